What follows belongs to an exercise in optimizing a design on an open flow for small area and a short achievable clock period; a production flow would make more cautious choices.
RTL that was checked went through simulation tests only; none was proved equivalent to the original.
Order is by start time. A run may have started before the one above it ended, and the first run may already hold edits.
Not every run is shown, and edits may drop behaviour that the tests do not exercise.
For runs 3 to 7 and 27, only the layout was checked, not whether the RTL still works.

===== design/flow/design.v =====
module fifo_generator_1 (
    input  logic        clk,
    input  logic        srst,
    input  logic [7:0]  din,
    input  logic        wr_en,
    input  logic        rd_en,
    output logic [15:0] dout,
    output logic        full,
    output logic        empty,
    output logic [9:0]  rd_data_count,
    output logic [8:0]  wr_data_count
);
    localparam int WR_WIDTH = 8;
    localparam int RD_WIDTH = 16;
    localparam int WR_DEPTH = 256;
    localparam int ADDR_W   = $clog2(WR_DEPTH);
    localparam int PTR_W    = ADDR_W + 1;
    logic [WR_WIDTH-1:0] mem_r [WR_DEPTH];
    logic [PTR_W-1:0]    wr_ptr_r;
    logic [PTR_W-1:0]    rd_ptr_r;
    logic [RD_WIDTH-1:0] dout_r;
    logic                full_r;
    logic                empty_r;
    logic [8:0]          wr_cnt_r;
    logic [9:0]          rd_cnt_r;
    logic                wr_acc_s;
    logic                rd_acc_s;
    logic [PTR_W-1:0]    wr_ptr_nxt_s;
    logic [PTR_W-1:0]    rd_ptr_nxt_s;
    logic [PTR_W-1:0]    occ_nxt_s;
    logic [ADDR_W-1:0]   rd_addr0_s;
    logic [ADDR_W-1:0]   rd_addr1_s;
    logic [RD_WIDTH-1:0] rd_word_s;
    always_comb begin
        wr_acc_s     = 1'b0;
        rd_acc_s     = 1'b0;
        wr_ptr_nxt_s = wr_ptr_r;
        rd_ptr_nxt_s = rd_ptr_r;
        if (wr_en && !full_r) begin
            wr_acc_s     = 1'b1;
            wr_ptr_nxt_s = wr_ptr_r + 9'd1;
        end else begin
            wr_acc_s     = 1'b0;
        end
        if (rd_en && !empty_r) begin
            rd_acc_s     = 1'b1;
            rd_ptr_nxt_s = rd_ptr_r + 9'd2;
        end else begin
            rd_acc_s     = 1'b0;
        end
        occ_nxt_s = wr_ptr_nxt_s - rd_ptr_nxt_s;
    end
    always_comb begin
        rd_addr0_s = rd_ptr_r[ADDR_W-1:0];
        rd_addr1_s = rd_ptr_r[ADDR_W-1:0] + 8'd1;
        rd_word_s  = {mem_r[rd_addr0_s], mem_r[rd_addr1_s]};
    end
    always_ff @(posedge clk) begin
        if (srst && wr_acc_s) begin
            mem_r[wr_ptr_r[ADDR_W-1:0]] <= din;
        end
    end
    always_ff @(posedge clk or negedge srst) begin
        if (!srst) begin
            wr_ptr_r <= 9'd0;
            rd_ptr_r <= 9'd0;
            dout_r   <= 16'h0000;
            full_r   <= 1'b0;
            empty_r  <= 1'b1;
            wr_cnt_r <= 9'd0;
            rd_cnt_r <= 10'd0;
        end else begin
            wr_ptr_r <= wr_ptr_nxt_s;
            rd_ptr_r <= rd_ptr_nxt_s;
            if (rd_acc_s) begin
                dout_r <= rd_word_s;
            end
            full_r   <= (occ_nxt_s == PTR_W'(WR_DEPTH));
            empty_r  <= (occ_nxt_s < 9'd2);
            wr_cnt_r <= occ_nxt_s;
            rd_cnt_r <= {2'b00, occ_nxt_s[8:1]};
        end
    end
    assign dout          = dout_r;
    assign full          = full_r;
    assign empty         = empty_r;
    assign wr_data_count = wr_cnt_r;
    assign rd_data_count = rd_cnt_r;
endmodule

===== design/flow/run.sh =====
#!/bin/bash
# synth_recipe.tcl (not shown) runs the flow's synth.tcl, then flattens the netlist and writes it again
# the make line also repeats each setting of config.mk as NAME=value (left out here)
make -C /OpenROAD-flow-scripts/flow DESIGN_CONFIG=/design/flow/config.mk WORK_HOME=/design/flow/orfs CLKGATE_MAP_FILE= SYNTH_SCRIPT=/design/flow/synth_recipe.tcl finish

===== design/flow/config.mk =====
export PLATFORM = sky130hd
export DESIGN_NAME = fifo_generator_1
export DESIGN_NICKNAME = fifo_generator_1
export VERILOG_FILES = /design/flow/design.v
export SDC_FILE = /design/flow/constraint.sdc
export NUM_CORES = 4
export LEC_CHECK = 0
export CAP_MARGIN = 20
export CORE_MARGIN = 2
export CORE_UTILIZATION = 40
export SLEW_MARGIN = 20

===== design/flow/constraint.sdc =====
create_clock -name core_clock -period 5.0 [get_ports {clk}]
set_input_delay 1.0000 -clock core_clock [delete_from_list [all_inputs] [get_ports {clk}]]
set_output_delay 1.0000 -clock core_clock [all_outputs]
set_load 0.01 [all_outputs]

==> summary.txt, run 1 <==
STA
  • RSZ-0062 raised after global routing: no
  • Max Transition Viols Final: 0
  • Final worst-path cycle share: 79.2%
  • Setup_tns: 0 ns
  • Min cycle time layout: 3.96 ns
  • Worst slew pin tran: ~1.2 ns
  • Setup Viol. Count Final: 0
  • Relative slew slack: 22.0%
  • Final-report hold violation count: 0
  • Skew final: 0.0485 ns
  • Fmax: ~250 MHz

Cells and area
  • Commonest cells after routing, fill and taps aside: 2,048 x edfxtp_1, 439 x mux4_2, 313 x nor2_1
  • Fillers: between 15,000 and 20,000
  • Share of layout cells above drive strength 1: 22.7%
  • Area grow syn2layout: 13.9%
  • ANT cells: 0
  • Layout Nets: around 4,200
  • Most common cell after layout, fill and taps aside: edfxtp_1

Global route
  • Gr ovfl total: 0
  • First-pass GRT wire length: 302 mm
  • GRT Util Overall: between 20% and 30%
  • Initial antenna violation count: 3
  • Largest net degree at the start of global routing: ~140
  • Vias in the first global route: 40,800

Drt
  • DRT Wirelength: approximately 210 mm
  • Drt initial violations: 4,815
  • Via count: 40,600
  • Antenna-violating nets left: 0
  • Via/cell ratio: 5.76
  • # DRC: 0
  • Drt wl/cell: ~30 µm
  • First-pass detailed-route iteration total: 7

Setup path
  • Worst r2r path cells: 8
  • Crit path DAT: around 4.7 ns
  • Reg2Reg Setup Slack: 1.04 ns
  • Worst EP required: roughly 5.7 ns
  • Reg-to-Reg Start: rd_ptr_r[1]$_DFF_PN0_
  • Crit Reg-Reg Endpoint: dout_r[6]$_DFFE_PN0P_
  • CP Max Fanout: 30
  • Critical Path End Type: flop
  • Critical Path Source Type: flop
  • Critical path class: flop to flop

Clock tree
  • CTS tree: built
  • Clock sink count: 2,091
  • Post-cts resize count: 0
  • Setup bufs post-CTS: 0
  • Root Buffer: clkbuf_16
  • Num CTS Buffers: between 200 and 250
  • Hold Buf Count CTS: 0
  • Clock Pin Slew Worst Setup and Hold Paths: around 0.070 ns
  • CTS H-tree depth: 4
  • CTS max path bufs: 3
  • Worst skew pair latency: 0.85 ns

Synth
  • Xor and xnor area share after synthesis: less than 1%
  • Flops & latches, synth: about 2,100
  • Post-synthesis sequential area ratio: roughly three quarters
  • Main synth FF type: edfxtp_1
  • Simple-gate area share of the yosys netlist: approximately 2.7%
  • Count of cell types in the netlist: 64
  • Syn avg cell area: approximately 21 µm²
  • Largest family of logic cells by synthesized area: multiplexers
  • Adder-Cell Fraction of Synth Area: less than 1%
  • Compound-Gate Fraction of Synth Area: under 10%
  • Top cell type's share of synthesized area: around 75%
  • Post-synth ARST share: roughly 2.1%
  • Post-synth top area cell: edfxtp_1
  • Synthesized netlist cell count: between 3,000 and 4,000
  • Post-synth EDFFs: roughly 2,000
  • Mux cell area share after synthesis: around 16%
  • Synthesized area: around 82,000 µm²
  • Synth warnings: 1
  • Dominant cells by area after synthesis: edfxtp_1 75%, mux4_2 12%, mux2i_1 3.4%

Floorplan
  • Starting Density: between 40% and 50%
  • Die height: 456 µm
  • IO Count: 49
  • Core area: 204,000 µm²
  • Die width: ~460 µm
  • DIE AREA: 208,000 µm²
  • Placement Rows: around 170

Outcome
  • Status: finished clean

Job
  • Maxcap violations: 0

Hold path
  • HP Class: input pin to async pin

Place
  • Gpl congestion: between 0.8 and 0.9
  • PortBufs: 46
  • Post-DP HPWL: between 100 and 150 mm
cell families (layout without fill, tap and decap cells):
kind of cell    Yosys count  in the layout
simple gates            512            512
fa+ha+maj                12             12
compound gates          340            340
buf+inv                 268            659
flops                  2091           2091
mux                     724            724
xor+xnor                 17             17
other cells               1              2
worst max path at each step:
stage	to	depth (start not counted)	startpoint
final	dout_r[6]$_DFFE_PN0P_	8	rd_ptr_r[1]$_DFF_PN0_
after global routing	dout_r[6]$_DFFE_PN0P_	8	rd_ptr_r[1]$_DFF_PN0_
after CTS	dout_r[6]$_DFFE_PN0P_	8	rd_ptr_r[1]$_DFF_PN0_
after detailed placement	full_r$_DFF_PN0_	12	rd_en
after global placement	full_r$_DFF_PN0_	12	rd_en
after floorplan	empty_r$_DFF_PN1_	14	rd_ptr_r[4]$_DFF_PN0_
synthesized netlist by cell type (all sizes together) (4+ instances only):
| master | n |
|---|---|
| a2111oi | 6 |
| a211o | 6 |
| a211oi | 21 |
| a21oi | 65 |
| a221o | 23 |
| a221oi | 22 |
| a22o | 4 |
| a22oi | 19 |
| a31oi | 5 |
| and2 | 11 |
| and3 | 5 |
| buf | 146 |
| clkbuf | 101 |
| dfrtp | 42 |
| edfxtp | 2048 |
| ha | 11 |
| inv | 21 |
| mux2 | 6 |
| mux2i | 279 |
| mux4 | 439 |
| nand2 | 58 |
| nand2b | 16 |
| nand3 | 16 |
| nand4 | 7 |
| nor2 | 314 |
| nor2b | 22 |
| nor3 | 33 |
| nor4 | 15 |
| o21ai | 33 |
| o221ai | 66 |
| o22ai | 43 |
| o31ai | 12 |
| or3 | 4 |
| xnor2 | 12 |
| xor2 | 4 |
through the flow:
step	utilization, %	hold WS [ns]	std cells	setup slack, ns	cell area [µm²]
2_1_floorplan	-	0.488	3966	1.32	81800
3_3_place_gp	42.2	0.471	6649	0.422	86100
3_5_place_dp	42.2	0.473	6649	0.458	86100
4_1_cts	45.7	0.0215	7044	1.06	93200
5_1_grt	45.7	0.0371	7045	0.948	93200
6_report	45.7	0.0682	7045	1.04	93200
critical path, cell delays in order (launching register included):
cell and delay (ns):
dfrtp_4 0.94, buf_12 0.34, buf_12 0.29, mux4_2 0.57, mux4_2 0.53, mux2i_1 0.53
nor2_1 0.10, a211oi_1 0.31, o31ai_1 0.12
final cells by class:
class                           instances  area [µm²]  share of cell area [%]
Sequential cell                      2091       62600                    67.2
Multi-Input combinational cell       1607       17800                    19.1
Clock buffer                          250        5460                    5.86
Tap cell                             2688        3360                    3.61
Timing Repair Buffer                  243        2310                    2.48
Clock inverter                        145        1560                    1.67
Inverter                               21        83.8                  0.0900
flip-flops by register name, indices dropped and copies added (netlist names):
register / cells
empty_r: 1
mem_r: 2048
dout_r: 16
rd_ptr_r: 8
full_r: 1
wr_ptr_r: 8
rd_cnt_r: 1
wr_cnt_r: 8
metal layers:
layer | vias up | GRT usage [%] | wire length [µm]
li1 | 16900 | - | -
met1 | 21900 | 28.6 | 90600
met2 | 1555 | 31.6 | 99800
met3 | 268 | 3.45 | 13600
met4 | 0 | 5.99 | 6060
met5 | - | 0 | 0
Power of run 1 is not shown: the default activity estimate is doubtful for this run.
==> run 2: changes to the inputs <==
==> design/flow/design.v (replaced) <==
module fifo_generator_1 (
    input  logic        clk,
    input  logic        srst,
    input  logic [7:0]  din,
    input  logic        wr_en,
    input  logic        rd_en,
    output logic [15:0] dout,
    output logic        full,
    output logic        empty,
    output logic [9:0]  rd_data_count,
    output logic [8:0]  wr_data_count
);
    localparam int WORDS = 128;
    logic [15:0] mem_r [WORDS];
    logic [7:0]  wr_ptr_r;    
    logic [6:0]  rd_ptr_r;    
    logic [8:0]  cnt_r;       
    logic        empty_r;
    logic [15:0] dout_r;
    logic        full_s;
    logic        wr_acc_s;
    logic        rd_acc_s;
    assign full_s   = cnt_r[8];
    assign wr_acc_s = wr_en & ~full_s;
    assign rd_acc_s = rd_en & ~empty_r;
    for (genvar i = 0; i < WORDS; i++) begin : g_mem
        always_ff @(posedge clk) begin
            if (!full_s && wr_ptr_r[7:1] == 7'(i) && !wr_ptr_r[0])
                mem_r[i][15:8] <= din;
            if (!full_s && wr_ptr_r[7:1] == 7'(i) && wr_ptr_r[0])
                mem_r[i][7:0] <= din;
        end
    end
    logic [15:0] rd_word_s;
    assign rd_word_s = mem_r[rd_ptr_r];
    logic [8:0] cnt_nxt_s;
    logic       empty_nxt_s;
    always_comb begin
        case ({wr_acc_s, rd_acc_s})
            2'b10: begin
                cnt_nxt_s   = cnt_r + 9'd1;
                empty_nxt_s = (cnt_r == 9'd0);
            end
            2'b01: begin
                cnt_nxt_s   = cnt_r - 9'd2;
                empty_nxt_s = (cnt_r[8:2] == 7'd0) || (cnt_r == 9'd2) || (cnt_r == 9'd3);
            end
            2'b11: begin
                cnt_nxt_s   = cnt_r - 9'd1;
                empty_nxt_s = (cnt_r == 9'd2);
            end
            default: begin
                cnt_nxt_s   = cnt_r;
                empty_nxt_s = empty_r;
            end
        endcase
    end
    always_ff @(posedge clk or negedge srst) begin
        if (!srst) begin
            wr_ptr_r <= 8'd0;
            rd_ptr_r <= 7'd0;
            cnt_r    <= 9'd0;
            empty_r  <= 1'b1;
            dout_r   <= 16'h0000;
        end else begin
            if (wr_acc_s) wr_ptr_r <= wr_ptr_r + 8'd1;
            if (rd_acc_s) begin
                rd_ptr_r <= rd_ptr_r + 7'd1;
                dout_r   <= rd_word_s;
            end
            cnt_r   <= cnt_nxt_s;
            empty_r <= empty_nxt_s;
        end
    end
    assign dout          = dout_r;
    assign full          = cnt_r[8];
    assign empty         = empty_r;
    assign wr_data_count = cnt_r;
    assign rd_data_count = {2'b00, cnt_r[8:1]};
endmodule
==> run 2 against run 1 <==
Against the previous run: worst hold slack improved by 0.13 ns; synthesized cell count rose by 18%; still clean on timing, DRC and antenna; worst setup slack got worse by 0.88 ns; global-route usage rose by 25 points; flip-flop and latch count fell by 2; highest routed layer is now met5.
==> summary.txt, run 2 <==
Outcome
  • Status: finished clean

Setup path
  • Worst EP required: ~5.8 ns
  • Crit path DAT: around 5.6 ns
  • Critical Path Source Type: flop
  • CP Max Fanout: 28
  • Critical Path End Type: flop
  • Critical path class: flop to flop

Floorplan
  • Placement Rows: around 160
  • Core area: between 150,000 and 200,000 µm²
  • DIE AREA: 200,000 µm²
  • Die width: roughly 450 µm
  • IO Count: just under 50
  • Die height: 447 µm
  • Starting Density: approximately 40%

Cells and area
  • Register area: about 63,000 µm²
  • Share of layout cells above drive strength 1: approximately 24%
  • Fillers: between 15,000 and 20,000
  • Most common cell after layout, fill and taps aside: edfxtp_1
  • Area grow syn2layout: 20.4%
  • Multi-input logic area: between 15,000 and 20,000 µm²
  • End-of-flow core utilization: between 40% and 50%
  • Final Non-Filler Cells: 8,138
  • Layout Nets: about 5,300
  • Largest register FFs: approximately 2,000
  • Commonest cells after routing, fill and taps aside: 2,048 x edfxtp_1, 609 x buf_4, 604 x a22oi_1

Synth
  • Mux cell area share after synthesis: less than 1%
  • Dominant cells by area after synthesis: edfxtp_1 78%, a22oi_1 5.8%, nor2_1 1.9%
  • Flops & latches, synth: about 2,100
  • Xor and xnor area share after synthesis: less than 1%
  • Simple-gate area share of the yosys netlist: a little over 8%
  • Post-synth ARST share: around 2%
  • Synth warnings: 2
  • Most frequent cells after synthesis: 2,048 x edfxtp_1, 604 x a22oi_1, 407 x nor2_1
  • Top cell type's share of synthesized area: approximately four fifths
  • Adder-Cell Fraction of Synth Area: 0.233%
  • Post-synth top area cell: edfxtp_1
  • Count of cell types in the netlist: 77
  • Synthesized area: between 70,000 and 80,000 µm²
  • Compound-Gate Fraction of Synth Area: about a tenth
  • Syn avg cell area: 16.8 µm²
  • Main synth FF type: edfxtp_1
  • Synthesized netlist cell count: about 4,700
  • Post-synth EDFFs: 2,048
  • Largest family of logic cells by synthesized area: compound AO/OA/AOI/OAI gates
  • Post-synthesis sequential area ratio: 79.6%
  • Most frequent cell after synthesis: edfxtp_1

Global route
  • First-pass GRT wire length: 571 mm
  • Largest net degree at the start of global routing: 129
  • Initial antenna violation count: 80
  • GRT Util Overall: 45.4%
  • Gr ovfl total: 0
  • Vias in the first global route: 51,900

Place
  • PortBufs: 46
  • Post-DP HPWL: ~320 mm
  • Inst Count DP: roughly 7,700
  • Pre-CTS setup slack: 0.163 ns
  • Gpl congestion: 1.08

Job
  • Maxcap violations: 0

STA
  • Skew final: roughly 0.036 ns
  • Relative slew slack: under 10%
  • Min cycle time layout: approximately 4.8 ns
  • Max Transition Viols Final: 0
  • RSZ-0062 raised after global routing: no
  • Final-report hold violation count: 0
  • Fmax: between 200 and 250 MHz
  • Worst slew pin tran: 1.38 ns
  • Min Hold Slack: a little under 0.2 ns
  • Setup ws final: roughly 0.16 ns
  • Setup Viol. Count Final: 0
  • Final worst-path cycle share: 96.8%

Drt
  • Antenna-violating nets left: 0
  • First-pass detailed-route iteration total: 7
  • Drt initial violations: between 10,000 and 15,000
  • Via count: between 60,000 and 70,000
  • Drt wl/cell: ~56 µm
  • # DRC: 0
  • Via/cell ratio: 7.38
  • DRT Wirelength: about 460 mm

Clock tree
  • Num CTS Buffers: 210
  • Hold Buf Count CTS: 0
  • CTS tree: built
  • CTS max path bufs: 3
  • Clock sink count: around 2,100
  • CTS H-tree depth: 4
  • Worst skew pair latency: around 0.9 ns
  • Root Buffer: clkbuf_16
  • Clock Pin Slew Worst Setup and Hold Paths: about 0.08 ns

Hold path
  • HP Class: input pin to async pin
[run 2: cell count changes after synthesis, sizes merged, moves of 84 or more]
cell	previous run	this run
nor2	314	409
a22o	4	91
nand3	16	151
mux4	439	0
and3	5	208
buf	146	62
nand4	7	142
clkbuf	101	233
a22oi	19	604
mux2i	279	1
a221oi	22	109
[run 2: cells by family after synthesis]
kind of cell,after synthesis
flip-flops,2089
AND/OR/NAND/NOR,1237
AO/OA/AOI/OAI,989
buffers and inverters,309
XOR/XNOR,27
adder cells (fa/ha/maj),14
other,1
multiplexers,1
[run 2: critical path, stage by stage (launching register included)]
cell and delay [ns]:
dfrtp_1 0.92, or4b_1 0.69, nor2_1 0.18, buf_4 0.29, a2111oi_0 1.01, buf_4 0.28
nand3_1 0.22, or4_1 0.53, nor4_1 0.30, buf_4 0.18, a31oi_1 0.06
[run 2: path summary, 6_finish.rpt]
check,from,to,slack (ns),cells after the start
worst max-delay path,rd_ptr_r[5]$_DFFE_PN0P_,dout_r[4]$_DFFE_PN0P_,0.16,10
worst min-delay path,srst,cnt_r[4]$_DFFE_PN0P_,0.20,1
worst max register to register,rd_ptr_r[5]$_DFFE_PN0P_,dout_r[4]$_DFFE_PN0P_,0.16,10
worst min register to register,mem_r[0][14]$_DFFE_PP_,dout_r[14]$_DFFE_PN0P_,0.53,1
max in group asynchronous,srst,dout_r[11]$_DFFE_PN0P_,4.11,1
min in group core_clock,mem_r[0][14]$_DFFE_PP_,dout_r[14]$_DFFE_PN0P_,0.53,1
[run 2: final cells by class]
| cell class | count | area share (%) |
|---|---|---|
| sequential | 2089 | 66.1 |
| multi-input combinational | 2270 | 16.7 |
| timing repair buffer | 692 | 6.12 |
| clock buffer | 260 | 5.88 |
| tap | 2624 | 3.47 |
| clock inverter | 137 | 1.45 |
| antenna | 52 | 0.138 |
| inverter | 14 | 0.0556 |
[run 2: stage by stage]
step                setup TNS, ns  area [µm²]
floorplan                       0       78500
global placement            -1.15       87300
detailed placement              0       87400
CTS                             0       94300
global route                    0       94400
finish                          0       94500
[run 2: repair_timing]
item                       4_1_cts  5_1_grt
setup endpoints to repair        0        1
setup buffers                    0        0
resized for setup                0        1
[run 2: routing by layer]
metal | GRT usage (%) | part of all wire, % | wire [µm]
met1 | 57.2 | 34 | 158000
met2 | 58.0 | 38 | 174000
met3 | 27.8 | 20 | 92500
met4 | 27.6 | 7.5 | 34700
met5 | 0.391 | 0.054 | 249
Power of run 2 is not shown: the default activity estimate is doubtful for this run.
==> run 3: changes to the inputs <==
--- a/design/flow/design.v
+++ b/design/flow/design.v
@@ -13,7 +13,8 @@
     localparam int WORDS = 128;
     logic [15:0] mem_r [WORDS];
     logic [7:0]  wr_ptr_r;    
-    logic [6:0]  rd_ptr_r;    
+    logic [7:0]  rlo_r;       
+    logic [15:0] rhi_r;       
     logic [8:0]  cnt_r;       
     logic        empty_r;
     logic [15:0] dout_r;
@@ -32,7 +33,16 @@
         end
     end
     logic [15:0] rd_word_s;
-    assign rd_word_s = mem_r[rd_ptr_r];
+    always_comb begin
+        rd_word_s = '0;
+        for (int j = 0; j < 16; j++) begin
+            logic [15:0] grp;
+            grp = '0;
+            for (int i = 0; i < 8; i++)
+                grp = grp | (mem_r[8*j+i] & {16{rlo_r[i]}});
+            rd_word_s = rd_word_s | (grp & {16{rhi_r[j]}});
+        end
+    end
     logic [8:0] cnt_nxt_s;
     logic       empty_nxt_s;
     always_comb begin
@@ -43,7 +53,7 @@
             end
             2'b01: begin
                 cnt_nxt_s   = cnt_r - 9'd2;
-                empty_nxt_s = (cnt_r[8:2] == 7'd0) || (cnt_r == 9'd2) || (cnt_r == 9'd3);
+                empty_nxt_s = (cnt_r[8:2] == 7'd0);
             end
             2'b11: begin
                 cnt_nxt_s   = cnt_r - 9'd1;
@@ -58,15 +68,17 @@
     always_ff @(posedge clk or negedge srst) begin
         if (!srst) begin
             wr_ptr_r <= 8'd0;
-            rd_ptr_r <= 7'd0;
+            rlo_r    <= 8'd1;
+            rhi_r    <= 16'd1;
             cnt_r    <= 9'd0;
             empty_r  <= 1'b1;
             dout_r   <= 16'h0000;
         end else begin
             if (wr_acc_s) wr_ptr_r <= wr_ptr_r + 8'd1;
             if (rd_acc_s) begin
-                rd_ptr_r <= rd_ptr_r + 7'd1;
-                dout_r   <= rd_word_s;
+                rlo_r  <= {rlo_r[6:0], rlo_r[7]};
+                if (rlo_r[7]) rhi_r <= {rhi_r[14:0], rhi_r[15]};
+                dout_r <= rd_word_s;
             end
             cnt_r   <= cnt_nxt_s;
             empty_r <= empty_nxt_s;
--- a/design/flow/config.mk
+++ b/design/flow/config.mk
@@ -7,5 +7,6 @@
 export LEC_CHECK = 0
 export CAP_MARGIN = 20
 export CORE_MARGIN = 2
-export CORE_UTILIZATION = 40
+export CORE_UTILIZATION = 55
+export SETUP_SLACK_MARGIN = 2.5
 export SLEW_MARGIN = 20
==> run 3 against run 2 <==
Against the previous run: register-to-register slack improved by 1.9 ns; via count decreased by 25%; die area decreased by 28%; synthesized cell count decreased by 6.4%; utilization increased by 16 points; worst hold slack got worse by 0.12 ns; cell area decreased by 4.9%; worst setup slack improved by 1.9 ns; clock skew decreased by 0.0027 ns; highest routed layer is now met4.
==> summary.txt, run 3 <==
Floorplan
  • Starting Density: a little under three fifths
  • Placement Rows: ~140
  • DIE AREA: roughly 140,000 µm²
  • Die height: ~380 µm
  • Core area: about 140,000 µm²
  • IO Count: 49
  • Die width: ~380 µm

Setup path
  • Worst EP required: approximately 5.5 ns
  • Reg2Reg Setup Slack: 2.04 ns
  • Critical path class: flop to flop
  • Crit-path max cell delay: between 0.7 and 0.8 ns
  • Crit Reg-Reg Endpoint: mem_r[44][1]$_DFFE_PP_
  • Crit path to: mem_r[44][1]$_DFFE_PP_
  • CP Max Fanout: 16
  • Worst r2r path cells: 3
  • Worst Setup SP: wr_ptr_r[7]$_DFFE_PN0P_
  • Crit path DAT: 3.42 ns
  • Critical-path top delay cell: nor2_2
  • Reg-to-Reg Start: wr_ptr_r[7]$_DFFE_PN0P_
  • CP cell instances: nor2_1, nand3_2, nor2_2
  • Critical Path Source Type: flop
  • Critical Path End Type: flop

Cells and area
  • Layout Nets: around 4,500
  • Register area: ~63,000 µm²
  • Share of layout cells above drive strength 1: 20.3%
  • Multi-input logic area: around 15,000 µm²
  • Most common cell after layout, fill and taps aside: edfxtp_1
  • Fillers: approximately 9,700
  • Area grow syn2layout: 15.8%
  • Largest register FFs: 2,048
  • Commonest cells after routing, fill and taps aside: 2,048 x edfxtp_1, 1,076 x a22oi_1, 292 x nand4_1

Clock tree
  • CTS max path bufs: 3
  • Hold Buf Count CTS: 0
  • Worst skew pair latency: 0.83 ns
  • Num CTS Buffers: roughly 200
  • CTS tree: built
  • Clock Pin Slew Worst Setup and Hold Paths: about 0.060 ns
  • Root Buffer: clkbuf_16
  • Clock sink count: about 2,100
  • CTS H-tree depth: 4

Synth
  • Adder-Cell Fraction of Synth Area: less than 1%
  • Top cell type's share of synthesized area: a little under 80%
  • Synth warnings: 2
  • Largest family of logic cells by synthesized area: compound AO/OA/AOI/OAI gates
  • Post-synthesis sequential area ratio: about four fifths
  • Mux cell area share after synthesis: less than 1%
  • Syn avg cell area: around 18 µm²
  • Post-synth EDFFs: approximately 2,000
  • Post-synth ARST share: around 2.8%
  • Compound-Gate Fraction of Synth Area: between 10% and 20%
  • Dominant cells by area after synthesis: edfxtp_1 79%, a22oi_1 11%, nand4_1 2.4%
  • Most frequent cells after synthesis: 2,048 x edfxtp_1, 1,152 x a22oi_1, 292 x nand4_1
  • Synthesized area: about 78,000 µm²
  • Simple-gate area share of the yosys netlist: 4.40%
  • Main synth FF type: edfxtp_1
  • Synthesized netlist cell count: 4,368
  • Most frequent cell after synthesis: edfxtp_1
  • Count of cell types in the netlist: 47
  • Xor and xnor area share after synthesis: less than 1%
  • Post-synth top area cell: edfxtp_1
  • Flops & latches, synth: about 2,100

Place
  • Post-DP HPWL: approximately 120 mm
  • Gpl congestion: roughly 0.85
  • PortBufs: 46
  • Pre-CTS setup slack: 1.33 ns

STA
  • Relative slew slack: between 20% and 30%
  • Skew final: approximately 0.034 ns
  • Worst slew pin tran: around 1.1 ns
  • Setup ws final: just over 2 ns
  • Max Transition Viols Final: 0
  • Final-report hold violation count: 0
  • Setup_tns: 0 ns
  • Final worst-path cycle share: roughly 59%
  • Fmax: 338 MHz
  • Min cycle time layout: approximately 3 ns
  • Setup Viol. Count Final: 0
  • RSZ-0062 raised after global routing: yes

Global route
  • Largest net degree at the start of global routing: 144
  • GRT Util Overall: 30.8%
  • First-pass GRT wire length: about 320 mm
  • Met1 global-route usage: ~44%
  • M3 GR Usage: a little under 6%
  • Peak-usage layer in the global routing report: met2
  • Initial antenna violation count: 0
  • Global Route met2 Usage: a little under half
  • Gr ovfl total: 0
  • Vias in the first global route: approximately 43,000

Outcome
  • Status: finished clean

Drt
  • Drt initial violations: 5,908
  • First-pass detailed-route iteration total: 6
  • Antenna-violating nets left: 0
  • DRT Wirelength: approximately 230 mm
  • # DRC: 0
  • Via count: about 45,000
  • Via/cell ratio: about 6.8
  • Drt wl/cell: 34.6 µm

Job
  • Maxcap violations: 0

Hold path
  • HP Class: input pin to async pin
==> run 3: worst min path at each step <==
stage | start | end | slack [ns] | depth (start not counted)
floorplan | empty_r$_DFFE_PN1P_ | empty_r$_DFFE_PN1P_ | 0.49 | 2
detailed placement | dout_r[10]$_DFFE_PN0P_ | dout_r[10]$_DFFE_PN0P_ | 0.46 | 2
CTS | srst | dout_r[10]$_DFFE_PN0P_ | 0.04 | 1
global placement | dout_r[9]$_DFFE_PN0P_ | dout_r[9]$_DFFE_PN0P_ | 0.46 | 2
finish | srst | cnt_r[3]$_DFFE_PN0P_ | 0.08 | 1
global route | srst | dout_r[10]$_DFFE_PN0P_ | 0.07 | 1
==> run 3: critical path, delay by kind of cell, from the launching register on <==
| family | cells | cell delay, ns |
|---|---|---|
| AND/OR/NAND/NOR | 3 | 2.04 |
| flip-flops | 1 | 0.53 |
==> run 3: cells by family (layout without fill, tap and decap cells) <==
group,Yosys count,after routing
xor+xnor,18,18
fa+ha+maj,10,10
buf+inv,331,657
other cells,1,3
compound gates,1192,1192
simple gates,694,694
flops,2106,2106
mux,16,16
==> run 3: metal layers <==
metal  wire (µm)  up-vias  part of all wire, %
met5           0        -                    0
met4        8930        0                  3.9
met3       22200      377                  9.8
met2      106000     2565                   47
met1       89800    23400                   40
li1            -    18500                    -
==> run 3: cell type report <==
class                           instances  area share (%)
Sequential cell                      2106            70.1
Multi-Input combinational cell       1932            16.6
Clock buffer                          287            6.31
Timing Repair Buffer                  273            3.60
Tap cell                             1876            2.61
Clock inverter                         89           0.739
Inverter                                8          0.0418
Antenna cell                            1         0.00278
==> run 3: stage by stage <==
stage | hold slack [ns] | cell area [µm²] | utilization, % | std cells
after floorplan | 0.491 | 77700 | - | 4369
after global placement | 0.465 | 79800 | 57.0 | 6072
after detailed placement | 0.458 | 79800 | 57.0 | 6072
after CTS | 0.0417 | 87800 | 62.8 | 6518
after global routing | 0.0672 | 89900 | 64.3 | 6571
final | 0.0794 | 89900 | 64.3 | 6572
==> run 3: repair_timing <==
action / in CTS / in global routing
endpoints found under the setup margin: 2098 / 1969
gates cloned: 5 / 8
setup buffers: 65 / 44
resized for setup: 383 / 373
pin swaps: 24 / 64
hold endpoints to repair: 0 / 0
Power of run 3 is not shown: the default activity estimate is doubtful for this run.
==> run 4: changes to the inputs <==
--- a/design/flow/design.v
+++ b/design/flow/design.v
@@ -12,7 +12,8 @@
 );
     localparam int WORDS = 128;
     logic [15:0] mem_r [WORDS];
-    logic [7:0]  wr_ptr_r;    
+    logic [15:0] wlo_n_r;     
+    logic [15:0] whi_n_r;     
     logic [7:0]  rlo_r;       
     logic [15:0] rhi_r;       
     logic [8:0]  cnt_r;       
@@ -26,9 +27,9 @@
     assign rd_acc_s = rd_en & ~empty_r;
     for (genvar i = 0; i < WORDS; i++) begin : g_mem
         always_ff @(posedge clk) begin
-            if (!full_s && wr_ptr_r[7:1] == 7'(i) && !wr_ptr_r[0])
+            if (!(full_s | whi_n_r[i/8] | wlo_n_r[2*(i%8)]))
                 mem_r[i][15:8] <= din;
-            if (!full_s && wr_ptr_r[7:1] == 7'(i) && wr_ptr_r[0])
+            if (!(full_s | whi_n_r[i/8] | wlo_n_r[2*(i%8)+1]))
                 mem_r[i][7:0] <= din;
         end
     end
@@ -67,14 +68,18 @@
     end
     always_ff @(posedge clk or negedge srst) begin
         if (!srst) begin
-            wr_ptr_r <= 8'd0;
+            wlo_n_r  <= ~16'd1;
+            whi_n_r  <= ~16'd1;
             rlo_r    <= 8'd1;
             rhi_r    <= 16'd1;
             cnt_r    <= 9'd0;
             empty_r  <= 1'b1;
             dout_r   <= 16'h0000;
         end else begin
-            if (wr_acc_s) wr_ptr_r <= wr_ptr_r + 8'd1;
+            if (wr_acc_s) begin
+                wlo_n_r <= {wlo_n_r[14:0], wlo_n_r[15]};
+                if (!wlo_n_r[15]) whi_n_r <= {whi_n_r[14:0], whi_n_r[15]};
+            end
             if (rd_acc_s) begin
                 rlo_r  <= {rlo_r[6:0], rlo_r[7]};
                 if (rlo_r[7]) rhi_r <= {rhi_r[14:0], rhi_r[15]};
--- a/design/flow/config.mk
+++ b/design/flow/config.mk
@@ -8,5 +8,7 @@
 export CAP_MARGIN = 20
 export CORE_MARGIN = 2
 export CORE_UTILIZATION = 55
+export CTS_CLUSTER_DIAMETER = 60
+export CTS_CLUSTER_SIZE = 30
 export SETUP_SLACK_MARGIN = 2.5
 export SLEW_MARGIN = 20
==> run 4 against run 3 <==
Against the previous run: first-iteration DRC count decreased by 0.88%; worst setup slack improved by 0.40 ns; critical path depth grew 1; critical path type unchanged; non-clock buffer count down 61; worst hold slack better by 0.17 ns; via count decreased by 0.81%; clock-buffer cell count down 141; register-to-register slack improved by 0.40 ns; critical endpoint is now mem_r[41][15]$_DFFE_PN_.
==> summary.txt, run 4 <==
Floorplan
  • Die width: 382 µm
  • Core area: roughly 140,000 µm²
  • IO Count: 49
  • Placement Rows: between 100 and 150
  • DIE AREA: roughly 150,000 µm²
  • Die height: roughly 380 µm
  • Starting Density: between 50% and 60%

Synth
  • Synth warnings: 2
  • Main synth FF type: edfxtp_1
  • Post-synthesis sequential area ratio: approximately 81%
  • Synthesized area: 78,700 µm²
  • Post-synth EDFFs: 2,048
  • Xor and xnor area share after synthesis: less than 1%
  • Count of cell types in the netlist: 46
  • Largest family of logic cells by synthesized area: compound AO/OA/AOI/OAI gates
  • Compound-Gate Fraction of Synth Area: a little under an eighth
  • Flops & latches, synth: 2,130
  • Simple-gate area share of the yosys netlist: 4.35%
  • Most frequent cells after synthesis: 2,048 x edfxtp_1, 1,149 x a22oi_1, 289 x nand4_1
  • Most frequent cell after synthesis: edfxtp_1
  • Post-synth top area cell: edfxtp_1
  • Dominant cells by area after synthesis: edfxtp_1 78%, a22oi_1 11%, nand4_1 2.3%
  • Syn avg cell area: between 15 and 20 µm²
  • Post-synth ARST share: a little under 4%
  • Synthesized netlist cell count: ~4,400
  • Adder-Cell Fraction of Synth Area: less than 1%
  • Mux cell area share after synthesis: 0.458%
  • Top cell type's share of synthesized area: between 70% and 80%

STA
  • Setup_tns: 0 ns
  • Min Hold Slack: 0.249 ns
  • Setup Viol. Count Final: 0
  • Final worst-path cycle share: between 50% and 60%
  • Relative slew slack: 23.9%
  • Min cycle time layout: approximately 2.6 ns
  • Worst slew pin tran: 1.14 ns
  • Skew final: 0.0280 ns
  • RSZ-0062 raised after global routing: yes
  • Fmax: 390 MHz
  • Final-report hold violation count: 0
  • Max Transition Viols Final: 0

Place
  • Post-DP HPWL: between 100 and 150 mm
  • PortBufs: between 40 and 50
  • Gpl congestion: 0.825
  • Inst Count DP: around 6,000

Cells and area
  • Commonest cells after routing, fill and taps aside: 2,048 x edfxtp_1, 1,088 x a22oi_1, 289 x nand4_1
  • Register area: 63,700 µm²
  • End-of-flow core utilization: between 60 and 70%
  • Fillers: around 10,000
  • Multi-input logic area: approximately 14,000 µm²
  • Most common cell after layout, fill and taps aside: edfxtp_1
  • Final Non-Filler Cells: ~6,400
  • Share of layout cells above drive strength 1: ~17%
  • Layout Nets: approximately 4,500
  • Area grow syn2layout: 10.4%
  • ANT cells: 0
  • Largest register FFs: 2,048

Global route
  • Largest net degree at the start of global routing: 141
  • Initial antenna violation count: 5
  • GRT Util Overall: between 30 and 40%
  • Vias in the first global route: 42,300
  • First-pass GRT wire length: 321 mm
  • Gr ovfl total: 0

Drt
  • # DRC: 0
  • First-pass detailed-route iteration total: 8
  • Antenna-violating nets left: 0
  • Drt wl/cell: roughly 35 µm
  • Via/cell ratio: between 6 and 7
  • Drt initial violations: just under 6,000
  • Via count: roughly 44,000
  • DRT Wirelength: 228 mm

Setup path
  • Critical-path top delay cell: nor2_1
  • Critical Path Source Type: flop
  • Delay-heaviest family, CP: simple AND/OR/NAND/NOR gates
  • Critical Path End Type: flop
  • Reg2Reg Setup Slack: about 2.4 ns
  • CP Max Fanout: 16
  • Worst EP required: 5.42 ns
  • CP cell instances: buf_4, buf_6, or2_2, nor2_1
  • Crit path DAT: approximately 3 ns
  • Crit-path max cell delay: approximately 0.73 ns
  • Critical path class: flop to flop
  • Worst path bufs/invs: 2

Clock tree
  • CTS tree: built
  • Clock sink count: 2,130
  • Worst skew pair latency: 0.80 ns
  • Root Buffer: clkbuf_16
  • CTS H-tree depth: 4
  • Num CTS Buffers: 137
  • CTS max path bufs: 3
  • Clock Pin Slew Worst Setup and Hold Paths: roughly 0.09 ns

Hold path
  • HP Class: input pin to async pin

Outcome
  • Status: finished clean

Job
  • Maxcap violations: 0
==> run 4: cell types whose count changed after synthesis, sizes merged, moves of 6 or more <==
cell / before / now
clkbuf: 116 / 142
dfrtp: 55 / 49
dfstp: 3 / 33
mux2: 16 / 32
nand2: 100 / 116
nor2b: 7 / 1
or2: 0 / 16
xnor2: 11 / 5
==> run 4: through the flow <==
stage	instance area [µm²]	worst slack, ns
global route	86900	2.37
CTS	86500	2.35
floorplan	78700	2.14
finish	86900	2.44
detailed placement	80500	1.61
global placement	80500	1.60
==> run 4: layout make-up <==
type                    instances  share of cell area [%]
well taps                    1890                    2.72
flip-flops and latches       2130                    73.3
multi-input cells            1950                    15.7
inverters                       7                  0.0331
clock buffers                 146                    4.13
repair buffers                212                    2.75
clock inverters                99                    1.34
==> run 4: worst reg2reg max path: cells and delay by family, from the launching register on <==
kind / cells / cell delay (ns)
AND/OR/NAND/NOR: 2 / 1.26
flip-flops: 1 / 0.50
buffers and inverters: 2 / 0.41
==> run 4: what timing repair did <==
| item | 4_1_cts | 5_1_grt |
|---|---|---|
| resized for setup | 336 | 88 |
| hold endpoints to repair | 0 | 0 |
| hold buffers | 0 | 0 |
| endpoints found under the setup margin | 1891 | 337 |
| setup buffers | 55 | 6 |
| pin swaps | 12 | 32 |
| cloned | 0 | 1 |
==> run 4: worst paths after layout <==
path / from / endpoint / depth (start not counted)
setup / recovery: cnt_r[8]$_DFFE_PN0P_ / mem_r[41][15]$_DFFE_PN_ / 4
hold / removal: srst / cnt_r[2]$_DFFE_PN0P_ / 1
setup reg to reg: cnt_r[8]$_DFFE_PN0P_ / mem_r[41][15]$_DFFE_PN_ / 4
hold reg to reg: dout_r[10]$_DFFE_PN0P_ / dout_r[10]$_DFFE_PN0P_ / 2
max in group asynchronous: srst / rhi_r[0]$_DFFE_PN1P_ / 2
min in group core_clock: dout_r[10]$_DFFE_PN0P_ / dout_r[10]$_DFFE_PN0P_ / 2
==> run 4: per-layer routing <==
layer / up-vias / track usage, % / wire length (µm)
met5: - / 0 / 13
met4: 2 / 10.6 / 7520
met3: 343 / 5.30 / 22000
met2: 2477 / 48.0 / 107000
met1: 23400 / 45.3 / 91000
li1: 18300 / - / -
==> run 4: cell families after synthesis <==
group                      after synthesis
other                                    1
muxes                                   32
buffers and inverters                  361
AOI/OAI and AO/OA                     1198
adders and majority gates                9
DFF                                   2130
xor gates and xnor gates                10
and+or+nand+nor                        699
Power of run 4 is not shown: the default activity estimate is doubtful for this run.
==> run 5: changes to the inputs <==
--- a/design/flow/config.mk
+++ b/design/flow/config.mk
@@ -7,8 +7,8 @@
 export LEC_CHECK = 0
 export CAP_MARGIN = 20
 export CORE_MARGIN = 2
-export CORE_UTILIZATION = 55
-export CTS_CLUSTER_DIAMETER = 60
-export CTS_CLUSTER_SIZE = 30
+export CORE_UTILIZATION = 65
+export CTS_CLUSTER_DIAMETER = 50
+export CTS_CLUSTER_SIZE = 40
 export SETUP_SLACK_MARGIN = 2.5
 export SLEW_MARGIN = 20
==> run 5 against run 4 <==
Against the previous run: critical path depth up 4; worst setup slack gained 0.028 ns; worst hold slack worse by 0.023 ns; critical path type unchanged; via count up 1.7%; first-iteration DRC count increased by 28%; still clean on timing, DRC and antenna.
==> summary.txt, run 5 <==
Outcome
  • Status: finished clean

Cells and area
  • Register area: 63,700 µm²
  • Layout Nets: approximately 4,500
  • Multi-input logic area: ~14,000 µm²
  • Most common cell after layout, fill and taps aside: edfxtp_1
  • Largest register FFs: about 2,000
  • Share of layout cells above drive strength 1: roughly 17%
  • End-of-flow core utilization: a little over 70%
  • Fillers: roughly 7,400
  • Area grow syn2layout: 10.9%
  • Commonest cells after routing, fill and taps aside: 2,048 x edfxtp_1, 1,090 x a22oi_1, 289 x nand4_1
  • Final Cell Area: approximately 87,000 µm²

Setup path
  • Critical Path Source Type: flop
  • Critical path class: flop to flop
  • CP Max Fanout: 15
  • Worst EP required: 5.67 ns
  • Worst path bufs/invs: 2
  • Critical Path End Type: flop
  • Crit path DAT: around 3.2 ns
  • Crit-path most repeated cell: nand4_1
  • Crit-path max cell delay: 0.54 ns
  • Critical-path top delay cell: dfrtp_4
  • CP cell instances: buf_16, buf_4, a22oi_1, nand4_1, a22oi_2, nand4_1, o21ai_1, nand2_1
  • Delay-heaviest family, CP: compound AO/OA/AOI/OAI gates

Clock tree
  • Num CTS Buffers: between 150 and 200
  • CTS max path bufs: 3
  • Worst skew pair latency: approximately 0.8 ns
  • Clock sink count: ~2,100
  • Hold Buf Count CTS: 0
  • Clock Pin Slew Worst Setup and Hold Paths: about 0.090 ns
  • Root Buffer: clkbuf_16
  • CTS tree: built
  • CTS H-tree depth: 4

STA
  • Skew final: ~0.047 ns
  • Setup Viol. Count Final: 0
  • Relative slew slack: between 10% and 20%
  • Fmax: slightly below 400 MHz
  • Setup_tns: 0 ns
  • Final-report hold violation count: 0
  • Setup ws final: around 2.5 ns
  • Max Transition Viols Final: 0
  • Final worst-path cycle share: roughly 50%
  • Worst slew pin tran: 1.20 ns
  • RSZ-0062 raised after global routing: yes
  • Min cycle time layout: 2.53 ns

Synth
  • Count of cell types in the netlist: 46
  • Post-synth ARST share: between 3 and 4%
  • Post-synth EDFFs: between 2,000 and 2,500
  • Synth warnings: 2
  • Most frequent cell after synthesis: edfxtp_1
  • Main synth FF type: edfxtp_1
  • Top cell type's share of synthesized area: 78.2%
  • Most frequent cells after synthesis: 2,048 x edfxtp_1, 1,149 x a22oi_1, 289 x nand4_1
  • Syn avg cell area: roughly 18 µm²
  • Dominant cells by area after synthesis: edfxtp_1 78%, a22oi_1 11%, nand4_1 2.3%
  • Synthesized area: 78,700 µm²
  • Post-synthesis sequential area ratio: about four fifths
  • Post-synth top area cell: edfxtp_1
  • Flops & latches, synth: 2,130
  • Synthesized netlist cell count: 4,440

Global route
  • Gr ovfl total: 0
  • GRT Util Overall: between 30% and 40%
  • Vias in the first global route: 41,800
  • Largest net degree at the start of global routing: between 100 and 150
  • Initial antenna violation count: 11
  • First-pass GRT wire length: between 300 and 400 mm

Drt
  • Drt wl/cell: approximately 37 µm
  • Via count: 45,200
  • First-pass detailed-route iteration total: 6
  • Via/cell ratio: 7.30
  • Drt initial violations: 7,522
  • # DRC: 0
  • Antenna-violating nets left: 0
  • DRT Wirelength: 227 mm

Floorplan
  • Core area: roughly 120,000 µm²
  • Placement Rows: 127
  • DIE AREA: 124,000 µm²
  • Die width: 352 µm
  • Starting Density: around 66%
  • Die height: ~350 µm
  • IO Count: 49

Place
  • Gpl congestion: about 0.84
  • Post-DP HPWL: 124 mm
  • Placed cell areas: approximately 80,000 µm²
  • Pre-CTS setup slack: about 1.3 ns
  • PortBufs: 46

Job
  • Maxcap violations: 0

Hold path
  • HP Class: input pin to async pin
==> run 5: cell counts after synthesis <==
Identical to the previous run, type by type.
==> run 5: stage by stage <==
step,std cells,hold slack [ns]
4_1_cts,6170,0.215
3_3_place_gp,5842,0.487
5_1_grt,6193,0.251
3_5_place_dp,5842,0.491
6_report,6197,0.225
2_1_floorplan,4441,0.489
==> run 5: final cells by class <==
cell class / count / area share, %
Sequential cell: 2130 / 73.0
Multi-Input combinational cell: 1950 / 15.6
Clock buffer: 166 / 4.64
Timing Repair Buffer: 216 / 2.94
Tap cell: 1612 / 2.31
Clock inverter: 112 / 1.54
Inverter: 7 / 0.0359
Antenna cell: 4 / 0.0115
==> run 5: cells by family after synthesis <==
group / share of synthesized area [%]
flip-flops: 80.8
adder cells (fa/ha/maj): 0.153
AND/OR/NAND/NOR: 4.35
AO/OA/AOI/OAI: 11.4
XOR/XNOR: 0.111
buffers and inverters: 2.71
multiplexers: 0.458
other: 0.00477
==> run 5: worst reg2reg max path: stages (launching register included) <==
cell     delay [ns]
dfrtp_4        0.54
buf_16         0.19
buf_4          0.23
a22oi_1        0.21
nand4_1        0.43
a22oi_2        0.44
nand4_1        0.16
o21ai_1        0.17
nand2_1        0.06
==> run 5: timing repair <==
item / CTS / global route
pin swaps: 6 / 42
cloned: 1 / 6
endpoints found under the setup margin: 1002 / 587
resized for setup: 208 / 136
endpoints found under the hold margin: 0 / 0
setup buffers: 49 / 17
==> run 5: layer usage <==
layer  vias up  track usage [%]  part of all wire [%]
li1      18400                -                     -
met1     23400             56.1                    39
met3       397             7.24                    13
met4         6             12.2                   3.0
met2      3016             53.5                    46
met5         -                0                 0.019
==> run 5: worst paths after layout <==
| path | from | end | slack, ns | cells past startpoint |
|---|---|---|---|---|
| max | rlo_r[7]$_DFFE_PN0P_ | dout_r[14]$_DFFE_PN0P_ | 2.47 | 8 |
| min | srst | dout_r[12]$_DFFE_PN0P_ | 0.23 | 1 |
| max reg2reg | rlo_r[7]$_DFFE_PN0P_ | dout_r[14]$_DFFE_PN0P_ | 2.47 | 8 |
| min reg2reg | rhi_r[13]$_DFFE_PN0P_ | rhi_r[13]$_DFFE_PN0P_ | 0.51 | 1 |
| max in group asynchronous | srst | rhi_r[7]$_DFFE_PN0P_ | 3.62 | 2 |
| min in group core_clock | rhi_r[13]$_DFFE_PN0P_ | rhi_r[13]$_DFFE_PN0P_ | 0.51 | 1 |
Power of run 5 is not shown: the default activity estimate is doubtful for this run.
==> run 6: changes to the inputs <==
==> design/flow/design.v (replaced) <==
module fifo_generator_1 (
    input  logic        clk,
    input  logic        srst,
    input  logic [7:0]  din,
    input  logic        wr_en,
    input  logic        rd_en,
    output logic [15:0] dout,
    output logic        full,
    output logic        empty,
    output logic [9:0]  rd_data_count,
    output logic [8:0]  wr_data_count
);
    localparam int WORDS = 128;
    logic [15:0] mem_r [WORDS];
    logic [15:0] wlo_n_r;     
    logic [15:0] whe_n_r;     
    logic [7:0]  rlo_r;       
    logic [15:0] rhi_r;       
    logic [8:0]  cnt_r;       
    logic        empty_r;
    logic [15:0] dout_r;
    logic [8:0]  cnt_o_r;     
    logic        empty_o_r;   
    logic        full_s;
    logic        wr_acc_s;
    logic        rd_acc_s;
    assign full_s   = cnt_r[8];
    assign wr_acc_s = wr_en & ~full_s;
    assign rd_acc_s = rd_en & ~empty_r;
    for (genvar i = 0; i < WORDS; i++) begin : g_mem
        always_ff @(posedge clk) begin
            if (!(whe_n_r[i/8] | wlo_n_r[2*(i%8)]))
                mem_r[i][15:8] <= din;
            if (!(whe_n_r[i/8] | wlo_n_r[2*(i%8)+1]))
                mem_r[i][7:0] <= din;
        end
    end
    logic [15:0] rd_word_s;
    always_comb begin
        rd_word_s = '0;
        for (int j = 0; j < 16; j++) begin
            logic [15:0] grp;
            grp = '0;
            for (int i = 0; i < 8; i++)
                grp = grp | (mem_r[8*j+i] & {16{rlo_r[i]}});
            rd_word_s = rd_word_s | (grp & {16{rhi_r[j]}});
        end
    end
    logic       up_s, dn_s;
    logic [8:0] cnt_nxt_s;
    logic       empty_nxt_s;
    assign up_s = wr_acc_s & ~rd_acc_s & cnt_r[0];
    assign dn_s = rd_acc_s & ~(wr_acc_s & cnt_r[0]);
    always_comb begin
        cnt_nxt_s[0] = cnt_r[0] ^ wr_acc_s;
        if (up_s)      cnt_nxt_s[8:1] = cnt_r[8:1] + 8'd1;
        else if (dn_s) cnt_nxt_s[8:1] = cnt_r[8:1] - 8'd1;
        else           cnt_nxt_s[8:1] = cnt_r[8:1];
        empty_nxt_s = dn_s ? (cnt_r[8:1] == 8'd1) : (~up_s & empty_r);
    end
    logic       up_o_s, dn_o_s;
    logic [8:0] cnt_o_nxt_s;
    logic       empty_o_nxt_s;
    assign up_o_s = wr_acc_s & ~rd_acc_s & cnt_o_r[0];
    assign dn_o_s = rd_acc_s & ~(wr_acc_s & cnt_o_r[0]);
    always_comb begin
        cnt_o_nxt_s[0] = cnt_o_r[0] ^ wr_acc_s;
        if (up_o_s)      cnt_o_nxt_s[8:1] = cnt_o_r[8:1] + 8'd1;
        else if (dn_o_s) cnt_o_nxt_s[8:1] = cnt_o_r[8:1] - 8'd1;
        else             cnt_o_nxt_s[8:1] = cnt_o_r[8:1];
        empty_o_nxt_s = dn_o_s ? (cnt_o_r[8:1] == 8'd1) : (~up_o_s & empty_o_r);
    end
    logic [15:0] wlo_n_nxt_s;
    logic [15:0] whe_n_nxt_s;
    always_comb begin
        wlo_n_nxt_s = wlo_n_r;
        if (wr_acc_s) wlo_n_nxt_s = {wlo_n_r[14:0], wlo_n_r[15]};
        if (cnt_nxt_s[8])
            whe_n_nxt_s = '1;
        else if (full_s)
            whe_n_nxt_s = ~rhi_r;
        else if (wr_acc_s && !wlo_n_r[15])
            whe_n_nxt_s = {whe_n_r[14:0], whe_n_r[15]};
        else
            whe_n_nxt_s = whe_n_r;
    end
    always_ff @(posedge clk or negedge srst) begin
        if (!srst) begin
            wlo_n_r   <= ~16'd1;
            whe_n_r   <= ~16'd1;
            rlo_r     <= 8'd1;
            rhi_r     <= 16'd1;
            cnt_r     <= 9'd0;
            empty_r   <= 1'b1;
            dout_r    <= 16'h0000;
            cnt_o_r   <= 9'd0;
            empty_o_r <= 1'b1;
        end else begin
            wlo_n_r <= wlo_n_nxt_s;
            whe_n_r <= whe_n_nxt_s;
            if (rd_acc_s) begin
                rlo_r  <= {rlo_r[6:0], rlo_r[7]};
                if (rlo_r[7]) rhi_r <= {rhi_r[14:0], rhi_r[15]};
                dout_r <= rd_word_s;
            end
            cnt_r     <= cnt_nxt_s;
            empty_r   <= empty_nxt_s;
            cnt_o_r   <= cnt_o_nxt_s;
            empty_o_r <= empty_o_nxt_s;
        end
    end
    assign dout          = dout_r;
    assign full          = cnt_o_r[8];
    assign empty         = empty_o_r;
    assign wr_data_count = cnt_o_r;
    assign rd_data_count = {2'b00, cnt_o_r[8:1]};
endmodule
--- a/design/flow/config.mk
+++ b/design/flow/config.mk
@@ -7,8 +7,8 @@
 export LEC_CHECK = 0
 export CAP_MARGIN = 20
 export CORE_MARGIN = 2
-export CORE_UTILIZATION = 65
-export CTS_CLUSTER_DIAMETER = 50
-export CTS_CLUSTER_SIZE = 40
+export CORE_UTILIZATION = 55
+export CTS_CLUSTER_DIAMETER = 60
+export CTS_CLUSTER_SIZE = 30
 export SETUP_SLACK_MARGIN = 2.5
 export SLEW_MARGIN = 20
==> run 6 against run 5 <==
Against the previous run: critical path depth is 1 lower; die area is 18% higher; register-to-register slack hardly changed; area after synthesis is 0.39% lower; first-iteration DRC count is 23% lower; routed wire length is 3.9% lower; sequential share of layout area is 0.34 points higher; clock-buffer cell count is 7 lower; via count is 3.4% lower; worst setup slack worse by 0.0016 ns; maximum frequency hardly changed.
==> summary.txt, run 6 <==
Synth
  • Syn avg cell area: 17.7 µm²
  • Mux cell area share after synthesis: 0.460%
  • Xor and xnor area share after synthesis: less than 1%
  • Most frequent cells after synthesis: 2,048 x edfxtp_1, 1,122 x a22oi_1, 311 x clkbuf_1
  • Compound-Gate Fraction of Synth Area: 11.7%
  • Dominant cells by area after synthesis: edfxtp_1 78%, a22oi_1 11%, nand4_1 2.1%
  • Simple-gate area share of the yosys netlist: 4.23%
  • Synthesized netlist cell count: ~4,400
  • Most frequent cell after synthesis: edfxtp_1
  • Flops & latches, synth: between 2,000 and 2,500
  • Synth warnings: 2
  • Post-synth EDFFs: between 2,000 and 2,500
  • Synthesized area: about 80,000 µm²
  • Adder-Cell Fraction of Synth Area: less than 1%
  • Largest family of logic cells by synthesized area: compound AO/OA/AOI/OAI gates
  • Top cell type's share of synthesized area: around four fifths
  • Post-synthesis sequential area ratio: roughly four fifths
  • Post-synth ARST share: about 4.3%
  • Main synth FF type: edfxtp_1
  • Count of cell types in the netlist: 48
  • Post-synth top area cell: edfxtp_1

Clock tree
  • CTS tree: built
  • Root Buffer: clkbuf_16
  • Clock sink count: 2,140
  • CTS max path bufs: 3
  • Num CTS Buffers: 140
  • Hold Buf Count CTS: 0
  • CTS H-tree depth: 4
  • Clock Pin Slew Worst Setup and Hold Paths: ~0.090 ns
  • Worst skew pair latency: roughly 0.79 ns

Cells and area
  • Area grow syn2layout: 11.2%
  • Largest register FFs: about 2,000
  • Commonest cells after routing, fill and taps aside: 2,048 x edfxtp_1, 1,086 x a22oi_1, 276 x nor2_1
  • Most common cell after layout, fill and taps aside: edfxtp_1
  • Final Non-Filler Cells: between 6,000 and 7,000
  • Layout Nets: around 4,400
  • Share of layout cells above drive strength 1: approximately 13%
  • Multi-input logic area: around 13,000 µm²
  • Fillers: approximately 10,000
  • Register area: 63,900 µm²

STA
  • Skew final: 0.0302 ns
  • Final-report hold violation count: 0
  • Setup_tns: 0 ns
  • Setup Viol. Count Final: 0
  • Min cycle time layout: 2.54 ns
  • Relative slew slack: 15.9%
  • Worst slew pin tran: 1.26 ns
  • Fmax: a little under 400 MHz
  • Max Transition Viols Final: 0
  • RSZ-0062 raised after global routing: yes
  • Final worst-path cycle share: between 50 and 60%

Global route
  • Vias in the first global route: between 40,000 and 50,000
  • GRT Util Overall: between 20% and 30%
  • Initial antenna violation count: 6
  • First-pass GRT wire length: slightly above 300 mm
  • Largest net degree at the start of global routing: between 100 and 150
  • Gr ovfl total: 0

Floorplan
  • Starting Density: between 50 and 60%
  • Die height: 381 µm
  • IO Count: 49
  • Die width: 381 µm
  • Core area: 141,000 µm²
  • DIE AREA: 146,000 µm²
  • Placement Rows: between 100 and 150

Place
  • PortBufs: 46
  • Gpl congestion: between 0.8 and 0.9
  • Post-DP HPWL: around 120 mm
  • Inst Count DP: between 6,000 and 7,000

Drt
  • Drt wl/cell: about 34 µm
  • Drt initial violations: between 5,000 and 6,000
  • First-pass detailed-route iteration total: 8
  • # DRC: 0
  • Via count: approximately 44,000
  • DRT Wirelength: 219 mm
  • Via/cell ratio: approximately 6.8
  • Antenna-violating nets left: 0

Setup path
  • Crit path DAT: between 3 and 4 ns
  • Critical path class: flop to flop
  • Reg-to-Reg Start: rlo_r[3]$_DFFE_PN0P_
  • Reg2Reg Setup Slack: approximately 2.5 ns
  • Critical Path End Type: flop
  • Worst r2r path cells: 7
  • Critical Path Source Type: flop
  • Crit Reg-Reg Endpoint: dout_r[5]$_DFFE_PN0P_
  • Worst EP required: between 5 and 6 ns
  • CP Max Fanout: 40

Outcome
  • Status: finished clean

Job
  • Maxcap violations: 0

Hold path
  • HP Class: input pin to async pin
run 6: cell count changes after synthesis, moves of 17 or more:
cell      change
nor2b_1      +18
buf_6        -71
nand2_1      -78
o21ai_1      -18
nand4_1      -29
a22oi_1      -27
a31oi_1      +29
clkbuf_1    +169
and3_1       +17
buf_2        -93
run 6: routing by layer:
layer,GRT usage (%),vias to the layer above,wire [µm]
met4,9.22,8,7210
met3,5.06,372,19600
met5,0,-,54
met2,46.7,2189,104000
met1,43.1,22800,88300
li1,-,18400,-
run 6: repair_timing:
item / CTS / global route
setup buffers: 61 / 11
pin swaps: 18 / 33
setup endpoints to repair: 68 / 36
cloned: 8 / 4
gates resized for setup: 177 / 52
run 6: area by class of cell:
cell class / instances / area share, %
Sequential cell: 2140 / 73.3
Multi-Input combinational cell: 1921 / 15.3
Clock buffer: 159 / 4.27
Timing Repair Buffer: 217 / 3.13
Tap cell: 1890 / 2.71
Clock inverter: 90 / 1.19
Inverter: 6 / 0.0258
Antenna cell: 4 / 0.0115
run 6: cells by family (layout without fill, tap and decap cells):
family	after synthesis	after routing
adder cells (fa/ha/maj)	8	8
AND/OR/NAND/NOR	649	649
other	1	6
AO/OA/AOI/OAI	1216	1216
multiplexers	32	32
flip-flops	2140	2140
buffers and inverters	369	472
XOR/XNOR	14	14
run 6: worst max-delay path by stage:
stage | cells past startpoint | startpoint | end | slack (ns)
2_1_floorplan | 10 | wr_en | whe_n_r[10]$_DFFE_PN1P_ | 1.70
3_3_place_gp | 7 | rd_en | whe_n_r[1]$_DFFE_PN1P_ | 1.22
3_5_place_dp | 7 | rd_en | whe_n_r[5]$_DFFE_PN1P_ | 1.22
4_1_cts | 7 | rlo_r[1]$_DFFE_PN0P_ | dout_r[9]$_DFFE_PN0P_ | 2.48
5_1_grt | 9 | cnt_r[8]$_DFF_PN0_ | whe_n_r[9]$_DFFE_PN1P_ | 2.42
6_report | 7 | rlo_r[3]$_DFFE_PN0P_ | dout_r[5]$_DFFE_PN0P_ | 2.46
run 6: stage by stage:
stage               utilization [%]  setup slack (ns)  hold WS [ns]  instance area [µm²]
finish                         61.6              2.46         0.274                87200
global route                   61.6              2.42         0.292                87100
CTS                            61.3              2.48         0.256                86700
detailed placement             57.2              1.22         0.492                80900
global placement               57.2              1.22         0.497                80900
floorplan                         -              1.70         0.468                78400
run 6: critical path, stage by stage, from the launching register on:
cell and delay (ns):
dfrtp_4 0.59, buf_6 0.19, buf_12 0.20, a22oi_2 0.19, nand4_1 0.20, a222oi_1 0.63
and3_1 0.31, a31oi_1 0.09
Power of run 6 is not shown: the default activity estimate is doubtful for this run.
==> run 7: changes to the inputs <==
--- a/design/flow/config.mk
+++ b/design/flow/config.mk
@@ -10,5 +10,5 @@
 export CORE_UTILIZATION = 55
 export CTS_CLUSTER_DIAMETER = 60
 export CTS_CLUSTER_SIZE = 30
-export SETUP_SLACK_MARGIN = 2.5
+export SETUP_SLACK_MARGIN = 3.0
 export SLEW_MARGIN = 20
==> run 7 against run 6 <==
Against the previous run: critical endpoint is now dout_r[9]$_DFFE_PN0P_; critical path type unchanged; maximum frequency down 4.9%; register-to-register slack worse by 0.13 ns; first-iteration DRC count up 5.4%; critical path depth unchanged; sequential share of layout area down 2.2 points; routed wire length up 6.4%; non-clock buffer count up 99; die area unchanged; clock-buffer cell count down 4; global-route usage up 1.7 points.
==> summary.txt, run 7 <==
STA
  • Worst slew pin tran: approximately 1.2 ns
  • Setup_tns: 0 ns
  • Skew final: 0.0297 ns
  • Min cycle time layout: around 2.7 ns
  • Final-report hold violation count: 0
  • Setup Viol. Count Final: 0
  • Max Transition Viols Final: 0
  • Final worst-path cycle share: a little over half
  • RSZ-0062 raised after global routing: yes
  • Fmax: between 300 and 400 MHz
  • Relative slew slack: about a fifth

Synth
  • Post-synth EDFFs: approximately 2,000
  • Post-synth ARST share: around 4.3%
  • Most frequent cells after synthesis: 2,048 x edfxtp_1, 1,122 x a22oi_1, 311 x clkbuf_1
  • Synth warnings: 2
  • Main synth FF type: edfxtp_1
  • Syn avg cell area: roughly 18 µm²
  • Flops & latches, synth: approximately 2,100
  • Synthesized area: between 70,000 and 80,000 µm²
  • Largest family of logic cells by synthesized area: compound AO/OA/AOI/OAI gates
  • Xor and xnor area share after synthesis: less than 1%
  • Compound-Gate Fraction of Synth Area: between 10% and 20%
  • Top cell type's share of synthesized area: between 70% and 80%
  • Most frequent cell after synthesis: edfxtp_1
  • Post-synth top area cell: edfxtp_1
  • Mux cell area share after synthesis: 0.460%
  • Count of cell types in the netlist: 48
  • Synthesized netlist cell count: about 4,400
  • Post-synthesis sequential area ratio: between 80% and 90%
  • Dominant cells by area after synthesis: edfxtp_1 78%, a22oi_1 11%, nand4_1 2.1%
  • Simple-gate area share of the yosys netlist: approximately 4.2%
  • Adder-Cell Fraction of Synth Area: less than 1%

Drt
  • First-pass detailed-route iteration total: 6
  • Via count: between 40,000 and 50,000
  • DRT Wirelength: 233 mm
  • Drt wl/cell: 35.7 µm
  • # DRC: 0
  • Via/cell ratio: around 6.9
  • Antenna-violating nets left: 0
  • Drt initial violations: between 6,000 and 7,000

Global route
  • GRT Util Overall: 31.4%
  • Largest net degree at the start of global routing: 144
  • Initial antenna violation count: 5
  • Vias in the first global route: between 40,000 and 50,000
  • Gr ovfl total: 0
  • First-pass GRT wire length: approximately 320 mm

Place
  • Post-DP HPWL: between 100 and 150 mm
  • PortBufs: 46
  • Placed cell areas: 80,900 µm²
  • Gpl congestion: between 0.8 and 0.9

Clock tree
  • Worst skew pair latency: about 0.8 ns
  • Clock Pin Slew Worst Setup and Hold Paths: around 0.10 ns
  • Hold Buf Count CTS: 0
  • CTS H-tree depth: 4
  • Clock sink count: about 2,100
  • Num CTS Buffers: 140
  • CTS tree: built
  • CTS max path bufs: 3
  • Root Buffer: clkbuf_16

Setup path
  • Reg2Reg Setup Slack: between 2 and 2.5 ns
  • Critical Path End Type: flop
  • Critical Path Source Type: flop
  • Critical-path top delay cell: a222oi_1
  • CP cell instances: buf_12, buf_16, a22oi_2, nand4_1, a222oi_1, and3_1, a31oi_1
  • Critical path class: flop to flop
  • Reg-to-Reg Start: rlo_r[2]$_DFFE_PN0P_
  • Delay-heaviest family, CP: compound AO/OA/AOI/OAI gates
  • Worst path bufs/invs: 2
  • Worst r2r path cells: 7
  • Crit Reg-Reg Endpoint: dout_r[9]$_DFFE_PN0P_
  • Worst EP required: approximately 5.7 ns
  • CP Max Fanout: 8
  • Crit-path max cell delay: a little over 0.8 ns
  • Crit path DAT: between 3 and 4 ns

Outcome
  • Status: finished clean

Floorplan
  • Placement Rows: ~140
  • Starting Density: 55.4%
  • Die height: 381 µm
  • IO Count: just under 50
  • Die width: 381 µm
  • Core area: 141,000 µm²
  • DIE AREA: 146,000 µm²

Cells and area
  • Layout Nets: 4,545
  • Commonest cells after routing, fill and taps aside: 2,048 x edfxtp_1, 983 x a22oi_1, 261 x nor2_1
  • Largest register FFs: between 2,000 and 2,500
  • Area grow syn2layout: 14.7%
  • Share of layout cells above drive strength 1: ~18%
  • Final Cell Area: around 90,000 µm²
  • Most common cell after layout, fill and taps aside: edfxtp_1

Hold path
  • HP Class: input pin to async pin

Job
  • Maxcap violations: 0
-- run 7: cell types whose count changed in the layout (fill, tap and decap cells not counted), moves of 22 or more --
| cell | change |
|---|---|
| buf_16 | +22 |
| buf_6 | +70 |
| a22oi_2 | +103 |
| a22oi_1 | -103 |
-- run 7: final cells by class --
cell class	instances	area, µm²
clock buffer	155	3670
clock inverter	94	1170
sequential	2140	63900
timing repair buffer	316	4520
antenna	1	2.50
multi-input combinational	1921	14200
tap	1890	2360
inverter	6	22.5
fill	9769	51500
-- run 7: how the worst max path moves through the flow --
stage	cells past startpoint	endpoint	slack, ns	startpoint
3_5_place_dp	9	whe_n_r[1]$_DFFE_PN1P_	1.23	wr_en
3_3_place_gp	9	whe_n_r[1]$_DFFE_PN1P_	1.24	wr_en
2_1_floorplan	10	whe_n_r[10]$_DFFE_PN1P_	1.70	wr_en
4_1_cts	6	dout_r[11]$_DFFE_PN0P_	2.44	rlo_r[2]$_DFFE_PN0P_
6_report	7	dout_r[9]$_DFFE_PN0P_	2.33	rlo_r[2]$_DFFE_PN0P_
5_1_grt	8	dout_r[3]$_DFFE_PN0P_	2.40	rlo_r[5]$_DFFE_PN0P_
-- run 7: metal layers --
metal	wire, µm	up-vias	GRT usage [%]	share of wire [%]
li1	-	18600	-	-
met1	91900	23600	44.7	39
met2	109000	2431	48.8	47
met3	21300	417	5.26	9.1
met4	10500	0	12.9	4.5
met5	0	-	0	0
-- run 7: cells by family (layout without fill, tap and decap cells) --
| family | after synthesis | in the layout |
|---|---|---|
| muxes | 32 | 32 |
| xor gates and xnor gates | 14 | 14 |
| and+or+nand+nor | 649 | 649 |
| adders and majority gates | 8 | 8 |
| DFF | 2140 | 2140 |
| buffers and inverters | 369 | 571 |
| AOI/OAI and AO/OA | 1216 | 1216 |
| other | 1 | 3 |
-- run 7: worst reg2reg max path: cells and delay by family (launching register included) --
family          cells  cell delay (ns)
simple gates        2             0.44
compound gates      3             1.11
flops               1             0.62
buf+inv             2             0.38
-- run 7: timing repair --
action,4_1_cts,5_1_grt
endpoints found under the hold margin,0,0
endpoints found under the setup margin,449,276
cloned,27,11
gates resized for setup,440,130
setup buffers,103,32
pin swaps,105,109
-- run 7: metrics by stage --
stage                     utilization [%]  hold WS, ns  cells  setup WS, ns
after CTS                            62.8        0.310   6479          2.44
after global routing                 63.6        0.364   6522          2.40
after floorplan                         -        0.468   4430          1.70
after detailed placement             57.2        0.493   6100          1.23
final                                63.6        0.330   6523          2.33
after global placement               57.2        0.478   6100          1.24
Power of run 7 is not shown: the default activity estimate is doubtful for this run.
==> run 8: changes to the inputs <==
--- a/design/flow/design.v
+++ b/design/flow/design.v
@@ -75,7 +75,7 @@
     always_comb begin
         wlo_n_nxt_s = wlo_n_r;
         if (wr_acc_s) wlo_n_nxt_s = {wlo_n_r[14:0], wlo_n_r[15]};
-        if (cnt_nxt_s[8])
+        if ((up_s && cnt_r[8:1] == 8'd127) || (full_s && !rd_acc_s))
             whe_n_nxt_s = '1;
         else if (full_s)
             whe_n_nxt_s = ~rhi_r;
--- a/design/flow/config.mk
+++ b/design/flow/config.mk
@@ -8,7 +8,8 @@
 export CAP_MARGIN = 20
 export CORE_MARGIN = 2
 export CORE_UTILIZATION = 55
-export CTS_CLUSTER_DIAMETER = 60
-export CTS_CLUSTER_SIZE = 30
-export SETUP_SLACK_MARGIN = 3.0
+export CTS_BUF_LIST = sky130_fd_sc_hd__clkbuf_4 sky130_fd_sc_hd__clkbuf_8 sky130_fd_sc_hd__clkbuf_16
+export CTS_CLUSTER_DIAMETER = 40
+export CTS_CLUSTER_SIZE = 20
+export SETUP_SLACK_MARGIN = 2.5
 export SLEW_MARGIN = 20
==> run 8 against run 7 <==
Against the previous run: cell area increased by 0.96%; first-iteration DRC count increased by 2.6%; clock-buffer cell count increased by 89; area after synthesis about the same; worst hold slack got worse by 0.092 ns; maximum frequency increased by 4.4%; via count decreased by 0.31%; worst setup slack improved by 0.11 ns; utilization increased by 0.61 points.
==> summary.txt, run 8 <==
Outcome
  • Status: finished clean

Cells and area
  • Area grow syn2layout: 15.8%
  • Share of layout cells above drive strength 1: between 10% and 20%
  • Most common cell after layout, fill and taps aside: edfxtp_1
  • Commonest cells after routing, fill and taps aside: 2,048 x edfxtp_1, 1,065 x a22oi_1, 294 x nor2_1
  • Fillers: ~9,700
  • ANT cells: 0
  • Largest register FFs: 2,048
  • Layout Nets: approximately 4,500

Synth
  • Top cell type's share of synthesized area: roughly four fifths
  • Synthesized area: ~80,000 µm²
  • Count of cell types in the netlist: 43
  • Post-synth ARST share: under 10%
  • Most frequent cell after synthesis: edfxtp_1
  • Synth warnings: 2
  • Synthesized netlist cell count: ~4,400
  • Post-synthesis sequential area ratio: 81.5%
  • Most frequent cells after synthesis: 2,048 x edfxtp_1, 1,122 x a22oi_1, 294 x nor2_1
  • Post-synth EDFFs: slightly above 2,000
  • Syn avg cell area: 17.7 µm²
  • Post-synth top area cell: edfxtp_1
  • Main synth FF type: edfxtp_1
  • Dominant cells by area after synthesis: edfxtp_1 78%, a22oi_1 11%, nand4_1 2.1%
  • Flops & latches, synth: 2,140

Setup path
  • Crit path to: dout[7]
  • CP Max Fanout: 2
  • Critical path class: flop to primary output
  • CP cell instances: buf_6
  • Critical Path Source Type: flop
  • Worst path depth: 1
  • Critical Path End Type: primary output
  • Worst path bufs/invs: 1
  • Critical-path top delay cell: dfrtp_2
  • Crit path DAT: ~1.6 ns
  • Reg2Reg Setup Slack: between 2 and 2.5 ns
  • Crit-path max cell delay: ~0.51 ns
  • Worst r2r path cells: 7
  • Worst Setup SP: dout_r[7]$_DFFE_PN0P_
  • Crit Reg-Reg Endpoint: dout_r[7]$_DFFE_PN0P_
  • Reg-to-Reg Start: rlo_r[5]$_DFFE_PN0P_
  • Worst EP required: about 4.0 ns
  • Delay-heaviest family, CP: flip-flops

Floorplan
  • Placement Rows: between 100 and 150
  • Die width: 381 µm
  • Core area: approximately 140,000 µm²
  • DIE AREA: approximately 150,000 µm²
  • Starting Density: between 50% and 60%
  • IO Count: approximately 50
  • Die height: 381 µm

STA
  • Final-report hold violation count: 0
  • Skew final: around 0.033 ns
  • Setup_tns: 0 ns
  • Setup ws final: 2.45 ns
  • Setup Viol. Count Final: 0
  • Max Transition Viols Final: 0
  • Final worst-path cycle share: 51.1%
  • Min cycle time layout: roughly 2.6 ns
  • Fmax: 392 MHz
  • Relative slew slack: between 10% and 20%
  • RSZ-0062 raised after global routing: yes
  • Worst slew pin tran: ~1.3 ns

Clock tree
  • CTS max path bufs: 3
  • Hold Buf Count CTS: 0
  • Clock sink count: around 2,100
  • CTS tree: built
  • Root Buffer: clkbuf_16
  • Clock Pin Slew Worst Setup and Hold Paths: ~0.070 ns
  • CTS H-tree depth: 4
  • Worst skew pair latency: slightly below 0.9 ns
  • Num CTS Buffers: 235

Drt
  • # DRC: 0
  • Via count: between 40,000 and 50,000
  • DRT Wirelength: 224 mm
  • First-pass detailed-route iteration total: 6
  • Drt wl/cell: roughly 34 µm
  • Via/cell ratio: slightly below 7
  • Drt initial violations: 6,301
  • Antenna-violating nets left: 0

Place
  • PortBufs: 46
  • Gpl congestion: slightly above 0.8
  • Post-DP HPWL: about 120 mm
  • Pre-CTS setup slack: ~1.2 ns

Job
  • Maxcap violations: 0

Global route
  • Vias in the first global route: about 43,000
  • Initial antenna violation count: 8
  • First-pass GRT wire length: around 320 mm
  • Gr ovfl total: 0
  • Largest net degree at the start of global routing: between 100 and 150
  • GRT Util Overall: 30.5%

Hold path
  • HP Class: input pin to async pin
-- run 8: cell count changes after synthesis, moves of 14 or more --
cell / previous run / this run
buf_1: 19 / 38
nor2_1: 276 / 294
clkbuf_1: 311 / 227
a31oi_1: 31 / 17
nor2b_1: 19 / 1
buf_2: 18 / 77
a21oi_1: 15 / 35
o22a_1: 0 / 16
-- run 8: cell type report --
| cell class | instances | area (µm²) | area share [%] |
|---|---|---|---|
| flip-flops and latches | 2140 | 63900 | 70.4 |
| multi-input cells | 1923 | 13400 | 14.7 |
| clock buffers | 244 | 5970 | 6.57 |
| repair buffers | 207 | 2780 | 3.06 |
| well taps | 1890 | 2360 | 2.61 |
| clock inverters | 203 | 2350 | 2.59 |
| inverters | 7 | 26.3 | 0.0289 |
-- run 8: cell families (layout without fill, tap and decap cells) --
logic type | count (synthesis) | count (layout) | share of synthesized area [%]
AOI/OAI and AO/OA | 1223 | 1223 | 11.7
other | 1 | 2 | 0.00479
adders and majority gates | 8 | 8 | 0.128
and+or+nand+nor | 644 | 645 | 4.15
muxes | 31 | 31 | 0.445
buffers and inverters | 364 | 661 | 1.95
DFF | 2140 | 2140 | 81.5
xor gates and xnor gates | 14 | 14 | 0.156
-- run 8: worst min path at each step --
stage,startpoint,end,cells past startpoint,slack (ns)
after floorplan,empty_r$_DFF_PN1_,empty_r$_DFF_PN1_,2,0.46
after global placement,empty_o_r$_DFF_PN1_,empty_o_r$_DFF_PN1_,2,0.48
after detailed placement,empty_o_r$_DFF_PN1_,empty_o_r$_DFF_PN1_,2,0.48
after CTS,srst,rlo_r[3]$_DFFE_PN0P_,1,0.23
after global routing,srst,cnt_o_r[3]$_DFFE_PN0P_,1,0.29
final,srst,rlo_r[5]$_DFFE_PN0P_,1,0.24
-- run 8: repair_timing --
action,in CTS,in global routing
cloned,11,4
setup buffers,57,10
pin swaps,23,53
resized for setup,226,79
endpoints found under the setup margin,68,41
-- run 8: per-layer routing --
metal  vias to the layer above  track usage [%]  wire length, µm
met3                       343             5.32            22500
met4                         4             8.59             6040
met5                         -                0               27
met1                     23400             45.8            91500
met2                      2457             46.4           104000
li1                      18600                -                -
-- run 8: stage by stage --
stage               hold WS (ns)  util (%)  cell area [µm²]  std cells
finish                     0.238      64.2            90800       6614
floorplan                  0.462         -            78400       4426
detailed placement         0.482      57.1            80700       6085
CTS                        0.228      63.8            90200       6600
global placement           0.482      57.1            80700       6085
global route               0.288      64.2            90800       6614
-- run 8: worst reg2reg max path: stages, from the launching register on --
cell      delay [ns]
dfrtp_4         0.54
buf_12          0.18
buf_12          0.17
a22oi_2         0.18
nand4_1         0.17
a222oi_1        0.74
and3_4          0.34
a31oi_1         0.09
Power of run 8 is not shown: the default activity estimate is doubtful for this run.
==> run 9: changes to the inputs <==
==> design/flow/config.mk (replaced) <==
export PLATFORM = sky130hd
export DESIGN_NAME = fifo_generator_1
export DESIGN_NICKNAME = fifo_generator_1
export VERILOG_FILES = /design/flow/design.v
export SDC_FILE = /design/flow/constraint.sdc
export NUM_CORES = 4
export LEC_CHECK = 0
export CAP_MARGIN = 20
export CORE_MARGIN = 2
export CORE_UTILIZATION = 55
export CTS_BUF_LIST = sky130_fd_sc_hd__clkbuf_8 sky130_fd_sc_hd__clkbuf_16
export CTS_CLUSTER_DIAMETER = 60
export CTS_CLUSTER_SIZE = 30
export SETUP_SLACK_MARGIN = 2.5
export SLEW_MARGIN = 20
==> run 9 against run 8 <==
Against the previous run: global-route usage decreased by 0.53 points; cell area decreased by 4.2%; maximum frequency decreased by 0.29%; register-to-register slack got worse by 0.02 ns; critical path type is now flop to flop; largest cell class unchanged.
==> summary.txt, run 9 <==
Drt
  • Antenna-violating nets left: 0
  • Drt wl/cell: 34.4 µm
  • Via count: 43,900
  • DRT Wirelength: 221 mm
  • Drt initial violations: roughly 6,400
  • # DRC: 0
  • First-pass detailed-route iteration total: 6
  • Via/cell ratio: around 6.8

Synth
  • Flops & latches, synth: 2,140
  • Mux cell area share after synthesis: 0.445%
  • Post-synth top area cell: edfxtp_1
  • Post-synth EDFFs: 2,048
  • Synthesized netlist cell count: roughly 4,400
  • Post-synth ARST share: under 10%
  • Most frequent cell after synthesis: edfxtp_1
  • Most frequent cells after synthesis: 2,048 x edfxtp_1, 1,122 x a22oi_1, 294 x nor2_1
  • Synthesized area: 78,400 µm²
  • Simple-gate area share of the yosys netlist: 4.15%
  • Syn avg cell area: approximately 18 µm²
  • Compound-Gate Fraction of Synth Area: 11.7%
  • Post-synthesis sequential area ratio: 81.5%
  • Dominant cells by area after synthesis: edfxtp_1 78%, a22oi_1 11%, nand4_1 2.1%
  • Main synth FF type: edfxtp_1
  • Top cell type's share of synthesized area: 78.5%
  • Xor and xnor area share after synthesis: 0.156%
  • Largest family of logic cells by synthesized area: compound AO/OA/AOI/OAI gates
  • Adder-Cell Fraction of Synth Area: less than 1%
  • Synth warnings: 2
  • Count of cell types in the netlist: 43

Global route
  • Gr ovfl total: 0
  • Vias in the first global route: between 40,000 and 50,000
  • Initial antenna violation count: 4
  • First-pass GRT wire length: roughly 310 mm
  • GRT Util Overall: between 20% and 30%
  • Largest net degree at the start of global routing: roughly 130

STA
  • Min cycle time layout: roughly 2.6 ns
  • Worst slew pin tran: 1.21 ns
  • Setup Viol. Count Final: 0
  • Min Hold Slack: about 0.29 ns
  • Fmax: ~390 MHz
  • Final worst-path cycle share: between 50% and 60%
  • Relative slew slack: 19.5%
  • Setup_tns: 0 ns
  • Skew final: roughly 0.026 ns
  • RSZ-0062 raised after global routing: yes
  • Max Transition Viols Final: 0
  • Final-report hold violation count: 0

Cells and area
  • Largest register FFs: between 2,000 and 2,500
  • Register area: between 60,000 and 70,000 µm²
  • Commonest cells after routing, fill and taps aside: 2,048 x edfxtp_1, 1,076 x a22oi_1, 294 x nor2_1
  • Most common cell after layout, fill and taps aside: edfxtp_1
  • Multi-input logic area: ~13,000 µm²
  • Fillers: roughly 10,000
  • Area grow syn2layout: 11.0%
  • Share of layout cells above drive strength 1: 12.8%
  • Layout Nets: about 4,400
  • End-of-flow core utilization: 61.5%

Clock tree
  • Num CTS Buffers: about 140
  • Root Buffer: clkbuf_16
  • Clock sink count: between 2,000 and 2,500
  • Worst skew pair latency: 0.80 ns
  • CTS H-tree depth: 4
  • CTS max path bufs: 3
  • Clock Pin Slew Worst Setup and Hold Paths: around 0.09 ns
  • CTS tree: built

Setup path
  • CP cell instances: buf_12, buf_12, a22oi_2, nand4_1, a222oi_1, and3_4, a31oi_1
  • Critical-path top delay cell: a222oi_1
  • Critical Path Source Type: flop
  • Crit-path most repeated cell: buf_12
  • Crit path DAT: 3.25 ns
  • Worst EP required: approximately 5.7 ns
  • CP Max Fanout: 8
  • Critical path class: flop to flop
  • Crit-path max cell delay: ~0.76 ns
  • Critical Path End Type: flop

Floorplan
  • Die height: 381 µm
  • Core area: ~140,000 µm²
  • IO Count: between 40 and 50
  • Die width: 381 µm
  • Starting Density: a little under three fifths
  • Placement Rows: 138
  • DIE AREA: about 150,000 µm²

Place
  • Post-DP HPWL: between 100 and 150 mm
  • Gpl congestion: ~0.83
  • PortBufs: 46

Outcome
  • Status: finished clean

Job
  • Maxcap violations: 0

Hold path
  • HP Class: input pin to async pin
==> run 9: cell count changes in the layout (fill, tap and decap cells not counted), sizes merged, moves of 10 or more <==
cell | before | now
clkbuf | 257 | 159
clkinv | 73 | 36
inv | 78 | 47
buf | 186 | 169
bufinv | 30 | 13
clkinvlp | 29 | 14
clkdlybuf4s15 | 0 | 10
==> run 9: metrics by stage <==
| stage | worst slack [ns] | std cells | instance area [µm²] |
|---|---|---|---|
| floorplan | 2.35 | 4426 | 78400 |
| global placement | 1.25 | 6085 | 80700 |
| detailed placement | 1.21 | 6085 | 80700 |
| CTS | 2.29 | 6400 | 86600 |
| global route | 2.43 | 6411 | 87000 |
| finish | 2.44 | 6414 | 87000 |
==> run 9: cell families after synthesis <==
group	count (synthesis)
xor+xnor	14
mux	31
fa+ha+maj	8
simple gates	644
flops	2140
buf+inv	364
compound gates	1223
other cells	1
==> run 9: cell type report <==
type | count | share of cell area (%)
Antenna cell | 3 | 0.00863
Timing Repair Buffer | 204 | 3.05
Clock buffer | 144 | 4.13
Inverter | 7 | 0.0302
Tap cell | 1890 | 2.72
Multi-Input combinational cell | 1923 | 15.3
Clock inverter | 103 | 1.30
Sequential cell | 2140 | 73.4
==> run 9: worst max-delay path: cells and delay by family (launching register included) <==
family,cells,cell delay (ns)
DFF,1,0.55
buffers and inverters,2,0.34
AOI/OAI and AO/OA,3,1.01
and+or+nand+nor,2,0.52
==> run 9: worst paths after layout <==
path / from / to / cells after the start / slack (ns)
setup / recovery: rlo_r[5]$_DFFE_PN0P_ / dout_r[3]$_DFFE_PN0P_ / 7 / 2.44
hold / removal: srst / cnt_o_r[3]$_DFFE_PN0P_ / 1 / 0.29
setup reg to reg: rlo_r[5]$_DFFE_PN0P_ / dout_r[3]$_DFFE_PN0P_ / 7 / 2.44
hold reg to reg: empty_o_r$_DFF_PN1_ / empty_o_r$_DFF_PN1_ / 2 / 0.50
max in group asynchronous: srst / dout_r[6]$_DFFE_PN0P_ / 2 / 3.62
min in group core_clock: empty_o_r$_DFF_PN1_ / empty_o_r$_DFF_PN1_ / 2 / 0.50
==> run 9: routing by layer <==
metal | share of wire [%] | track usage, %
met4 | 2.8 | 8.44
met2 | 46 | 45.4
met5 | 0.0059 | 0
met3 | 9.4 | 4.94
met1 | 41 | 45.3
==> run 9: what timing repair did <==
action | 4_1_cts | 5_1_grt
pin swaps | 29 | 48
gates resized for setup | 195 | 54
gates cloned | 11 | 5
setup endpoints to repair | 70 | 40
hold buffers | 0 | 0
setup buffers | 57 | 6
Power of run 9 is not shown: the default activity estimate is doubtful for this run.
==> run 10: changes to the inputs <==
--- a/design/flow/design.v
+++ b/design/flow/design.v
@@ -14,7 +14,7 @@
     logic [15:0] mem_r [WORDS];
     logic [15:0] wlo_n_r;     
     logic [15:0] whe_n_r;     
-    logic [7:0]  rlo_r;       
+    logic [7:0]  rlo_r [4];   
     logic [15:0] rhi_r;       
     logic [8:0]  cnt_r;       
     logic        empty_r;
@@ -42,7 +42,7 @@
             logic [15:0] grp;
             grp = '0;
             for (int i = 0; i < 8; i++)
-                grp = grp | (mem_r[8*j+i] & {16{rlo_r[i]}});
+                grp = grp | (mem_r[8*j+i] & {16{rlo_r[j/4][i]}});
             rd_word_s = rd_word_s | (grp & {16{rhi_r[j]}});
         end
     end
@@ -88,7 +88,7 @@
         if (!srst) begin
             wlo_n_r   <= ~16'd1;
             whe_n_r   <= ~16'd1;
-            rlo_r     <= 8'd1;
+            for (int q = 0; q < 4; q++) rlo_r[q] <= 8'd1;
             rhi_r     <= 16'd1;
             cnt_r     <= 9'd0;
             empty_r   <= 1'b1;
@@ -99,8 +99,8 @@
             wlo_n_r <= wlo_n_nxt_s;
             whe_n_r <= whe_n_nxt_s;
             if (rd_acc_s) begin
-                rlo_r  <= {rlo_r[6:0], rlo_r[7]};
-                if (rlo_r[7]) rhi_r <= {rhi_r[14:0], rhi_r[15]};
+                for (int q = 0; q < 4; q++) rlo_r[q] <= {rlo_r[q][6:0], rlo_r[q][7]};
+                if (rlo_r[0][7]) rhi_r <= {rhi_r[14:0], rhi_r[15]};
                 dout_r <= rd_word_s;
             end
             cnt_r     <= cnt_nxt_s;
==> run 10 against run 9 <==
Against the previous run: clock-buffer cell count is 6 higher; flip-flop and latch count is 24 higher; highest routed layer unchanged; first-iteration DRC count is 13% lower; worst hold slack worse by 0.046 ns; non-clock buffer count is 9 higher; maximum frequency is 0.30% lower; register-to-register slack hardly changed; still clean on timing, DRC and antenna; cell count is 2.0% higher; critical endpoint is now dout_r[4]$_DFFE_PN0P_; area after synthesis is 0.96% higher.
==> summary.txt, run 10 <==
Outcome
  • Status: finished clean

Setup path
  • Delay-heaviest family, CP: compound AO/OA/AOI/OAI gates
  • Critical-path top delay cell: a222oi_1
  • Critical path class: flop to flop
  • Worst r2r path cells: 5
  • Reg-to-Reg Start: rlo_r[2][7]$_DFFE_PN0P_
  • Worst Setup SP: rlo_r[2][7]$_DFFE_PN0P_
  • Critical Path Source Type: flop
  • CP cell instances: a22oi_1, nand4_1, a222oi_1, and3_4, a31oi_1
  • Critical Path End Type: flop
  • Worst path bufs/invs: 0
  • CP Max Fanout: 18
  • Worst EP required: about 5.7 ns
  • Crit Reg-Reg Endpoint: dout_r[4]$_DFFE_PN0P_
  • Crit-path max cell delay: 0.81 ns
  • Reg2Reg Setup Slack: between 2 and 2.5 ns
  • Crit path DAT: 3.28 ns

Floorplan
  • Die height: ~380 µm
  • Placement Rows: between 100 and 150
  • Core area: about 140,000 µm²
  • Die width: 383 µm
  • Starting Density: 55.3%
  • DIE AREA: 147,000 µm²
  • IO Count: just under 50

Synth
  • Synth warnings: 3
  • Flops & latches, synth: around 2,200
  • Count of cell types in the netlist: between 40 and 50
  • Post-synth EDFFs: 2,048
  • Top cell type's share of synthesized area: 77.7%
  • Dominant cells by area after synthesis: edfxtp_1 78%, a22oi_1 11%, dfrtp_1 2.5%
  • Post-synthesis sequential area ratio: 81.5%
  • Synthesized area: between 70,000 and 80,000 µm²
  • Post-synth ARST share: under 10%
  • Most frequent cells after synthesis: 2,048 x edfxtp_1, 1,122 x a22oi_1, 294 x nor2_1
  • Synthesized netlist cell count: 4,518
  • Post-synth top area cell: edfxtp_1
  • Most frequent cell after synthesis: edfxtp_1
  • Main synth FF type: edfxtp_1
  • Syn avg cell area: roughly 18 µm²

Cells and area
  • Multi-input logic area: approximately 13,000 µm²
  • Area grow syn2layout: 10.9%
  • Most common cell after layout, fill and taps aside: edfxtp_1
  • Share of layout cells above drive strength 1: between 10% and 20%
  • Final Cell Area: slightly below 90,000 µm²
  • Layout Nets: approximately 4,500
  • Register area: roughly 65,000 µm²
  • Fillers: 10,300
  • Commonest cells after routing, fill and taps aside: 2,048 x edfxtp_1, 1,093 x a22oi_1, 294 x nor2_1
  • Final Non-Filler Cells: ~6,500
  • Largest register FFs: approximately 2,000

Drt
  • Antenna-violating nets left: 0
  • Via/cell ratio: just under 7
  • Drt initial violations: between 5,000 and 6,000
  • First-pass detailed-route iteration total: 7
  • # DRC: 0
  • Drt wl/cell: between 30 and 40 µm
  • Via count: between 40,000 and 50,000
  • DRT Wirelength: approximately 230 mm

STA
  • Fmax: between 300 and 400 MHz
  • Skew final: 0.0391 ns
  • Min Hold Slack: around 0.25 ns
  • Max Transition Viols Final: 0
  • Setup Viol. Count Final: 0
  • Setup_tns: 0 ns
  • Final worst-path cycle share: around half
  • RSZ-0062 raised after global routing: yes
  • Min cycle time layout: between 2 and 3 ns
  • Final-report hold violation count: 0
  • Relative slew slack: 19.1%
  • Worst slew pin tran: approximately 1.2 ns

Place
  • Inst Count DP: approximately 6,200
  • Gpl congestion: between 0.8 and 0.9
  • PortBufs: 46
  • Post-DP HPWL: about 130 mm
  • Placed cell areas: just over 80,000 µm²

Clock tree
  • Hold Buf Count CTS: 0
  • Root Buffer: clkbuf_16
  • CTS tree: built
  • CTS H-tree depth: 4
  • CTS max path bufs: 3
  • Clock sink count: around 2,200
  • Num CTS Buffers: 140
  • Worst skew pair latency: around 0.83 ns
  • Clock Pin Slew Worst Setup and Hold Paths: 0.09 ns

Global route
  • Initial antenna violation count: 12
  • First-pass GRT wire length: around 320 mm
  • GRT Util Overall: between 30% and 40%
  • Gr ovfl total: 0
  • Largest net degree at the start of global routing: 122
  • Vias in the first global route: around 42,000

Job
  • Maxcap violations: 0

Hold path
  • HP Class: input pin to async pin
-- run 10: stage by stage --
step	worst slack [ns]	util, %
after floorplan	2.54	-
after global placement	1.40	56.9
after detailed placement	1.36	56.9
after CTS	2.38	60.9
after global routing	2.45	61.3
final	2.43	61.3
-- run 10: cell families after synthesis --
logic type / share of synthesized area [%]
other: 0.00474
buffers and inverters: 1.82
XOR/XNOR: 0.155
flip-flops: 81.5
AO/OA/AOI/OAI: 11.5
adder cells (fa/ha/maj): 0.127
AND/OR/NAND/NOR: 4.47
multiplexers: 0.441
-- run 10: worst max path at each step --
stage                              endpoint  slack (ns)  cells past startpoint
finish                dout_r[4]$_DFFE_PN0P_        2.43                      5
global route         dout_r[12]$_DFFE_PN0P_        2.45                      7
CTS                                 dout[7]        2.38                      1
detailed placement  whe_n_r[11]$_DFFE_PN1P_        1.36                      6
global placement     whe_n_r[9]$_DFFE_PN1P_        1.40                      6
floorplan            cnt_o_r[8]$_DFFE_PN0P_        2.54                      8
-- run 10: worst register-to-register path, cell delays in order, from the launching register on --
cell and delay (ns):
dfrtp_4 0.61, a22oi_1 0.25, nand4_1 0.33, a222oi_1 0.81, and3_4 0.37, a31oi_1 0.10
-- run 10: final cells by class --
cell class              instances  area share (%)
repair buffers                213            2.61
diodes                          1         0.00285
flip-flops and latches       2164            73.6
well taps                    1903            2.71
inverters                       6          0.0257
multi-input cells            1996            15.4
clock buffers                 150            4.27
clock inverters               111            1.38
-- run 10: repair_timing --
item | 4_1_cts | 5_1_grt
pin swaps | 19 | 23
setup buffers | 45 | 34
resized for setup | 237 | 28
cloned | 3 | 2
endpoints found under the setup margin | 83 | 36
-- run 10: layer usage --
| layer | up-vias | track usage [%] | share of wire [%] |
|---|---|---|---|
| met1 | 23200 | 44.2 | 40 |
| met4 | 14 | 12.2 | 4.3 |
| li1 | 18600 | - | - |
| met5 | - | 0 | 0.040 |
| met3 | 383 | 6.41 | 10 |
| met2 | 2375 | 45.9 | 46 |
Power of run 10 is not shown: the default activity estimate is doubtful for this run.
==> run 11: changes to the inputs <==
--- a/design/flow/config.mk
+++ b/design/flow/config.mk
@@ -12,4 +12,4 @@
 export CTS_CLUSTER_DIAMETER = 60
 export CTS_CLUSTER_SIZE = 30
 export SETUP_SLACK_MARGIN = 2.5
-export SLEW_MARGIN = 20
+export SLEW_MARGIN = 65
==> run 11 against run 10 <==
Against the previous run: register-to-register slack gained 0.05 ns; die area is the same; cell area grew 3.4%; routed wire length shrank 1.3%; worst hold slack gained 0.24 ns; sequential share of layout area shrank 2.3 points; critical endpoint is now dout_r[5]$_DFFE_PN0P_; highest routed layer unchanged.
==> summary.txt, run 11 <==
Synth
  • Synthesized area: 79,100 µm²
  • Synth warnings: 3
  • Syn avg cell area: 17.5 µm²
  • Most frequent cells after synthesis: 2,048 x edfxtp_1, 1,122 x a22oi_1, 294 x nor2_1
  • Main synth FF type: edfxtp_1
  • Most frequent cell after synthesis: edfxtp_1
  • Top cell type's share of synthesized area: 77.7%
  • Post-synth top area cell: edfxtp_1
  • Flops & latches, synth: approximately 2,200
  • Synthesized netlist cell count: 4,518
  • Dominant cells by area after synthesis: edfxtp_1 78%, a22oi_1 11%, dfrtp_1 2.5%
  • Count of cell types in the netlist: 45
  • Post-synth EDFFs: 2,048
  • Post-synth ARST share: 5.36%
  • Post-synthesis sequential area ratio: between 80 and 90%

Floorplan
  • Placement Rows: 139
  • Core area: 143,000 µm²
  • Starting Density: around 55%
  • Die width: 383 µm
  • IO Count: between 40 and 50
  • DIE AREA: 147,000 µm²
  • Die height: around 380 µm

Clock tree
  • CTS H-tree depth: 4
  • CTS tree: built
  • Worst skew pair latency: 0.82 ns
  • Num CTS Buffers: roughly 140
  • Root Buffer: clkbuf_16
  • Clock sink count: ~2,200
  • CTS max path bufs: 3
  • Clock Pin Slew Worst Setup and Hold Paths: 0.09 ns

Setup path
  • Critical Path End Type: flop
  • Crit Reg-Reg Endpoint: dout_r[5]$_DFFE_PN0P_
  • Reg2Reg Setup Slack: 2.48 ns
  • Crit path DAT: 3.23 ns
  • Critical path class: flop to flop
  • Critical Path Source Type: flop
  • CP Max Fanout: 32
  • Worst EP required: 5.71 ns
  • Worst r2r path cells: 6
  • Reg-to-Reg Start: rlo_r[2][5]$_DFFE_PN0P_

Cells and area
  • Share of layout cells above drive strength 1: roughly a fifth
  • Layout Nets: roughly 4,600
  • Most common cell after layout, fill and taps aside: edfxtp_1
  • Largest register FFs: 2,048
  • Fillers: around 9,900
  • Commonest cells after routing, fill and taps aside: 2,048 x edfxtp_1, 1,099 x a22oi_1, 262 x nand4_1
  • Area grow syn2layout: 14.6%

Hold path
  • Hold Startpoint: empty_r$_DFF_PN1_
  • Hold Path Cell Cnt: 2
  • Hold EP: empty_r$_DFF_PN1_
  • HP Class: flop to flop

STA
  • Final-report hold violation count: 0
  • Setup Viol. Count Final: 0
  • Min cycle time layout: roughly 2.5 ns
  • Max Transition Viols Final: 0
  • Skew final: between 0.03 and 0.04 ns
  • Worst slew pin tran: between 0.5 and 0.6 ns
  • Setup_tns: 0 ns
  • RSZ-0062 raised after global routing: yes
  • Final worst-path cycle share: 50.4%
  • Fmax: 397 MHz
  • Relative slew slack: between 60% and 70%

Job
  • Maxcap violations: 0

Drt
  • First-pass detailed-route iteration total: 6
  • Via/cell ratio: around 6.8
  • Via count: between 40,000 and 50,000
  • Drt initial violations: 5,975
  • # DRC: 0
  • DRT Wirelength: roughly 220 mm
  • Drt wl/cell: about 34 µm
  • Antenna-violating nets left: 0

Global route
  • Largest net degree at the start of global routing: between 100 and 150
  • GRT Util Overall: between 30% and 40%
  • First-pass GRT wire length: between 300 and 400 mm
  • Vias in the first global route: about 42,000
  • Initial antenna violation count: 12
  • Gr ovfl total: 0

Place
  • Gpl congestion: ~0.86
  • PortBufs: 46
  • Post-DP HPWL: 138 mm

Outcome
  • Status: finished clean
## run 11: cell counts after synthesis
Identical to the previous run, type by type.
## run 11: what timing repair did
action / in CTS / in global routing
cloned: 0 / 0
resized for setup: 165 / 40
pin swaps: 10 / 12
hold buffers: 1 / 0
hold endpoints to repair: 7 / 0
setup buffers: 29 / 22
endpoints found under the setup margin: 66 / 33
## run 11: final cells by class
cell class                 count  area, µm²  area share (%)
sequential                  2164      64700            71.4
timing repair buffer         264       3460            3.81
clock inverter               111       1320            1.46
multi-input combinational   1993      15100            16.6
tap                         1903       2380            2.63
inverter                       6       22.5          0.0248
clock buffer                 148       3690            4.07
antenna                        2       5.00         0.00552
## run 11: cells by family (layout without fill, tap and decap cells)
group	after synthesis	after routing	synth area share [%]
other cells	1	4	0.00474
buf+inv	362	529	1.82
compound gates	1221	1221	11.5
fa+ha+maj	8	8	0.127
simple gates	717	717	4.47
xor+xnor	14	14	0.155
mux	31	31	0.441
flops	2164	2164	81.5
## run 11: through the flow
step                      util (%)  area, µm²  setup slack (ns)  cells  hold slack, ns
after floorplan                  -      79100              2.54   4519           0.442
after global routing          63.3      90700              2.43   6589           0.494
after detailed placement      59.1      84600              1.57   6266           0.479
after CTS                     62.9      90000              2.41   6555           0.492
after global placement        56.9      81500              1.40   6198           0.480
final                         63.3      90700              2.48   6591           0.487
## run 11: worst max-delay path by stage
stage / startpoint / end / slack, ns / cells after the start
after floorplan: wr_en / cnt_o_r[8]$_DFFE_PN0P_ / 2.54 / 8
after global placement: rd_en / whe_n_r[9]$_DFFE_PN1P_ / 1.40 / 6
after detailed placement: wr_en / whe_n_r[14]$_DFFE_PN1P_ / 1.57 / 7
after CTS: dout_r[7]$_DFFE_PN0P_ / dout[7] / 2.41 / 1
after global routing: rlo_r[0][0]$_DFFE_PN1P_ / dout_r[6]$_DFFE_PN0P_ / 2.43 / 7
final: rlo_r[2][5]$_DFFE_PN0P_ / dout_r[5]$_DFFE_PN0P_ / 2.48 / 6
## run 11: metal layers
layer / global-route usage [%] / part of all wire (%) / wire [µm]
met1: 44.6 / 41 / 92400
met4: 9.86 / 3.3 / 7440
met2: 46.8 / 47 / 105000
met5: 0 / 0.016 / 36
met3: 5.13 / 8.6 / 19300
## run 11: worst max-delay path, stage by stage, from the launching register on
cell and delay [ns]:
dfrtp_4 0.68, a22oi_1 0.28, nand4_1 0.31, a222oi_1 0.46, buf_2 0.23, and3_1 0.30
a31oi_1 0.12
Power of run 11 is not shown: the default activity estimate is doubtful for this run.
==> run 12: changes to the inputs <==
--- a/design/flow/config.mk
+++ b/design/flow/config.mk
@@ -7,9 +7,10 @@
 export LEC_CHECK = 0
 export CAP_MARGIN = 20
 export CORE_MARGIN = 2
-export CORE_UTILIZATION = 55
+export CORE_UTILIZATION = 65
 export CTS_BUF_LIST = sky130_fd_sc_hd__clkbuf_8 sky130_fd_sc_hd__clkbuf_16
 export CTS_CLUSTER_DIAMETER = 60
 export CTS_CLUSTER_SIZE = 30
+export PLACE_DENSITY = 0.72
 export SETUP_SLACK_MARGIN = 2.5
 export SLEW_MARGIN = 65
==> run 12 against run 11 <==
Against the previous run: utilization is 11 points higher; register-to-register slack got worse by 0.07 ns; sequential share of layout area is 0.88 points higher; first-iteration DRC count is 16% higher; critical path type unchanged; largest cell class unchanged.
==> summary.txt, run 12 <==
Outcome
  • Status: finished clean

Place
  • Post-DP HPWL: 130 mm
  • PortBufs: 46
  • Gpl congestion: between 0.8 and 0.9

Setup path
  • Critical-path top delay cell: a222oi_1
  • Crit Reg-Reg Endpoint: dout_r[5]$_DFFE_PN0P_
  • Worst path bufs/invs: 2
  • Worst r2r path cells: 7
  • Worst EP required: between 5 and 6 ns
  • Critical Path End Type: flop
  • Critical path class: flop to flop
  • CP cell instances: buf_6, a22oi_1, nand4_1, a222oi_1, buf_2, and3_2, a31oi_1
  • Reg-to-Reg Start: rlo_r[2][4]$_DFFE_PN0P_
  • CP Max Fanout: 24
  • Crit path DAT: roughly 3.3 ns
  • Crit-path max cell delay: 0.57 ns
  • Reg2Reg Setup Slack: 2.41 ns
  • Critical Path Source Type: flop
  • Delay-heaviest family, CP: compound AO/OA/AOI/OAI gates

Clock tree
  • Clock Pin Slew Worst Setup and Hold Paths: ~0.080 ns
  • Num CTS Buffers: between 100 and 150
  • CTS tree: built
  • Root Buffer: clkbuf_16
  • Worst skew pair latency: just under 0.8 ns
  • CTS H-tree depth: 4
  • CTS max path bufs: 3
  • Clock sink count: about 2,200
  • Hold Buf Count CTS: 0

STA
  • Setup Viol. Count Final: 0
  • Min cycle time layout: 2.59 ns
  • Skew final: roughly 0.052 ns
  • RSZ-0062 raised after global routing: yes
  • Worst slew pin tran: roughly 0.55 ns
  • Final-report hold violation count: 0
  • Fmax: 386 MHz
  • Setup_tns: 0 ns
  • Relative slew slack: 63.1%
  • Max Transition Viols Final: 0
  • Final worst-path cycle share: between 50% and 60%

Global route
  • Largest net degree at the start of global routing: 125
  • Initial antenna violation count: 12
  • Vias in the first global route: 43,100
  • GRT Util Overall: 34.0%
  • Gr ovfl total: 0
  • First-pass GRT wire length: around 300 mm

Synth
  • Count of cell types in the netlist: 45
  • Post-synth top area cell: edfxtp_1
  • Post-synthesis sequential area ratio: about four fifths
  • Most frequent cells after synthesis: 2,048 x edfxtp_1, 1,122 x a22oi_1, 294 x nor2_1
  • Main synth FF type: edfxtp_1
  • Dominant cells by area after synthesis: edfxtp_1 78%, a22oi_1 11%, dfrtp_1 2.5%
  • Synthesized area: between 70,000 and 80,000 µm²
  • Synthesized netlist cell count: 4,518
  • Post-synth ARST share: 5.36%
  • Post-synth EDFFs: just over 2,000
  • Syn avg cell area: 17.5 µm²
  • Top cell type's share of synthesized area: roughly 80%
  • Flops & latches, synth: about 2,200
  • Most frequent cell after synthesis: edfxtp_1
  • Synth warnings: 3

Drt
  • Via/cell ratio: a little over 7
  • # DRC: 0
  • Antenna-violating nets left: 0
  • DRT Wirelength: 214 mm
  • Via count: about 46,000
  • First-pass detailed-route iteration total: 8
  • Drt initial violations: just under 7,000
  • Drt wl/cell: between 30 and 40 µm

Floorplan
  • Starting Density: between 60% and 70%
  • Core area: 121,000 µm²
  • Placement Rows: approximately 130
  • DIE AREA: between 100,000 and 150,000 µm²
  • IO Count: 49
  • Die width: about 350 µm
  • Die height: about 350 µm

Hold path
  • HP Class: input pin to async pin

Cells and area
  • Most common cell after layout, fill and taps aside: edfxtp_1
  • Share of layout cells above drive strength 1: ~19%
  • Largest register FFs: between 2,000 and 2,500
  • Area grow syn2layout: 13.2%
  • Commonest cells after routing, fill and taps aside: 2,048 x edfxtp_1, 1,108 x a22oi_1, 262 x nand4_1
  • Layout Nets: between 4,000 and 5,000

Job
  • Maxcap violations: 0
run 12: cell counts after synthesis:
Identical to the previous run, type by type.
run 12: worst max-delay path by stage:
stage               depth (start not counted)                    start                 endpoint  slack (ns)
finish                                      7  rlo_r[2][4]$_DFFE_PN0P_    dout_r[5]$_DFFE_PN0P_        2.41
global route                                7  rlo_r[2][2]$_DFFE_PN0P_    dout_r[5]$_DFFE_PN0P_        2.46
CTS                                         1    dout_r[7]$_DFFE_PN0P_                  dout[7]        2.35
detailed placement                          7                    wr_en   whe_n_r[0]$_DFFE_PN0P_        1.78
global placement                            6                    rd_en  whe_n_r[13]$_DFFE_PN1P_        1.53
floorplan                                   8                    wr_en   cnt_o_r[8]$_DFFE_PN0P_        2.54
run 12: cell families after synthesis:
group | count (synthesis) | share of synthesized area [%]
buffers and inverters | 362 | 1.82
DFF | 2164 | 81.5
muxes | 31 | 0.441
AOI/OAI and AO/OA | 1221 | 11.5
adders and majority gates | 8 | 0.127
other | 1 | 0.00474
xor gates and xnor gates | 14 | 0.155
and+or+nand+nor | 717 | 4.47
run 12: cell type report:
cell class	count	area (µm²)
clock inverters	100	1280
repair buffers	239	2990
multi-input cells	1993	14900
diodes	3	7.51
well taps	1625	2030
flip-flops and latches	2164	64700
clock buffers	146	3620
fillers	6849	31700
inverters	6	22.5
run 12: per-stage QoR:
stage | instance area [µm²] | instances | util (%) | hold slack (ns) | setup WS (ns)
global placement | 81000 | 5920 | 66.8 | 0.481 | 1.53
finish | 89600 | 6276 | 73.9 | 0.115 | 2.41
floorplan | 79100 | 4519 | - | 0.442 | 2.54
CTS | 88800 | 6247 | 73.2 | 0.0867 | 2.35
detailed placement | 83700 | 5982 | 69.0 | 0.486 | 1.78
global route | 89600 | 6273 | 73.9 | 0.118 | 2.46
run 12: repair_timing:
item | CTS | global route
cloned | 0 | 0
pin swaps | 6 | 16
setup buffers | 19 | 14
gates resized for setup | 126 | 29
hold endpoints to repair | 0 | 0
setup endpoints to repair | 50 | 20
run 12: per-layer routing:
layer | vias up | track usage [%] | share of wire (%)
met4 | 8 | 15.3 | 5.0
met5 | - | 0 | 0.028
met3 | 469 | 8.24 | 12
met1 | 23300 | 48.9 | 37
li1 | 18700 | - | -
met2 | 3106 | 50.4 | 46
Power of run 12 is not shown: the default activity estimate is doubtful for this run.
==> run 13: changes to the inputs <==
--- a/design/flow/design.v
+++ b/design/flow/design.v
@@ -14,7 +14,7 @@
     logic [15:0] mem_r [WORDS];
     logic [15:0] wlo_n_r;     
     logic [15:0] whe_n_r;     
-    logic [7:0]  rlo_r [4];   
+    logic [7:0]  rlo_r;       
     logic [15:0] rhi_r;       
     logic [8:0]  cnt_r;       
     logic        empty_r;
@@ -42,7 +42,7 @@
             logic [15:0] grp;
             grp = '0;
             for (int i = 0; i < 8; i++)
-                grp = grp | (mem_r[8*j+i] & {16{rlo_r[j/4][i]}});
+                grp = grp | (mem_r[8*j+i] & {16{rlo_r[i]}});
             rd_word_s = rd_word_s | (grp & {16{rhi_r[j]}});
         end
     end
@@ -88,7 +88,7 @@
         if (!srst) begin
             wlo_n_r   <= ~16'd1;
             whe_n_r   <= ~16'd1;
-            for (int q = 0; q < 4; q++) rlo_r[q] <= 8'd1;
+            rlo_r     <= 8'd1;
             rhi_r     <= 16'd1;
             cnt_r     <= 9'd0;
             empty_r   <= 1'b1;
@@ -99,8 +99,8 @@
             wlo_n_r <= wlo_n_nxt_s;
             whe_n_r <= whe_n_nxt_s;
             if (rd_acc_s) begin
-                for (int q = 0; q < 4; q++) rlo_r[q] <= {rlo_r[q][6:0], rlo_r[q][7]};
-                if (rlo_r[0][7]) rhi_r <= {rhi_r[14:0], rhi_r[15]};
+                rlo_r  <= {rlo_r[6:0], rlo_r[7]};
+                if (rlo_r[7]) rhi_r <= {rhi_r[14:0], rhi_r[15]};
                 dout_r <= rd_word_s;
             end
             cnt_r     <= cnt_nxt_s;
==> design/flow/flow/run.sh (new file) <==
#!/bin/bash
# The standard layout, with clock tree synthesis told not to add dummy loads.
set -e
cat standard.sh > standard_sh.log
export CTS_ARGS="-sink_clustering_enable -repair_clock_nets -sink_clustering_size 30 -sink_clustering_max_diameter 60 -buf_list {sky130_fd_sc_hd__clkbuf_8 sky130_fd_sc_hd__clkbuf_16} -dont_use_dummy_load"
bash standard.sh finish > standard.log 2>&1
==> design/flow/standard.sh (new file) <==
#!/bin/bash
# synth_recipe.tcl (not shown) runs the flow's synth.tcl, then flattens the netlist and writes it again
# the make line also repeats each setting of config.mk as NAME=value (left out here)
make -C /OpenROAD-flow-scripts/flow DESIGN_CONFIG=/design/flow/config.mk WORK_HOME=/design/flow/orfs CLKGATE_MAP_FILE= SYNTH_SCRIPT=/design/flow/synth_recipe.tcl "${@:-finish}"
--- a/design/flow/config.mk
+++ b/design/flow/config.mk
@@ -7,10 +7,9 @@
 export LEC_CHECK = 0
 export CAP_MARGIN = 20
 export CORE_MARGIN = 2
-export CORE_UTILIZATION = 65
+export CORE_UTILIZATION = 55
 export CTS_BUF_LIST = sky130_fd_sc_hd__clkbuf_8 sky130_fd_sc_hd__clkbuf_16
 export CTS_CLUSTER_DIAMETER = 60
 export CTS_CLUSTER_SIZE = 30
-export PLACE_DENSITY = 0.72
 export SETUP_SLACK_MARGIN = 2.5
-export SLEW_MARGIN = 65
+export SLEW_MARGIN = 20
removed: design/flow/run.sh
==> run 13 against run 12 <==
Against the previous run: still clean on timing, DRC and antenna; utilization is 13 points lower; worst setup slack better by 0.029 ns; critical path depth stayed put; cell count is 0.56% higher; synthesized cell count is 2.1% lower; register-to-register slack better by 0.03 ns; global-route usage is 4.1 points lower; critical endpoint unchanged; highest routed layer unchanged.
==> summary.txt, run 13 <==
Synth
  • Flops & latches, synth: approximately 2,100
  • Post-synth ARST share: under 10%
  • Main synth FF type: edfxtp_1
  • Synth warnings: 2
  • Most frequent cells after synthesis: 2,048 x edfxtp_1, 1,122 x a22oi_1, 294 x nor2_1
  • Most frequent cell after synthesis: edfxtp_1
  • Top cell type's share of synthesized area: 78.5%
  • Synthesized netlist cell count: 4,425
  • Count of cell types in the netlist: 43
  • Synthesized area: 78,400 µm²
  • Syn avg cell area: around 18 µm²
  • Post-synth top area cell: edfxtp_1
  • Post-synthesis sequential area ratio: 81.5%
  • Dominant cells by area after synthesis: edfxtp_1 78%, a22oi_1 11%, nand4_1 2.1%
  • Post-synth EDFFs: between 2,000 and 2,500

Cells and area
  • Final Cell Area: 86,000 µm²
  • Layout Nets: approximately 4,400
  • Largest register FFs: around 2,000
  • Share of layout cells above drive strength 1: a little under an eighth
  • Commonest cells after routing, fill and taps aside: 2,048 x edfxtp_1, 1,058 x a22oi_1, 294 x nor2_1
  • Most common cell after layout, fill and taps aside: edfxtp_1
  • End-of-flow core utilization: just over 60%
  • Area grow syn2layout: 9.72%

Place
  • Pre-CTS setup slack: 1.21 ns
  • Post-DP HPWL: about 120 mm
  • Placed cell areas: 80,700 µm²
  • Gpl congestion: 0.831
  • PortBufs: 46

Floorplan
  • Core area: about 140,000 µm²
  • DIE AREA: around 150,000 µm²
  • Die height: roughly 380 µm
  • Placement Rows: 138
  • Starting Density: a little under three fifths
  • IO Count: just under 50
  • Die width: around 380 µm

Global route
  • Gr ovfl total: 0
  • Largest net degree at the start of global routing: 127
  • GRT Util Overall: between 20 and 30%
  • First-pass GRT wire length: about 310 mm
  • Initial antenna violation count: 5
  • Vias in the first global route: between 40,000 and 50,000

Drt
  • DRT Wirelength: roughly 220 mm
  • Via count: 43,800
  • Drt initial violations: 6,238
  • Drt wl/cell: 35.0 µm
  • First-pass detailed-route iteration total: 6
  • Via/cell ratio: a little under 7
  • # DRC: 0
  • Antenna-violating nets left: 0

STA
  • RSZ-0062 raised after global routing: yes
  • Fmax: ~400 MHz
  • Setup Viol. Count Final: 0
  • Skew final: 0.0520 ns
  • Max Transition Viols Final: 0
  • Final worst-path cycle share: between 50 and 60%
  • Relative slew slack: approximately an eighth
  • Final-report hold violation count: 0
  • Setup_tns: 0 ns
  • Setup ws final: about 2.4 ns
  • Min cycle time layout: between 2 and 3 ns
  • Worst slew pin tran: 1.31 ns

Outcome
  • Status: finished clean

Job
  • Maxcap violations: 0

Clock tree
  • Root Buffer: clkbuf_16
  • Clock Pin Slew Worst Setup and Hold Paths: approximately 0.090 ns
  • CTS max path bufs: 3
  • Worst skew pair latency: 0.79 ns
  • CTS H-tree depth: 4
  • Clock sink count: between 2,000 and 2,500
  • Num CTS Buffers: 139
  • CTS tree: built
  • Hold Buf Count CTS: 0

Setup path
  • CP cell instances: buf_12, bufbuf_16, a22oi_1, nand4_1, a222oi_1, and3_1, a31oi_1
  • Critical Path Source Type: flop
  • Crit-path max cell delay: slightly below 0.6 ns
  • Critical-path top delay cell: a222oi_1
  • Crit path DAT: around 3.2 ns
  • Critical path class: flop to flop
  • Critical Path End Type: flop
  • Worst EP required: ~5.7 ns
  • Delay-heaviest family, CP: compound AO/OA/AOI/OAI gates
  • Worst path bufs/invs: 2
  • CP Max Fanout: 5

Hold path
  • HP Class: input pin to async pin
-- run 13: changes by cell type after synthesis, sizes merged, moves of 2 or more --
cell / change
a22o: -2
buf: +21
clkbuf: -20
dfrtp: -21
dfstp: -3
nand2: -73
nand3: +3
nor3: -2
or3: +2
-- run 13: repair_timing --
action / 4_1_cts / 5_1_grt
setup buffers: 56 / 12
pin swaps: 24 / 51
gates cloned: 12 / 5
setup endpoints to repair: 70 / 20
gates resized for setup: 201 / 75
-- run 13: worst register-to-register path: stages (launching register included) --
cell       delay (ns)
dfrtp_4          0.53
buf_12           0.18
bufbuf_16        0.29
a22oi_1          0.19
nand4_1          0.31
a222oi_1         0.59
and3_1           0.28
a31oi_1          0.09
-- run 13: routing by layer --
| layer | track usage (%) | up-vias | part of all wire (%) |
|---|---|---|---|
| met4 | 7.99 | 2 | 2.7 |
| met1 | 45.0 | 23000 | 41 |
| met3 | 5.40 | 318 | 10 |
| met2 | 45.6 | 2356 | 46 |
| li1 | - | 18200 | - |
| met5 | 0 | - | 0.0059 |
-- run 13: cell families (layout without fill, tap and decap cells) --
family | Yosys count | after routing | synth area share, %
xor gates and xnor gates | 14 | 14 | 0.156
other | 1 | 4 | 0.00479
AOI/OAI and AO/OA | 1223 | 1223 | 11.7
DFF | 2140 | 2140 | 81.5
muxes | 31 | 31 | 0.445
adders and majority gates | 8 | 8 | 0.128
and+or+nand+nor | 644 | 645 | 4.15
buffers and inverters | 364 | 356 | 1.95
-- run 13: stage by stage --
| step | instances | hold slack, ns |
|---|---|---|
| after CTS | 6292 | 0.283 |
| after global placement | 6085 | 0.482 |
| after global routing | 6310 | 0.350 |
| after detailed placement | 6085 | 0.482 |
| after floorplan | 4426 | 0.462 |
| final | 6311 | 0.321 |
-- run 13: cell type report --
class	instances	area, µm²
Antenna cell	2	5.00
Clock buffer	139	3480
Fill cell	10200	55400
Inverter	7	26.3
Multi-Input combinational cell	1923	13400
Sequential cell	2140	63900
Tap cell	1890	2360
Timing Repair Buffer	210	2800
-- run 13: worst paths after layout --
kind	from	to	slack, ns	cells past startpoint
worst max-delay path	rlo_r[3]$_DFFE_PN0P_	dout_r[5]$_DFFE_PN0P_	2.44	7
worst min-delay path	srst	cnt_r[6]$_DFFE_PN0P_	0.32	1
worst max register to register	rlo_r[3]$_DFFE_PN0P_	dout_r[5]$_DFFE_PN0P_	2.44	7
worst min register to register	empty_o_r$_DFF_PN1_	empty_o_r$_DFF_PN1_	0.49	2
max in group asynchronous	srst	dout_r[1]$_DFFE_PN0P_	3.58	2
min in group core_clock	empty_o_r$_DFF_PN1_	empty_o_r$_DFF_PN1_	0.49	2
Power of run 13 is not shown: the default activity estimate is doubtful for this run.
==> run 14: changes to the inputs <==
==> design/flow/flow/run.sh (replaced) <==
#!/bin/bash
# The standard layout, with clock tree synthesis told not to add dummy loads,
# and the slow single-size cell a222oi_1 added to the platform's don't-use list.
set -e
export CTS_ARGS="-sink_clustering_enable -repair_clock_nets -sink_clustering_size 30 -sink_clustering_max_diameter 60 -buf_list {sky130_fd_sc_hd__clkbuf_8 sky130_fd_sc_hd__clkbuf_16} -dont_use_dummy_load"
bash standard.sh "DONT_USE_CELLS=sky130_fd_sc_hd__probe_p_8 sky130_fd_sc_hd__probec_p_8 sky130_fd_sc_hd__lpflow_bleeder_1 sky130_fd_sc_hd__lpflow_clkbufkapwr_1 sky130_fd_sc_hd__lpflow_clkbufkapwr_16 sky130_fd_sc_hd__lpflow_clkbufkapwr_2 sky130_fd_sc_hd__lpflow_clkbufkapwr_4 sky130_fd_sc_hd__lpflow_clkbufkapwr_8 sky130_fd_sc_hd__lpflow_clkinvkapwr_1 sky130_fd_sc_hd__lpflow_clkinvkapwr_16 sky130_fd_sc_hd__lpflow_clkinvkapwr_2 sky130_fd_sc_hd__lpflow_clkinvkapwr_4 sky130_fd_sc_hd__lpflow_clkinvkapwr_8 sky130_fd_sc_hd__lpflow_decapkapwr_12 sky130_fd_sc_hd__lpflow_decapkapwr_3 sky130_fd_sc_hd__lpflow_decapkapwr_4 sky130_fd_sc_hd__lpflow_decapkapwr_6 sky130_fd_sc_hd__lpflow_decapkapwr_8 sky130_fd_sc_hd__lpflow_inputiso0n_1 sky130_fd_sc_hd__lpflow_inputiso0p_1 sky130_fd_sc_hd__lpflow_inputiso1n_1 sky130_fd_sc_hd__lpflow_inputiso1p_1 sky130_fd_sc_hd__lpflow_inputisolatch_1 sky130_fd_sc_hd__lpflow_isobufsrc_1 sky130_fd_sc_hd__lpflow_isobufsrc_16 sky130_fd_sc_hd__lpflow_isobufsrc_2 sky130_fd_sc_hd__lpflow_isobufsrc_4 sky130_fd_sc_hd__lpflow_isobufsrc_8 sky130_fd_sc_hd__lpflow_isobufsrckapwr_16 sky130_fd_sc_hd__lpflow_lsbuf_lh_hl_isowell_tap_1 sky130_fd_sc_hd__lpflow_lsbuf_lh_hl_isowell_tap_2 sky130_fd_sc_hd__lpflow_lsbuf_lh_hl_isowell_tap_4 sky130_fd_sc_hd__lpflow_lsbuf_lh_isowell_4 sky130_fd_sc_hd__lpflow_lsbuf_lh_isowell_tap_1 sky130_fd_sc_hd__lpflow_lsbuf_lh_isowell_tap_2 sky130_fd_sc_hd__lpflow_lsbuf_lh_isowell_tap_4  sky130_fd_sc_hd__a222oi_1" finish > standard.log 2>&1
==> run 14 against run 13 <==
Against the previous run: critical path type unchanged; worst setup slack lost 0.072 ns; via count grew 0.58%; critical endpoint is now dout_r[10]$_DFFE_PN0P_; largest cell class unchanged; utilization grew 0.56 points; worst hold slack gained 0.0066 ns; area after synthesis grew 0.16%; die area grew 0.16%; sequential share of layout area shrank 0.77 points; cell area grew 1.0%.
==> summary.txt, run 14 <==
Outcome
  • Status: finished clean

Floorplan
  • DIE AREA: 146,000 µm²
  • Die width: approximately 380 µm
  • Core area: 142,000 µm²
  • Starting Density: between 50 and 60%
  • IO Count: 49
  • Placement Rows: roughly 140
  • Die height: 382 µm

Global route
  • Vias in the first global route: between 40,000 and 50,000
  • GRT Util Overall: a little under a third
  • Gr ovfl total: 0
  • Largest net degree at the start of global routing: 132
  • Initial antenna violation count: 4
  • First-pass GRT wire length: 313 mm

Cells and area
  • Area grow syn2layout: 10.7%
  • Most common cell after layout, fill and taps aside: edfxtp_1
  • Layout Nets: 4,457
  • Commonest cells after routing, fill and taps aside: 2,048 x edfxtp_1, 982 x a22oi_1, 290 x nor2_1
  • Share of layout cells above drive strength 1: between 10 and 15%
  • Largest register FFs: roughly 2,000
  • Fillers: around 10,000

Clock tree
  • Worst skew pair latency: a little over 0.8 ns
  • CTS tree: built
  • Clock sink count: approximately 2,100
  • Clock Pin Slew Worst Setup and Hold Paths: 0.08 ns
  • Num CTS Buffers: 138
  • CTS H-tree depth: 4
  • Root Buffer: clkbuf_16
  • CTS max path bufs: 3

Synth
  • Post-synthesis sequential area ratio: just over 80%
  • Main synth FF type: edfxtp_1
  • Post-synth top area cell: edfxtp_1
  • Adder-Cell Fraction of Synth Area: less than 1%
  • Post-synth ARST share: under 10%
  • Syn avg cell area: between 15 and 20 µm²
  • Most frequent cells after synthesis: 2,048 x edfxtp_1, 1,042 x a22oi_1, 290 x nor2_1
  • Synth warnings: 2
  • Top cell type's share of synthesized area: slightly below 80%
  • Largest family of logic cells by synthesized area: compound AO/OA/AOI/OAI gates
  • Dominant cells by area after synthesis: edfxtp_1 78%, a22oi_1 10%, dfrtp_1 1.8%
  • Xor and xnor area share after synthesis: less than 1%
  • Synthesized netlist cell count: 4,416
  • Count of cell types in the netlist: 48
  • Post-synth EDFFs: 2,048
  • Mux cell area share after synthesis: less than 1%
  • Compound-Gate Fraction of Synth Area: about an eighth
  • Simple-gate area share of the yosys netlist: 3.20%
  • Synthesized area: 78,500 µm²
  • Flops & latches, synth: 2,140
  • Most frequent cell after synthesis: edfxtp_1

STA
  • Min Hold Slack: 0.327 ns
  • Final worst-path cycle share: 52.7%
  • Relative slew slack: between 10% and 20%
  • Min cycle time layout: 2.63 ns
  • Final-report hold violation count: 0
  • Setup Viol. Count Final: 0
  • RSZ-0062 raised after global routing: yes
  • Fmax: 380 MHz
  • Setup_tns: 0 ns
  • Max Transition Viols Final: 0
  • Worst slew pin tran: 1.21 ns
  • Skew final: between 0.06 and 0.07 ns

Drt
  • Antenna-violating nets left: 0
  • First-pass detailed-route iteration total: 6
  • Drt initial violations: about 5,900
  • Via count: roughly 44,000
  • Drt wl/cell: approximately 35 µm
  • # DRC: 0
  • DRT Wirelength: between 200 and 250 mm
  • Via/cell ratio: approximately 7.0

Place
  • Gpl congestion: about 0.85
  • Post-DP HPWL: approximately 120 mm
  • PortBufs: 46

Setup path
  • Critical Path Source Type: flop
  • CP Max Fanout: 7
  • Crit path DAT: 3.30 ns
  • Critical Path End Type: flop
  • Worst EP required: between 5 and 6 ns
  • Critical path class: flop to flop

Hold path
  • HP Class: input pin to async pin

Job
  • Maxcap violations: 0
[run 14: cell types whose count changed after synthesis, sizes merged, moves of 14 or more]
| cell | previous run | this run |
|---|---|---|
| nand2 | 35 | 55 |
| buf | 130 | 199 |
| nor4 | 0 | 14 |
| nand4 | 261 | 123 |
| a21oi | 35 | 79 |
| a222oi | 16 | 0 |
| a22oi | 1122 | 1042 |
| a31oi | 17 | 3 |
| a41oi | 1 | 139 |
| clkbuf | 227 | 151 |
| a2111oi | 0 | 14 |
[run 14: worst paths after layout]
kind	startpoint	end	slack (ns)	cells past startpoint
min in group core_clock	cnt_r[6]$_DFFE_PN0P_	cnt_r[6]$_DFFE_PN0P_	0.50	1
worst max-delay path	rlo_r[4]$_DFFE_PN0P_	dout_r[10]$_DFFE_PN0P_	2.37	9
max in group asynchronous	srst	rlo_r[6]$_DFFE_PN0P_	3.79	2
worst max register to register	rlo_r[4]$_DFFE_PN0P_	dout_r[10]$_DFFE_PN0P_	2.37	9
worst min register to register	cnt_r[6]$_DFFE_PN0P_	cnt_r[6]$_DFFE_PN0P_	0.50	1
worst min-delay path	srst	cnt_r[8]$_DFFE_PN0P_	0.33	1
[run 14: logic make-up after synthesis]
| kind of cell | after synthesis |
|---|---|
| AND/OR/NAND/NOR | 536 |
| other | 1 |
| adder cells (fa/ha/maj) | 8 |
| flip-flops | 2140 |
| XOR/XNOR | 14 |
| multiplexers | 21 |
| AO/OA/AOI/OAI | 1329 |
| buffers and inverters | 367 |
[run 14: cell type report]
cell class / instances / area, µm² / share of cell area (%)
inverters: 17 / 80.1 / 0.0922
well taps: 1890 / 2360 / 2.72
repair buffers: 229 / 2810 / 3.23
flip-flops and latches: 2140 / 63900 / 73.5
multi-input cells: 1911 / 14300 / 16.4
diodes: 2 / 5.00 / 0.00576
clock buffers: 138 / 3450 / 3.97
[run 14: critical path, stage by stage (launching register included)]
cell       delay, ns
dfrtp_4         0.55
buf_6           0.15
buf_16          0.17
buf_12          0.14
buf_16          0.14
a22oi_2         0.16
a41oi_2         0.19
a2111oi_4       0.61
nand3_2         0.20
o22a_1          0.21
[run 14: timing repair]
action | 4_1_cts | 5_1_grt
hold buffers | 0 | 0
setup buffers | 75 | 6
pin swaps | 47 | 69
gates cloned | 9 | 4
resized for setup | 255 | 109
hold endpoints to repair | 0 | 0
setup endpoints to repair | 73 | 33
[run 14: through the flow]
step	worst slack (ns)	instances	util [%]	area, µm²
2_1_floorplan	2.35	4417	-	78500
3_3_place_gp	1.21	6093	57.1	80800
3_5_place_dp	1.16	6093	57.1	80800
4_1_cts	2.35	6315	60.8	86100
5_1_grt	2.27	6325	61.4	86900
6_report	2.37	6327	61.4	86900
[run 14: metal layers]
metal	GRT usage [%]	vias to the layer above	share of wire (%)
met3	6.18	296	11
li1	-	18200	-
met2	44.7	2344	46
met1	46.1	23200	41
met4	7.36	4	2.4
met5	0	-	0.0072
Power of run 14 is not shown: the default activity estimate is doubtful for this run.
==> run 15: changes to the inputs <==
==> design/flow/run.sh (new file) <==
#!/bin/bash
# synth_recipe.tcl (not shown) runs the flow's synth.tcl, then flattens the netlist and writes it again
# the make line also repeats each setting of config.mk as NAME=value (left out here)
make -C /OpenROAD-flow-scripts/flow DESIGN_CONFIG=/design/flow/config.mk WORK_HOME=/design/flow/orfs CLKGATE_MAP_FILE= SYNTH_SCRIPT=/design/flow/synth_recipe.tcl finish
--- a/design/flow/config.mk
+++ b/design/flow/config.mk
@@ -11,5 +11,5 @@
 export CTS_BUF_LIST = sky130_fd_sc_hd__clkbuf_8 sky130_fd_sc_hd__clkbuf_16
 export CTS_CLUSTER_DIAMETER = 60
 export CTS_CLUSTER_SIZE = 30
-export SETUP_SLACK_MARGIN = 2.5
+export SETUP_SLACK_MARGIN = 2.2
 export SLEW_MARGIN = 20
removed: design/flow/flow/run.sh
removed: design/flow/standard.sh
==> run 15 against run 14 <==
Against the previous run: still clean on timing, DRC and antenna; routed wire length down 3.6%; worst setup slack worse by 0.11 ns; clock-buffer cell count up 10; sequential share of layout area up 0.62 points; area after synthesis down 0.16%; highest routed layer unchanged.
==> summary.txt, run 15 <==
Setup path
  • Reg-to-Reg Start: rlo_r[5]$_DFFE_PN0P_
  • Worst Setup SP: rlo_r[5]$_DFFE_PN0P_
  • Worst r2r path cells: 6
  • Crit path DAT: ~3.4 ns
  • Crit Reg-Reg Endpoint: dout_r[3]$_DFFE_PN0P_
  • Reg2Reg Setup Slack: 2.26 ns
  • Worst EP required: around 5.7 ns
  • Critical Path End Type: flop
  • CP Max Fanout: 54
  • Critical Path Source Type: flop
  • Critical path class: flop to flop

Clock tree
  • Worst skew pair latency: about 0.8 ns
  • Num CTS Buffers: 140
  • CTS H-tree depth: 4
  • Clock sink count: about 2,100
  • Clock Pin Slew Worst Setup and Hold Paths: 0.08 ns
  • CTS max path bufs: 3
  • Root Buffer: clkbuf_16
  • CTS tree: built

Cells and area
  • Largest register FFs: 2,048
  • Commonest cells after routing, fill and taps aside: 2,048 x edfxtp_1, 1,122 x a22oi_1, 294 x nor2_1
  • Area grow syn2layout: 9.93%
  • Most common cell after layout, fill and taps aside: edfxtp_1
  • Layout Nets: between 4,000 and 5,000
  • Share of layout cells above drive strength 1: approximately 10%
  • Fillers: just over 10,000

STA
  • Fmax: ~360 MHz
  • Final worst-path cycle share: between 50% and 60%
  • Relative slew slack: a little over a fifth
  • Worst slew pin tran: ~1.2 ns
  • Min cycle time layout: between 2 and 3 ns
  • Max Transition Viols Final: 0
  • Skew final: a little under 0.02 ns
  • RSZ-0062 raised after global routing: no
  • Setup Viol. Count Final: 0
  • Setup_tns: 0 ns
  • Final-report hold violation count: 0

Floorplan
  • Placement Rows: 138
  • Die width: roughly 380 µm
  • Core area: 141,000 µm²
  • IO Count: just under 50
  • DIE AREA: about 150,000 µm²
  • Starting Density: a little under three fifths
  • Die height: around 380 µm

Drt
  • Via count: between 40,000 and 50,000
  • Drt wl/cell: 33.6 µm
  • # DRC: 0
  • Drt initial violations: between 6,000 and 7,000
  • Via/cell ratio: between 6 and 7
  • DRT Wirelength: between 200 and 250 mm
  • First-pass detailed-route iteration total: 6
  • Antenna-violating nets left: 0

Synth
  • Post-synth EDFFs: 2,048
  • Post-synth ARST share: 4.30%
  • Most frequent cell after synthesis: edfxtp_1
  • Dominant cells by area after synthesis: edfxtp_1 78%, a22oi_1 11%, nand4_1 2.1%
  • Top cell type's share of synthesized area: approximately 80%
  • Flops & latches, synth: roughly 2,100
  • Synth warnings: 2
  • Most frequent cells after synthesis: 2,048 x edfxtp_1, 1,122 x a22oi_1, 294 x nor2_1
  • Synthesized netlist cell count: 4,425
  • Syn avg cell area: 17.7 µm²
  • Main synth FF type: edfxtp_1
  • Post-synth top area cell: edfxtp_1
  • Count of cell types in the netlist: 43
  • Post-synthesis sequential area ratio: 81.5%
  • Synthesized area: 78,400 µm²

Hold path
  • HP Class: input pin to async pin

Place
  • Gpl congestion: approximately 0.84
  • Post-DP HPWL: ~120 mm
  • PortBufs: between 40 and 50

Job
  • Maxcap violations: 0

Global route
  • Largest net degree at the start of global routing: about 140
  • GRT Util Overall: ~29%
  • First-pass GRT wire length: around 300 mm
  • Gr ovfl total: 0
  • Vias in the first global route: between 40,000 and 50,000
  • Initial antenna violation count: 10

Outcome
  • Status: finished clean
==> run 15: cells by family (layout without fill, tap and decap cells) <==
| logic type | Yosys count | in the layout | synth area share, % |
|---|---|---|---|
| adder cells (fa/ha/maj) | 8 | 8 | 0.128 |
| multiplexers | 31 | 31 | 0.445 |
| AND/OR/NAND/NOR | 644 | 645 | 4.15 |
| XOR/XNOR | 14 | 14 | 0.156 |
| AO/OA/AOI/OAI | 1223 | 1223 | 11.7 |
| buffers and inverters | 364 | 420 | 1.95 |
| flip-flops | 2140 | 2140 | 81.5 |
| other | 1 | 4 | 0.00479 |
==> run 15: metrics by stage <==
stage	cell area (µm²)	setup WS (ns)	cells	hold WS, ns	utilization (%)
floorplan	78400	2.23	4426	0.462	-
global placement	80700	1.27	6083	0.485	57.0
detailed placement	80700	1.23	6083	0.492	57.0
CTS	85900	2.06	6359	0.184	60.7
global route	86100	2.21	6373	0.219	60.9
finish	86100	2.26	6375	0.200	60.9
==> run 15: worst max-delay path by stage <==
stage                                         to  slack, ns  cells after the start
final                      dout_r[3]$_DFFE_PN0P_       2.26                      6
after global routing            wr_data_count[2]       2.21                      1
after CTS                                dout[4]       2.06                      1
after detailed placement  whe_n_r[3]$_DFFE_PN1P_       1.23                      6
after global placement    whe_n_r[9]$_DFFE_PN1P_       1.27                      6
after floorplan           cnt_o_r[8]$_DFFE_PN0P_       2.23                      8
==> run 15: per-layer routing <==
layer | up-vias | routed length, µm | track usage [%]
li1 | 18200 | - | -
met2 | 2127 | 97500 | 42.9
met3 | 276 | 20300 | 5.29
met4 | 2 | 5510 | 7.92
met5 | - | 8 | 0
met1 | 22800 | 91200 | 44.9
==> run 15: critical path, stage by stage, from the launching register on <==
cell	delay (ns)
dfrtp_4	0.69
buf_12	0.29
a22oi_1	0.21
nand4_1	0.20
a222oi_1	0.61
and3_1	0.41
a31oi_1	0.12
==> run 15: cell type report <==
cell class / instances / area [µm²] / area share [%]
sequential: 2140 / 63900 / 74.2
multi-input combinational: 1923 / 13000 / 15.1
clock buffer: 148 / 3650 / 4.23
tap: 1890 / 2360 / 2.75
timing repair buffer: 162 / 1890 / 2.20
clock inverter: 103 / 1290 / 1.50
inverter: 7 / 26.3 / 0.0305
antenna: 2 / 5.00 / 0.00581
==> run 15: repair_timing <==
action / 4_1_cts / 5_1_grt
hold buffers: 0 / 0
endpoints found under the setup margin: 67 / 34
setup buffers: 24 / 14
cloned: 1 / 0
pin swaps: 3 / 4
gates resized for setup: 38 / 7
hold endpoints to repair: 0 / 0
Power of run 15 is not shown: the default activity estimate is doubtful for this run.
==> run 16: changes to the inputs <==
--- a/design/flow/config.mk
+++ b/design/flow/config.mk
@@ -11,5 +11,5 @@
 export CTS_BUF_LIST = sky130_fd_sc_hd__clkbuf_8 sky130_fd_sc_hd__clkbuf_16
 export CTS_CLUSTER_DIAMETER = 60
 export CTS_CLUSTER_SIZE = 30
-export SETUP_SLACK_MARGIN = 2.2
+export SETUP_SLACK_MARGIN = 2.7
 export SLEW_MARGIN = 20
==> run 16 against run 15 <==
Against the previous run: worst hold slack better by 0.089 ns; routed wire length up 8.6%; die area unchanged; register-to-register slack better by 0.23 ns; utilization up 2.5 points; cell count up 2.0%; worst setup slack better by 0.23 ns; still clean on timing, DRC and antenna; area after synthesis unchanged; critical endpoint is now dout_r[0]$_DFFE_PN0P_; via count up 3.6%; clock skew up 0.013 ns; critical path depth up 3.
==> summary.txt, run 16 <==
Cells and area
  • Share of layout cells above drive strength 1: between 10% and 20%
  • Layout Nets: 4,523
  • Area grow syn2layout: 14.4%
  • Most common cell after layout, fill and taps aside: edfxtp_1
  • ANT cells: 0
  • Commonest cells after routing, fill and taps aside: 2,048 x edfxtp_1, 955 x a22oi_1, 293 x nor2_1
  • Fillers: around 9,700
  • Largest register FFs: 2,048

Synth
  • Flops & latches, synth: around 2,100
  • Post-synth top area cell: edfxtp_1
  • Synth warnings: 2
  • Most frequent cell after synthesis: edfxtp_1
  • Synthesized area: 78,400 µm²
  • Main synth FF type: edfxtp_1
  • Top cell type's share of synthesized area: 78.5%
  • Post-synth EDFFs: approximately 2,000
  • Syn avg cell area: about 18 µm²
  • Count of cell types in the netlist: 43
  • Post-synthesis sequential area ratio: 81.5%
  • Most frequent cells after synthesis: 2,048 x edfxtp_1, 1,122 x a22oi_1, 294 x nor2_1
  • Post-synth ARST share: 4.30%
  • Dominant cells by area after synthesis: edfxtp_1 78%, a22oi_1 11%, nand4_1 2.1%
  • Synthesized netlist cell count: about 4,400

Setup path
  • Critical Path Source Type: flop
  • Worst r2r path cells: 9
  • Worst path depth: 9
  • Worst Setup SP: rlo_r[4]$_DFFE_PN0P_
  • Crit path DAT: roughly 3.2 ns
  • Critical Path End Type: flop
  • CP cell instances: buf_12, buf_16, buf_16, buf_4, a22oi_1, nand4_1, a22oi_1, and4_1, a31oi_1
  • Crit Reg-Reg Endpoint: dout_r[0]$_DFFE_PN0P_
  • CP Max Fanout: 8
  • Worst path bufs/invs: 4
  • Crit path to: dout_r[0]$_DFFE_PN0P_
  • Reg2Reg Setup Slack: ~2.5 ns
  • Worst EP required: about 5.7 ns
  • Crit-path max cell delay: about 0.52 ns
  • Reg-to-Reg Start: rlo_r[4]$_DFFE_PN0P_
  • Critical-path top delay cell: dfrtp_4
  • Delay-heaviest family, CP: simple AND/OR/NAND/NOR gates
  • Critical path class: flop to flop

Global route
  • Largest net degree at the start of global routing: 140
  • Gr ovfl total: 0
  • GRT Util Overall: 31.7%
  • Initial antenna violation count: 2
  • Vias in the first global route: between 40,000 and 50,000
  • First-pass GRT wire length: about 330 mm

Clock tree
  • Hold Buf Count CTS: 0
  • CTS H-tree depth: 4
  • Root Buffer: clkbuf_16
  • CTS max path bufs: 3
  • CTS tree: built
  • Clock Pin Slew Worst Setup and Hold Paths: 0.08 ns
  • Worst skew pair latency: ~0.81 ns
  • Num CTS Buffers: approximately 140
  • Clock sink count: around 2,100

Job
  • Maxcap violations: 0

Outcome
  • Status: finished clean

Drt
  • M1 WL: between 90 and 100 mm
  • Drt wl/cell: 35.8 µm
  • Met2 WL: 108 mm
  • # DRC: 0
  • Uppermost routed layer: met4
  • DRT Wirelength: about 230 mm
  • Drt initial violations: roughly 6,700
  • First-pass detailed-route iteration total: 8
  • Met3 wire length: approximately 25 mm
  • Via count: between 40,000 and 50,000
  • Antenna-violating nets left: 0
  • Via/cell ratio: 6.93

STA
  • Worst slew pin tran: between 1 and 1.5 ns
  • Setup Viol. Count Final: 0
  • Relative slew slack: between 20% and 30%
  • Setup_tns: 0 ns
  • Final-report hold violation count: 0
  • Final worst-path cycle share: between 50% and 60%
  • Skew final: roughly 0.033 ns
  • Min cycle time layout: ~2.5 ns
  • Max Transition Viols Final: 0
  • Fmax: 398 MHz
  • RSZ-0062 raised after global routing: yes

Place
  • Gpl congestion: approximately 0.81
  • Post-DP HPWL: 117 mm
  • PortBufs: 46

Floorplan
  • Starting Density: between 50% and 60%
  • Core area: about 140,000 µm²
  • Placement Rows: between 100 and 150
  • DIE AREA: 146,000 µm²
  • Die height: between 300 and 400 µm
  • IO Count: ~50
  • Die width: 381 µm

Hold path
  • HP Class: input pin to async pin
## run 16: repair_timing
| item | CTS | global route |
|---|---|---|
| endpoints found under the setup margin | 95 | 84 |
| gates resized for setup | 419 | 95 |
| endpoints found under the hold margin | 0 | 0 |
| pin swaps | 121 | 94 |
| gates cloned | 46 | 3 |
| setup buffers | 103 | 13 |
## run 16: stage by stage
stage,cells,cell area (µm²),utilization [%],setup slack [ns],hold WS (ns)
final,6502,89600,63.4,2.49,0.288
after global routing,6502,89600,63.4,2.46,0.323
after CTS,6486,89100,63.0,2.47,0.281
after detailed placement,6088,80700,57.1,1.20,0.473
after global placement,6088,80700,57.1,1.25,0.474
after floorplan,4426,78400,-,2.35,0.462
## run 16: area by class of cell
| type | count | area, µm² | share of cell area, % |
|---|---|---|---|
| clock buffer | 147 | 3660 | 4.08 |
| clock inverter | 102 | 1110 | 1.24 |
| inverter | 7 | 26.3 | 0.0293 |
| multi-input combinational | 1923 | 14000 | 15.6 |
| sequential | 2140 | 63900 | 71.3 |
| tap | 1890 | 2360 | 2.64 |
| timing repair buffer | 293 | 4580 | 5.11 |
## run 16: kinds of logic (layout without fill, tap and decap cells)
kind of cell / Yosys count / after routing / synth area share (%)
flip-flops: 2140 / 2140 / 81.5
XOR/XNOR: 14 / 14 / 0.156
buffers and inverters: 364 / 549 / 1.95
adder cells (fa/ha/maj): 8 / 8 / 0.128
AND/OR/NAND/NOR: 644 / 645 / 4.15
multiplexers: 31 / 31 / 0.445
other: 1 / 2 / 0.00479
AO/OA/AOI/OAI: 1223 / 1223 / 11.7
## run 16: metal layers
metal | GRT usage [%] | up-vias
met5 | 0 | -
met4 | 8.88 | 0
met3 | 5.78 | 351
met2 | 48.1 | 2607
met1 | 47.7 | 23600
li1 | - | 18500
## run 16: worst min path at each step
stage,endpoint,cells past startpoint
final,cnt_o_r[2]$_DFFE_PN0P_,1
after global routing,cnt_o_r[7]$_DFFE_PN0P_,1
after CTS,dout_r[14]$_DFFE_PN0P_,1
after detailed placement,empty_o_r$_DFF_PN1_,2
after global placement,empty_o_r$_DFF_PN1_,2
after floorplan,empty_r$_DFF_PN1_,2
Power of run 16 is not shown: the default activity estimate is doubtful for this run.
==> run 17: changes to the inputs <==
--- a/design/flow/config.mk
+++ b/design/flow/config.mk
@@ -11,5 +11,6 @@
 export CTS_BUF_LIST = sky130_fd_sc_hd__clkbuf_8 sky130_fd_sc_hd__clkbuf_16
 export CTS_CLUSTER_DIAMETER = 60
 export CTS_CLUSTER_SIZE = 30
-export SETUP_SLACK_MARGIN = 2.7
+export SETUP_SLACK_MARGIN = 2.5
 export SLEW_MARGIN = 20
+export TNS_END_PERCENT = 5
==> run 17 against run 16 <==
Against the previous run: still clean on timing, DRC and antenna; non-clock buffer count is 56 lower; area after synthesis is the same; critical path depth shrank 2; synthesized cell count is the same; cell area shrank 2.6%; register-to-register slack worse by 0.10 ns; largest cell class unchanged; highest routed layer is now met5.
==> summary.txt, run 17 <==
Setup path
  • Worst EP required: 5.68 ns
  • Crit Reg-Reg Endpoint: dout_r[4]$_DFFE_PN0P_
  • Reg-to-Reg Start: rlo_r[3]$_DFFE_PN0P_
  • Worst Setup SP: rlo_r[3]$_DFFE_PN0P_
  • Worst r2r path cells: 7
  • Worst path depth: 7
  • Critical path class: flop to flop
  • Critical Path End Type: flop
  • Delay-heaviest family, CP: compound AO/OA/AOI/OAI gates
  • Crit path DAT: about 3.3 ns
  • CP cell instances: buf_12, buf_16, a22oi_1, nand4_1, a222oi_1, and3_1, a31oi_1
  • Critical Path Source Type: flop
  • Crit-path max cell delay: 0.80 ns
  • CP Max Fanout: 12
  • Worst path bufs/invs: 2
  • Crit path to: dout_r[4]$_DFFE_PN0P_
  • Critical-path top delay cell: a222oi_1
  • Reg2Reg Setup Slack: between 2 and 2.5 ns

Drt
  • First-pass detailed-route iteration total: 8
  • DRT Wirelength: 221 mm
  • M1 WL: slightly above 90 mm
  • # DRC: 0
  • Met3 wire length: 21.5 mm
  • Antenna-violating nets left: 0
  • Drt initial violations: about 6,300
  • Via/cell ratio: roughly 7
  • Drt wl/cell: ~34 µm
  • Met2 WL: 103 mm
  • Uppermost routed layer: met5
  • Via count: between 40,000 and 50,000

Place
  • Gpl congestion: around 0.82
  • Post-DP HPWL: between 100 and 150 mm
  • PortBufs: 46

STA
  • Max Transition Viols Final: 0
  • Min Hold Slack: 0.332 ns
  • Final worst-path cycle share: 52.2%
  • Fmax: between 300 and 400 MHz
  • RSZ-0062 raised after global routing: yes
  • Skew final: 0.0340 ns
  • Setup_tns: 0 ns
  • Worst slew pin tran: 1.30 ns
  • Min cycle time layout: about 2.6 ns
  • Setup Viol. Count Final: 0
  • Relative slew slack: about 14%
  • Final-report hold violation count: 0

Synth
  • Post-synth top area cell: edfxtp_1
  • Synthesized netlist cell count: between 4,000 and 5,000
  • Post-synth ARST share: under 10%
  • Most frequent cells after synthesis: 2,048 x edfxtp_1, 1,122 x a22oi_1, 294 x nor2_1
  • Most frequent cell after synthesis: edfxtp_1
  • Main synth FF type: edfxtp_1
  • Flops & latches, synth: around 2,100
  • Dominant cells by area after synthesis: edfxtp_1 78%, a22oi_1 11%, nand4_1 2.1%
  • Post-synthesis sequential area ratio: between 80 and 90%
  • Synth warnings: 2
  • Synthesized area: 78,400 µm²
  • Top cell type's share of synthesized area: approximately 78%
  • Syn avg cell area: about 18 µm²
  • Count of cell types in the netlist: 43
  • Post-synth EDFFs: 2,048

Global route
  • Vias in the first global route: between 40,000 and 50,000
  • Largest net degree at the start of global routing: about 120
  • Initial antenna violation count: 8
  • First-pass GRT wire length: about 310 mm
  • GRT Util Overall: a little under a third
  • Gr ovfl total: 0

Floorplan
  • IO Count: 49
  • Die height: approximately 380 µm
  • Starting Density: between 50% and 60%
  • DIE AREA: around 150,000 µm²
  • Core area: ~140,000 µm²
  • Die width: between 300 and 400 µm
  • Placement Rows: 138

Clock tree
  • Clock sink count: 2,140
  • CTS H-tree depth: 4
  • CTS tree: built
  • Root Buffer: clkbuf_16
  • Clock Pin Slew Worst Setup and Hold Paths: around 0.090 ns
  • Worst skew pair latency: about 0.80 ns
  • CTS max path bufs: 3
  • Hold Buf Count CTS: 0
  • Num CTS Buffers: between 100 and 150

Cells and area
  • Share of layout cells above drive strength 1: a little over an eighth
  • Layout Nets: around 4,500
  • Most common cell after layout, fill and taps aside: edfxtp_1
  • Register area: ~64,000 µm²
  • ANT cells: 0
  • Multi-input logic area: 13,300 µm²
  • Area grow syn2layout: 11.4%
  • Fillers: 10,100
  • Largest register FFs: roughly 2,000
  • Commonest cells after routing, fill and taps aside: 2,048 x edfxtp_1, 1,085 x a22oi_1, 294 x nor2_1

Job
  • Maxcap violations: 0

Outcome
  • Status: finished clean

Hold path
  • HP Class: input pin to async pin
## run 17: changes by cell type in the layout (fill, tap and decap cells not counted), moves of 6 or more
| cell | previous run | this run |
|---|---|---|
| and4_1 | 6 | 13 |
| buf_4 | 99 | 109 |
| a22oi_2 | 167 | 37 |
| a22oi_1 | 955 | 1085 |
| dlygate4sd2_1 | 1 | 21 |
| clkinvlp_4 | 9 | 15 |
| buf_12 | 46 | 38 |
| buf_16 | 51 | 16 |
| inv_12 | 6 | 12 |
| and3_4 | 11 | 5 |
| and4_4 | 9 | 1 |
| buf_6 | 55 | 9 |
## run 17: final cells by class
| cell class | instances | share of cell area [%] |
|---|---|---|
| inverters | 7 | 0.0301 |
| clock buffers | 141 | 4.03 |
| flip-flops and latches | 2140 | 73.2 |
| clock inverters | 107 | 1.30 |
| well taps | 1890 | 2.71 |
| repair buffers | 237 | 3.60 |
| multi-input cells | 1923 | 15.2 |
## run 17: worst min-delay path by stage
stage                         from                    to  slack [ns]  depth (start not counted)
2_1_floorplan    empty_r$_DFF_PN1_     empty_r$_DFF_PN1_        0.46                          2
3_5_place_dp   empty_o_r$_DFF_PN1_   empty_o_r$_DFF_PN1_        0.48                          2
3_3_place_gp   empty_o_r$_DFF_PN1_   empty_o_r$_DFF_PN1_        0.49                          2
4_1_cts                       srst  cnt_r[2]$_DFFE_PN0P_        0.33                          1
5_1_grt                       srst  cnt_o_r[0]$_DFF_PN0_        0.38                          1
6_report                      srst  cnt_o_r[0]$_DFF_PN0_        0.33                          1
## run 17: routing by layer
layer	vias to the layer above	global-route usage [%]
met2	2293	46.0
li1	18400	-
met3	282	5.10
met1	23200	45.5
met5	-	0
met4	4	7.11
## run 17: timing repair
item / in CTS / in global routing
pin swaps: 22 / 23
gates resized for setup: 142 / 34
gates cloned: 15 / 6
setup buffers: 71 / 13
endpoints found under the setup margin: 68 / 65
## run 17: cells by family (layout without fill, tap and decap cells)
kind of cell             count (synthesis)  count (layout)  share of synthesized area, %
AO/OA/AOI/OAI                         1223            1223                          11.7
XOR/XNOR                                14              14                         0.156
adder cells (fa/ha/maj)                  8               8                         0.128
buffers and inverters                  364             492                          1.95
flip-flops                            2140            2140                          81.5
multiplexers                            31              31                         0.445
other                                    1               2                       0.00479
AND/OR/NAND/NOR                        644             645                          4.15
## run 17: metrics by stage
stage,util (%),worst slack (ns),instance area [µm²],cells
2_1_floorplan,-,2.34,78400,4426
3_3_place_gp,57.1,1.24,80800,6092
3_5_place_dp,57.1,1.19,80800,6092
4_1_cts,61.5,2.42,86900,6426
5_1_grt,61.8,2.42,87300,6445
6_report,61.8,2.39,87300,6445
Power of run 17 is not shown: the default activity estimate is doubtful for this run.
==> run 18: changes to the inputs <==
--- a/design/flow/config.mk
+++ b/design/flow/config.mk
@@ -11,6 +11,6 @@
 export CTS_BUF_LIST = sky130_fd_sc_hd__clkbuf_8 sky130_fd_sc_hd__clkbuf_16
 export CTS_CLUSTER_DIAMETER = 60
 export CTS_CLUSTER_SIZE = 30
-export SETUP_SLACK_MARGIN = 2.5
+export SETUP_SLACK_MARGIN = 2.7
 export SLEW_MARGIN = 20
 export TNS_END_PERCENT = 5
==> run 18 against run 17 <==
Against the previous run: area after synthesis did not move; first-iteration DRC count up 5.9%; routed wire length rose by 0.96%; die area did not move; cell count is 0.31% higher; utilization up 0.40 points; non-clock buffer count is 16 higher; clock skew is 0.0035 ns higher; worst setup slack better by 0.012 ns; flip-flop and latch count is the same; highest routed layer is now met4; global-route usage increased by 0.55 points.
==> summary.txt, run 18 <==
Global route
  • Vias in the first global route: between 40,000 and 50,000
  • Gr ovfl total: 0
  • First-pass GRT wire length: ~320 mm
  • Largest net degree at the start of global routing: ~120
  • Initial antenna violation count: 8
  • GRT Util Overall: 30.6%

Outcome
  • Status: finished clean

Place
  • Gpl congestion: 0.818
  • PortBufs: 46
  • Post-DP HPWL: 119 mm
  • Inst Count DP: between 6,000 and 7,000

Cells and area
  • Largest register FFs: 2,048
  • Share of layout cells above drive strength 1: approximately 14%
  • Most common cell after layout, fill and taps aside: edfxtp_1
  • End-of-flow core utilization: around 62%
  • Final Non-Filler Cells: 6,465
  • Area grow syn2layout: 12.2%
  • Commonest cells after routing, fill and taps aside: 2,048 x edfxtp_1, 1,055 x a22oi_1, 294 x nor2_1
  • Layout Nets: 4,480

Drt
  • Via count: ~44,000
  • Drt initial violations: between 6,000 and 7,000
  • # DRC: 0
  • Antenna-violating nets left: 0
  • DRT Wirelength: 224 mm
  • First-pass detailed-route iteration total: 7
  • Drt wl/cell: around 35 µm
  • Via/cell ratio: between 6 and 7

Clock tree
  • Clock Pin Slew Worst Setup and Hold Paths: approximately 0.09 ns
  • Clock sink count: 2,140
  • Hold Buf Count CTS: 0
  • CTS H-tree depth: 4
  • CTS max path bufs: 3
  • Num CTS Buffers: approximately 140
  • CTS tree: built
  • Root Buffer: clkbuf_16
  • Worst skew pair latency: just over 0.8 ns

Setup path
  • Worst r2r path cells: 8
  • Reg2Reg Setup Slack: about 2.4 ns
  • Worst EP required: roughly 5.7 ns
  • Reg-to-Reg Start: rlo_r[4]$_DFFE_PN0P_
  • Crit Reg-Reg Endpoint: dout_r[11]$_DFFE_PN0P_
  • CP Max Fanout: 6
  • Crit path to: dout_r[11]$_DFFE_PN0P_
  • Critical Path End Type: flop
  • Crit path DAT: between 3 and 4 ns
  • Critical path class: flop to flop
  • Worst Setup SP: rlo_r[4]$_DFFE_PN0P_
  • Critical Path Source Type: flop

STA
  • Max Transition Viols Final: 0
  • Relative slew slack: between 10% and 20%
  • Worst slew pin tran: between 1 and 1.5 ns
  • RSZ-0062 raised after global routing: yes
  • Skew final: 0.0375 ns
  • Setup_tns: 0 ns
  • Final-report hold violation count: 0
  • Setup Viol. Count Final: 0
  • Final worst-path cycle share: between 50% and 60%
  • Min cycle time layout: around 2.6 ns
  • Fmax: 385 MHz

Synth
  • Dominant cells by area after synthesis: edfxtp_1 78%, a22oi_1 11%, nand4_1 2.1%
  • Post-synth top area cell: edfxtp_1
  • Main synth FF type: edfxtp_1
  • Synthesized area: 78,400 µm²
  • Syn avg cell area: 17.7 µm²
  • Most frequent cells after synthesis: 2,048 x edfxtp_1, 1,122 x a22oi_1, 294 x nor2_1
  • Flops & latches, synth: ~2,100
  • Most frequent cell after synthesis: edfxtp_1
  • Post-synth EDFFs: just over 2,000
  • Post-synth ARST share: approximately 4.3%
  • Synth warnings: 2
  • Count of cell types in the netlist: 43
  • Post-synthesis sequential area ratio: between 80% and 90%
  • Top cell type's share of synthesized area: 78.5%
  • Synthesized netlist cell count: 4,425

Job
  • Maxcap violations: 0

Floorplan
  • Starting Density: between 50% and 60%
  • DIE AREA: between 100,000 and 150,000 µm²
  • Placement Rows: about 140
  • IO Count: 49
  • Die height: around 380 µm
  • Die width: ~380 µm
  • Core area: between 100,000 and 150,000 µm²

Hold path
  • HP Class: input pin to async pin
[run 18: cell counts after synthesis]
Identical to the previous run, type by type.
[run 18: cells by family after synthesis]
| logic type | count (synthesis) | synth area share (%) |
|---|---|---|
| mux | 31 | 0.445 |
| other cells | 1 | 0.00479 |
| buf+inv | 364 | 1.95 |
| flops | 2140 | 81.5 |
| simple gates | 644 | 4.15 |
| compound gates | 1223 | 11.7 |
| fa+ha+maj | 8 | 0.128 |
| xor+xnor | 14 | 0.156 |
[run 18: worst min path at each step]
stage | startpoint | to | slack [ns] | cells after the start
5_1_grt | srst | cnt_o_r[0]$_DFF_PN0_ | 0.38 | 1
4_1_cts | srst | cnt_r[2]$_DFFE_PN0P_ | 0.33 | 1
6_report | srst | cnt_o_r[0]$_DFF_PN0_ | 0.32 | 1
3_3_place_gp | empty_o_r$_DFF_PN1_ | empty_o_r$_DFF_PN1_ | 0.49 | 2
2_1_floorplan | empty_r$_DFF_PN1_ | empty_r$_DFF_PN1_ | 0.46 | 2
3_5_place_dp | empty_o_r$_DFF_PN1_ | empty_o_r$_DFF_PN1_ | 0.48 | 2
[run 18: through the flow]
step	cell area, µm²	hold WS (ns)	setup WS, ns
floorplan	78400	0.462	2.34
global placement	80800	0.489	1.24
detailed placement	80800	0.484	1.19
CTS	87700	0.332	2.47
global route	87900	0.378	2.42
finish	87900	0.316	2.40
[run 18: repair_timing]
action	4_1_cts	5_1_grt
gates cloned	26	1
pin swaps	43	35
setup endpoints to repair	78	89
setup buffers	93	1
gates resized for setup	214	39
[run 18: final cells by class]
class,instances,area [µm²]
tap,1890,2360
timing repair buffer,253,3540
multi-input combinational,1923,13400
sequential,2140,63900
clock inverter,107,1130
fill,9970,53500
clock buffer,141,3520
antenna,4,10.0
inverter,7,26.3
[run 18: routing by layer]
layer | vias up | wire, µm | track usage (%)
met5 | - | 0 | 0
met4 | 0 | 5940 | 8.07
met1 | 23200 | 92700 | 46.5
met3 | 309 | 21700 | 4.90
met2 | 2434 | 103000 | 46.5
li1 | 18400 | - | -
[run 18: critical path: stages (launching register included)]
cell and delay [ns]:
dfrtp_4 0.50, buf_12 0.16, buf_16 0.16, buf_4 0.18, a22oi_2 0.16, nand4_1 0.22
a222oi_1 0.68, and3_1 0.27, a31oi_1 0.08
Power of run 18 is not shown: the default activity estimate is doubtful for this run.
==> run 19: changes to the inputs <==
==> design/flow/flow/run.sh (new file) <==
#!/bin/bash
# The standard layout, with clock tree synthesis told not to add dummy loads
# and to drive the register clusters with clkbuf_8.
set -e
export CTS_ARGS="-sink_clustering_enable -repair_clock_nets -sink_clustering_size 20 -sink_clustering_max_diameter 45 -buf_list {sky130_fd_sc_hd__clkbuf_8 sky130_fd_sc_hd__clkbuf_16} -root_buf sky130_fd_sc_hd__clkbuf_16 -sink_clustering_buffer sky130_fd_sc_hd__clkbuf_8 -dont_use_dummy_load"
bash standard.sh finish > standard.log 2>&1
==> design/flow/standard.sh (new file) <==
#!/bin/bash
# synth_recipe.tcl (not shown) runs the flow's synth.tcl, then flattens the netlist and writes it again
# the make line also repeats each setting of config.mk as NAME=value (left out here)
make -C /OpenROAD-flow-scripts/flow DESIGN_CONFIG=/design/flow/config.mk WORK_HOME=/design/flow/orfs CLKGATE_MAP_FILE= SYNTH_SCRIPT=/design/flow/synth_recipe.tcl "${@:-finish}"
==> design/flow/config.mk (replaced) <==
export PLATFORM = sky130hd
export DESIGN_NAME = fifo_generator_1
export DESIGN_NICKNAME = fifo_generator_1
export VERILOG_FILES = /design/flow/design.v
export SDC_FILE = /design/flow/constraint.sdc
export NUM_CORES = 4
export LEC_CHECK = 0
export CAP_MARGIN = 20
export CORE_MARGIN = 2
export CORE_UTILIZATION = 55
export CTS_CLUSTER_DIAMETER = 45
export CTS_CLUSTER_SIZE = 20
export SETUP_SLACK_MARGIN = 2.5
export SLEW_MARGIN = 20
removed: design/flow/run.sh
==> run 19 against run 18 <==
Against the previous run: critical path depth decreased by 1; worst setup slack improved by 0.0099 ns; die area unchanged; maximum frequency increased by 0.38%; cell count decreased by 1.8%; non-clock buffer count decreased by 44; cell area decreased by 3.3%; sequential share of layout area increased by 2.5 points; via count decreased by 0.99%; critical path type unchanged; critical endpoint is now dout_r[9]$_DFFE_PN0P_; largest cell class unchanged.
==> summary.txt, run 19 <==
Synth
  • Post-synth EDFFs: 2,048
  • Post-synthesis sequential area ratio: 81.5%
  • Dominant cells by area after synthesis: edfxtp_1 78%, a22oi_1 11%, nand4_1 2.1%
  • Synth warnings: 2
  • Post-synth ARST share: 4.30%
  • Count of cell types in the netlist: 43
  • Synthesized netlist cell count: between 4,000 and 5,000
  • Post-synth top area cell: edfxtp_1
  • Most frequent cells after synthesis: 2,048 x edfxtp_1, 1,122 x a22oi_1, 294 x nor2_1
  • Syn avg cell area: ~18 µm²
  • Most frequent cell after synthesis: edfxtp_1
  • Main synth FF type: edfxtp_1
  • Synthesized area: approximately 78,000 µm²
  • Flops & latches, synth: about 2,100
  • Top cell type's share of synthesized area: 78.5%

Drt
  • Drt wl/cell: ~35 µm
  • Via/cell ratio: 6.92
  • Via count: 44,000
  • Drt initial violations: around 6,300
  • Antenna-violating nets left: 0
  • # DRC: 0
  • First-pass detailed-route iteration total: 8
  • DRT Wirelength: 221 mm

Cells and area
  • Largest register FFs: approximately 2,000
  • Layout Nets: roughly 4,500
  • Multi-input logic area: 13,300 µm²
  • Most common cell after layout, fill and taps aside: edfxtp_1
  • Final Non-Filler Cells: 6,351
  • Register area: about 64,000 µm²
  • Fillers: 10,300
  • Commonest cells after routing, fill and taps aside: 2,048 x edfxtp_1, 1,080 x a22oi_1, 294 x nor2_1
  • Share of layout cells above drive strength 1: about an eighth
  • Area grow syn2layout: 8.42%

Setup path
  • Crit path DAT: about 3.3 ns
  • Worst EP required: 5.66 ns
  • Critical Path End Type: flop
  • Critical path class: flop to flop
  • CP Max Fanout: between 40 and 50
  • Critical Path Source Type: flop

Floorplan
  • DIE AREA: between 100,000 and 150,000 µm²
  • Starting Density: 55.4%
  • Die height: around 380 µm
  • Placement Rows: ~140
  • Die width: roughly 380 µm
  • Core area: around 140,000 µm²
  • IO Count: slightly below 50

Global route
  • First-pass GRT wire length: between 300 and 400 mm
  • Initial antenna violation count: 8
  • Gr ovfl total: 0
  • Largest net degree at the start of global routing: 127
  • GRT Util Overall: between 20 and 30%
  • Vias in the first global route: between 40,000 and 50,000

Clock tree
  • CTS tree: built
  • Root Buffer: clkbuf_16
  • CTS max path bufs: 3
  • Num CTS Buffers: 180
  • Worst skew pair latency: ~0.80 ns
  • CTS H-tree depth: 4
  • Clock sink count: ~2,100
  • Hold Buf Count CTS: 0
  • Clock Pin Slew Worst Setup and Hold Paths: about 0.1 ns

STA
  • Relative slew slack: about a fifth
  • Skew final: 0.0801 ns
  • Setup_tns: 0 ns
  • Setup Viol. Count Final: 0
  • Min cycle time layout: 2.59 ns
  • Worst slew pin tran: 1.19 ns
  • Final-report hold violation count: 0
  • Fmax: 386 MHz
  • Min Hold Slack: around 0.30 ns
  • Max Transition Viols Final: 0
  • Setup ws final: roughly 2.4 ns
  • RSZ-0062 raised after global routing: yes
  • Final worst-path cycle share: 51.8%

Hold path
  • HP Class: input pin to async pin

Place
  • Gpl congestion: 0.831
  • PortBufs: 46
  • Inst Count DP: just over 6,000
  • Pre-CTS setup slack: between 1 and 1.5 ns
  • Post-DP HPWL: between 100 and 150 mm

Outcome
  • Status: finished clean

Job
  • Maxcap violations: 0
-- run 19: cell counts after synthesis --
Identical to the previous run, type by type.
-- run 19: cells by family after synthesis --
logic type	share of synthesized area (%)
muxes	0.445
xor gates and xnor gates	0.156
adders and majority gates	0.128
and+or+nand+nor	4.15
buffers and inverters	1.95
other	0.00479
DFF	81.5
AOI/OAI and AO/OA	11.7
-- run 19: timing repair --
item | in CTS | in global routing
setup endpoints to repair | 70 | 42
cloned | 9 | 7
gates resized for setup | 177 | 62
pin swaps | 16 | 37
hold endpoints to repair | 0 | 0
setup buffers | 54 | 14
-- run 19: final timing paths --
| check | startpoint | end | slack, ns | cells after the start |
|---|---|---|---|---|
| max | rlo_r[3]$_DFFE_PN0P_ | dout_r[9]$_DFFE_PN0P_ | 2.41 | 7 |
| min | srst | rlo_r[7]$_DFFE_PN0P_ | 0.30 | 1 |
| max reg2reg | rlo_r[3]$_DFFE_PN0P_ | dout_r[9]$_DFFE_PN0P_ | 2.41 | 7 |
| min reg2reg | empty_o_r$_DFF_PN1_ | empty_o_r$_DFF_PN1_ | 0.49 | 2 |
| max in group asynchronous | srst | dout_r[4]$_DFFE_PN0P_ | 3.58 | 2 |
| min in group core_clock | empty_o_r$_DFF_PN1_ | empty_o_r$_DFF_PN1_ | 0.49 | 2 |
-- run 19: per-layer routing --
metal	vias to the layer above	part of all wire (%)	wire length, µm	GRT usage (%)
met3	329	9.9	22000	5.19
met4	2	2.5	5590	8.10
met2	2367	47	103000	45.8
li1	18200	-	-	-
met1	23000	41	90400	44.9
met5	-	0.0059	13	0
-- run 19: layout make-up --
cell class                 instances  area share, %
antenna                            2        0.00589
inverter                           7         0.0309
sequential                      2140           75.2
tap                             1890           2.78
multi-input combinational       1923           15.6
clock buffer                     180           3.14
timing repair buffer             209           3.19
-- run 19: worst max-delay path, cell delays in order (launching register included) --
cell	delay (ns)
dfrtp_4	0.50
buf_12	0.17
buf_8	0.21
a22oi_1	0.23
nand4_1	0.15
a222oi_1	0.66
and3_4	0.35
a31oi_1	0.09
-- run 19: through the flow --
step	instance area, µm²	util, %
floorplan	78400	-
global placement	80700	57.1
detailed placement	80700	57.1
CTS	84400	59.7
global route	85000	60.1
finish	85000	60.1
Power of run 19 is not shown: the default activity estimate is doubtful for this run.
==> run 20: changes to the inputs <==
==> design/flow/run.sh (new file) <==
#!/bin/bash
# synth_recipe.tcl (not shown) runs the flow's synth.tcl, then flattens the netlist and writes it again
# the make line also repeats each setting of config.mk as NAME=value (left out here)
make -C /OpenROAD-flow-scripts/flow DESIGN_CONFIG=/design/flow/config.mk WORK_HOME=/design/flow/orfs CLKGATE_MAP_FILE= SYNTH_SCRIPT=/design/flow/synth_recipe.tcl finish
--- a/design/flow/config.mk
+++ b/design/flow/config.mk
@@ -7,8 +7,10 @@
 export LEC_CHECK = 0
 export CAP_MARGIN = 20
 export CORE_MARGIN = 2
-export CORE_UTILIZATION = 55
-export CTS_CLUSTER_DIAMETER = 45
-export CTS_CLUSTER_SIZE = 20
+export CORE_UTILIZATION = 65
+export CTS_BUF_LIST = sky130_fd_sc_hd__clkbuf_8 sky130_fd_sc_hd__clkbuf_16
+export CTS_CLUSTER_DIAMETER = 60
+export CTS_CLUSTER_SIZE = 30
+export PLACE_DENSITY = 0.7
 export SETUP_SLACK_MARGIN = 2.5
 export SLEW_MARGIN = 20
removed: design/flow/flow/run.sh
removed: design/flow/standard.sh
==> run 20 against run 19 <==
Against the previous run: worst setup slack got worse by 0.22 ns; non-clock buffer count grew 42; largest cell class unchanged; first-iteration DRC count rose by 14%; highest routed layer unchanged.
==> summary.txt, run 20 <==
Synth
  • Top cell type's share of synthesized area: slightly below 80%
  • Dominant cells by area after synthesis: edfxtp_1 78%, a22oi_1 11%, nand4_1 2.1%
  • Synthesized netlist cell count: roughly 4,400
  • Flops & latches, synth: between 2,000 and 2,500
  • Most frequent cell after synthesis: edfxtp_1
  • Post-synthesis sequential area ratio: approximately 80%
  • Post-synth ARST share: roughly 4.3%
  • Syn avg cell area: approximately 18 µm²
  • Post-synth EDFFs: about 2,000
  • Most frequent cells after synthesis: 2,048 x edfxtp_1, 1,122 x a22oi_1, 294 x nor2_1
  • Count of cell types in the netlist: 43
  • Main synth FF type: edfxtp_1
  • Synthesized area: a little under 80,000 µm²
  • Synth warnings: 2
  • Post-synth top area cell: edfxtp_1

Cells and area
  • Share of layout cells above drive strength 1: between 10 and 15%
  • Layout Nets: 4,479
  • Fillers: a little over 7,000
  • Area grow syn2layout: 11.7%
  • Most common cell after layout, fill and taps aside: edfxtp_1
  • End-of-flow core utilization: 73.1%
  • Largest register FFs: between 2,000 and 2,500
  • Commonest cells after routing, fill and taps aside: 2,048 x edfxtp_1, 1,056 x a22oi_1, 294 x nor2_1

Global route
  • Gr ovfl total: 0
  • GRT Util Overall: 34.8%
  • Largest net degree at the start of global routing: about 150
  • Vias in the first global route: around 42,000
  • First-pass GRT wire length: between 300 and 400 mm
  • Initial antenna violation count: 6

Setup path
  • Worst path bufs/invs: 4
  • Reg2Reg Setup Slack: about 2.2 ns
  • Critical path class: flop to flop
  • Crit-path most repeated cell: buf_12
  • CP Max Fanout: 5
  • Critical Path Source Type: flop
  • Critical Path End Type: flop
  • Reg-to-Reg Start: rlo_r[4]$_DFFE_PN0P_
  • Crit Reg-Reg Endpoint: dout_r[3]$_DFFE_PN0P_
  • Delay-heaviest family, CP: compound AO/OA/AOI/OAI gates
  • Worst r2r path cells: 9
  • Critical-path top delay cell: a222oi_1
  • CP cell instances: buf_12, buf_12, buf_16, buf_12, a22oi_2, nand4_1, a222oi_1, and3_4, a31oi_1
  • Crit path DAT: 3.45 ns
  • Crit-path max cell delay: about 0.80 ns
  • Worst EP required: 5.64 ns

Place
  • Gpl congestion: approximately 0.85
  • Post-DP HPWL: 112 mm
  • PortBufs: 46

Clock tree
  • CTS tree: built
  • Clock sink count: 2,140
  • Num CTS Buffers: 136
  • Worst skew pair latency: 0.78 ns
  • Clock Pin Slew Worst Setup and Hold Paths: 0.08 ns
  • CTS max path bufs: 3
  • Root Buffer: clkbuf_16
  • CTS H-tree depth: 4
  • Hold Buf Count CTS: 0

STA
  • Min Hold Slack: approximately 0.34 ns
  • Skew final: about 0.043 ns
  • Max Transition Viols Final: 0
  • Fmax: around 360 MHz
  • Relative slew slack: between 10% and 20%
  • RSZ-0062 raised after global routing: yes
  • Final-report hold violation count: 0
  • Setup Viol. Count Final: 0
  • Final worst-path cycle share: a little under three fifths
  • Worst slew pin tran: approximately 1.2 ns
  • Min cycle time layout: 2.81 ns
  • Setup_tns: 0 ns

Floorplan
  • IO Count: 49
  • Placement Rows: around 130
  • Die width: 351 µm
  • Core area: about 120,000 µm²
  • Starting Density: between 60% and 70%
  • Die height: 351 µm
  • DIE AREA: between 100,000 and 150,000 µm²

Drt
  • Antenna-violating nets left: 0
  • Drt initial violations: between 7,000 and 8,000
  • Via/cell ratio: slightly above 7
  • Drt wl/cell: about 35 µm
  • DRT Wirelength: between 200 and 250 mm
  • Via count: ~45,000
  • First-pass detailed-route iteration total: 9
  • # DRC: 0

Hold path
  • HP Class: input pin to async pin

Job
  • Maxcap violations: 0

Outcome
  • Status: finished clean
[run 20: cell count changes in the layout (fill, tap and decap cells not counted), moves of 10 or more]
cell / previous run / this run
clkbuf_8: 171 / 8
clkinv_2: 0 / 10
buf_12: 36 / 47
buf_16: 13 / 25
a22oi_2: 42 / 66
a22oi_1: 1080 / 1056
clkbuf_16: 24 / 148
inv_8: 0 / 12
inv_6: 0 / 19
clkinv_1: 0 / 11
clkinvlp_4: 0 / 13
[run 20: cell families (layout without fill, tap and decap cells)]
kind of cell | Yosys count | in the layout | synth area share [%]
fa+ha+maj | 8 | 8 | 0.128
simple gates | 644 | 645 | 4.15
buf+inv | 364 | 501 | 1.95
xor+xnor | 14 | 14 | 0.156
flops | 2140 | 2140 | 81.5
compound gates | 1223 | 1223 | 11.7
other cells | 1 | 4 | 0.00479
mux | 31 | 31 | 0.445
[run 20: what timing repair did]
action / CTS / global route
gates cloned: 18 / 5
gates resized for setup: 188 / 71
setup buffers: 86 / 16
endpoints found under the hold margin: 0 / 0
pin swaps: 66 / 57
setup endpoints to repair: 87 / 30
[run 20: worst register-to-register path: cells and delay by family, from the launching register on]
family / cells / cell delay [ns]
AO/OA/AOI/OAI: 3 / 1.04
buffers and inverters: 4 / 0.59
flip-flops: 1 / 0.51
AND/OR/NAND/NOR: 2 / 0.54
[run 20: layout make-up]
cell class,instances,area (µm²),area share (%)
Clock inverter,100,1040,1.19
Inverter,7,26.3,0.0300
Sequential cell,2140,63900,73.0
Tap cell,1612,2020,2.30
Timing Repair Buffer,251,3550,4.05
Clock buffer,143,3580,4.09
Multi-Input combinational cell,1923,13400,15.4
Antenna cell,2,5.00,0.00572
[run 20: metrics by stage]
| stage | instances | area (µm²) | setup slack (ns) |
|---|---|---|---|
| floorplan | 4426 | 78400 | 2.35 |
| global placement | 5808 | 80300 | 1.29 |
| detailed placement | 5808 | 80300 | 1.27 |
| CTS | 6155 | 87000 | 2.36 |
| global route | 6176 | 87500 | 2.23 |
| finish | 6178 | 87600 | 2.19 |
[run 20: worst max path at each step]
stage                         startpoint                endpoint  slack, ns  cells after the start
floorplan                          wr_en  cnt_o_r[8]$_DFFE_PN0P_       2.35                      8
global placement                   wr_en  whe_n_r[8]$_DFFE_PN1P_       1.29                      6
detailed placement                 wr_en  whe_n_r[3]$_DFFE_PN1P_       1.27                      6
CTS                 rlo_r[5]$_DFFE_PN0P_  dout_r[11]$_DFFE_PN0P_       2.36                      7
global route        rlo_r[4]$_DFFE_PN0P_   dout_r[8]$_DFFE_PN0P_       2.23                      9
finish              rlo_r[4]$_DFFE_PN0P_   dout_r[3]$_DFFE_PN0P_       2.19                      9
[run 20: layer usage]
metal | vias up | routed length (µm) | GRT usage, %
met2 | 3072 | 99700 | 52.9
li1 | 18400 | - | -
met4 | 4 | 7690 | 11.4
met1 | 23000 | 78900 | 50.6
met3 | 404 | 28400 | 8.31
met5 | - | 26 | 0
Power of run 20 is not shown: the default activity estimate is doubtful for this run.
==> run 21: changes to the inputs <==
--- a/design/flow/config.mk
+++ b/design/flow/config.mk
@@ -7,10 +7,9 @@
 export LEC_CHECK = 0
 export CAP_MARGIN = 20
 export CORE_MARGIN = 2
-export CORE_UTILIZATION = 65
+export CORE_UTILIZATION = 47
 export CTS_BUF_LIST = sky130_fd_sc_hd__clkbuf_8 sky130_fd_sc_hd__clkbuf_16
 export CTS_CLUSTER_DIAMETER = 60
 export CTS_CLUSTER_SIZE = 30
-export PLACE_DENSITY = 0.7
 export SETUP_SLACK_MARGIN = 2.5
 export SLEW_MARGIN = 20
==> run 21 against run 20 <==
Against the previous run: flip-flop and latch count unchanged; critical path type unchanged; worst setup slack better by 0.18 ns; still clean; clock-buffer cell count down 8; area after synthesis unchanged; non-clock buffer count down 36; synthesized cell count unchanged; critical endpoint unchanged.
==> summary.txt, run 21 <==
Hold path
  • HP Class: input pin to async pin

Drt
  • Antenna-violating nets left: 0
  • Via/cell ratio: between 6 and 7
  • Drt wl/cell: roughly 33 µm
  • # DRC: 0
  • Drt initial violations: just under 6,000
  • First-pass detailed-route iteration total: 5
  • DRT Wirelength: around 220 mm
  • Via count: between 40,000 and 50,000

STA
  • Final worst-path cycle share: between 50% and 60%
  • Final-report hold violation count: 0
  • Setup_tns: 0 ns
  • Worst slew pin tran: 1.20 ns
  • Skew final: ~0.036 ns
  • Max Transition Viols Final: 0
  • Min cycle time layout: 2.63 ns
  • Setup ws final: 2.37 ns
  • Min Hold Slack: about 0.18 ns
  • Fmax: 381 MHz
  • Setup Viol. Count Final: 0
  • Relative slew slack: 19.9%
  • RSZ-0062 raised after global routing: yes

Outcome
  • Status: finished clean

Floorplan
  • Die height: between 400 and 500 µm
  • Placement Rows: about 150
  • IO Count: 49
  • Die width: between 400 and 500 µm
  • Starting Density: about 47%
  • DIE AREA: 170,000 µm²
  • Core area: around 170,000 µm²

Setup path
  • Critical Path End Type: flop
  • Worst Setup SP: rlo_r[1]$_DFFE_PN0P_
  • Reg2Reg Setup Slack: around 2.4 ns
  • Critical Path Source Type: flop
  • Reg-to-Reg Start: rlo_r[1]$_DFFE_PN0P_
  • Worst EP required: around 5.7 ns
  • Worst r2r path cells: 7
  • Critical-path top delay cell: a222oi_1
  • CP cell instances: buf_12, buf_16, a22oi_2, nand4_1, a222oi_1, and3_4, a31oi_1
  • Crit path DAT: ~3.3 ns
  • Delay-heaviest family, CP: compound AO/OA/AOI/OAI gates
  • Crit-path max cell delay: 0.70 ns
  • CP Max Fanout: 14
  • Critical path class: flop to flop
  • Crit Reg-Reg Endpoint: dout_r[3]$_DFFE_PN0P_
  • Worst path bufs/invs: 2

Place
  • PortBufs: between 40 and 50
  • Pre-CTS setup slack: roughly 1.4 ns
  • Post-DP HPWL: 117 mm
  • Gpl congestion: just over 0.8

Cells and area
  • Commonest cells after routing, fill and taps aside: 2,048 x edfxtp_1, 1,073 x a22oi_1, 294 x nor2_1
  • Most common cell after layout, fill and taps aside: edfxtp_1
  • Largest register FFs: just over 2,000
  • Area grow syn2layout: 11.5%
  • Fillers: about 13,000
  • Layout Nets: 4,438
  • Share of layout cells above drive strength 1: a little over an eighth
  • ANT cells: 0

Clock tree
  • Clock Pin Slew Worst Setup and Hold Paths: 0.10 ns
  • CTS H-tree depth: 4
  • Root Buffer: clkbuf_16
  • Worst skew pair latency: 0.82 ns
  • Clock sink count: about 2,100
  • CTS max path bufs: 3
  • CTS tree: built
  • Num CTS Buffers: roughly 130

Synth
  • Flops & latches, synth: ~2,100
  • Most frequent cells after synthesis: 2,048 x edfxtp_1, 1,122 x a22oi_1, 294 x nor2_1
  • Post-synth top area cell: edfxtp_1
  • Post-synth ARST share: approximately 4.3%
  • Synthesized area: 78,400 µm²
  • Most frequent cell after synthesis: edfxtp_1
  • Synthesized netlist cell count: about 4,400
  • Post-synthesis sequential area ratio: 81.5%
  • Synth warnings: 2
  • Count of cell types in the netlist: 43
  • Dominant cells by area after synthesis: edfxtp_1 78%, a22oi_1 11%, nand4_1 2.1%
  • Top cell type's share of synthesized area: about four fifths
  • Main synth FF type: edfxtp_1
  • Post-synth EDFFs: a little over 2,000
  • Syn avg cell area: 17.7 µm²

Global route
  • Largest net degree at the start of global routing: 158
  • Vias in the first global route: 41,700
  • GRT Util Overall: around a quarter
  • Initial antenna violation count: 9
  • Gr ovfl total: 0
  • First-pass GRT wire length: slightly above 300 mm

Job
  • Maxcap violations: 0
==> run 21: changes by cell type in the layout (fill, tap and decap cells not counted), moves of 6 or more <==
cell	previous run	this run
buf_6	15	27
clkinv_2	10	4
clkdlybuf4s15_1	20	0
buf_4	96	82
a22oi_2	66	49
a22oi_1	1056	1073
clkinv_1	11	3
clkinv_8	7	13
buf_2	11	23
clkbuf_16	148	139
buf_16	25	16
bufbuf_16	12	4
==> run 21: layout make-up <==
cell class                      instances  area, µm²  area share (%)
Sequential cell                      2140      63900            73.1
Multi-Input combinational cell       1923      13300            15.3
Clock buffer                          135       3370            3.85
Timing Repair Buffer                  215       2790            3.19
Tap cell                             2189       2740            3.13
Clock inverter                        109       1240            1.42
Inverter                                7       26.3          0.0301
==> run 21: worst max-delay path by stage <==
stage / to / slack, ns / cells after the start
floorplan: cnt_o_r[8]$_DFFE_PN0P_ / 2.35 / 8
global placement: whe_n_r[10]$_DFFE_PN1P_ / 1.42 / 6
detailed placement: whe_n_r[9]$_DFFE_PN1P_ / 1.38 / 6
CTS: dout_r[0]$_DFFE_PN0P_ / 2.40 / 6
global route: dout_r[7]$_DFFE_PN0P_ / 2.41 / 7
finish: dout_r[3]$_DFFE_PN0P_ / 2.37 / 7
==> run 21: through the flow <==
step | instance area [µm²] | cells | utilization [%]
after global routing | 87400 | 6718 | 52.8
after CTS | 86800 | 6693 | 52.5
after detailed placement | 81200 | 6386 | 49.1
final | 87400 | 6718 | 52.8
after floorplan | 78400 | 4426 | -
after global placement | 81200 | 6386 | 49.1
==> run 21: kinds of logic (layout without fill, tap and decap cells) <==
logic type | after synthesis | count (layout) | synth area share, %
flip-flops | 2140 | 2140 | 81.5
AO/OA/AOI/OAI | 1223 | 1223 | 11.7
AND/OR/NAND/NOR | 644 | 645 | 4.15
buffers and inverters | 364 | 466 | 1.95
multiplexers | 31 | 31 | 0.445
XOR/XNOR | 14 | 14 | 0.156
adder cells (fa/ha/maj) | 8 | 8 | 0.128
other | 1 | 2 | 0.00479
==> run 21: repair_timing <==
item / in CTS / in global routing
gates resized for setup: 215 / 59
pin swaps: 22 / 35
hold buffers: 0 / 0
setup buffers: 56 / 20
cloned: 7 / 5
setup endpoints to repair: 82 / 37
==> run 21: metal layers <==
layer / part of all wire (%) / GRT usage [%] / up-vias
li1: - / - / 18300
met3: 9.3 / 4.52 / 329
met1: 41 / 37.5 / 22900
met5: 0.073 / 0.480 / -
met4: 3.0 / 7.78 / 10
met2: 46 / 38.8 / 2200
Power of run 21 is not shown: the default activity estimate is doubtful for this run.
==> run 22: changes to the inputs <==
--- a/design/flow/design.v
+++ b/design/flow/design.v
@@ -14,7 +14,7 @@
     logic [15:0] mem_r [WORDS];
     logic [15:0] wlo_n_r;     
     logic [15:0] whe_n_r;     
-    logic [7:0]  rlo_r;       
+    logic [7:0]  rlo_r [4];   
     logic [15:0] rhi_r;       
     logic [8:0]  cnt_r;       
     logic        empty_r;
@@ -42,7 +42,7 @@
             logic [15:0] grp;
             grp = '0;
             for (int i = 0; i < 8; i++)
-                grp = grp | (mem_r[8*j+i] & {16{rlo_r[i]}});
+                grp = grp | (mem_r[8*j+i] & {16{rlo_r[j/4][i]}});
             rd_word_s = rd_word_s | (grp & {16{rhi_r[j]}});
         end
     end
@@ -88,7 +88,7 @@
         if (!srst) begin
             wlo_n_r   <= ~16'd1;
             whe_n_r   <= ~16'd1;
-            rlo_r     <= 8'd1;
+            for (int q = 0; q < 4; q++) rlo_r[q] <= 8'd1;
             rhi_r     <= 16'd1;
             cnt_r     <= 9'd0;
             empty_r   <= 1'b1;
@@ -99,8 +99,8 @@
             wlo_n_r <= wlo_n_nxt_s;
             whe_n_r <= whe_n_nxt_s;
             if (rd_acc_s) begin
-                rlo_r  <= {rlo_r[6:0], rlo_r[7]};
-                if (rlo_r[7]) rhi_r <= {rhi_r[14:0], rhi_r[15]};
+                for (int q = 0; q < 4; q++) rlo_r[q] <= {rlo_r[q][6:0], rlo_r[q][7]};
+                if (rlo_r[0][7]) rhi_r <= {rhi_r[14:0], rhi_r[15]};
                 dout_r <= rd_word_s;
             end
             cnt_r     <= cnt_nxt_s;
==> design/flow/flow/run.sh (new file) <==
#!/bin/bash
# The standard layout, with clock tree synthesis told not to add dummy loads,
# and the slow single-size cell a222oi_1 added to the platform's don't-use list.
set -e
export CTS_ARGS="-sink_clustering_enable -repair_clock_nets -sink_clustering_size 30 -sink_clustering_max_diameter 60 -buf_list {sky130_fd_sc_hd__clkbuf_8 sky130_fd_sc_hd__clkbuf_16} -dont_use_dummy_load"
bash standard.sh "DONT_USE_CELLS=sky130_fd_sc_hd__probe_p_8 sky130_fd_sc_hd__probec_p_8 sky130_fd_sc_hd__lpflow_bleeder_1 sky130_fd_sc_hd__lpflow_clkbufkapwr_1 sky130_fd_sc_hd__lpflow_clkbufkapwr_16 sky130_fd_sc_hd__lpflow_clkbufkapwr_2 sky130_fd_sc_hd__lpflow_clkbufkapwr_4 sky130_fd_sc_hd__lpflow_clkbufkapwr_8 sky130_fd_sc_hd__lpflow_clkinvkapwr_1 sky130_fd_sc_hd__lpflow_clkinvkapwr_16 sky130_fd_sc_hd__lpflow_clkinvkapwr_2 sky130_fd_sc_hd__lpflow_clkinvkapwr_4 sky130_fd_sc_hd__lpflow_clkinvkapwr_8 sky130_fd_sc_hd__lpflow_decapkapwr_12 sky130_fd_sc_hd__lpflow_decapkapwr_3 sky130_fd_sc_hd__lpflow_decapkapwr_4 sky130_fd_sc_hd__lpflow_decapkapwr_6 sky130_fd_sc_hd__lpflow_decapkapwr_8 sky130_fd_sc_hd__lpflow_inputiso0n_1 sky130_fd_sc_hd__lpflow_inputiso0p_1 sky130_fd_sc_hd__lpflow_inputiso1n_1 sky130_fd_sc_hd__lpflow_inputiso1p_1 sky130_fd_sc_hd__lpflow_inputisolatch_1 sky130_fd_sc_hd__lpflow_isobufsrc_1 sky130_fd_sc_hd__lpflow_isobufsrc_16 sky130_fd_sc_hd__lpflow_isobufsrc_2 sky130_fd_sc_hd__lpflow_isobufsrc_4 sky130_fd_sc_hd__lpflow_isobufsrc_8 sky130_fd_sc_hd__lpflow_isobufsrckapwr_16 sky130_fd_sc_hd__lpflow_lsbuf_lh_hl_isowell_tap_1 sky130_fd_sc_hd__lpflow_lsbuf_lh_hl_isowell_tap_2 sky130_fd_sc_hd__lpflow_lsbuf_lh_hl_isowell_tap_4 sky130_fd_sc_hd__lpflow_lsbuf_lh_isowell_4 sky130_fd_sc_hd__lpflow_lsbuf_lh_isowell_tap_1 sky130_fd_sc_hd__lpflow_lsbuf_lh_isowell_tap_2 sky130_fd_sc_hd__lpflow_lsbuf_lh_isowell_tap_4  sky130_fd_sc_hd__a222oi_1" finish > standard.log 2>&1
==> design/flow/standard.sh (new file) <==
#!/bin/bash
# synth_recipe.tcl (not shown) runs the flow's synth.tcl, then flattens the netlist and writes it again
# the make line also repeats each setting of config.mk as NAME=value (left out here)
make -C /OpenROAD-flow-scripts/flow DESIGN_CONFIG=/design/flow/config.mk WORK_HOME=/design/flow/orfs CLKGATE_MAP_FILE= SYNTH_SCRIPT=/design/flow/synth_recipe.tcl "${@:-finish}"
--- a/design/flow/config.mk
+++ b/design/flow/config.mk
@@ -7,7 +7,7 @@
 export LEC_CHECK = 0
 export CAP_MARGIN = 20
 export CORE_MARGIN = 2
-export CORE_UTILIZATION = 47
+export CORE_UTILIZATION = 55
 export CTS_BUF_LIST = sky130_fd_sc_hd__clkbuf_8 sky130_fd_sc_hd__clkbuf_16
 export CTS_CLUSTER_DIAMETER = 60
 export CTS_CLUSTER_SIZE = 30
removed: design/flow/run.sh
==> run 22 against run 21 <==
Against the previous run: cell count is 5.0% lower; flip-flop and latch count is 24 higher; maximum frequency is 5.1% higher; routed wire length is 2.7% lower; via count is 0.14% higher; clock-buffer cell count is 2 higher; synthesized cell count is 2.6% higher; worst hold slack better by 0.048 ns; worst setup slack better by 0.13 ns; die area is 14% lower; critical endpoint is now dout[15]; highest routed layer is now met4.
==> summary.txt, run 22 <==
Place
  • PortBufs: 46
  • Post-DP HPWL: 125 mm
  • Inst Count DP: slightly above 6,000
  • Gpl congestion: ~0.88
  • Placed cell areas: between 80,000 and 90,000 µm²

Synth
  • Top cell type's share of synthesized area: slightly below 80%
  • Main synth FF type: edfxtp_1
  • Post-synth ARST share: between 5 and 6%
  • Post-synth top area cell: edfxtp_1
  • Flops & latches, synth: between 2,000 and 2,500
  • Most frequent cell after synthesis: edfxtp_1
  • Dominant cells by area after synthesis: edfxtp_1 78%, a22oi_1 11%, dfrtp_1 2.5%
  • Post-synthesis sequential area ratio: roughly 81%
  • Most frequent cells after synthesis: 2,048 x edfxtp_1, 1,122 x a22oi_1, 283 x nor2_1
  • Syn avg cell area: 17.4 µm²
  • Count of cell types in the netlist: 50
  • Synthesized area: between 70,000 and 80,000 µm²
  • Synth warnings: 3
  • Synthesized netlist cell count: 4,539
  • Post-synth EDFFs: 2,048

STA
  • Relative slew slack: between 20% and 30%
  • Final-report hold violation count: 0
  • Setup Viol. Count Final: 0
  • Skew final: slightly above 0.05 ns
  • Fmax: 400 MHz
  • RSZ-0062 raised after global routing: yes
  • Min Hold Slack: 0.229 ns
  • Min cycle time layout: roughly 2.5 ns
  • Setup_tns: 0 ns
  • Worst slew pin tran: about 1.1 ns
  • Final worst-path cycle share: ~50%
  • Max Transition Viols Final: 0

Drt
  • First-pass detailed-route iteration total: 6
  • # DRC: 0
  • Antenna-violating nets left: 0
  • Via/cell ratio: slightly below 7
  • DRT Wirelength: 214 mm
  • Drt initial violations: 5,622
  • Drt wl/cell: approximately 34 µm
  • Via count: roughly 44,000

Cells and area
  • Commonest cells after routing, fill and taps aside: 2,048 x edfxtp_1, 1,093 x a22oi_1, 283 x nor2_1
  • ANT cells: 0
  • Final Non-Filler Cells: ~6,400
  • Largest register FFs: 2,048
  • Final Cell Area: ~86,000 µm²
  • Share of layout cells above drive strength 1: under 10%
  • Area grow syn2layout: 8.01%
  • Most common cell after layout, fill and taps aside: edfxtp_1
  • Layout Nets: between 4,000 and 5,000

Floorplan
  • Core area: approximately 140,000 µm²
  • Die width: ~380 µm
  • IO Count: between 40 and 50
  • DIE AREA: between 100,000 and 150,000 µm²
  • Die height: roughly 380 µm
  • Placement Rows: roughly 140
  • Starting Density: approximately 55%

Clock tree
  • Clock Pin Slew Worst Setup and Hold Paths: 0.09 ns
  • CTS H-tree depth: 4
  • Root Buffer: clkbuf_16
  • Hold Buf Count CTS: 0
  • Num CTS Buffers: between 100 and 150
  • Clock sink count: between 2,000 and 2,500
  • CTS tree: built
  • CTS max path bufs: 3
  • Worst skew pair latency: around 0.80 ns

Global route
  • Gr ovfl total: 0
  • Vias in the first global route: approximately 42,000
  • First-pass GRT wire length: between 300 and 400 mm
  • GRT Util Overall: roughly 29%
  • Initial antenna violation count: 1
  • Largest net degree at the start of global routing: about 140

Setup path
  • Critical Path Source Type: flop
  • CP Max Fanout: 2
  • Crit-path max cell delay: about 0.43 ns
  • Crit path DAT: around 1.5 ns
  • Critical Path End Type: primary output
  • Critical-path top delay cell: dfrtp_2
  • Critical path class: flop to primary output
  • Worst path bufs/invs: 2
  • Delay-heaviest family, CP: flip-flops
  • CP cell instances: buf_12, buf_6
  • Worst EP required: approximately 4 ns

Hold path
  • HP Class: input pin to async pin

Outcome
  • Status: finished clean

Job
  • Maxcap violations: 0
## run 22: changes by cell type in the layout (fill, tap and decap cells not counted), sizes merged, moves of 15 or more
cell | before | now
clkinvlp | 15 | 0
buf | 195 | 131
clkinv | 32 | 1
a222oi | 16 | 0
inv | 64 | 6
dfrtp | 58 | 79
nand2 | 35 | 139
a41oi | 1 | 16
## run 22: repair_timing
action | in CTS | in global routing
setup buffers | 18 | 8
resized for setup | 173 | 29
pin swaps | 6 | 6
setup endpoints to repair | 83 | 34
gates cloned | 1 | 0
## run 22: worst register-to-register path, stage by stage (launching register included)
cell and delay [ns]:
dfstp_2 1.17, inv_1 0.26, a21oi_1 0.47, o21ai_4 0.12, buf_12 0.17, o22a_1 0.20
## run 22: path summary, 6_finish.rpt
kind                                    startpoint                      end  slack [ns]  cells after the start
setup / recovery            dout_r[15]$_DFFE_PN0P_                 dout[15]        2.50                      2
hold / removal                                srst   cnt_o_r[7]$_DFFE_PN0P_        0.23                      1
setup reg to reg           wlo_n_r[15]$_DFFE_PN1P_   whe_n_r[0]$_DFFE_PN0P_        2.50                      5
hold reg to reg                  empty_r$_DFF_PN1_        empty_r$_DFF_PN1_        0.47                      2
max in group asynchronous                     srst  rlo_r[3][2]$_DFFE_PN0P_        3.75                      2
min in group core_clock          empty_r$_DFF_PN1_        empty_r$_DFF_PN1_        0.47                      2
## run 22: layer usage
layer | vias up | global-route usage, % | routed length [µm] | share of wire (%)
met5 | - | 0 | 0 | 0
met4 | 0 | 9.27 | 7120 | 3.3
met3 | 343 | 4.92 | 18400 | 8.6
met2 | 2100 | 44.8 | 99900 | 47
met1 | 23000 | 42.7 | 88500 | 41
li1 | 18400 | - | - | -
## run 22: logic make-up after synthesis
kind of cell    after synthesis  share of synthesized area, %
flops                      2164                          81.4
compound gates             1228                          11.6
simple gates                732                          4.49
buf+inv                     362                          1.81
mux                          30                         0.427
xor+xnor                     14                         0.155
fa+ha+maj                     8                         0.126
other cells                   1                       0.00474
## run 22: through the flow
| stage | setup WS, ns | util, % |
|---|---|---|
| 6_report | 2.50 | 59.7 |
| 5_1_grt | 2.46 | 59.7 |
| 4_1_cts | 2.44 | 59.6 |
| 3_5_place_dp | 1.50 | 56.9 |
| 3_3_place_gp | 1.54 | 56.9 |
| 2_1_floorplan | 2.53 | - |
## run 22: final cells by class
| type | instances | area (µm²) |
|---|---|---|
| Fill cell | 10600 | 57800 |
| Multi-Input combinational cell | 2015 | 13500 |
| Clock buffer | 137 | 3430 |
| Timing Repair Buffer | 155 | 1640 |
| Tap cell | 1903 | 2380 |
| Sequential cell | 2164 | 64600 |
| Inverter | 7 | 26.3 |
Power of run 22 is not shown: the default activity estimate is doubtful for this run.
==> run 23: changes to the inputs <==
--- a/design/flow/config.mk
+++ b/design/flow/config.mk
@@ -11,5 +11,5 @@
 export CTS_BUF_LIST = sky130_fd_sc_hd__clkbuf_8 sky130_fd_sc_hd__clkbuf_16
 export CTS_CLUSTER_DIAMETER = 60
 export CTS_CLUSTER_SIZE = 30
-export SETUP_SLACK_MARGIN = 2.5
+export SETUP_SLACK_MARGIN = 2.65
 export SLEW_MARGIN = 20
==> run 23 against run 22 <==
Against the previous run: critical path depth fell by 1; global-route usage rose by 1.7 points; highest routed layer is now met5; register-to-register slack improved by 0.07 ns; area after synthesis did not move; critical endpoint is now dout[9]; worst hold slack improved by 0.0041 ns.
==> summary.txt, run 23 <==
Place
  • PortBufs: between 40 and 50
  • Gpl congestion: 0.845
  • Pre-CTS setup slack: between 1 and 1.5 ns
  • Post-DP HPWL: 126 mm
  • Inst Count DP: ~6,200

Cells and area
  • Layout Nets: between 4,000 and 5,000
  • Final Non-Filler Cells: about 6,500
  • Largest register FFs: a little over 2,000
  • Commonest cells after routing, fill and taps aside: 2,048 x edfxtp_1, 1,051 x a22oi_1, 281 x nor2_1
  • Area grow syn2layout: 10.8%
  • Register area: 64,600 µm²
  • Multi-input logic area: around 14,000 µm²
  • Fillers: approximately 10,000
  • Share of layout cells above drive strength 1: between 10% and 20%
  • Most common cell after layout, fill and taps aside: edfxtp_1

Setup path
  • Crit path DAT: between 1.5 and 2 ns
  • Reg2Reg Setup Slack: 2.57 ns
  • Crit path to: dout[9]
  • Worst EP required: 4.00 ns
  • CP Max Fanout: 2
  • Crit-path max cell delay: about 0.55 ns
  • Crit Reg-Reg Endpoint: dout_r[6]$_DFFE_PN0P_
  • Critical Path Source Type: flop
  • Worst path depth: 1
  • CP cell instances: buf_6
  • Delay-heaviest family, CP: flip-flops
  • Worst path bufs/invs: 1
  • Critical-path top delay cell: dfrtp_2
  • Critical Path End Type: primary output
  • Critical path class: flop to primary output
  • Worst Setup SP: dout_r[9]$_DFFE_PN0P_
  • Reg-to-Reg Start: rlo_r[2][3]$_DFFE_PN0P_
  • Worst r2r path cells: 6

Global route
  • First-pass GRT wire length: ~320 mm
  • Gr ovfl total: 0
  • Largest net degree at the start of global routing: around 180
  • GRT Util Overall: a little under a third
  • Initial antenna violation count: 4
  • Vias in the first global route: 42,700

Synth
  • Dominant cells by area after synthesis: edfxtp_1 78%, a22oi_1 11%, dfrtp_1 2.5%
  • Post-synth top area cell: edfxtp_1
  • Synthesized area: between 70,000 and 80,000 µm²
  • Post-synthesis sequential area ratio: a little over 80%
  • Post-synth EDFFs: slightly above 2,000
  • Most frequent cells after synthesis: 2,048 x edfxtp_1, 1,122 x a22oi_1, 283 x nor2_1
  • Post-synth ARST share: under 10%
  • Main synth FF type: edfxtp_1
  • Flops & latches, synth: 2,164
  • Top cell type's share of synthesized area: approximately 80%
  • Syn avg cell area: between 15 and 20 µm²
  • Count of cell types in the netlist: 50
  • Synthesized netlist cell count: around 4,500
  • Most frequent cell after synthesis: edfxtp_1
  • Synth warnings: 3

STA
  • Setup ws final: approximately 2.5 ns
  • Relative slew slack: between 20% and 30%
  • Worst slew pin tran: between 1 and 1.5 ns
  • Max Transition Viols Final: 0
  • Setup Viol. Count Final: 0
  • Fmax: approximately 400 MHz
  • Min Hold Slack: around 0.23 ns
  • Skew final: ~0.057 ns
  • Final-report hold violation count: 0
  • RSZ-0062 raised after global routing: yes
  • Setup_tns: 0 ns
  • Final worst-path cycle share: 50.1%
  • Min cycle time layout: roughly 2.5 ns

Hold path
  • HP Class: input pin to async pin

Clock tree
  • CTS tree: built
  • Worst skew pair latency: roughly 0.80 ns
  • CTS max path bufs: 3
  • Num CTS Buffers: roughly 140
  • CTS H-tree depth: 4
  • Root Buffer: clkbuf_16
  • Clock Pin Slew Worst Setup and Hold Paths: about 0.080 ns
  • Hold Buf Count CTS: 0
  • Clock sink count: roughly 2,200

Drt
  • # DRC: 0
  • Via/cell ratio: a little under 7
  • Antenna-violating nets left: 0
  • Drt wl/cell: 34.9 µm
  • First-pass detailed-route iteration total: 5
  • Via count: between 40,000 and 50,000
  • Drt initial violations: between 5,000 and 6,000
  • DRT Wirelength: 227 mm

Job
  • Maxcap violations: 0

Floorplan
  • Placement Rows: between 100 and 150
  • Starting Density: between 50% and 60%
  • Die height: 383 µm
  • Core area: approximately 140,000 µm²
  • IO Count: between 40 and 50
  • DIE AREA: 147,000 µm²
  • Die width: 383 µm

Outcome
  • Status: finished clean
==> run 23: cell types whose count changed in the layout (fill, tap and decap cells not counted), moves of 5 or more <==
cell / before / now
clkdlybuf4s15_1: 8 / 0
dfrtp_4: 20 / 27
buf_16: 2 / 14
buf_12: 23 / 40
buf_8: 4 / 16
a22oi_1: 1093 / 1051
buf_6: 15 / 66
a22oi_2: 30 / 72
dfrtp_2: 20 / 15
buf_2: 16 / 4
buf_4: 71 / 136
==> run 23: how the worst min path moves through the flow <==
stage / start / to / slack (ns) / cells after the start
2_1_floorplan: empty_r$_DFF_PN1_ / empty_r$_DFF_PN1_ / 0.44 / 2
3_3_place_gp: empty_r$_DFF_PN1_ / empty_r$_DFF_PN1_ / 0.47 / 2
3_5_place_dp: empty_r$_DFF_PN1_ / empty_r$_DFF_PN1_ / 0.47 / 2
4_1_cts: srst / cnt_o_r[4]$_DFFE_PN0P_ / 0.26 / 1
5_1_grt: srst / cnt_o_r[6]$_DFFE_PN0P_ / 0.30 / 1
6_report: srst / cnt_o_r[6]$_DFFE_PN0P_ / 0.23 / 1
==> run 23: per-stage QoR <==
step	cell area, µm²	utilization (%)
floorplan	79200	-
global placement	81700	57.0
detailed placement	81700	57.0
CTS	87200	60.8
global route	87700	61.2
finish	87700	61.2
==> run 23: per-layer routing <==
layer / up-vias / wire length (µm) / global-route usage, % / share of wire, %
li1: 18700 / - / - / -
met1: 23700 / 92400 / 45.7 / 41
met2: 2301 / 107000 / 47.7 / 47
met5: - / 10 / 0 / 0.0044
met4: 2 / 7030 / 9.13 / 3.1
met3: 341 / 21000 / 4.86 / 9.2
==> run 23: final cells by class <==
cell class / count / share of cell area, %
flip-flops and latches: 2164 / 73.6
multi-input cells: 2016 / 15.7
repair buffers: 291 / 3.98
clock buffers: 138 / 3.94
well taps: 1903 / 2.71
inverters: 7 / 0.0300
diodes: 3 / 0.00856
==> run 23: timing repair <==
action	in CTS	in global routing
pin swaps	52	48
gates resized for setup	318	54
endpoints found under the setup margin	87	71
setup buffers	110	25
cloned	10	2
==> run 23: kinds of logic (layout without fill, tap and decap cells) <==
group	after synthesis	in the layout	share of synthesized area, %
AOI/OAI and AO/OA	1228	1228	11.6
xor gates and xnor gates	14	14	0.155
adders and majority gates	8	8	0.126
buffers and inverters	362	436	1.81
DFF	2164	2164	81.4
muxes	30	30	0.427
other	1	5	0.00474
and+or+nand+nor	732	734	4.49
Power of run 23 is not shown: the default activity estimate is doubtful for this run.
==> run 24: changes to the inputs <==
--- a/design/flow/config.mk
+++ b/design/flow/config.mk
@@ -11,5 +11,6 @@
 export CTS_BUF_LIST = sky130_fd_sc_hd__clkbuf_8 sky130_fd_sc_hd__clkbuf_16
 export CTS_CLUSTER_DIAMETER = 60
 export CTS_CLUSTER_SIZE = 30
-export SETUP_SLACK_MARGIN = 2.65
+export GPL_ROUTABILITY_DRIVEN = 0
+export SETUP_SLACK_MARGIN = 2.5
 export SLEW_MARGIN = 20
==> run 24 against run 23 <==
Against the previous run: still clean; non-clock buffer count decreased by 136; worst hold slack got worse by 0.0041 ns; clock skew decreased by 0.0063 ns; routed wire length decreased by 6.0%; first-iteration DRC count decreased by 6.3%; critical path depth increased by 1; sequential share of layout area increased by 1.9 points; global-route usage decreased by 1.7 points; synthesized cell count unchanged; utilization decreased by 1.5 points; die area unchanged; cell area decreased by 2.5%; largest cell class unchanged.
==> summary.txt, run 24 <==
Outcome
  • Status: finished clean

Clock tree
  • Clock sink count: ~2,200
  • CTS tree: built
  • Clock Pin Slew Worst Setup and Hold Paths: approximately 0.09 ns
  • Num CTS Buffers: ~140
  • CTS H-tree depth: 4
  • Worst skew pair latency: roughly 0.8 ns
  • Hold Buf Count CTS: 0
  • Root Buffer: clkbuf_16
  • CTS max path bufs: 3

Synth
  • Post-synth top area cell: edfxtp_1
  • Post-synth ARST share: 5.36%
  • Synth warnings: 3
  • Most frequent cells after synthesis: 2,048 x edfxtp_1, 1,122 x a22oi_1, 283 x nor2_1
  • Main synth FF type: edfxtp_1
  • Count of cell types in the netlist: 50
  • Flops & latches, synth: between 2,000 and 2,500
  • Most frequent cell after synthesis: edfxtp_1
  • Dominant cells by area after synthesis: edfxtp_1 78%, a22oi_1 11%, dfrtp_1 2.5%
  • Top cell type's share of synthesized area: between 70 and 80%
  • Post-synthesis sequential area ratio: about four fifths
  • Syn avg cell area: between 15 and 20 µm²
  • Synthesized netlist cell count: between 4,000 and 5,000
  • Post-synth EDFFs: 2,048
  • Synthesized area: around 79,000 µm²

Floorplan
  • IO Count: approximately 50
  • Starting Density: approximately 55%
  • Die height: around 380 µm
  • Die width: roughly 380 µm
  • Core area: approximately 140,000 µm²
  • Placement Rows: 139
  • DIE AREA: between 100,000 and 150,000 µm²

Setup path
  • Worst Setup SP: dout_r[15]$_DFFE_PN0P_
  • Worst path depth: 2
  • CP Max Fanout: 2
  • Critical-path top delay cell: dfrtp_2
  • Critical Path End Type: primary output
  • Delay-heaviest family, CP: flip-flops
  • Worst r2r path cells: 5
  • Crit Reg-Reg Endpoint: whe_n_r[0]$_DFFE_PN0P_
  • Crit path DAT: about 1.5 ns
  • CP cell instances: buf_12, buf_6
  • Critical Path Source Type: flop
  • Reg-to-Reg Start: wlo_n_r[15]$_DFFE_PN1P_
  • Reg2Reg Setup Slack: between 2 and 3 ns
  • Crit-path max cell delay: 0.43 ns
  • Worst EP required: about 4.0 ns
  • Critical path class: flop to primary output
  • Worst path bufs/invs: 2
  • Crit path to: dout[15]

Place
  • Post-DP HPWL: 125 mm
  • Inst Count DP: between 6,000 and 7,000
  • PortBufs: 46

Cells and area
  • Multi-input logic area: around 13,000 µm²
  • Final Non-Filler Cells: approximately 6,400
  • ANT cells: 0
  • End-of-flow core utilization: 59.7%
  • Register area: 64,600 µm²
  • Share of layout cells above drive strength 1: under 10%
  • Largest register FFs: between 2,000 and 2,500
  • Most common cell after layout, fill and taps aside: edfxtp_1
  • Area grow syn2layout: 8.01%
  • Commonest cells after routing, fill and taps aside: 2,048 x edfxtp_1, 1,093 x a22oi_1, 283 x nor2_1
  • Fillers: roughly 11,000
  • Layout Nets: 4,500

STA
  • Min cycle time layout: between 2 and 2.5 ns
  • RSZ-0062 raised after global routing: yes
  • Skew final: 0.0512 ns
  • Final worst-path cycle share: roughly half
  • Relative slew slack: a little over a quarter
  • Final-report hold violation count: 0
  • Max Transition Viols Final: 0
  • Worst slew pin tran: about 1.1 ns
  • Fmax: approximately 400 MHz
  • Setup Viol. Count Final: 0
  • Setup_tns: 0 ns

Drt
  • Drt initial violations: approximately 5,600
  • Met3 wire length: ~18 mm
  • Drt wl/cell: between 30 and 40 µm
  • Antenna-violating nets left: 0
  • Via count: ~44,000
  • Via/cell ratio: slightly below 7
  • DRT Wirelength: approximately 210 mm
  • First-pass detailed-route iteration total: 6
  • # DRC: 0
  • Met2 WL: 99.9 mm
  • Uppermost routed layer: met4
  • M1 WL: slightly below 90 mm

Global route
  • Vias in the first global route: around 42,000
  • Initial antenna violation count: 1
  • First-pass GRT wire length: 307 mm
  • Gr ovfl total: 0
  • GRT Util Overall: 29.0%
  • Largest net degree at the start of global routing: approximately 140

Hold path
  • HP Class: input pin to async pin

Job
  • Maxcap violations: 0
## run 24: stage by stage
| stage | worst slack [ns] | area [µm²] | hold slack (ns) |
|---|---|---|---|
| 3_5_place_dp | 1.50 | 81600 | 0.468 |
| 3_3_place_gp | 1.54 | 81600 | 0.465 |
| 6_report | 2.50 | 85500 | 0.229 |
| 4_1_cts | 2.44 | 85400 | 0.217 |
| 5_1_grt | 2.46 | 85500 | 0.243 |
| 2_1_floorplan | 2.53 | 79200 | 0.440 |
## run 24: kinds of logic (layout without fill, tap and decap cells)
logic type | count (synthesis) | after routing | share of synthesized area [%]
AOI/OAI and AO/OA | 1228 | 1228 | 11.6
xor gates and xnor gates | 14 | 14 | 0.155
adders and majority gates | 8 | 8 | 0.126
buffers and inverters | 362 | 299 | 1.81
DFF | 2164 | 2164 | 81.4
muxes | 30 | 30 | 0.427
other | 1 | 2 | 0.00474
and+or+nand+nor | 732 | 733 | 4.49
## run 24: worst min-delay path by stage
stage	from	end	slack, ns
3_5_place_dp	empty_r$_DFF_PN1_	empty_r$_DFF_PN1_	0.47
6_report	srst	cnt_o_r[7]$_DFFE_PN0P_	0.23
3_3_place_gp	empty_r$_DFF_PN1_	empty_r$_DFF_PN1_	0.47
4_1_cts	srst	cnt_o_r[7]$_DFFE_PN0P_	0.22
2_1_floorplan	empty_r$_DFF_PN1_	empty_r$_DFF_PN1_	0.44
5_1_grt	srst	cnt_o_r[8]$_DFFE_PN0P_	0.24
## run 24: area by class of cell
cell class | count | share of cell area (%)
sequential | 2164 | 75.5
multi-input combinational | 2015 | 15.8
clock buffer | 137 | 4.01
tap | 1903 | 2.78
timing repair buffer | 155 | 1.91
inverter | 7 | 0.0307
## run 24: repair_timing
| action | CTS | global route |
|---|---|---|
| setup endpoints to repair | 83 | 34 |
| pin swaps | 6 | 6 |
| setup buffers | 18 | 8 |
| gates cloned | 1 | 0 |
| resized for setup | 173 | 29 |
## run 24: routing by layer
layer	GRT usage [%]	vias up
li1	-	18400
met1	42.7	23000
met2	44.8	2100
met3	4.92	343
met4	9.27	0
met5	0	-
Power of run 24 is not shown: the default activity estimate is doubtful for this run.
==> run 25: changes to the inputs <==
--- a/design/flow/config.mk
+++ b/design/flow/config.mk
@@ -7,10 +7,10 @@
 export LEC_CHECK = 0
 export CAP_MARGIN = 20
 export CORE_MARGIN = 2
-export CORE_UTILIZATION = 55
+export CORE_UTILIZATION = 60
 export CTS_BUF_LIST = sky130_fd_sc_hd__clkbuf_8 sky130_fd_sc_hd__clkbuf_16
 export CTS_CLUSTER_DIAMETER = 60
 export CTS_CLUSTER_SIZE = 30
-export GPL_ROUTABILITY_DRIVEN = 0
+export PLACE_DENSITY = 0.65
 export SETUP_SLACK_MARGIN = 2.5
 export SLEW_MARGIN = 20
==> run 25 against run 24 <==
Against the previous run: via count grew 1.2%; non-clock buffer count is 47 higher; first-iteration DRC count up 5.9%; synthesized cell count is the same; routed wire length up 1.9%; global-route usage rose by 2.8 points.
==> summary.txt, run 25 <==
Outcome
  • Status: finished clean

Place
  • Gpl congestion: approximately 0.90
  • Pre-CTS setup slack: between 1.5 and 2 ns
  • Post-DP HPWL: approximately 120 mm
  • PortBufs: 46

Synth
  • Synthesized area: about 79,000 µm²
  • Top cell type's share of synthesized area: between 70% and 80%
  • Dominant cells by area after synthesis: edfxtp_1 78%, a22oi_1 11%, dfrtp_1 2.5%
  • Flops & latches, synth: about 2,200
  • Post-synth top area cell: edfxtp_1
  • Post-synth EDFFs: 2,048
  • Synthesized netlist cell count: about 4,500
  • Post-synthesis sequential area ratio: about 80%
  • Most frequent cells after synthesis: 2,048 x edfxtp_1, 1,122 x a22oi_1, 283 x nor2_1
  • Post-synth ARST share: about 5.4%
  • Count of cell types in the netlist: 50
  • Main synth FF type: edfxtp_1
  • Syn avg cell area: about 17 µm²
  • Most frequent cell after synthesis: edfxtp_1
  • Synth warnings: 3

Drt
  • Antenna-violating nets left: 0
  • # DRC: 0
  • DRT Wirelength: around 220 mm
  • Via count: ~44,000
  • Via/cell ratio: ~7.1
  • Drt wl/cell: between 30 and 40 µm
  • First-pass detailed-route iteration total: 6
  • Drt initial violations: about 6,000

STA
  • Final-report hold violation count: 0
  • Setup ws final: around 2.4 ns
  • Skew final: ~0.08 ns
  • Worst slew pin tran: about 1.2 ns
  • Max Transition Viols Final: 0
  • Fmax: between 300 and 400 MHz
  • Setup Viol. Count Final: 0
  • RSZ-0062 raised after global routing: yes
  • Final worst-path cycle share: about half
  • Relative slew slack: 16.8%
  • Setup_tns: 0 ns
  • Min cycle time layout: about 2.6 ns

Floorplan
  • Placement Rows: about 130
  • Core area: around 130,000 µm²
  • DIE AREA: between 100,000 and 150,000 µm²
  • Die width: roughly 370 µm
  • IO Count: just under 50
  • Starting Density: roughly 60%
  • Die height: ~370 µm

Setup path
  • CP Max Fanout: 25
  • Critical path class: flop to flop
  • Critical Path End Type: flop
  • Critical Path Source Type: flop
  • Crit path DAT: ~3.2 ns
  • Worst EP required: approximately 5.7 ns

Cells and area
  • Commonest cells after routing, fill and taps aside: 2,048 x edfxtp_1, 1,081 x a22oi_1, 281 x nor2_1
  • ANT cells: 0
  • Layout Nets: approximately 4,600
  • Most common cell after layout, fill and taps aside: edfxtp_1
  • Largest register FFs: ~2,000
  • Area grow syn2layout: 8.70%
  • Fillers: approximately 8,900
  • Share of layout cells above drive strength 1: roughly 11%

Global route
  • Largest net degree at the start of global routing: 127
  • Gr ovfl total: 0
  • First-pass GRT wire length: slightly above 300 mm
  • GRT Util Overall: about a third
  • Vias in the first global route: approximately 42,000
  • Initial antenna violation count: 7

Clock tree
  • CTS max path bufs: 3
  • Root Buffer: clkbuf_16
  • CTS tree: built
  • Worst skew pair latency: about 0.8 ns
  • Clock Pin Slew Worst Setup and Hold Paths: 0.07 ns
  • Clock sink count: 2,164
  • CTS H-tree depth: 4
  • Num CTS Buffers: 140
  • Hold Buf Count CTS: 0

Hold path
  • HP Class: input pin to async pin

Job
  • Maxcap violations: 0
[run 25: changes by cell type in the layout (fill, tap and decap cells not counted), moves of 5 or more]
cell,delta
buf_16,+6
dlygate4sd2_1,+7
a21oi_1,-5
dfrtp_1,-8
buf_8,+5
a22oi_1,-12
a22oi_2,+12
buf_4,+32
[run 25: cells by family after synthesis]
group / synth area share (%)
AO/OA/AOI/OAI: 11.6
XOR/XNOR: 0.155
adder cells (fa/ha/maj): 0.126
buffers and inverters: 1.81
flip-flops: 81.4
multiplexers: 0.427
other: 0.00474
AND/OR/NAND/NOR: 4.49
[run 25: through the flow]
| step | hold slack, ns | utilization, % | area [µm²] | cells |
|---|---|---|---|---|
| 2_1_floorplan | 0.440 | - | 79200 | 4540 |
| 4_1_cts | 0.288 | 65.1 | 85500 | 6239 |
| 3_5_place_dp | 0.461 | 61.9 | 81300 | 6070 |
| 3_3_place_gp | 0.463 | 61.9 | 81300 | 6070 |
| 6_report | 0.237 | 65.5 | 86100 | 6283 |
| 5_1_grt | 0.292 | 65.5 | 86100 | 6283 |
[run 25: worst paths after layout]
path | from | to | slack [ns] | cells past startpoint
min reg2reg | empty_r$_DFF_PN1_ | empty_r$_DFF_PN1_ | 0.47 | 2
min in group core_clock | empty_r$_DFF_PN1_ | empty_r$_DFF_PN1_ | 0.47 | 2
max in group asynchronous | srst | rlo_r[3][6]$_DFFE_PN0P_ | 3.57 | 2
min | srst | rlo_r[0][6]$_DFFE_PN0P_ | 0.24 | 1
max | rlo_r[2][7]$_DFFE_PN0P_ | dout_r[4]$_DFFE_PN0P_ | 2.44 | 6
max reg2reg | rlo_r[2][7]$_DFFE_PN0P_ | dout_r[4]$_DFFE_PN0P_ | 2.44 | 6
[run 25: worst max-delay path, stage by stage (launching register included)]
cell and delay, ns:
dfrtp_4 0.55, buf_4 0.28, a22oi_1 0.21, nand4_1 0.17, a22oi_2 0.50, nand4_1 0.34
o31a_1 0.38
[run 25: final cells by class]
cell class / count / area [µm²] / share of cell area (%)
Timing Repair Buffer: 202 / 2160 / 2.51
Sequential cell: 2164 / 64600 / 75.0
Multi-Input combinational cell: 2015 / 13600 / 15.8
Inverter: 7 / 26.3 / 0.0305
Clock buffer: 140 / 3500 / 4.07
Tap cell: 1755 / 2200 / 2.55
[run 25: layer usage]
layer	part of all wire, %	track usage (%)	wire length, µm	vias to the layer above
met5	0.025	0	54	-
met4	4.0	11.9	8770	8
li1	-	-	-	18400
met2	47	49.0	102000	2501
met1	38	45.4	83300	23000
met3	11	6.76	24000	372
[run 25: repair_timing]
action                     in CTS  in global routing
resized for setup             193                 26
setup buffers                  28                 42
setup endpoints to repair      67                 34
gates cloned                    1                  2
pin swaps                      17                 17
Power of run 25 is not shown: the default activity estimate is doubtful for this run.
==> run 26: changes to the inputs <==
==> design/flow/flow/run.sh (replaced) <==
#!/bin/bash
# The standard layout, with clock tree synthesis told not to add dummy loads,
# the slow single-size cell a222oi_1 added to the platform's don't-use list,
# and the pins placed again after global placement (flow/post_gp.tcl).
set -e
export CTS_ARGS="-sink_clustering_enable -repair_clock_nets -sink_clustering_size 30 -sink_clustering_max_diameter 60 -buf_list {sky130_fd_sc_hd__clkbuf_8 sky130_fd_sc_hd__clkbuf_16} -dont_use_dummy_load"
export POST_GLOBAL_PLACE_TCL="$(pwd)/flow/post_gp.tcl"
bash standard.sh "DONT_USE_CELLS=sky130_fd_sc_hd__probe_p_8 sky130_fd_sc_hd__probec_p_8 sky130_fd_sc_hd__lpflow_bleeder_1 sky130_fd_sc_hd__lpflow_clkbufkapwr_1 sky130_fd_sc_hd__lpflow_clkbufkapwr_16 sky130_fd_sc_hd__lpflow_clkbufkapwr_2 sky130_fd_sc_hd__lpflow_clkbufkapwr_4 sky130_fd_sc_hd__lpflow_clkbufkapwr_8 sky130_fd_sc_hd__lpflow_clkinvkapwr_1 sky130_fd_sc_hd__lpflow_clkinvkapwr_16 sky130_fd_sc_hd__lpflow_clkinvkapwr_2 sky130_fd_sc_hd__lpflow_clkinvkapwr_4 sky130_fd_sc_hd__lpflow_clkinvkapwr_8 sky130_fd_sc_hd__lpflow_decapkapwr_12 sky130_fd_sc_hd__lpflow_decapkapwr_3 sky130_fd_sc_hd__lpflow_decapkapwr_4 sky130_fd_sc_hd__lpflow_decapkapwr_6 sky130_fd_sc_hd__lpflow_decapkapwr_8 sky130_fd_sc_hd__lpflow_inputiso0n_1 sky130_fd_sc_hd__lpflow_inputiso0p_1 sky130_fd_sc_hd__lpflow_inputiso1n_1 sky130_fd_sc_hd__lpflow_inputiso1p_1 sky130_fd_sc_hd__lpflow_inputisolatch_1 sky130_fd_sc_hd__lpflow_isobufsrc_1 sky130_fd_sc_hd__lpflow_isobufsrc_16 sky130_fd_sc_hd__lpflow_isobufsrc_2 sky130_fd_sc_hd__lpflow_isobufsrc_4 sky130_fd_sc_hd__lpflow_isobufsrc_8 sky130_fd_sc_hd__lpflow_isobufsrckapwr_16 sky130_fd_sc_hd__lpflow_lsbuf_lh_hl_isowell_tap_1 sky130_fd_sc_hd__lpflow_lsbuf_lh_hl_isowell_tap_2 sky130_fd_sc_hd__lpflow_lsbuf_lh_hl_isowell_tap_4 sky130_fd_sc_hd__lpflow_lsbuf_lh_isowell_4 sky130_fd_sc_hd__lpflow_lsbuf_lh_isowell_tap_1 sky130_fd_sc_hd__lpflow_lsbuf_lh_isowell_tap_2 sky130_fd_sc_hd__lpflow_lsbuf_lh_isowell_tap_4  sky130_fd_sc_hd__a222oi_1" finish > standard.log 2>&1
==> design/flow/flow/post_gp.tcl (new file) <==
# After global placement: move each output port's buffer onto the cell that
# drives it, then place the pins again, so that each output pin sits on the
# die edge nearest to the register it comes from. Detailed placement later
# legalizes the moved buffers.
set block [ord::get_db_block]
set moved 0
foreach bterm [$block getBTerms] {
  if {[$bterm getIoType] != "OUTPUT"} { continue }
  set net [$bterm getNet]
  if {$net == "NULL"} { continue }
  foreach iterm [$net getITerms] {
    if {![$iterm isOutputSignal]} { continue }
    set buf [$iterm getInst]
    foreach bit [$buf getITerms] {
      if {![$bit isInputSignal]} { continue }
      set innet [$bit getNet]
      if {$innet == "NULL"} { continue }
      foreach dit [$innet getITerms] {
        if {![$dit isOutputSignal]} { continue }
        set loc [[$dit getInst] getLocation]
        $buf setLocation [lindex $loc 0] [lindex $loc 1]
        incr moved
      }
    }
  }
}
puts "post_gp: moved $moved output buffers"
log_cmd place_pins \
  -hor_layers $::env(IO_PLACER_H) \
  -ver_layers $::env(IO_PLACER_V) \
  {*}[env_var_or_empty PLACE_PINS_ARGS]
log_cmd estimate_parasitics -placement
--- a/design/flow/config.mk
+++ b/design/flow/config.mk
@@ -7,10 +7,9 @@
 export LEC_CHECK = 0
 export CAP_MARGIN = 20
 export CORE_MARGIN = 2
-export CORE_UTILIZATION = 60
+export CORE_UTILIZATION = 55
 export CTS_BUF_LIST = sky130_fd_sc_hd__clkbuf_8 sky130_fd_sc_hd__clkbuf_16
 export CTS_CLUSTER_DIAMETER = 60
 export CTS_CLUSTER_SIZE = 30
-export PLACE_DENSITY = 0.65
 export SETUP_SLACK_MARGIN = 2.5
 export SLEW_MARGIN = 20
==> run 26 against run 25 <==
Against the previous run: still clean on timing, DRC and antenna; cell count is 1.6% higher; via count is 1.7% lower; die area is 9.0% higher; utilization is 5.8 points lower; non-clock buffer count is 45 lower; first-iteration DRC count is 6.2% lower; global-route usage is 2.8 points lower; area after synthesis stayed put; register-to-register slack better by 0.03 ns; cell area is 0.49% lower; highest routed layer unchanged.
==> summary.txt, run 26 <==
Drt
  • # DRC: 0
  • Drt initial violations: approximately 5,600
  • Antenna-violating nets left: 0
  • Via/cell ratio: approximately 6.8
  • First-pass detailed-route iteration total: 7
  • Drt wl/cell: roughly 34 µm
  • DRT Wirelength: roughly 210 mm
  • Via count: roughly 44,000

Floorplan
  • Starting Density: approximately 55%
  • IO Count: slightly below 50
  • DIE AREA: 147,000 µm²
  • Placement Rows: between 100 and 150
  • Core area: around 140,000 µm²
  • Die height: 383 µm
  • Die width: about 380 µm

Global route
  • First-pass GRT wire length: roughly 300 mm
  • Gr ovfl total: 0
  • Initial antenna violation count: 3
  • Largest net degree at the start of global routing: between 100 and 150
  • Vias in the first global route: approximately 42,000
  • GRT Util Overall: between 20% and 30%

STA
  • Min cycle time layout: 2.53 ns
  • Final-report hold violation count: 0
  • Final worst-path cycle share: 50.6%
  • Relative slew slack: 23.3%
  • Skew final: just under 0.06 ns
  • Setup Viol. Count Final: 0
  • Setup_tns: 0 ns
  • Worst slew pin tran: roughly 1.2 ns
  • Setup ws final: 2.47 ns
  • Fmax: 396 MHz
  • RSZ-0062 raised after global routing: yes
  • Max Transition Viols Final: 0

Setup path
  • Reg-to-Reg Start: rlo_r[1][5]$_DFFE_PN0P_
  • Reg2Reg Setup Slack: between 2 and 2.5 ns
  • Critical path class: flop to flop
  • Worst EP required: between 5 and 6 ns
  • Critical Path End Type: flop
  • CP Max Fanout: 26
  • Crit path DAT: 3.22 ns
  • Worst r2r path cells: 6
  • Critical Path Source Type: flop
  • Crit Reg-Reg Endpoint: dout_r[9]$_DFFE_PN0P_

Synth
  • Post-synth ARST share: approximately 5.4%
  • Top cell type's share of synthesized area: between 70 and 80%
  • Dominant cells by area after synthesis: edfxtp_1 78%, a22oi_1 11%, dfrtp_1 2.5%
  • Synthesized netlist cell count: around 4,500
  • Flops & latches, synth: 2,164
  • Syn avg cell area: around 17 µm²
  • Most frequent cell after synthesis: edfxtp_1
  • Main synth FF type: edfxtp_1
  • Synthesized area: 79,200 µm²
  • Synth warnings: 3
  • Count of cell types in the netlist: 50
  • Most frequent cells after synthesis: 2,048 x edfxtp_1, 1,122 x a22oi_1, 283 x nor2_1
  • Post-synth EDFFs: between 2,000 and 2,500
  • Post-synth top area cell: edfxtp_1
  • Post-synthesis sequential area ratio: around four fifths

Clock tree
  • CTS H-tree depth: 4
  • CTS tree: built
  • CTS max path bufs: 3
  • Worst skew pair latency: 0.81 ns
  • Clock sink count: 2,164
  • Clock Pin Slew Worst Setup and Hold Paths: ~0.080 ns
  • Root Buffer: clkbuf_16
  • Num CTS Buffers: 140

Place
  • Pre-CTS setup slack: about 1.5 ns
  • Inst Count DP: between 6,000 and 7,000
  • PortBufs: 46
  • Post-DP HPWL: 124 mm

Cells and area
  • Fillers: 10,600
  • Layout Nets: 4,505
  • Commonest cells after routing, fill and taps aside: 2,048 x edfxtp_1, 1,094 x a22oi_1, 283 x nor2_1
  • Share of layout cells above drive strength 1: a little under a tenth
  • Area grow syn2layout: 8.17%
  • End-of-flow core utilization: 59.8%
  • Largest register FFs: 2,048
  • Most common cell after layout, fill and taps aside: edfxtp_1
  • Final Non-Filler Cells: ~6,400
  • ANT cells: 0

Job
  • Maxcap violations: 0

Hold path
  • HP Class: input pin to async pin

Outcome
  • Status: finished clean
[run 26: cell counts after synthesis]
No cell type changed its count.
[run 26: layout make-up]
type | instances | area [µm²] | share of cell area [%]
tap | 1903 | 2380 | 2.78
timing repair buffer | 157 | 1710 | 2.00
multi-input combinational | 2015 | 13500 | 15.7
inverter | 7 | 26.3 | 0.0307
sequential | 2164 | 64500 | 75.4
clock buffer | 140 | 3500 | 4.09
[run 26: worst max-delay path by stage]
| stage | from | end | slack [ns] | depth (start not counted) |
|---|---|---|---|---|
| after floorplan | wr_en | cnt_o_r[8]$_DFFE_PN0P_ | 2.53 | 8 |
| after global placement | wr_en | whe_n_r[12]$_DFFE_PN1P_ | 1.54 | 6 |
| after detailed placement | wr_en | whe_n_r[5]$_DFFE_PN1P_ | 1.48 | 6 |
| after CTS | rlo_r[3][3]$_DFFE_PN0P_ | dout_r[2]$_DFFE_PN0P_ | 2.45 | 6 |
| after global routing | rlo_r[1][5]$_DFFE_PN0P_ | dout_r[13]$_DFFE_PN0P_ | 2.47 | 6 |
| final | rlo_r[1][5]$_DFFE_PN0P_ | dout_r[9]$_DFFE_PN0P_ | 2.47 | 6 |
[run 26: critical path: stages (launching register included)]
cell and delay, ns:
dfrtp_2 0.59, buf_4 0.33, a22oi_1 0.35, nand4_1 0.32
a22oi_1 0.32, nand4_1 0.16, o31a_1 0.31
[run 26: logic make-up (layout without fill, tap and decap cells)]
family | after synthesis | in the layout | share of synthesized area, %
flops | 2164 | 2164 | 81.4
compound gates | 1228 | 1228 | 11.6
simple gates | 732 | 733 | 4.49
buf+inv | 362 | 304 | 1.81
mux | 30 | 30 | 0.427
xor+xnor | 14 | 14 | 0.155
fa+ha+maj | 8 | 8 | 0.126
other cells | 1 | 2 | 0.00474
[run 26: metrics by stage]
step                hold WS, ns  cell area [µm²]
global placement          0.465            81600
detailed placement        0.466            81600
global route              0.276            85600
finish                    0.227            85600
floorplan                 0.440            79200
CTS                       0.221            85500
[run 26: what timing repair did]
item,in CTS,in global routing
setup buffers,22,6
endpoints found under the setup margin,83,34
pin swaps,6,3
hold buffers,0,0
endpoints found under the hold margin,0,0
gates resized for setup,151,24
gates cloned,1,0
[run 26: layer usage]
| layer | track usage, % | vias to the layer above | part of all wire, % |
|---|---|---|---|
| met4 | 8.48 | 2 | 3.0 |
| met2 | 45.4 | 1990 | 47 |
| met3 | 4.79 | 311 | 8.5 |
| met1 | 42.7 | 22900 | 41 |
| met5 | 0 | - | 0.0061 |
| li1 | - | 18400 | - |
Power of run 26 is not shown: the default activity estimate is doubtful for this run.
==> run 27: changes to the inputs <==
--- a/design/flow/design.v
+++ b/design/flow/design.v
@@ -14,7 +14,7 @@
     logic [15:0] mem_r [WORDS];
     logic [15:0] wlo_n_r;     
     logic [15:0] whe_n_r;     
-    logic [7:0]  rlo_r [4];   
+    logic [7:0]  rlo_r [8];   
     logic [15:0] rhi_r;       
     logic [8:0]  cnt_r;       
     logic        empty_r;
@@ -42,7 +42,7 @@
             logic [15:0] grp;
             grp = '0;
             for (int i = 0; i < 8; i++)
-                grp = grp | (mem_r[8*j+i] & {16{rlo_r[j/4][i]}});
+                grp = grp | (mem_r[8*j+i] & {16{rlo_r[j/2][i]}});
             rd_word_s = rd_word_s | (grp & {16{rhi_r[j]}});
         end
     end
@@ -88,7 +88,7 @@
         if (!srst) begin
             wlo_n_r   <= ~16'd1;
             whe_n_r   <= ~16'd1;
-            for (int q = 0; q < 4; q++) rlo_r[q] <= 8'd1;
+            for (int q = 0; q < 8; q++) rlo_r[q] <= 8'd1;
             rhi_r     <= 16'd1;
             cnt_r     <= 9'd0;
             empty_r   <= 1'b1;
@@ -99,7 +99,7 @@
             wlo_n_r <= wlo_n_nxt_s;
             whe_n_r <= whe_n_nxt_s;
             if (rd_acc_s) begin
-                for (int q = 0; q < 4; q++) rlo_r[q] <= {rlo_r[q][6:0], rlo_r[q][7]};
+                for (int q = 0; q < 8; q++) rlo_r[q] <= {rlo_r[q][6:0], rlo_r[q][7]};
                 if (rlo_r[0][7]) rhi_r <= {rhi_r[14:0], rhi_r[15]};
                 dout_r <= rd_word_s;
             end
==> run 27 against run 26 <==
Against the previous run: still clean on timing, DRC and antenna; routed wire length rose by 0.64%; clock skew rose by 0.0040 ns; sequential share of layout area rose by 0.19 points; critical path depth did not move; first-iteration DRC count fell by 13%; worst hold slack improved by 0.041 ns; die area rose by 1.6%; cell area rose by 0.98%; global-route usage fell by 0.49 points; non-clock buffer count fell by 21; clock-buffer cell count did not move; critical endpoint is now dout_r[12]$_DFFE_PN0P_.
==> summary.txt, run 27 <==
Outcome
  • Status: finished clean

Drt
  • Drt initial violations: 4,863
  • Drt wl/cell: 33.2 µm
  • Via count: between 40,000 and 50,000
  • Antenna-violating nets left: 0
  • # DRC: 0
  • First-pass detailed-route iteration total: 6
  • DRT Wirelength: 216 mm
  • Via/cell ratio: 6.75

STA
  • RSZ-0062 raised after global routing: yes
  • Worst slew pin tran: between 1 and 1.5 ns
  • Min cycle time layout: around 2.5 ns
  • Skew final: about 0.063 ns
  • Fmax: ~400 MHz
  • Max Transition Viols Final: 0
  • Relative slew slack: between 10 and 15%
  • Final-report hold violation count: 0
  • Setup_tns: 0 ns
  • Setup Viol. Count Final: 0
  • Final worst-path cycle share: ~50%
  • Setup ws final: ~2.5 ns

Floorplan
  • DIE AREA: between 100,000 and 150,000 µm²
  • IO Count: between 40 and 50
  • Placement Rows: 140
  • Die width: a little under 400 µm
  • Die height: between 300 and 400 µm
  • Core area: 145,000 µm²
  • Starting Density: 55.4%

Setup path
  • Critical-path top delay cell: dfrtp_2
  • Worst path bufs/invs: 1
  • Delay-heaviest family, CP: compound AO/OA/AOI/OAI gates
  • Crit path DAT: around 3.1 ns
  • Critical path class: flop to flop
  • Crit-path most repeated cell: a22oi_1
  • Critical Path Source Type: flop
  • Crit-path max cell delay: about 0.54 ns
  • Worst EP required: roughly 5.6 ns
  • CP cell instances: buf_4, a22oi_1, nand4_1, a22oi_1, and3_4, a31oi_1
  • CP Max Fanout: 20
  • Critical Path End Type: flop

Synth
  • Post-synth ARST share: slightly below 7%
  • Post-synth top area cell: edfxtp_1
  • Post-synthesis sequential area ratio: between 80% and 90%
  • Flops & latches, synth: 2,196
  • Top cell type's share of synthesized area: approximately three quarters
  • Count of cell types in the netlist: 50
  • Post-synth EDFFs: between 2,000 and 2,500
  • Syn avg cell area: about 17 µm²
  • Synthesized netlist cell count: 4,688
  • Most frequent cells after synthesis: 2,048 x edfxtp_1, 1,090 x a22oi_1, 339 x clkbuf_1
  • Main synth FF type: edfxtp_1
  • Most frequent cell after synthesis: edfxtp_1
  • Synth warnings: 3
  • Dominant cells by area after synthesis: edfxtp_1 76%, a22oi_1 10%, dfrtp_1 3.3%
  • Synthesized area: around 80,000 µm²

Place
  • PortBufs: between 40 and 50
  • Inst Count DP: 6,337
  • Pre-CTS setup slack: 1.62 ns
  • Post-DP HPWL: approximately 130 mm
  • Placed cell areas: slightly above 80,000 µm²

Cells and area
  • Share of layout cells above drive strength 1: a little under a tenth
  • Layout Nets: 4,596
  • Area grow syn2layout: 7.46%
  • Final Non-Filler Cells: ~6,500
  • Largest register FFs: 2,048
  • Multi-input logic area: approximately 14,000 µm²
  • Commonest cells after routing, fill and taps aside: 2,048 x edfxtp_1, 1,073 x a22oi_1, 297 x nor2_1
  • Final Cell Area: ~86,000 µm²
  • Fillers: 10,800
  • Register area: 65,300 µm²
  • Most common cell after layout, fill and taps aside: edfxtp_1

Clock tree
  • Hold Buf Count CTS: 0
  • Num CTS Buffers: 140
  • CTS tree: built
  • Clock Pin Slew Worst Setup and Hold Paths: about 0.080 ns
  • CTS max path bufs: 3
  • Clock sink count: 2,196
  • Root Buffer: clkbuf_16
  • Worst skew pair latency: approximately 0.79 ns
  • CTS H-tree depth: 4

Global route
  • GRT Util Overall: approximately 29%
  • Initial antenna violation count: 5
  • Vias in the first global route: ~42,000
  • First-pass GRT wire length: between 300 and 400 mm
  • Largest net degree at the start of global routing: ~140
  • Gr ovfl total: 0

Job
  • Maxcap violations: 0

Hold path
  • HP Class: input pin to async pin
-- run 27: cell types whose count changed after synthesis, sizes merged, moves of 33 or more --
cell	change
a22oi	-33
a41oi	+34
buf	-43
clkbuf	+82
nand2	+63
nand4	-57
-- run 27: worst paths after layout --
| path | from | cells after the start | end | slack (ns) |
|---|---|---|---|---|
| setup reg to reg | rlo_r[4][3]$_DFFE_PN0P_ | 6 | dout_r[12]$_DFFE_PN0P_ | 2.51 |
| hold / removal | srst | 1 | rlo_r[4][3]$_DFFE_PN0P_ | 0.27 |
| min in group core_clock | rlo_r[5][1]$_DFFE_PN0P_ | 2 | rlo_r[5][1]$_DFFE_PN0P_ | 0.50 |
| hold reg to reg | rlo_r[5][1]$_DFFE_PN0P_ | 2 | rlo_r[5][1]$_DFFE_PN0P_ | 0.50 |
| setup / recovery | rlo_r[4][3]$_DFFE_PN0P_ | 6 | dout_r[12]$_DFFE_PN0P_ | 2.51 |
| max in group asynchronous | srst | 2 | cnt_o_r[4]$_DFFE_PN0P_ | 3.63 |
-- run 27: logic make-up (layout without fill, tap and decap cells) --
group	count (synthesis)	in the layout	share of synthesized area [%]
DFF	2196	2196	81.1
AOI/OAI and AO/OA	1273	1274	11.8
and+or+nand+nor	762	764	4.44
buffers and inverters	406	288	2.00
muxes	28	28	0.392
xor gates and xnor gates	14	14	0.152
adders and majority gates	8	8	0.124
other	1	4	0.00466
-- run 27: area by class of cell --
class | count | share of cell area (%)
Sequential cell | 2196 | 75.5
Multi-Input combinational cell | 2090 | 16.2
Clock buffer | 140 | 4.05
Tap cell | 1917 | 2.77
Timing Repair Buffer | 136 | 1.38
Inverter | 12 | 0.0521
Antenna cell | 2 | 0.00579
-- run 27: what timing repair did --
action / in CTS / in global routing
gates cloned: 1 / 2
endpoints found under the setup margin: 75 / 45
setup buffers: 11 / 0
pin swaps: 0 / 4
gates resized for setup: 165 / 47
-- run 27: metrics by stage --
step | utilization, % | hold slack [ns]
2_1_floorplan | - | 0.463
3_3_place_gp | 56.8 | 0.463
3_5_place_dp | 56.8 | 0.482
4_1_cts | 59.4 | 0.250
5_1_grt | 59.5 | 0.284
6_report | 59.5 | 0.268
-- run 27: routing by layer --
metal  wire [µm]  global-route usage, %
met5          27                      0
met4        7410                   9.34
met3       16400                   4.78
met2      104000                   45.4
met1       88300                   40.7
Power of run 27 is not shown: the default activity estimate is doubtful for this run.

afterwards: timing with drivers on the ports:
The flow's constraints put no driver on any port. The routed layouts listed below were extracted and timed again, unchanged, in two steps. Step 1 sets driving cells, clkbuf_16 on the clock port and buf_2 on the other inputs (assumed; they add their load-dependent delay and slew). Step 2, shift: input delay + t, output delay - t, t = (earliest + latest rising clock arrival at the registers) / 2. This alone moves slack from input paths to output paths. a / b / c = no drivers / after step 1 / after step 2; a / b = the first two.
| run | t, ns | slack for setup (ns) | worst setup path at the end |
|---|---|---|---|
| run 1 | 0.927 | 1.042 / 1.042 / 0.475 | input to register |
| run 2 | 0.977 | 0.159 / 0.159 / 0.159 | register to register |
| run 3 | 0.894 | 2.037 / 2.037 / 1.913 | input to register |
| run 4 | 0.884 | 2.438 / 2.362 / 2.070 | input to register |
| run 5 | 0.863 | 2.466 / 2.454 / 1.694 | input to register |
| run 6 | 0.865 | 2.464 / 2.460 / 1.723 | input to register |
| run 7 | 0.865 | 2.335 / 2.335 / 1.682 | input to register |
| run 8 | 0.941 | 2.446 / 2.361 / 1.863 | input to register |
| run 9 | 0.880 | 2.439 / 2.394 / 1.887 | input to register |
| run 10 | 0.891 | 2.431 / 2.431 / 1.764 | input to register |
| run 11 | 0.891 | 2.478 / 2.445 / 1.721 | input to register |
| run 12 | 0.846 | 2.409 / 2.409 / 1.877 | input to register |
| run 13 | 0.855 | 2.438 / 2.438 / 1.879 | input to register |
| run 14 | 0.862 | 2.366 / 2.366 / 1.791 | input to register |
| run 15 | 0.873 | 2.255 / 2.194 / 1.557 | input to register |
| run 16 | 0.875 | 2.488 / 2.435 / 1.951 | input to register |
| run 17 | 0.873 | 2.388 / 2.385 / 1.792 | input to register |
| run 18 | 0.877 | 2.400 / 2.400 / 1.612 | input to register |
| run 19 | 0.859 | 2.410 / 2.389 / 1.876 | input to register |
| run 20 | 0.851 | 2.190 / 2.190 / 1.942 | input to register |
| run 21 | 0.893 | 2.372 / 2.372 / 1.766 | input to register |
| run 22 | 0.859 | 2.501 / 2.416 / 1.860 | input to register |
| run 23 | 0.867 | 2.494 / 2.406 / 1.900 | input to register |
| run 24 | 0.859 | 2.501 / 2.416 / 1.860 | input to register |
| run 25 | 0.856 | 2.438 / 2.427 / 1.820 | input to register |
| run 26 | 0.863 | 2.472 / 2.460 / 1.829 | input to register |
| run 27 | 0.842 | 2.506 / 2.446 / 1.604 | input to register |
After both steps every run listed still meets setup and hold. The setup slack of run 27, which loses most, moves by -0.060 ns with the drivers and by -0.902 ns with both steps.
